Background: an optimization exercise with open tools, aiming at small area. Do not read the settings as production practice.
At most, simulation tests tie the RTL to the original design; equivalence was not proved.
Order is by start time. A run may have started before the one above it ended, and the first run may already hold edits.
Some runs may be left out. An edit can pass the tests and still lose a function that they never use.
For runs 3 and 9 to 11, only the layout was checked, not whether the RTL still works.
No activity file was given, so power comes from the tool's default toggle rates.

## flow/design.v

```verilog
package aipPkg;
  localparam int DataWidth = 32;
  localparam int ConfigWidth = 5;
  localparam int MaxAddrWidth = 16;
  typedef logic [DataWidth-1:0] data_t;
  localparam data_t IpId = 32'h1000500A;
  typedef enum logic [ConfigWidth-1:0] {
    CodeMemInData  = 5'd0,
    CodeMemInAddr  = 5'd1,
    CodeMemOutData = 5'd2,
    CodeMemOutAddr = 5'd3,
    CodeConfData   = 5'd4,
    CodeConfAddr   = 5'd5,
    CodeStatus     = 5'd30,
    CodeId         = 5'd31
  } configCode_e;
  typedef enum logic [1:0] {
    SelMemOut = 2'd0,
    SelNone   = 2'd1,
    SelStatus = 2'd2,
    SelId     = 2'd3
  } readSel_e;
  localparam int StatusBusyBit = 0;
  localparam int StatusMaskBit = 8;
  localparam int StatusDoneBit = 16;
endpackage
`timescale 1ns/1ps
module aipDualPortRam #(
  parameter int AddrWidth = 5
) (
  input  logic                 clk,
  input  logic                 wrEn_i,
  input  logic [AddrWidth-1:0] wrAddr_i,
  input  aipPkg::data_t        wrData_i,
  input  logic [AddrWidth-1:0] rdAddr_i,
  output aipPkg::data_t        rdData_o
);
  aipPkg::data_t mem [2**AddrWidth];
  always_ff @(posedge clk) begin
    if (wrEn_i) begin
      mem[wrAddr_i] <= wrData_i;
    end
  end
  assign rdData_o = mem[rdAddr_i];
endmodule
`timescale 1ns/1ps
module aipCtrl #(
  parameter int MemInAddrWidth = 5,
  parameter int MemOutAddrWidth = 6,
  parameter int ConfRegCount = 2,
  localparam int ConfAddrWidth = (ConfRegCount > 1) ? $clog2(ConfRegCount) : 1
) (
  input  logic                            clk,
  input  logic                            rst,
  input  logic                            en_i,
  input  aipPkg::configCode_e             config_i,
  input  logic                            write_i,
  input  logic                            read_i,
  input  logic [aipPkg::MaxAddrWidth-1:0] addr_i,
  output logic                            memInWrEn_o,
  output logic [MemInAddrWidth-1:0]       memInWrAddr_o,
  output logic [MemOutAddrWidth-1:0]      memOutRdAddr_o,
  output logic                            confWrEn_o,
  output logic [ConfAddrWidth-1:0]        confWrAddr_o,
  output logic                            statusWrEn_o,
  output aipPkg::readSel_e                readSel_o
);
  localparam logic [ConfAddrWidth-1:0] ConfLast = ConfAddrWidth'(ConfRegCount - 1);
  logic [MemInAddrWidth-1:0]  memInPtr;
  logic [MemOutAddrWidth-1:0] memOutPtr;
  logic [ConfAddrWidth-1:0]   confPtr;
  logic memInAddrSet;
  logic memOutAddrSet;
  logic memOutRead;
  logic confAddrSet;
  assign memInWrEn_o   = write_i && (config_i == aipPkg::CodeMemInData);
  assign confWrEn_o    = write_i && (config_i == aipPkg::CodeConfData);
  assign statusWrEn_o  = write_i && (config_i == aipPkg::CodeStatus);
  assign memInAddrSet  = write_i && (config_i == aipPkg::CodeMemInAddr);
  assign memOutAddrSet = write_i && (config_i == aipPkg::CodeMemOutAddr);
  assign confAddrSet   = write_i && (config_i == aipPkg::CodeConfAddr);
  assign memOutRead    = read_i && (config_i == aipPkg::CodeMemOutData);
  always_comb begin
    case (config_i)
      aipPkg::CodeMemOutData: readSel_o = aipPkg::SelMemOut;
      aipPkg::CodeStatus:     readSel_o = aipPkg::SelStatus;
      aipPkg::CodeId:         readSel_o = aipPkg::SelId;
      default:        readSel_o = aipPkg::SelNone;
    endcase
  end
  always_ff @(posedge clk or negedge rst) begin
    if (!rst) begin
      memInPtr  <= '0;
      memOutPtr <= '0;
      confPtr   <= '0;
    end else if (en_i) begin
      if (memInAddrSet) begin
        memInPtr <= addr_i[MemInAddrWidth-1:0];
      end else if (memInWrEn_o) begin
        memInPtr <= memInPtr + MemInAddrWidth'(1);   
      end
      if (memOutAddrSet) begin
        memOutPtr <= addr_i[MemOutAddrWidth-1:0];
      end else if (memOutRead) begin
        memOutPtr <= memOutPtr + MemOutAddrWidth'(1);
      end
      if (confAddrSet) begin
        confPtr <= addr_i[ConfAddrWidth-1:0];
      end else if (confWrEn_o) begin
        if (confPtr >= ConfLast) begin
          confPtr <= '0;
        end else begin
          confPtr <= confPtr + ConfAddrWidth'(1);
        end
      end
    end
  end
  assign memInWrAddr_o  = memInPtr;
  assign memOutRdAddr_o = memOutPtr;
  assign confWrAddr_o   = confPtr;
endmodule
`timescale 1ns/1ps
module aipConfigBank #(
  parameter int ConfRegCount = 2,
  localparam int ConfAddrWidth = (ConfRegCount > 1) ? $clog2(ConfRegCount) : 1
) (
  input  logic                                      clk,
  input  logic                                      rst,
  input  logic                                      wrEn_i,
  input  logic [ConfAddrWidth-1:0]                  wrAddr_i,
  input  aipPkg::data_t                             wrData_i,
  output logic [ConfRegCount*aipPkg::DataWidth-1:0] confData_o
);
  aipPkg::data_t confRegs [ConfRegCount];
  always_ff @(posedge clk or negedge rst) begin
    if (!rst) begin
      for (int i = 0; i < ConfRegCount; i++) begin
        confRegs[i] <= '0;
      end
    end else if (wrEn_i && (int'(wrAddr_i) < ConfRegCount)) begin
      confRegs[wrAddr_i] <= wrData_i;   
    end
  end
  always_comb begin
    for (int i = 0; i < ConfRegCount; i++) begin
      confData_o[i*aipPkg::DataWidth +: aipPkg::DataWidth] = confRegs[i];
    end
  end
endmodule
`timescale 1ns/1ps
module aipReadback (
  input  logic             clk,
  input  logic             rst,
  input  logic             statusWrEn_i,
  input  aipPkg::data_t    data_i,
  input  aipPkg::readSel_e readSel_i,
  input  aipPkg::data_t    memOutData_i,
  input  logic             coreBusy_i,
  input  logic             coreDone_i,
  output aipPkg::data_t    dataOut_o,
  output logic             intAIP_o
);
  logic  maskReg;
  logic  doneReg;
  logic  intReg;
  aipPkg::data_t statusWord;
  always_ff @(posedge clk or negedge rst) begin
    if (!rst) begin
      maskReg <= 1'b0;
    end else if (statusWrEn_i) begin
      maskReg <= data_i[aipPkg::StatusMaskBit];
    end
  end
  always_ff @(posedge clk or negedge rst) begin
    if (!rst) begin
      doneReg <= 1'b0;
    end else if (coreDone_i) begin
      doneReg <= 1'b1;   
    end else if (statusWrEn_i && data_i[aipPkg::StatusDoneBit]) begin
      doneReg <= 1'b0;
    end
  end
  always_ff @(posedge clk or negedge rst) begin
    if (!rst) begin
      intReg <= 1'b0;
    end else begin
      intReg <= doneReg & maskReg;
    end
  end
  assign intAIP_o = intReg;
  always_comb begin
    statusWord = '0;
    statusWord[aipPkg::StatusBusyBit] = coreBusy_i;
    statusWord[aipPkg::StatusMaskBit] = maskReg;
    statusWord[aipPkg::StatusDoneBit] = doneReg;
  end
  always_comb begin
    case (readSel_i)
      aipPkg::SelMemOut: dataOut_o = memOutData_i;
      aipPkg::SelStatus: dataOut_o = statusWord;
      aipPkg::SelId:     dataOut_o = aipPkg::IpId;
      default:   dataOut_o = '0;
    endcase
  end
endmodule
`timescale 1ns/1ps
module aipWrapper #(
  parameter int MemInAddrWidth = 5,
  parameter int MemOutAddrWidth = 6,
  parameter int ConfRegCount = 2
) (
  input  logic                                  clk,
  input  logic                                  rst,
  input  logic                                  en_i,
  input  aipPkg::configCode_e                   config_i,
  input  aipPkg::data_t                         data_i,
  input  logic                                  write_i,
  input  logic                                  read_i,
  input  logic                                  start_i,
  input  logic [MemInAddrWidth-1:0]             memInRdAddr_i,
  input  logic                                  memOutWrEn_i,
  input  logic [MemOutAddrWidth-1:0]            memOutWrAddr_i,
  input  aipPkg::data_t                         memOutWrData_i,
  input  logic                                  coreBusy_i,
  input  logic                                  coreDone_i,
  output aipPkg::data_t                         dataOut_o,
  output logic                                  intAIP_o,
  output aipPkg::data_t                         memInRdData_o,
  output logic [ConfRegCount*aipPkg::DataWidth-1:0] confData_o,
  output logic                                  coreStart_o
);
  localparam int ConfAddrWidth = (ConfRegCount > 1) ? $clog2(ConfRegCount) : 1;
  logic                       memInWrEn;
  logic [MemInAddrWidth-1:0]  memInWrAddr;
  logic [MemOutAddrWidth-1:0] memOutRdAddr;
  aipPkg::data_t                      memOutData;
  logic                       confWrEn;
  logic [ConfAddrWidth-1:0]   confWrAddr;
  logic                       statusWrEn;
  aipPkg::readSel_e                   readSel;
  assign coreStart_o = start_i;   
  aipCtrl #(
    .MemInAddrWidth (MemInAddrWidth),
    .MemOutAddrWidth(MemOutAddrWidth),
    .ConfRegCount   (ConfRegCount)
  ) ctrl_inst (
    .clk           (clk),
    .rst           (rst),
    .en_i          (en_i),
    .config_i      (config_i),
    .write_i       (write_i),
    .read_i        (read_i),
    .addr_i        (data_i[aipPkg::MaxAddrWidth-1:0]),
    .memInWrEn_o   (memInWrEn),
    .memInWrAddr_o (memInWrAddr),
    .memOutRdAddr_o(memOutRdAddr),
    .confWrEn_o    (confWrEn),
    .confWrAddr_o  (confWrAddr),
    .statusWrEn_o  (statusWrEn),
    .readSel_o     (readSel)
  );
  aipDualPortRam #(
    .AddrWidth(MemInAddrWidth)
  ) memIn_inst (
    .clk     (clk),
    .wrEn_i  (memInWrEn),
    .wrAddr_i(memInWrAddr),
    .wrData_i(data_i),
    .rdAddr_i(memInRdAddr_i),
    .rdData_o(memInRdData_o)
  );
  aipDualPortRam #(
    .AddrWidth(MemOutAddrWidth)
  ) memOut_inst (
    .clk     (clk),
    .wrEn_i  (memOutWrEn_i),
    .wrAddr_i(memOutWrAddr_i),
    .wrData_i(memOutWrData_i),
    .rdAddr_i(memOutRdAddr),
    .rdData_o(memOutData)
  );
  aipConfigBank #(
    .ConfRegCount(ConfRegCount)
  ) confBank_inst (
    .clk       (clk),
    .rst       (rst),
    .wrEn_i    (confWrEn),
    .wrAddr_i  (confWrAddr),
    .wrData_i  (data_i),
    .confData_o(confData_o)
  );
  aipReadback readback_inst (
    .clk         (clk),
    .rst         (rst),
    .statusWrEn_i(statusWrEn),
    .data_i      (data_i),
    .readSel_i   (readSel),
    .memOutData_i(memOutData),
    .coreBusy_i  (coreBusy_i),
    .coreDone_i  (coreDone_i),
    .dataOut_o   (dataOut_o),
    .intAIP_o    (intAIP_o)
  );
endmodule
```

## flow/run.sh

```bash
#!/bin/bash
# synth_recipe.tcl (not shown) runs the flow's synth.tcl, then flattens the netlist and writes it again
# the make line also repeats each setting of config.mk as NAME=value (left out here)
make -C /OpenROAD-flow-scripts/flow DESIGN_CONFIG=/design/flow/config.mk WORK_HOME=/design/flow/orfs CLKGATE_MAP_FILE= SYNTH_SCRIPT=/design/flow/synth_recipe.tcl finish
```

## flow/config.mk

```make
export PLATFORM = sky130hd
export DESIGN_NAME = aipWrapper
export DESIGN_NICKNAME = aipWrapper
export VERILOG_FILES = /design/flow/design.v
export SDC_FILE = /design/flow/constraint.sdc
export NUM_CORES = 4
export LEC_CHECK = 0
export CAP_MARGIN = 20
export CORE_MARGIN = 2
export CORE_UTILIZATION = 45
export SLEW_MARGIN = 20
```

## flow/constraint.sdc

```tcl
create_clock -name core_clock -period 10.0 [get_ports {clk}]
set_input_delay 2.0000 -clock core_clock [delete_from_list [all_inputs] [get_ports {clk}]]
set_output_delay 2.0000 -clock core_clock [all_outputs]
set_load 0.01 [all_outputs]
```

==> impl_metrics.tcl, run 1 <==
set metrics [dict create \
    numPlacedInstances 8786 \
    reg2reg_from "ctrl_inst.memInPtr[0]" \
    slowest_delay_ns 0.94 \
    grt_max_degree 109 \
    whs_endpoint "confBank_inst.confRegs[1][6]" \
    status "no timing/DRC/antenna violations" \
    yosysUniqueCellTypes 70 \
    syn-cell-area_sq_um 121000 \
    grt-busiest-layer "met2" \
    synthMuxAreaShare_pct 17.8 \
    r2r_slack_ns 6.95 \
    crit_path_end_kind "output pin" \
    post_drt_via_cell_ratio 6.14 \
    area_delta_synth_final_pct 14.5 \
    drt_iter0_markers 6982 \
    clockBufferDepth 4 \
    rsz0062_at_grt "false" \
    synth_comb_area_leader "multiplexers" \
    hold_viol_final 0 \
    leakage_nw 43.0 \
    setup_violations 0 \
    start_util_pct 45.2 \
    final_util_pct 51.7 \
    synthArstFlopShare_pct 2.51 \
    pin_count 219 \
    ys_warn_count 6 \
    crit_required_ns 8.00 \
    cts-buffers-inserted 327 \
    drc 0 \
    synth_compound_area_share_pct 1.48 \
    worstHoldPathType "reg2reg" \
    post-cts-setup-buffers 0 \
    place_ws_ns 1.92 \
    grt_usage_pct 23.4 \
    gp_congestion 0.793 \
    synth_flop_cell "edfxtp_1" \
    antenna_found_initial 19 \
    cts.sinks 3151 \
    cp-start-kind "input pin" \
    gr-usage-met1_pct 32.5 \
    synthXorXnorAreaFrac_pct 0 \
    yosys.area_share.simple_pct 1.40 \
    die_h_um 522 \
    vias 57570 \
    vdd_drop_max_uv 150 \
    worst-path-buf-inv 2 \
    synth_edf_count 3072 \
    slew_violations 0 \
    holdPathStages 1 \
    num-fill-cells 20795 \
    crit_type "in2out" \
    grt_util_met2_pct 38.8 \
    powerDensity_nw_per_um2 224 \
    layout_common_cells "edfxtp_1, mux4_2, clkbuf_16" \
    hold_start "confBank_inst.confRegs[1][6]" \
    seqCellArea_sq_um 94200 \
    worstPathCellList "clkdlybuf4s50_1 -> nor4_1 -> and2_0 -> nand2_1 -> a2111oi_0 -> a211oi_1 -> a22oi_1 -> clkdlybuf4s50_1" \
    synthCells 5122 \
    htree_num_levels 5 \
    multi_input_area_sq_um 25800 \
    grt_pass1_wl_mm 449 \
    r2r_end "memIn_inst.mem[31][15]" \
    ctsHoldBuffers 0 \
    setup_ws_ns 1.81 \
    critPathMaxFanout 11 \
    rows 190 \
    fin_crit_ns 8.19 \
    reg2reg_depth 4 \
    worstSkewPairLatency_ns 0.92 \
    place.port_buffers 216 \
    cts_tree "done" \
    drv_cap 0 \
    avgSynthCellArea_sq_um 23.6 \
    max_freq_mhz 122 \
    crit_path_frequent_cell "clkdlybuf4s50_1" \
    coreArea_sq_um 268000 \
    fin_crit_sh_pct 81.9 \
    cts.clk_slew.worst_paths_ns 0.06 \
    setup_tns_ns 0 \
    clock_skew_ns 0.0686 \
    first_global_vias 58014 \
    final_cell_count_no_fill 9378 \
    totalWireLength_mm 320 \
    seq_area_frac_synth_pct 77.9 \
    drive_above_1_share_pct 30.6 \
    final_common_cell "edfxtp_1" \
    slowest_stage "and2_0" \
    drt_pre_antenna_iters 5 \
    critPathTopFamily "simple AND/OR/NAND/NOR gates" \
    die_x_um 522 \
    cts_root_buf "clkbuf_16" \
    grt_overflow 0 \
    cts_resized 0 \
    synthAdderAreaFrac_pct 0.0517 \
    antenna_left 0 \
    relSlewSlack_pct 19.3 \
    avgRoutedWirePerCell_um 34.2 \
    ys_ff_latch 3151 \
    met3_usage_pct 3.85 \
    die-area_sq_um 273000 \
    dp_hpwl_mm 173 \
    worst_slew_pin_slew_ns 1.21 \
    final_nets 5658 \
    cp.arrival_ns 6.19 \
]
cell type report:
cell class | instances | area share [%]
diodes | 6 | 0.0108
clock buffers | 393 | 6.14
clock inverters | 192 | 1.41
inverters | 7 | 0.0208
multi-input cells | 1685 | 18.6
flip-flops and latches | 3151 | 68.1
well taps | 3552 | 3.21
repair buffers | 392 | 2.51
sequential cells by signal, summed over array words and instances, names as in the netlist:
signal	count
ctrl_inst.memOutPtr	6
memOut_inst.mem	2048
readback_inst.doneReg	1
memIn_inst.mem	1024
confBank_inst.confRegs	64
ctrl_inst.memInPtr	5
readback_inst.maskReg	1
ctrl_inst.confPtr	1
readback_inst.intReg	1
worst max-delay path by stage:
stage,start,endpoint,slack (ns),cells after the start
2_1_floorplan,memInRdAddr_i[0],memInRdData_o[10],4.03,5
3_3_place_gp,config_i[0],dataOut_o[0],1.97,8
3_5_place_dp,config_i[0],dataOut_o[0],1.92,8
4_1_cts,config_i[0],dataOut_o[0],1.88,8
5_1_grt,config_i[0],dataOut_o[0],1.67,8
6_report,config_i[0],dataOut_o[0],1.81,8
per-layer routing:
layer | share of wire, % | routed length (um)
met1 | 40 | 127000
met3 | 7.7 | 24700
met2 | 50 | 160000
met5 | 0.017 | 53
met4 | 2.5 | 7930
cell usage after synthesis, drive strengths merged, types with 6 or more instances:
cell type	number	area share [%]
edfxtp	3072	76
mux4	855	16
buf	183	1.0
nor2	159	0.50
mux2	115	1.1
clkbuf	96	0.30
mux2i	92	0.76
dfrtp	79	1.6
nand2	59	0.18
a21oi	55	0.23
a22oi	43	0.27
nand3	33	0.14
nor3	31	0.13
nor2b	25	0.13
a211oi	23	0.14
o21ai	23	0.095
o22ai	21	0.11
a22o	17	0.12
a221oi	16	0.12
a2111oi	11	0.090
nand2b	11	0.057
and2	9	0.047
nand3b	8	0.050
inv	7	0.022
a31oi	6	0.031
cell families after synthesis:
group / count (synthesis)
adders and majority gates: 5
buffers and inverters: 286
and+or+nand+nor: 365
AOI/OAI and AO/OA: 253
DFF: 3151
muxes: 1062
worst reg2reg max path: cells and delay by family, from the launching register on:
| kind | cells | cell delay, ns |
|---|---|---|
| flops | 1 | 0.45 |
| simple gates | 2 | 1.41 |
| fa+ha+maj | 1 | 0.28 |
| buf+inv | 1 | 0.55 |
through the flow:
| step | cell area, sq um | power (mW) | hold slack [ns] |
|---|---|---|---|
| finish | 138000 | 31.0 | 0.501 |
| global route | 138000 | 31.9 | 0.516 |
| CTS | 138000 | 31.2 | 0.506 |
| detailed placement | 128000 | 19.3 | 0.486 |
| global placement | 128000 | 19.3 | 0.480 |
| floorplan | 121000 | 18.0 | 0.466 |
where the power goes:
group / leakage (nW) / internal [mW] / total, mW / switching [mW]
clock network: 5.11 / 6.87 / 12.0 / 5.11
logic: 9.23 / 2.02 / 4.24 / 2.22
registers: 28.6 / 14.6 / 14.7 / 0.132
==> run 2: changes to the inputs <==
==> flow/design.v (replaced) <==
package aipPkg;
  localparam int DataWidth = 32;
  localparam int ConfigWidth = 5;
  localparam int MaxAddrWidth = 16;
  typedef logic [DataWidth-1:0] data_t;
  localparam data_t IpId = 32'h1000500A;
  typedef enum logic [ConfigWidth-1:0] {
    CodeMemInData  = 5'd0,
    CodeMemInAddr  = 5'd1,
    CodeMemOutData = 5'd2,
    CodeMemOutAddr = 5'd3,
    CodeConfData   = 5'd4,
    CodeConfAddr   = 5'd5,
    CodeStatus     = 5'd30,
    CodeId         = 5'd31
  } configCode_e;
  typedef enum logic [1:0] {
    SelMemOut = 2'd0,
    SelNone   = 2'd1,
    SelStatus = 2'd2,
    SelId     = 2'd3
  } readSel_e;
  localparam int StatusBusyBit = 0;
  localparam int StatusMaskBit = 8;
  localparam int StatusDoneBit = 16;
endpackage
`timescale 1ns/1ps
module aipDualPortRam #(
  parameter int AddrWidth = 5,
  localparam int Depth = 2**AddrWidth
) (
  input  logic                 clk,
  input  logic                 wrEn_i,
  input  logic [AddrWidth-1:0] wrAddr_i,
  input  aipPkg::data_t        wrData_i,
  input  logic                 rdEn_i,
  input  logic [AddrWidth-1:0] rdAddr_i,
  output aipPkg::data_t        rdData_o
);
  logic [Depth-1:0][aipPkg::DataWidth-1:0] mem;
  logic [Depth-1:0] wrSel;
  logic [Depth-1:0] rdSel;
  always_comb begin
    for (int k = 0; k < Depth; k++) begin
      wrSel[k] = wrEn_i && (wrAddr_i == AddrWidth'(k));
      rdSel[k] = rdEn_i && (rdAddr_i == AddrWidth'(k));
    end
  end
  always_ff @(posedge clk) begin
    for (int k = 0; k < Depth; k++) begin
      if (wrSel[k]) begin
        mem[k] <= wrData_i;
      end
    end
  end
  localparam int Groups = (Depth + 2) / 3;
  logic [Groups-1:0][aipPkg::DataWidth-1:0] grpN;
  for (genvar g = 0; g < Groups; g++) begin : gen_grp
    for (genvar b = 0; b < aipPkg::DataWidth; b++) begin : gen_bit
      if (3*g + 2 < Depth) begin : gen_three
        aipAoi222 aoi_inst (
          .a0(mem[3*g][b]),   .s0(rdSel[3*g]),
          .a1(mem[3*g+1][b]), .s1(rdSel[3*g+1]),
          .a2(mem[3*g+2][b]), .s2(rdSel[3*g+2]),
          .y_n(grpN[g][b])
        );
      end else begin : gen_rest
        logic [1:0] restN;
        for (genvar r = 0; r < 2; r++) begin : gen_word
          if (3*g + r < Depth) begin : gen_nand
            assign restN[r] = ~(mem[3*g+r][b] & rdSel[3*g+r]);
          end else begin : gen_none
            assign restN[r] = 1'b1;
          end
        end
        assign grpN[g][b] = restN[0] & restN[1];   
      end
    end
  end
  always_comb begin
    rdData_o = '0;
    for (int g = 0; g < Groups; g++) begin
      rdData_o = rdData_o | ~grpN[g];
    end
  end
endmodule
module aipAoi222 (
  input  logic a0, s0,
  input  logic a1, s1,
  input  logic a2, s2,
  output logic y_n
);
  assign y_n = ~((a0 & s0) | (a1 & s1) | (a2 & s2));
endmodule
`timescale 1ns/1ps
module aipCtrl (
  input  logic        clk,
  input  logic        rst,
  input  logic        en_i,
  input  logic [4:0]  config_i,
  input  logic        write_i,
  input  logic        read_i,
  input  logic [5:0]  addr_i,
  output logic        memInWrEn_o,
  output logic [4:0]  memInWrAddr_o,
  output logic        memOutRdEn_o,
  output logic [5:0]  memOutRdAddr_o,
  output logic        confWrEn_o,
  output logic        confWrAddr_o,
  output logic        statusWrEn_o
);
  logic [4:0] memInPtr;
  logic [5:0] memOutPtr;
  logic       confPtr;
  assign memInWrEn_o  = write_i && (config_i == 5'd0);
  assign confWrEn_o   = write_i && (config_i == 5'd4);
  assign statusWrEn_o = write_i && (config_i == 5'd30);
  assign memOutRdEn_o = (config_i == 5'd2);
  always_ff @(posedge clk or negedge rst) begin
    if (!rst) begin
      memInPtr <= '0;
    end else if (en_i) begin
      if (write_i && (config_i == 5'd1)) begin
        memInPtr <= addr_i[4:0];
      end else if (memInWrEn_o) begin
        memInPtr <= memInPtr + 5'd1;
      end
    end
  end
  always_ff @(posedge clk or negedge rst) begin
    if (!rst) begin
      memOutPtr <= '0;
    end else if (en_i) begin
      if (write_i && (config_i == 5'd3)) begin
        memOutPtr <= addr_i[5:0];
      end else if (read_i && memOutRdEn_o) begin
        memOutPtr <= memOutPtr + 6'd1;
      end
    end
  end
  always_ff @(posedge clk or negedge rst) begin
    if (!rst) begin
      confPtr <= 1'b0;
    end else if (en_i) begin
      if (write_i && (config_i == 5'd5)) begin
        confPtr <= addr_i[0];
      end else if (confWrEn_o) begin
        confPtr <= ~confPtr;
      end
    end
  end
  assign memInWrAddr_o  = memInPtr;
  assign memOutRdAddr_o = memOutPtr;
  assign confWrAddr_o   = confPtr;
endmodule
`timescale 1ns/1ps
module aipConfigBank (
  input  logic          clk,
  input  logic          rst,
  input  logic          wrEn_i,
  input  logic          wrAddr_i,
  input  aipPkg::data_t wrData_i,
  output logic [2*aipPkg::DataWidth-1:0] confData_o
);
  aipPkg::data_t conf0;
  aipPkg::data_t conf1;
  always_ff @(posedge clk or negedge rst) begin
    if (!rst) begin
      conf0 <= '0;
    end else if (wrEn_i && !wrAddr_i) begin
      conf0 <= wrData_i;
    end
  end
  always_ff @(posedge clk or negedge rst) begin
    if (!rst) begin
      conf1 <= '0;
    end else if (wrEn_i && wrAddr_i) begin
      conf1 <= wrData_i;
    end
  end
  assign confData_o = {conf1, conf0};
endmodule
`timescale 1ns/1ps
module aipReadback (
  input  logic          clk,
  input  logic          rst,
  input  logic          statusWrEn_i,
  input  aipPkg::data_t data_i,
  input  logic [4:0]    config_i,
  input  aipPkg::data_t memOutData_i,   
  input  logic          coreBusy_i,
  input  logic          coreDone_i,
  output aipPkg::data_t dataOut_o,
  output logic          intAIP_o
);
  logic maskReg;
  logic doneReg;
  logic intReg;
  logic selStatus;
  logic selId;
  always_ff @(posedge clk or negedge rst) begin
    if (!rst) begin
      maskReg <= 1'b0;
    end else if (statusWrEn_i) begin
      maskReg <= data_i[aipPkg::StatusMaskBit];
    end
  end
  always_ff @(posedge clk or negedge rst) begin
    if (!rst) begin
      doneReg <= 1'b0;
    end else if (coreDone_i) begin
      doneReg <= 1'b1;
    end else if (statusWrEn_i && data_i[aipPkg::StatusDoneBit]) begin
      doneReg <= 1'b0;
    end
  end
  always_ff @(posedge clk or negedge rst) begin
    if (!rst) begin
      intReg <= 1'b0;
    end else begin
      intReg <= doneReg & maskReg;
    end
  end
  assign intAIP_o = intReg;
  assign selStatus = (config_i == 5'd30);
  assign selId     = (config_i == 5'd31);
  always_comb begin
    dataOut_o = memOutData_i | ({aipPkg::DataWidth{selId}} & aipPkg::IpId);
    dataOut_o[aipPkg::StatusBusyBit] = dataOut_o[aipPkg::StatusBusyBit] | (selStatus & coreBusy_i);
    dataOut_o[aipPkg::StatusMaskBit] = dataOut_o[aipPkg::StatusMaskBit] | (selStatus & maskReg);
    dataOut_o[aipPkg::StatusDoneBit] = dataOut_o[aipPkg::StatusDoneBit] | (selStatus & doneReg);
  end
endmodule
`timescale 1ns/1ps
module aipWrapper (
  input  logic                       clk,
  input  logic                       rst,
  input  logic                       en_i,
  input  aipPkg::configCode_e        config_i,
  input  aipPkg::data_t              data_i,
  input  logic                       write_i,
  input  logic                       read_i,
  input  logic                       start_i,
  input  logic [4:0]                 memInRdAddr_i,
  input  logic                       memOutWrEn_i,
  input  logic [5:0]                 memOutWrAddr_i,
  input  aipPkg::data_t              memOutWrData_i,
  input  logic                       coreBusy_i,
  input  logic                       coreDone_i,
  output aipPkg::data_t              dataOut_o,
  output logic                       intAIP_o,
  output aipPkg::data_t              memInRdData_o,
  output logic [2*aipPkg::DataWidth-1:0] confData_o,
  output logic                       coreStart_o
);
  logic          memInWrEn;
  logic [4:0]    memInWrAddr;
  logic          memOutRdEn;
  logic [5:0]    memOutRdAddr;
  aipPkg::data_t memOutData;
  logic          confWrEn;
  logic          confWrAddr;
  logic          statusWrEn;
  assign coreStart_o = start_i;
  aipCtrl ctrl_inst (
    .clk           (clk),
    .rst           (rst),
    .en_i          (en_i),
    .config_i      (config_i),
    .write_i       (write_i),
    .read_i        (read_i),
    .addr_i        (data_i[5:0]),
    .memInWrEn_o   (memInWrEn),
    .memInWrAddr_o (memInWrAddr),
    .memOutRdEn_o  (memOutRdEn),
    .memOutRdAddr_o(memOutRdAddr),
    .confWrEn_o    (confWrEn),
    .confWrAddr_o  (confWrAddr),
    .statusWrEn_o  (statusWrEn)
  );
  aipDualPortRam #(
    .AddrWidth(5)
  ) memIn_inst (
    .clk     (clk),
    .wrEn_i  (memInWrEn),
    .wrAddr_i(memInWrAddr),
    .wrData_i(data_i),
    .rdEn_i  (1'b1),
    .rdAddr_i(memInRdAddr_i),
    .rdData_o(memInRdData_o)
  );
  aipDualPortRam #(
    .AddrWidth(6)
  ) memOut_inst (
    .clk     (clk),
    .wrEn_i  (memOutWrEn_i),
    .wrAddr_i(memOutWrAddr_i),
    .wrData_i(memOutWrData_i),
    .rdEn_i  (memOutRdEn),
    .rdAddr_i(memOutRdAddr),
    .rdData_o(memOutData)
  );
  aipConfigBank confBank_inst (
    .clk       (clk),
    .rst       (rst),
    .wrEn_i    (confWrEn),
    .wrAddr_i  (confWrAddr),
    .wrData_i  (data_i),
    .confData_o(confData_o)
  );
  aipReadback readback_inst (
    .clk         (clk),
    .rst         (rst),
    .statusWrEn_i(statusWrEn),
    .data_i      (data_i),
    .config_i    (config_i),
    .memOutData_i(memOutData),
    .coreBusy_i  (coreBusy_i),
    .coreDone_i  (coreDone_i),
    .dataOut_o   (dataOut_o),
    .intAIP_o    (intAIP_o)
  );
endmodule
--- a/flow/config.mk
+++ b/flow/config.mk
@@ -7,5 +7,8 @@
 export LEC_CHECK = 0
 export CAP_MARGIN = 20
 export CORE_MARGIN = 2
-export CORE_UTILIZATION = 45
+export CORE_UTILIZATION = 70
+export CTS_BUF_LIST = sky130_fd_sc_hd__clkbuf_4 sky130_fd_sc_hd__clkbuf_8
 export SLEW_MARGIN = 20
+export SYNTH_HIERARCHICAL = 1
+export SYNTH_MINIMUM_KEEP_SIZE = 0
==> run 2 against run 1 <==
Flip-flop and latch count unchanged. Synthesized cell count about the same. Register-to-register slack improved by 0.31 ns. Fmax decreased by 16%. Hold slack improved by 0.00081 ns. Wire length decreased by 0.45%. Clock-buffer cell count increased by 284. Total power decreased by 18%. Critical endpoint is now dataOut_o[28]. Combinational power decreased by 82%. Highest routed layer unchanged.
==> impl_metrics.tcl, run 2 <==
set metrics [dict create \
    antenna_left 0 \
    crit_end "dataOut_o[28]" \
    grt_usage_pct 39.6 \
    relSlewSlack_pct 17.2 \
    reg_top3 "memOut_inst.mem x2048, memIn_inst.mem x1024" \
    cts_root_buf "clkbuf_8" \
    ys_ff_latch 3151 \
    ctsHoldBuffers 0 \
    die-area_sq_um 161000 \
    post_drt_via_cell_ratio 7.59 \
    synth_area_leader_cell "edfxtp_1" \
    rows 145 \
    worstSkewPairLatency_ns 1.13 \
    grt_max_degree 65 \
    critPathMaxFanout 11 \
    vdd_drop_max_uv 151 \
    status "no timing/DRC/antenna violations" \
    cp-start-kind "input pin" \
    fin_crit_sh_pct 97.5 \
    p_int_mw 20.1 \
    first_global_vias 61898 \
    largest_reg_flops 2048 \
    synthCells 5120 \
    num-fill-cells 7696 \
    setup_tns_ns 0 \
    die_h_um 401 \
    worst_hold_slack_ns 0.502 \
    final_common_cell "edfxtp_1" \
    antenna_found_initial 17 \
    drc 0 \
    final_util_pct 81.1 \
    r2r_end "memIn_inst.mem[756]" \
    crit_required_ns 8.00 \
    detailed_place.area_sq_um 118000 \
    synth_flop_cell "edfxtp_1" \
    drive_above_1_share_pct 21.0 \
    setup_violations 0 \
    reg2reg_from "ctrl_inst.memInPtr[0]" \
    avgRoutedWirePerCell_um 37.7 \
    seq_area_frac_synth_pct 85.4 \
    powerDensity_nw_per_um2 200 \
    sw_frac_of_total_pct 20.9 \
    synth_top_cell_area_share_pct 83.6 \
    clock_skew_ns 0.0321 \
    avgSynthCellArea_sq_um 21.5 \
    cts-buffers-inserted 468 \
    drv_cap 0 \
    place.port_buffers 216 \
    combPwrFrac_pct 3.1 \
    numPlacedInstances 7610 \
    ys_top_cells_by_area "edfxtp_1, a222oi_1, dfrtp_1, nand4_1, nor2_1" \
    coreArea_sq_um 156000 \
    cp.arrival_ns 7.75 \
    place_ws_ns 0.475 \
    slew_violations 0 \
    cts_tree "done" \
    worstHoldPathType "reg2reg" \
    drt_pre_antenna_iters 17 \
    final_nets 6122 \
    largest-register "memOut_inst.mem" \
    worst_slew_pin_slew_ns 1.24 \
    cts.clk_slew.worst_paths_ns 0.06 \
    totalWireLength_mm 319 \
    rsz0062_at_grt "false" \
    cts_resized 0 \
    synth_edf_count 3072 \
    clkPwrFrac_pct 39.1 \
    startpoint "config_i[2]" \
    reg2reg_depth 3 \
    postLayoutCellArea_sq_um 127000 \
    dp_hpwl_mm 182 \
    setup_ws_ns 0.254 \
    yosysUniqueCellTypes 57 \
    leakage_nw 40.8 \
    p_switching_mw 5.32 \
    clockBufferDepth 4 \
    synth_most_common_cell "edfxtp_1" \
    ys_warn_count 11 \
    ys_top_cells_by_count "edfxtp_1, a222oi_1, nor2_1, nand4_1, nand2_1" \
    hold_viol_final 0 \
    r2r_slack_ns 7.26 \
    post-cts-setup-buffers 0 \
    grt_pass1_wl_mm 446 \
    layout_common_cells "edfxtp_1, a222oi_1, clkbuf_8" \
    grt_overflow 0 \
    htree_num_levels 5 \
    fin_crit_ns 9.75 \
    crit_type "in2out" \
    vias 64232 \
    pin_count 219 \
    crit_path_end_kind "output pin" \
    syn-cell-area_sq_um 110000 \
    gp_congestion 0.953 \
    final_cell_count_no_fill 8462 \
    power.total_mw 25.4 \
    synthArstFlopShare_pct 2.51 \
    area_delta_synth_final_pct 15.0 \
    max_freq_mhz 103 \
    drt_iter0_markers 14405 \
    p_seq_share_pct 57.8 \
    die_x_um 401 \
    start_util_pct 70.5 \
    cts.sinks 3151 \
]
## run 2: kinds of logic after synthesis
family	count (synthesis)	synth area share, %
flip-flops	3151	85.4
AO/OA/AOI/OAI	1089	9.64
AND/OR/NAND/NOR	700	3.44
multiplexers	107	1.08
buffers and inverters	70	0.397
adder cells (fa/ha/maj)	2	0.0227
other	1	0.00340
## run 2: cell type report
class,count,area [sq um],share of cell area [%]
Tap cell,2058,2570,2.03
Inverter,8,30.0,0.0237
Clock buffer,677,8090,6.38
Sequential cell,3151,94200,74.2
Clock inverter,158,759,0.598
Timing Repair Buffer,499,4350,3.43
Antenna cell,8,20.0,0.0158
Multi-Input combinational cell,1903,16900,13.3
## run 2: worst min-delay path by stage
stage                             from                 endpoint  cells past startpoint
2_1_floorplan    readback_inst.doneReg    readback_inst.doneReg                      1
3_3_place_gp     readback_inst.doneReg    readback_inst.doneReg                      1
3_5_place_dp   confBank_inst.conf1[18]  confBank_inst.conf1[18]                      1
4_1_cts        confBank_inst.conf1[18]  confBank_inst.conf1[18]                      1
5_1_grt        confBank_inst.conf1[26]  confBank_inst.conf1[26]                      1
6_report       confBank_inst.conf1[18]  confBank_inst.conf1[18]                      1
## run 2: power groups by stage
stage                     logic [mW]  clock network (mW)  registers (mW)
after floorplan                0.194                   0            14.9
after global placement         0.742                   0            14.9
after detailed placement       0.764                   0            15.0
after CTS                      0.765                9.98            14.7
after global routing           0.803                10.5            14.7
final                          0.779                9.94            14.7
## run 2: critical path, stage by stage
cell and delay [ns]:
clkdlybuf4s50_1 0.65, nor4b_1 0.16, buf_4 0.18, nor2b_1 0.20
or3b_1 0.81, buf_4 0.36, nor2_4 0.06, a222oi_1 0.99
nand4_1 0.38, or4_1 0.65, a2111o_1 0.38, o21bai_1 0.32
clkdlybuf4s50_1 0.56
## run 2: layer usage
layer / track usage, % / vias to the layer above / share of wire [%]
met1: 51.7 / 31999 / 32
met4: 24.4 / 14 / 7.0
met2: 61.2 / 5787 / 47
li1: - / 25506 / -
met5: 0 / - / 0.033
met3: 9.87 / 926 / 14
## run 2: per-module statistics from Yosys (local to each module, per instance), a selection
module	flops+latches	cell area, sq um	cells	copies in the design
aipAoi222	0	10.0	1	992
aipCtrl	12	827	93	1
aipConfigBank	64	2430	137	1
aipReadback	3	388	44	1
aipWrapper	0	11.3	2	1
==> run 3: changes to the inputs <==
--- a/flow/design.v
+++ b/flow/design.v
@@ -33,7 +33,6 @@
   input  logic                 wrEn_i,
   input  logic [AddrWidth-1:0] wrAddr_i,
   input  aipPkg::data_t        wrData_i,
-  input  logic                 rdEn_i,
   input  logic [AddrWidth-1:0] rdAddr_i,
   output aipPkg::data_t        rdData_o
 );
@@ -43,7 +42,7 @@
   always_comb begin
     for (int k = 0; k < Depth; k++) begin
       wrSel[k] = wrEn_i && (wrAddr_i == AddrWidth'(k));
-      rdSel[k] = rdEn_i && (rdAddr_i == AddrWidth'(k));
+      rdSel[k] = (rdAddr_i == AddrWidth'(k));
     end
   end
   always_ff @(posedge clk) begin
@@ -103,7 +102,6 @@
   input  logic [5:0]  addr_i,
   output logic        memInWrEn_o,
   output logic [4:0]  memInWrAddr_o,
-  output logic        memOutRdEn_o,
   output logic [5:0]  memOutRdAddr_o,
   output logic        confWrEn_o,
   output logic        confWrAddr_o,
@@ -115,7 +113,6 @@
   assign memInWrEn_o  = write_i && (config_i == 5'd0);
   assign confWrEn_o   = write_i && (config_i == 5'd4);
   assign statusWrEn_o = write_i && (config_i == 5'd30);
-  assign memOutRdEn_o = (config_i == 5'd2);
   always_ff @(posedge clk or negedge rst) begin
     if (!rst) begin
       memInPtr <= '0;
@@ -133,7 +130,7 @@
     end else if (en_i) begin
       if (write_i && (config_i == 5'd3)) begin
         memOutPtr <= addr_i[5:0];
-      end else if (read_i && memOutRdEn_o) begin
+      end else if (read_i && (config_i == 5'd2)) begin
         memOutPtr <= memOutPtr + 6'd1;
       end
     end
@@ -187,7 +184,7 @@
   input  logic          statusWrEn_i,
   input  aipPkg::data_t data_i,
   input  logic [4:0]    config_i,
-  input  aipPkg::data_t memOutData_i,   
+  input  aipPkg::data_t memOutData_i,
   input  logic          coreBusy_i,
   input  logic          coreDone_i,
   output aipPkg::data_t dataOut_o,
@@ -196,6 +193,7 @@
   logic maskReg;
   logic doneReg;
   logic intReg;
+  logic selMemOut;
   logic selStatus;
   logic selId;
   always_ff @(posedge clk or negedge rst) begin
@@ -222,10 +220,11 @@
     end
   end
   assign intAIP_o = intReg;
+  assign selMemOut = (config_i == 5'd2);
   assign selStatus = (config_i == 5'd30);
   assign selId     = (config_i == 5'd31);
   always_comb begin
-    dataOut_o = memOutData_i | ({aipPkg::DataWidth{selId}} & aipPkg::IpId);
+    dataOut_o = ({aipPkg::DataWidth{selMemOut}} & memOutData_i) | ({aipPkg::DataWidth{selId}} & aipPkg::IpId);
     dataOut_o[aipPkg::StatusBusyBit] = dataOut_o[aipPkg::StatusBusyBit] | (selStatus & coreBusy_i);
     dataOut_o[aipPkg::StatusMaskBit] = dataOut_o[aipPkg::StatusMaskBit] | (selStatus & maskReg);
     dataOut_o[aipPkg::StatusDoneBit] = dataOut_o[aipPkg::StatusDoneBit] | (selStatus & doneReg);
@@ -255,7 +254,6 @@
 );
   logic          memInWrEn;
   logic [4:0]    memInWrAddr;
-  logic          memOutRdEn;
   logic [5:0]    memOutRdAddr;
   aipPkg::data_t memOutData;
   logic          confWrEn;
@@ -272,7 +270,6 @@
     .addr_i        (data_i[5:0]),
     .memInWrEn_o   (memInWrEn),
     .memInWrAddr_o (memInWrAddr),
-    .memOutRdEn_o  (memOutRdEn),
     .memOutRdAddr_o(memOutRdAddr),
     .confWrEn_o    (confWrEn),
     .confWrAddr_o  (confWrAddr),
@@ -285,7 +282,6 @@
     .wrEn_i  (memInWrEn),
     .wrAddr_i(memInWrAddr),
     .wrData_i(data_i),
-    .rdEn_i  (1'b1),
     .rdAddr_i(memInRdAddr_i),
     .rdData_o(memInRdData_o)
   );
@@ -296,7 +292,6 @@
     .wrEn_i  (memOutWrEn_i),
     .wrAddr_i(memOutWrAddr_i),
     .wrData_i(memOutWrData_i),
-    .rdEn_i  (memOutRdEn),
     .rdAddr_i(memOutRdAddr),
     .rdData_o(memOutData)
   );
==> flow/flow/run.sh (new file) <==
#!/bin/bash
export BUFFER_PORTS_ARGS="-buffer_cell sky130_fd_sc_hd__buf_1"
export CTS_ARGS="-sink_clustering_enable -repair_clock_nets -dont_use_dummy_load -buf_list {sky130_fd_sc_hd__clkbuf_8 sky130_fd_sc_hd__clkbuf_16} -sink_clustering_buffer sky130_fd_sc_hd__clkbuf_8 -sink_clustering_size 16 -sink_clustering_max_diameter 50"
bash standard.sh > standard.log 2>&1
==> flow/standard.sh (new file) <==
#!/bin/bash
# synth_recipe.tcl (not shown) runs the flow's synth.tcl, then flattens the netlist and writes it again
# the make line also repeats each setting of config.mk as NAME=value (left out here)
make -C /OpenROAD-flow-scripts/flow DESIGN_CONFIG=/design/flow/config.mk WORK_HOME=/design/flow/orfs CLKGATE_MAP_FILE= SYNTH_SCRIPT=/design/flow/synth_recipe.tcl "${@:-finish}"
==> flow/config.mk (replaced) <==
export PLATFORM = sky130hd
export DESIGN_NAME = aipWrapper
export DESIGN_NICKNAME = aipWrapper
export VERILOG_FILES = /design/flow/design.v
export SDC_FILE = /design/flow/constraint.sdc
export NUM_CORES = 4
export LEC_CHECK = 0
export CAP_MARGIN = 10
export CORE_MARGIN = 2
export CORE_UTILIZATION = 70
export SLEW_MARGIN = 10
export SYNTH_HIERARCHICAL = 1
export SYNTH_MINIMUM_KEEP_SIZE = 0
removed: flow/run.sh
==> run 3 against run 2 <==
Hold slack better by 0.0026 ns. Flip-flop and latch count unchanged. Utilization is 4.5 points lower. Synthesized area up 0.28%. Synthesized cell count shrank 1.2%. Largest power group unchanged. Total power shrank 13%. Sequential power barely moved. Clock skew up 0.011 ns. Global-route usage down 1.1 points. Clock-buffer cell count shrank 451.
==> impl_metrics.tcl, run 3 <==
set metrics [dict create \
    fin_crit_ns 7.45 \
    hold_viol_final 0 \
    rows 145 \
    vdd_drop_max_uv 186 \
    slowest_delay_ns 0.79 \
    crit_type "reg2out" \
    drc 0 \
    synth_top_cell_area_share_pct 83.4 \
    synth_area_leader_cell "edfxtp_1" \
    combPwrFrac_pct 6.7 \
    clock_skew_ns 0.0427 \
    start_util_pct 70.7 \
    cp.arrival_ns 5.45 \
    crit_required_ns 8.00 \
    detailed_place.area_sq_um 117000 \
    place.port_buffers 216 \
    largest_reg_flops 2048 \
    totalWireLength_mm 313 \
    htree_num_levels 4 \
    worstPathCellList "nand2b_1 -> buf_4 -> nor2_4 -> buf_4 -> a222oi_1 -> nand4_1 -> or4_1 -> a2111o_1 -> nand2_1 -> a21boi_0 -> buf_1" \
    leakage_nw 37.4 \
    cp-start-kind "flop" \
    die-area_sq_um 161000 \
    slew_violations 0 \
    synth_edf_count 3072 \
    avgSynthCellArea_sq_um 21.9 \
    clkPwrFrac_pct 26.9 \
    ys_ff_latch 3151 \
    critPathMaxFanout 32 \
    sw_frac_of_total_pct 22.3 \
    rsz0062_at_grt "false" \
    worst_slew_pin_slew_ns 1.31 \
    fin_crit_sh_pct 74.5 \
    antenna_found_initial 30 \
    syn-cell-area_sq_um 111000 \
    reg2reg_depth 3 \
    crit_end "dataOut_o[14]" \
    post_drt_via_cell_ratio 7.92 \
    p_int_mw 17.1 \
    ctsHoldBuffers 0 \
    final_nets 5779 \
    drt_pre_antenna_iters 14 \
    avgRoutedWirePerCell_um 40.3 \
    worstSkewPairLatency_ns 0.80 \
    coreArea_sq_um 157000 \
    setup_tns_ns 0 \
    powerDensity_nw_per_um2 183 \
    ys_top_cells_by_count "edfxtp_1, a222oi_1, nand4_1, nor2_1, nand2_1" \
    slowest_stage "or4_1" \
    seq_area_frac_synth_pct 85.2 \
    drv_cap 0 \
    first_global_vias 59018 \
    p_seq_share_pct 66.5 \
    cts.clk_slew.worst_paths_ns 0.07 \
    yosysUniqueCellTypes 61 \
    drt_iter0_markers 13836 \
    ys_top_cells_by_area "edfxtp_1, a222oi_1, dfrtp_1, nand4_1, nor2_1" \
    clockBufferDepth 3 \
    layout_common_cells "edfxtp_1, a222oi_1, buf_4" \
    pin_count 219 \
    final_common_cell "edfxtp_1" \
    reg2reg_from "ctrl_inst.memInPtr[0]" \
    max_freq_mhz 134 \
    synthArstFlopShare_pct 2.51 \
    cts_tree "done" \
    synthCells 5057 \
    crit_path_end_kind "output pin" \
    grt_max_degree 65 \
    r2r_end "memIn_inst.mem[581]" \
    startpoint "ctrl_inst.memOutPtr[4]" \
    grt_usage_pct 38.5 \
    vias 61488 \
    largest-register "memOut_inst.mem" \
    cts-buffers-inserted 226 \
    status "no timing/DRC/antenna violations" \
    dp_hpwl_mm 174 \
    cts_root_buf "clkbuf_16" \
    synth_flop_cell "edfxtp_1" \
    cts.sinks 3151 \
    grt_overflow 0 \
    final_util_pct 76.7 \
    grt_pass1_wl_mm 433 \
    crit_path_frequent_cell "buf_4" \
    worstHoldPathType "reg2reg" \
    die_h_um 402 \
    relSlewSlack_pct 12.7 \
    setup_ws_ns 2.55 \
    area_delta_synth_final_pct 8.55 \
    place_ws_ns 2.92 \
    r2r_slack_ns 7.42 \
    p_switching_mw 4.91 \
    die_x_um 402 \
    postLayoutCellArea_sq_um 120000 \
    setup_violations 0 \
    reg_top3 "memOut_inst.mem x2048, memIn_inst.mem x1024" \
    antenna_left 0 \
    gp_congestion 0.915 \
    drive_above_1_share_pct 14.8 \
    cts_resized 0 \
    post-cts-setup-buffers 0 \
    ys_warn_count 11 \
    synth_most_common_cell "edfxtp_1" \
]
## run 3: changes by cell type after synthesis, sizes merged, moves of 8 or more
cell | previous run | this run
a2111o | 19 | 63
and3 | 2 | 25
buf | 50 | 23
clkbuf | 12 | 22
mux2 | 68 | 98
mux2i | 39 | 8
nand2 | 113 | 92
nor3 | 45 | 4
nor4 | 13 | 2
o21ai | 40 | 6
o21bai | 8 | 0
o311ai | 13 | 0
or4 | 19 | 31
## run 3: cells by family (layout without fill, tap and decap cells)
kind of cell	count (synthesis)	in the layout	synth area share, %
other	0	19	0
and+or+nand+nor	659	659	3.48
AOI/OAI and AO/OA	1090	1090	9.86
adders and majority gates	2	2	0.0226
buffers and inverters	49	678	0.265
muxes	106	106	1.19
DFF	3151	3151	85.2
## run 3: layout make-up
| cell class | instances | area (sq um) |
|---|---|---|
| tap | 2058 | 2570 |
| timing repair buffer | 448 | 2610 |
| fill | 8478 | 36500 |
| multi-input combinational | 1857 | 17300 |
| inverter | 4 | 15.0 |
| antenna | 19 | 47.5 |
| clock buffer | 226 | 3300 |
| sequential | 3151 | 94200 |
## run 3: critical path, delay by kind of cell, from the launching register on
family | cells | cell delay, ns
AND/OR/NAND/NOR | 5 | 2.13
AO/OA/AOI/OAI | 3 | 1.00
buffers and inverters | 3 | 0.94
flip-flops | 1 | 0.56
## run 3: per-layer routing
metal | vias up | track usage, % | wire (um)
li1 | 24473 | - | -
met3 | 904 | 8.95 | 41200
met5 | - | 0 | 157
met2 | 5013 | 62.1 | 151000
met4 | 26 | 20.3 | 19500
met1 | 31072 | 49.6 | 101000
## run 3: modules after synthesis, one instance, submodules excluded, a selection
module | times used | flops+latches
aipConfigBank | 1 | 64
aipCtrl | 1 | 12
aipReadback | 1 | 3
aipAoi222 | 992 | 0
aipWrapper | 1 | 0
## run 3: through the flow
stage               cells  power (mW)  hold slack [ns]
floorplan            5057        15.4            0.465
global placement     7518        16.3            0.484
detailed placement   7518        16.4            0.490
CTS                  7744        22.0            0.506
global route         7749        22.5            0.521
finish               7763        22.0            0.505
## run 3: worst min path at each step
stage	startpoint	endpoint	slack [ns]	cells after the start
floorplan	readback_inst.doneReg	readback_inst.doneReg	0.46	1
global placement	confBank_inst.conf1[5]	confBank_inst.conf1[5]	0.48	1
detailed placement	confBank_inst.conf0[31]	confBank_inst.conf0[31]	0.49	1
CTS	confBank_inst.conf1[29]	confBank_inst.conf1[29]	0.51	1
global route	confBank_inst.conf1[26]	confBank_inst.conf1[26]	0.52	1
finish	confBank_inst.conf1[29]	confBank_inst.conf1[29]	0.50	1
## run 3: power groups by stage
stage	clock network [mW]	logic [mW]	registers [mW]
floorplan	0	0.494	14.9
global placement	0	1.41	14.9
detailed placement	0	1.43	14.9
CTS	5.93	1.44	14.6
global route	6.36	1.48	14.7
finish	5.92	1.47	14.6
==> run 4: changes to the inputs <==
==> flow/design.v: back to that of run 2 <==
==> run 4 against run 3 <==
Still clean. Synthesized area down 0.28%. Total power shrank 3.4%. Global-route usage rose by 0.35 points. Non-clock buffer count increased by 11. Combinational power shrank 54%. Fmax decreased by 18%. Flip-flop and latch count unchanged. Wire length rose by 0.36%. Utilization fell by 0.10 points. Register-to-register slack got worse by 0.16 ns. Die area down 0.27%. Largest power group unchanged. Highest routed layer unchanged.
==> impl_metrics.tcl, run 4 <==
set metrics [dict create \
    ys_ff_latch 3151 \
    worstPathCellList "buf_1 -> nor2b_1 -> or3b_1 -> buf_4 -> nor2_4 -> a222oi_1 -> nand4_1 -> or4_1 -> a2111o_1 -> o21bai_1 -> buf_1" \
    crit_required_ns 8.00 \
    largest_reg_flops 2048 \
    grt_usage_pct 38.9 \
    cts.sinks 3151 \
    synth_comb_area_leader "compound AO/OA/AOI/OAI gates" \
    postLayoutCellArea_sq_um 120000 \
    synth_top_cell_area_share_pct 83.6 \
    drv_cap 0 \
    gp_congestion 0.916 \
    final_cell_count_no_fill 7812 \
    first_global_vias 59701 \
    vias 62226 \
    layout_common_cells "edfxtp_1, a222oi_1, buf_4" \
    critPathMaxFanout 15 \
    place_ws_ns 1.17 \
    yosysUniqueCellTypes 57 \
    worst-path-buf-inv 3 \
    clockBufferDepth 3 \
    die_h_um 401 \
    synthCells 5120 \
    final_common_cell "edfxtp_1" \
    p_int_mw 16.9 \
    p_seq_share_pct 68.9 \
    dr_wl_met2_mm 147 \
    totalWireLength_mm 314 \
    antenna_found_initial 17 \
    ys_top_cells_by_count "edfxtp_1, a222oi_1, nor2_1, nand4_1, nand2_1" \
    sw_frac_of_total_pct 20.5 \
    wl_met3_mm 43.4 \
    powerDensity_nw_per_um2 178 \
    rows 145 \
    coreArea_sq_um 156000 \
    synthAdderAreaFrac_pct 0.0227 \
    combPwrFrac_pct 3.2 \
    cp-start-kind "input pin" \
    synthXorXnorAreaFrac_pct 0 \
    drt_iter0_markers 13837 \
    area_delta_synth_final_pct 8.58 \
    reg_top3 "memOut_inst.mem x2048, memIn_inst.mem x1024" \
    antenna_left 0 \
    die_x_um 401 \
    largest-register "memOut_inst.mem" \
    fin_crit_ns 9.09 \
    post-cts-setup-buffers 0 \
    synth_compound_area_share_pct 9.64 \
    clock_skew_ns 0.0243 \
    crit_path_end_kind "output pin" \
    rsz0062_at_grt "false" \
    reg2reg_depth 4 \
    status "no timing/DRC/antenna violations" \
    startpoint "config_i[0]" \
    cts_resized 0 \
    final_nets 5841 \
    post_drt_via_cell_ratio 7.97 \
    syn-cell-area_sq_um 110000 \
    htree_num_levels 4 \
    p_switching_mw 4.35 \
    synth_flop_cell "edfxtp_1" \
    grt_pass1_wl_mm 438 \
    cts_tree "done" \
    setup_ws_ns 0.915 \
    highest_layer "met5" \
    cp.arrival_ns 7.09 \
    critPathTopFamily "simple AND/OR/NAND/NOR gates" \
    drt_pre_antenna_iters 14 \
    crit_path_frequent_cell "buf_1" \
    synth_most_common_cell "edfxtp_1" \
    r2r_slack_ns 7.26 \
    max_freq_mhz 110 \
    cts-buffers-inserted 227 \
    worstSkewPairLatency_ns 0.81 \
    ctsHoldBuffers 0 \
    slew_violations 0 \
    wl_met1_mm 101 \
    r2r_end "memIn_inst.mem[152]" \
    pin_count 219 \
    drc 0 \
    cts.clk_slew.worst_paths_ns 0.06 \
    ys_top_cells_by_area "edfxtp_1, a222oi_1, dfrtp_1, nand4_1, nor2_1" \
    crit_type "in2out" \
    avgSynthCellArea_sq_um 21.5 \
    die-area_sq_um 161000 \
    vdd_drop_max_uv 201 \
    relSlewSlack_pct 14.0 \
    dp_hpwl_mm 181 \
    setup_violations 0 \
    seq_area_frac_synth_pct 85.4 \
    grt_overflow 0 \
    slowest_delay_ns 0.98 \
    place.port_buffers 216 \
    worstHoldPathType "reg2reg" \
    hold_viol_final 0 \
    path_depth 11 \
    leakage_nw 37.1 \
    drive_above_1_share_pct 14.1 \
    ys_warn_count 11 \
    numPlacedInstances 7579 \
    start_util_pct 70.5 \
    synth_edf_count 3072 \
    synthArstFlopShare_pct 2.51 \
    yosys.area_share.simple_pct 3.44 \
    synthMuxAreaShare_pct 1.08 \
    detailed_place.area_sq_um 116000 \
    fin_crit_sh_pct 90.9 \
    avgRoutedWirePerCell_um 40.2 \
    synth_area_leader_cell "edfxtp_1" \
    worst_hold_slack_ns 0.506 \
    clkPwrFrac_pct 27.9 \
    slowest_stage "a222oi_1" \
    reg2reg_from "ctrl_inst.memInPtr[4]" \
    setup_tns_ns 0 \
    grt_max_degree 65 \
    crit_end "dataOut_o[28]" \
    cts_root_buf "clkbuf_16" \
    worst_slew_pin_slew_ns 1.29 \
]
==> run 4: kinds of logic (layout without fill, tap and decap cells) <==
group / count (synthesis) / count (layout)
flip-flops: 3151 / 3151
AO/OA/AOI/OAI: 1089 / 1089
AND/OR/NAND/NOR: 700 / 700
multiplexers: 107 / 107
buffers and inverters: 70 / 694
adder cells (fa/ha/maj): 2 / 2
other: 1 / 11
==> run 4: final cells by class <==
| type | instances | area [sq um] |
|---|---|---|
| diodes | 6 | 15.0 |
| clock buffers | 227 | 3320 |
| fillers | 8578 | 36600 |
| inverters | 8 | 30.0 |
| multi-input cells | 1903 | 16900 |
| flip-flops and latches | 3151 | 94200 |
| well taps | 2058 | 2570 |
| repair buffers | 459 | 2750 |
==> run 4: worst register-to-register path: cells and delay by family, from the launching register on <==
family / cells / cell delay, ns
buffers and inverters: 1 / 0.59
flip-flops: 1 / 0.53
AND/OR/NAND/NOR: 3 / 1.19
==> run 4: Yosys stat by module, one instance, submodules excluded, excerpt <==
| module | flops+latches | cells | cell area [sq um] | copies in the design |
|---|---|---|---|---|
| aipConfigBank | 64 | 137 | 2430 | 1 |
| aipCtrl | 12 | 93 | 827 | 1 |
| aipReadback | 3 | 44 | 388 | 1 |
| aipWrapper | 0 | 2 | 11.3 | 1 |
| aipAoi222 | 0 | 1 | 10.0 | 992 |
==> run 4: per-layer routing <==
layer / vias up / track usage [%]
met4: 14 / 22.0
met2: 5400 / 60.5
li1: 24541 / -
met1: 31391 / 52.3
met3: 880 / 8.18
met5: - / 0
==> run 4: power groups by stage <==
stage	combinational (mW)	clock (mW)	sequential [mW]
2_1_floorplan	0.194	0	14.9
3_3_place_gp	0.641	0	15.0
3_5_place_dp	0.661	0	15.0
4_1_cts	0.661	5.94	14.7
5_1_grt	0.701	6.38	14.7
6_report	0.675	5.93	14.7
==> run 4: worst min-delay path by stage <==
stage                            startpoint                       to  slack [ns]  cells past startpoint
CTS                 confBank_inst.conf1[23]  confBank_inst.conf1[23]        0.51                      1
detailed placement  confBank_inst.conf1[23]  confBank_inst.conf1[23]        0.49                      1
finish              confBank_inst.conf1[23]  confBank_inst.conf1[23]        0.51                      1
global placement      readback_inst.doneReg    readback_inst.doneReg        0.47                      1
global route        confBank_inst.conf1[21]  confBank_inst.conf1[21]        0.52                      1
floorplan             readback_inst.doneReg    readback_inst.doneReg        0.46                      1
==> run 4: metrics by stage <==
stage / power [mW] / utilization [%]
CTS: 21.3 / 76.6
global placement: 15.6 / 74.5
detailed placement: 15.6 / 74.5
floorplan: 15.1 / -
global route: 21.7 / 76.6
finish: 21.3 / 76.6
==> run 5: changes to the inputs <==
--- a/flow/design.v
+++ b/flow/design.v
@@ -27,25 +27,31 @@
 `timescale 1ns/1ps
 module aipDualPortRam #(
   parameter int AddrWidth = 5,
-  localparam int Depth = 2**AddrWidth
+  localparam int Depth = 2**AddrWidth,
+  localparam int Groups = Depth / 3,           
+  localparam int Leaves = Groups + Depth % 3,  
+  localparam int Parts = (Leaves + 3) / 4
 ) (
   input  logic                 clk,
   input  logic                 wrEn_i,
   input  logic [AddrWidth-1:0] wrAddr_i,
   input  aipPkg::data_t        wrData_i,
-  input  logic                 rdEn_i,
   input  logic [AddrWidth-1:0] rdAddr_i,
-  output aipPkg::data_t        rdData_o
+  output logic [Parts-1:0][aipPkg::DataWidth-1:0] rdPart_o
 );
   logic [Depth-1:0][aipPkg::DataWidth-1:0] mem;
   logic [Depth-1:0] wrSel;
   logic [Depth-1:0] rdSel;
-  always_comb begin
-    for (int k = 0; k < Depth; k++) begin
-      wrSel[k] = wrEn_i && (wrAddr_i == AddrWidth'(k));
-      rdSel[k] = rdEn_i && (rdAddr_i == AddrWidth'(k));
-    end
-  end
+  aipDecoder #(.AddrWidth(AddrWidth)) wrDec_inst (
+    .en_i  (wrEn_i),
+    .addr_i(wrAddr_i),
+    .sel_o (wrSel)
+  );
+  aipDecoder #(.AddrWidth(AddrWidth)) rdDec_inst (
+    .en_i  (1'b1),
+    .addr_i(rdAddr_i),
+    .sel_o (rdSel)
+  );
   always_ff @(posedge clk) begin
     for (int k = 0; k < Depth; k++) begin
       if (wrSel[k]) begin
@@ -53,34 +59,56 @@
       end
     end
   end
-  localparam int Groups = (Depth + 2) / 3;
-  logic [Groups-1:0][aipPkg::DataWidth-1:0] grpN;
-  for (genvar g = 0; g < Groups; g++) begin : gen_grp
-    for (genvar b = 0; b < aipPkg::DataWidth; b++) begin : gen_bit
-      if (3*g + 2 < Depth) begin : gen_three
-        aipAoi222 aoi_inst (
-          .a0(mem[3*g][b]),   .s0(rdSel[3*g]),
-          .a1(mem[3*g+1][b]), .s1(rdSel[3*g+1]),
-          .a2(mem[3*g+2][b]), .s2(rdSel[3*g+2]),
-          .y_n(grpN[g][b])
+  for (genvar b = 0; b < aipPkg::DataWidth; b++) begin : gen_bit
+    logic [4*Parts-1:0] leafN;   
+    for (genvar g = 0; g < Groups; g++) begin : gen_grp
+      aipAoi222 aoi_inst (
+        .a0(mem[3*g][b]),   .s0(rdSel[3*g]),
+        .a1(mem[3*g+1][b]), .s1(rdSel[3*g+1]),
+        .a2(mem[3*g+2][b]), .s2(rdSel[3*g+2]),
+        .y_n(leafN[g])
+      );
+    end
+    for (genvar r = 0; r < Depth % 3; r++) begin : gen_rest
+      aipNand2 nand_inst (
+        .a(mem[3*Groups+r][b]), .b(rdSel[3*Groups+r]),
+        .y_n(leafN[Groups+r])
+      );
+    end
+    for (genvar l = Leaves; l < 4*Parts; l++) begin : gen_pad
+      assign leafN[l] = 1'b1;
+    end
+    for (genvar p = 0; p < Parts; p++) begin : gen_part
+      if (4*p + 2 >= Leaves) begin : gen_two
+        aipNand2 nand_inst (
+          .a(leafN[4*p]), .b(leafN[4*p+1]),
+          .y_n(rdPart_o[p][b])
+        );
+      end else if (4*p + 3 >= Leaves) begin : gen_three
+        aipNand3 nand_inst (
+          .a(leafN[4*p]), .b(leafN[4*p+1]), .c(leafN[4*p+2]),
+          .y_n(rdPart_o[p][b])
+        );
+      end else begin : gen_four
+        aipNand4 nand_inst (
+          .a(leafN[4*p]), .b(leafN[4*p+1]), .c(leafN[4*p+2]), .d(leafN[4*p+3]),
+          .y_n(rdPart_o[p][b])
         );
-      end else begin : gen_rest
-        logic [1:0] restN;
-        for (genvar r = 0; r < 2; r++) begin : gen_word
-          if (3*g + r < Depth) begin : gen_nand
-            assign restN[r] = ~(mem[3*g+r][b] & rdSel[3*g+r]);
-          end else begin : gen_none
-            assign restN[r] = 1'b1;
-          end
-        end
-        assign grpN[g][b] = restN[0] & restN[1];   
       end
     end
   end
+endmodule
+module aipDecoder #(
+  parameter int AddrWidth = 5,
+  localparam int Depth = 2**AddrWidth
+) (
+  input  logic                 en_i,
+  input  logic [AddrWidth-1:0] addr_i,
+  output logic [Depth-1:0]     sel_o
+);
   always_comb begin
-    rdData_o = '0;
-    for (int g = 0; g < Groups; g++) begin
-      rdData_o = rdData_o | ~grpN[g];
+    for (int k = 0; k < Depth; k++) begin
+      sel_o[k] = en_i && (addr_i == AddrWidth'(k));
     end
   end
 endmodule
@@ -92,6 +120,24 @@
 );
   assign y_n = ~((a0 & s0) | (a1 & s1) | (a2 & s2));
 endmodule
+module aipNand2 (
+  input  logic a, b,
+  output logic y_n
+);
+  assign y_n = ~(a & b);
+endmodule
+module aipNand3 (
+  input  logic a, b, c,
+  output logic y_n
+);
+  assign y_n = ~(a & b & c);
+endmodule
+module aipNand4 (
+  input  logic a, b, c, d,
+  output logic y_n
+);
+  assign y_n = ~(a & b & c & d);
+endmodule
 `timescale 1ns/1ps
 module aipCtrl (
   input  logic        clk,
@@ -103,7 +149,6 @@
   input  logic [5:0]  addr_i,
   output logic        memInWrEn_o,
   output logic [4:0]  memInWrAddr_o,
-  output logic        memOutRdEn_o,
   output logic [5:0]  memOutRdAddr_o,
   output logic        confWrEn_o,
   output logic        confWrAddr_o,
@@ -115,7 +160,6 @@
   assign memInWrEn_o  = write_i && (config_i == 5'd0);
   assign confWrEn_o   = write_i && (config_i == 5'd4);
   assign statusWrEn_o = write_i && (config_i == 5'd30);
-  assign memOutRdEn_o = (config_i == 5'd2);
   always_ff @(posedge clk or negedge rst) begin
     if (!rst) begin
       memInPtr <= '0;
@@ -133,7 +177,7 @@
     end else if (en_i) begin
       if (write_i && (config_i == 5'd3)) begin
         memOutPtr <= addr_i[5:0];
-      end else if (read_i && memOutRdEn_o) begin
+      end else if (read_i && (config_i == 5'd2)) begin
         memOutPtr <= memOutPtr + 6'd1;
       end
     end
@@ -181,13 +225,15 @@
   assign confData_o = {conf1, conf0};
 endmodule
 `timescale 1ns/1ps
-module aipReadback (
+module aipReadback #(
+  parameter int MemOutParts = 6
+) (
   input  logic          clk,
   input  logic          rst,
   input  logic          statusWrEn_i,
   input  aipPkg::data_t data_i,
   input  logic [4:0]    config_i,
-  input  aipPkg::data_t memOutData_i,   
+  input  logic [MemOutParts-1:0][aipPkg::DataWidth-1:0] memOutPart_i,   
   input  logic          coreBusy_i,
   input  logic          coreDone_i,
   output aipPkg::data_t dataOut_o,
@@ -196,8 +242,10 @@
   logic maskReg;
   logic doneReg;
   logic intReg;
+  logic selMemOut;
   logic selStatus;
   logic selId;
+  aipPkg::data_t memOutData;
   always_ff @(posedge clk or negedge rst) begin
     if (!rst) begin
       maskReg <= 1'b0;
@@ -209,7 +257,7 @@
     if (!rst) begin
       doneReg <= 1'b0;
     end else if (coreDone_i) begin
-      doneReg <= 1'b1;
+      doneReg <= 1'b1;   
     end else if (statusWrEn_i && data_i[aipPkg::StatusDoneBit]) begin
       doneReg <= 1'b0;
     end
@@ -222,10 +270,16 @@
     end
   end
   assign intAIP_o = intReg;
-  assign selStatus = (config_i == 5'd30);
-  assign selId     = (config_i == 5'd31);
+  assign selMemOut = (config_i == aipPkg::CodeMemOutData);
+  assign selStatus = (config_i == aipPkg::CodeStatus);
+  assign selId     = (config_i == aipPkg::CodeId);
   always_comb begin
-    dataOut_o = memOutData_i | ({aipPkg::DataWidth{selId}} & aipPkg::IpId);
+    memOutData = '0;
+    for (int p = 0; p < MemOutParts; p++) begin
+      memOutData = memOutData | memOutPart_i[p];
+    end
+    dataOut_o = ({aipPkg::DataWidth{selMemOut}} & memOutData)
+              | ({aipPkg::DataWidth{selId}} & aipPkg::IpId);
     dataOut_o[aipPkg::StatusBusyBit] = dataOut_o[aipPkg::StatusBusyBit] | (selStatus & coreBusy_i);
     dataOut_o[aipPkg::StatusMaskBit] = dataOut_o[aipPkg::StatusMaskBit] | (selStatus & maskReg);
     dataOut_o[aipPkg::StatusDoneBit] = dataOut_o[aipPkg::StatusDoneBit] | (selStatus & doneReg);
@@ -253,15 +307,17 @@
   output logic [2*aipPkg::DataWidth-1:0] confData_o,
   output logic                       coreStart_o
 );
+  localparam int MemInParts  = 3;   
+  localparam int MemOutParts = 6;   
   logic          memInWrEn;
   logic [4:0]    memInWrAddr;
-  logic          memOutRdEn;
   logic [5:0]    memOutRdAddr;
-  aipPkg::data_t memOutData;
   logic          confWrEn;
   logic          confWrAddr;
   logic          statusWrEn;
-  assign coreStart_o = start_i;
+  logic [MemInParts-1:0][aipPkg::DataWidth-1:0]  memInPart;
+  logic [MemOutParts-1:0][aipPkg::DataWidth-1:0] memOutPart;
+  assign coreStart_o = start_i;   
   aipCtrl ctrl_inst (
     .clk           (clk),
     .rst           (rst),
@@ -272,7 +328,6 @@
     .addr_i        (data_i[5:0]),
     .memInWrEn_o   (memInWrEn),
     .memInWrAddr_o (memInWrAddr),
-    .memOutRdEn_o  (memOutRdEn),
     .memOutRdAddr_o(memOutRdAddr),
     .confWrEn_o    (confWrEn),
     .confWrAddr_o  (confWrAddr),
@@ -285,10 +340,15 @@
     .wrEn_i  (memInWrEn),
     .wrAddr_i(memInWrAddr),
     .wrData_i(data_i),
-    .rdEn_i  (1'b1),
     .rdAddr_i(memInRdAddr_i),
-    .rdData_o(memInRdData_o)
+    .rdPart_o(memInPart)
   );
+  always_comb begin
+    memInRdData_o = '0;
+    for (int p = 0; p < MemInParts; p++) begin
+      memInRdData_o = memInRdData_o | memInPart[p];
+    end
+  end
   aipDualPortRam #(
     .AddrWidth(6)
   ) memOut_inst (
@@ -296,9 +356,8 @@
     .wrEn_i  (memOutWrEn_i),
     .wrAddr_i(memOutWrAddr_i),
     .wrData_i(memOutWrData_i),
-    .rdEn_i  (memOutRdEn),
     .rdAddr_i(memOutRdAddr),
-    .rdData_o(memOutData)
+    .rdPart_o(memOutPart)
   );
   aipConfigBank confBank_inst (
     .clk       (clk),
@@ -308,13 +367,15 @@
     .wrData_i  (data_i),
     .confData_o(confData_o)
   );
-  aipReadback readback_inst (
+  aipReadback #(
+    .MemOutParts(MemOutParts)
+  ) readback_inst (
     .clk         (clk),
     .rst         (rst),
     .statusWrEn_i(statusWrEn),
     .data_i      (data_i),
     .config_i    (config_i),
-    .memOutData_i(memOutData),
+    .memOutPart_i(memOutPart),
     .coreBusy_i  (coreBusy_i),
     .coreDone_i  (coreDone_i),
     .dataOut_o   (dataOut_o),
==> run 5 against run 4 <==
Now fails the layout checks on antenna violations. Via count is 1.6% lower. Clock skew is 0.037 ns higher. Critical path depth is 2 lower. Hold slack got worse by 0.00088 ns. Design area decreased by 0.18%. Synthesized area down 0.37%. Register-to-register slack better by 0.14 ns. Sequential power about the same. Largest power group unchanged. Highest routed layer unchanged.
==> impl_metrics.tcl, run 5 <==
set metrics [dict create \
    p_switching_mw 4.71 \
    rows 145 \
    fin_crit_sh_pct 75.7 \
    grt_max_degree 65 \
    status "complete, but fails checks" \
    leakage_nw 36.5 \
    cts_root_buf "clkbuf_16" \
    clock_skew_ns 0.0609 \
    crit_path_end_kind "output pin" \
    largest-register "memOut_inst.mem" \
    avgRoutedWirePerCell_um 39.2 \
    die_h_um 400 \
    ctsHoldBuffers 0 \
    vias 61226 \
    synthArstFlopShare_pct 2.51 \
    synth_flop_cell "edfxtp_1" \
    drv_cap 0 \
    p_seq_share_pct 67.3 \
    gp_congestion 0.885 \
    slew_violations 0 \
    drt_pre_antenna_iters 14 \
    dp_hpwl_mm 169 \
    grt_pass1_wl_mm 429 \
    sw_frac_of_total_pct 21.7 \
    ys_top_cells_by_area "edfxtp_1, a222oi_1, dfrtp_1, nand4_1, nor2_1" \
    reg2reg_depth 3 \
    clkPwrFrac_pct 27.1 \
    grt_overflow 0 \
    antenna_found_initial 19 \
    syn-cell-area_sq_um 110000 \
    first_global_vias 58371 \
    post_drt_via_cell_ratio 7.83 \
    die_x_um 400 \
    worst_slew_pin_slew_ns 1.34 \
    synth_edf_count 3072 \
    cts.clk_slew.worst_paths_ns 0.09 \
    combPwrFrac_pct 5.5 \
    crit_required_ns 8.00 \
    detailed_place.area_sq_um 116000 \
    cts.sinks 3151 \
    cts_resized 0 \
    crit_type "reg2out" \
    synth_area_leader_cell "edfxtp_1" \
    cts_tree "done" \
    yosysUniqueCellTypes 56 \
    hold_viol_final 0 \
    clockBufferDepth 3 \
    seq_area_frac_synth_pct 85.7 \
    num-fill-cells 8497 \
    ys_warn_count 14 \
    synthCells 5103 \
    postLayoutCellArea_sq_um 120000 \
    final_common_cell "edfxtp_1" \
    setup_violations 0 \
    place.port_buffers 216 \
    vdd_drop_max_uv 199 \
    worstHoldPathType "reg2reg" \
    setup_tns_ns 0 \
    fin_crit_ns 7.57 \
    pin_count 219 \
    synth_most_common_cell "edfxtp_1" \
    area_delta_synth_final_pct 8.78 \
    cp.arrival_ns 5.57 \
    post-cts-setup-buffers 0 \
    grt_usage_pct 38.2 \
    max_freq_mhz 132 \
    rsz0062_at_grt "false" \
    totalWireLength_mm 307 \
    final_nets 5843 \
    layout_common_cells "edfxtp_1, a222oi_1, nand4_1" \
    synth_top_cell_area_share_pct 83.9 \
    cts-buffers-inserted 227 \
    antenna_left 1 \
    reg_top3 "memOut_inst.mem x2048, memIn_inst.mem x1024" \
    largest_reg_flops 2048 \
    critPathMaxFanout 32 \
    die-area_sq_um 160000 \
    so_faults "antenna violations" \
    drc 0 \
    holdPathStages 1 \
    ys_top_cells_by_count "edfxtp_1, a222oi_1, nand4_1, nor2_1, nand2_1" \
    htree_num_levels 4 \
    drt_iter0_markers 14133 \
    worst_hold_slack_ns 0.505 \
    relSlewSlack_pct 11.0 \
    drive_above_1_share_pct 14.1 \
    start_util_pct 70.4 \
    powerDensity_nw_per_um2 182 \
    worstSkewPairLatency_ns 0.83 \
    cp-start-kind "flop" \
    ys_ff_latch 3151 \
    coreArea_sq_um 156000 \
    p_int_mw 17.0 \
    avgSynthCellArea_sq_um 21.5 \
]
-- run 5: cell count changes after synthesis, moves of 25 or more --
cell | previous run | this run
nand4_1 | 196 | 261
mux2i_1 | 39 | 5
nor3_1 | 45 | 12
or3_1 | 0 | 33
nand3_1 | 38 | 8
nand2_1 | 113 | 140
o21ai_1 | 31 | 4
buf_4 | 27 | 2
-- run 5: per-module statistics from Yosys (local to each module, per instance), a selection --
module         copies in the design  cells inside
aipWrapper                        1            33
aipCtrl                           1            91
aipNand2                        128             1
aipAoi222                       992             1
aipConfigBank                     1           137
aipNand4                        256             1
-- run 5: logic make-up (layout without fill, tap and decap cells) --
| logic type | after synthesis | count (layout) | share of synthesized area, % |
|---|---|---|---|
| compound gates | 1047 | 1047 | 9.41 |
| mux | 72 | 72 | 0.759 |
| simple gates | 784 | 784 | 3.84 |
| fa+ha+maj | 2 | 2 | 0.0228 |
| other cells | 2 | 24 | 0.00683 |
| buf+inv | 45 | 682 | 0.232 |
| flops | 3151 | 3151 | 85.7 |
-- run 5: power by group through the flow --
stage / sequential (mW) / combinational [mW] / clock, mW
after detailed placement: 14.9 / 1.18 / 0
after floorplan: 14.9 / 0.347 / 0
final: 14.6 / 1.21 / 5.91
after global placement: 14.9 / 1.15 / 0
after global routing: 14.7 / 1.23 / 6.38
after CTS: 14.6 / 1.18 / 5.93
-- run 5: critical path, cell delays in order, from the launching register on --
cell and delay (ns):
dfrtp_1 0.77, nand4bb_1 0.69, nor2_4 0.06, buf_4 0.31, a222oi_1 0.37, nand4_1 0.49
or4_1 0.88, nor3_1 0.83, o2bb2ai_1 0.16, buf_1 0.17
-- run 5: worst paths after layout --
path / from / end / slack [ns]
setup / recovery: ctrl_inst.memOutPtr[2] / dataOut_o[0] / 2.43
hold / removal: confBank_inst.conf1[12] / confBank_inst.conf1[12] / 0.50
setup reg to reg: ctrl_inst.memInPtr[0] / memIn_inst.mem[462] / 7.40
hold reg to reg: confBank_inst.conf1[12] / confBank_inst.conf1[12] / 0.50
max in group asynchronous: rst / confBank_inst.conf1[16] / 7.47
min in group asynchronous: rst / confBank_inst.conf1[2] / 1.15
-- run 5: per-stage QoR --
step | power [mW] | setup slack (ns) | utilization (%) | std cells
floorplan | 15.3 | 3.95 | - | 5113
global placement | 16.1 | 3.08 | 74.5 | 7580
detailed placement | 16.1 | 2.99 | 74.5 | 7580
CTS | 21.7 | 2.68 | 76.6 | 7807
global route | 22.3 | 2.19 | 76.6 | 7811
finish | 21.8 | 2.43 | 76.6 | 7820
-- run 5: cell type report --
class / instances / area, sq um / share of cell area (%)
inverters: 6 / 22.5 / 0.0188
clock buffers: 227 / 3320 / 2.77
flip-flops and latches: 3151 / 94200 / 78.8
multi-input cells: 1917 / 16800 / 14.0
diodes: 12 / 30.0 / 0.0251
repair buffers: 449 / 2640 / 2.21
well taps: 2058 / 2570 / 2.15
-- run 5: layer usage --
metal,global-route usage [%],routed length (um),up-vias
li1,-,-,24582
met1,52.2,100000,30772
met2,58.9,144000,5173
met3,8.43,43400,687
met4,20.5,19100,12
met5,0,80,-
==> run 6: changes to the inputs <==
==> flow/flow/run.sh (replaced) <==
#!/bin/bash
export BUFFER_PORTS_ARGS="-buffer_cell sky130_fd_sc_hd__buf_1"
export CTS_ARGS="-sink_clustering_enable -repair_clock_nets -dont_use_dummy_load -buf_list {sky130_fd_sc_hd__clkbuf_8 sky130_fd_sc_hd__clkbuf_16} -sink_clustering_buffer sky130_fd_sc_hd__clkbuf_8 -sink_clustering_size 18 -sink_clustering_max_diameter 50"
export PRE_RESIZE_TCL="$PWD/flow/rm_place_buffers.tcl"
export RECOVER_POWER=100
bash standard.sh > standard.log 2>&1
==> flow/flow/rm_place_buffers.tcl (new file) <==
# Drop the buffers that timing-driven global placement inserted while the
# placement was still spread out; repair_design re-buffers on the final one.
set place_bufs [get_cells -quiet place*]
puts "Removing [llength $place_bufs] global-placement buffers"
if { [llength $place_bufs] > 0 } {
  remove_buffers $place_bufs
}
==> run 6 against run 5 <==
Non-clock buffer count fell by 338. Global-route usage fell by 0.14 points. Synthesized cell count did not move. Clock-buffer cell count fell by 13. The layout fails its checks (max-capacitance violations, max-slew violations). Register-to-register slack got worse by 1.7 ns. Synthesized area did not move. Total power fell by 2.4%. First-iteration DRC count fell by 4.3%.
==> impl_metrics.tcl, run 6 <==
set metrics [dict create \
    max_freq_mhz 118 \
    layout_common_cells "edfxtp_1, a222oi_1, nand4_1" \
    synth_top_cell_area_share_pct 83.9 \
    vdd_drop_max_uv 187 \
    dp_hpwl_mm 176 \
    drive_above_1_share_pct 8.43 \
    fin_crit_sh_pct 84.7 \
    ctsHoldBuffers 0 \
    die_x_um 400 \
    slowest_stage "nor2_1" \
    yosysUniqueCellTypes 56 \
    sw_frac_of_total_pct 20.6 \
    slowest_delay_ns 2.84 \
    final_nets 5492 \
    htree_num_levels 4 \
    largest-register "memOut_inst.mem" \
    num-fill-cells 8663 \
    p_switching_mw 4.39 \
    gp_congestion 0.885 \
    synth_most_common_cell "edfxtp_1" \
    clockBufferDepth 3 \
    pin_count 219 \
    die_h_um 400 \
    startpoint "memInRdAddr_i[0]" \
    comb_cell_power_mw 0.808 \
    cts.clk_slew.worst_paths_ns 0.08 \
    reg2reg_depth 3 \
    leakage_nw 35.3 \
    cts_root_buf "clkbuf_16" \
    synthArstFlopShare_pct 2.51 \
    synth_flop_cell "edfxtp_1" \
    ys_ff_latch 3151 \
    largest_reg_flops 2048 \
    worst-path-buf-inv 0 \
    seq_area_frac_synth_pct 85.7 \
    clock_skew_ns 0.0504 \
    hold_viol_final 0 \
    avgRoutedWirePerCell_um 41.1 \
    antenna_left 0 \
    cts-buffers-inserted 214 \
    top_power_group "registers" \
    status "complete, but fails checks" \
    post-cts-setup-buffers 0 \
    grt_max_degree 80 \
    avgSynthCellArea_sq_um 21.5 \
    setup_violations 0 \
    cts_resized 0 \
    hold_start "readback_inst.doneReg" \
    setup_tns_ns 0 \
    first_global_vias 56950 \
    area_delta_synth_final_pct 6.99 \
    crit_end "memInRdData_o[28]" \
    slew_violations 3096 \
    relSlewSlack_pct -158 \
    powerDensity_nw_per_um2 181 \
    die-area_sq_um 160000 \
    cts_tree "done" \
    totalWireLength_mm 307 \
    ys_warn_count 14 \
    worst_slew_pin_slew_ns 3.85 \
    critPathTopFamily "simple AND/OR/NAND/NOR gates" \
    drt_pre_antenna_iters 15 \
    ys_top_cells_by_count "edfxtp_1, a222oi_1, nand4_1, nor2_1, nand2_1" \
    drv_cap 136 \
    ys_top_cells_by_area "edfxtp_1, a222oi_1, dfrtp_1, nand4_1, nor2_1" \
    start_util_pct 70.4 \
    grt_overflow 0 \
    drc 0 \
    synth_area_leader_cell "edfxtp_1" \
    drt_iter0_markers 13526 \
    rows 145 \
    grt_pass1_wl_mm 427 \
    place.port_buffers 216 \
    p_int_mw 16.9 \
    synth_edf_count 3072 \
    vias 60150 \
    reg_top3 "memOut_inst.mem x2048, memIn_inst.mem x1024" \
    cp.arrival_ns 6.47 \
    crit_path_end_kind "output pin" \
    power.total_mw 21.2 \
    so_faults "max-capacitance violations, max-slew violations" \
    worstHoldPathType "reg2reg" \
    r2r_end "memIn_inst.mem[18]" \
    whs_endpoint "readback_inst.doneReg" \
    combPwrFrac_pct 3.8 \
    cts.sinks 3151 \
    p_seq_share_pct 69.1 \
    final_common_cell "edfxtp_1" \
    grt_usage_pct 38.1 \
    worstPathCellList "nand2b_1 -> nor2_1 -> a222oi_1 -> nand4_1 -> or3_1" \
    worstSkewPairLatency_ns 0.79 \
    reg2reg_from "ctrl_inst.memInPtr[4]" \
    post_drt_via_cell_ratio 8.06 \
    crit_type "in2out" \
    r2r_slack_ns 5.72 \
    fin_crit_ns 8.47 \
    clkPwrFrac_pct 27.1 \
    path_depth 5 \
    pg_clk_mw 5.75 \
    critPathMaxFanout 32 \
    synthCells 5103 \
    antenna_found_initial 15 \
    holdPathStages 1 \
    pg_seq_mw 14.7 \
    syn-cell-area_sq_um 110000 \
    crit_required_ns 8.00 \
    cp-start-kind "input pin" \
    rsz0062_at_grt "false" \
    coreArea_sq_um 156000 \
]
run 6: worst max-delay path by stage:
stage                      startpoint          endpoint  slack [ns]
3_5_place_dp         memInRdAddr_i[1]  memInRdData_o[9]        3.37
2_1_floorplan        memInRdAddr_i[4]  memInRdData_o[0]        3.95
4_1_cts        ctrl_inst.memOutPtr[0]      dataOut_o[0]        2.59
3_3_place_gp         memInRdAddr_i[3]  memInRdData_o[9]        3.08
run 6: area by class of cell:
cell class | instances | area, sq um | share of cell area [%]
clock buffers | 214 | 3140 | 2.67
diodes | 5 | 12.5 | 0.0106
repair buffers | 111 | 1490 | 1.27
well taps | 2058 | 2570 | 2.19
inverters | 6 | 22.5 | 0.0192
flip-flops and latches | 3151 | 94200 | 80.1
multi-input cells | 1917 | 16100 | 13.7
run 6: layer usage:
layer | share of wire [%] | up-vias | global-route usage (%)
met5 | 0.037 | - | 0
met4 | 6.7 | 18 | 20.2
met3 | 14 | 786 | 8.48
met2 | 47 | 5101 | 59.1
met1 | 33 | 30387 | 51.7
li1 | - | 23858 | -
run 6: power by group through the flow:
stage          Sequential [mW]  Clock (mW)  Combinational (mW)
2_1_floorplan             14.9           0               0.347
3_3_place_gp              14.9           0                1.15
4_1_cts                   14.7        5.77               0.825
3_5_place_dp              15.0           0               0.824
run 6: cell families after synthesis:
logic type	after synthesis	synth area share, %
fa+ha+maj	2	0.0228
compound gates	1047	9.41
simple gates	784	3.84
buf+inv	45	0.232
mux	72	0.759
other cells	2	0.00683
flops	3151	85.7
run 6: through the flow:
stage	util, %	cell area (sq um)	cells	hold slack, ns	setup slack, ns
after floorplan	-	110000	5113	0.464	3.95
after global placement	74.5	116000	7580	0.482	3.08
after detailed placement	74.3	116000	7228	0.493	3.37
after CTS	76.3	119000	7442	0.507	2.59
after global routing	75.4	118000	7457	0.529	1.36
final	75.4	118000	7462	0.513	1.53
run 6: modules after synthesis, one instance, submodules excluded, a selection:
module | copies in the design | cell area (sq um) | flip-flops and latches | cells
aipAoi222 | 992 | 10.0 | 0 | 1
aipConfigBank | 1 | 2430 | 64 | 137
aipCtrl | 1 | 841 | 12 | 91
aipNand2 | 128 | 3.75 | 0 | 1
aipNand4 | 256 | 6.26 | 0 | 1
aipWrapper | 1 | 208 | 0 | 33
==> run 7: changes to the inputs <==
--- a/flow/config.mk
+++ b/flow/config.mk
@@ -7,7 +7,7 @@
 export LEC_CHECK = 0
 export CAP_MARGIN = 10
 export CORE_MARGIN = 2
-export CORE_UTILIZATION = 70
+export CORE_UTILIZATION = 80
 export SLEW_MARGIN = 10
 export SYNTH_HIERARCHICAL = 1
 export SYNTH_MINIMUM_KEEP_SIZE = 0
==> run 7 against run 6 <==
The layout still fails its checks (max-capacitance violations, max-slew violations). Synthesized area unchanged. Sequential share of layout area fell by 0.091 points. Via count up 4.0%. First-iteration DRC count is 19% higher. Clock skew decreased by 0.019 ns. Design area grew 0.11%. Total power down 0.52%. Fmax shrank 5.6%. Clock power down 2%. Synthesized cell count unchanged. Sequential power barely moved. Register-to-register slack got worse by 0.31 ns. Critical path type is now reg2out.
==> impl_metrics.tcl, run 7 <==
set metrics [dict create \
    so_faults "max-capacitance violations, max-slew violations" \
    place_ws_ns 3.36 \
    ctsHoldBuffers 0 \
    setup_violations 0 \
    power.total_mw 21.1 \
    slowest_stage "nor4_1" \
    reg_top3 "memOut_inst.mem x2048, memIn_inst.mem x1024" \
    gp_congestion 0.910 \
    clkPwrFrac_pct 26.6 \
    yosysUniqueCellTypes 56 \
    num-fill-cells 5494 \
    cts.sinks 3151 \
    first_global_vias 58951 \
    clock_skew_ns 0.0310 \
    drive_above_1_share_pct 8.69 \
    htree_num_levels 4 \
    synth_top_cell_area_share_pct 83.9 \
    comb_cell_power_mw 0.827 \
    cts_resized 0 \
    drt_iter0_markers 16075 \
    syn-cell-area_sq_um 110000 \
    avgSynthCellArea_sq_um 21.5 \
    cp.arrival_ns 6.97 \
    powerDensity_nw_per_um2 179 \
    die-area_sq_um 140000 \
    critPathTopFamily "simple AND/OR/NAND/NOR gates" \
    sw_frac_of_total_pct 20.5 \
    worstPathCellList "or3b_1 -> nor2_1 -> clkbuf_1 -> a222oi_1 -> nand4_1 -> nor4_1 -> a21oi_2" \
    cts_root_buf "clkbuf_16" \
    coreArea_sq_um 137000 \
    postLayoutCellArea_sq_um 118000 \
    status "complete, but fails checks" \
    final_common_cell "edfxtp_1" \
    antenna_left 0 \
    grt_max_degree 80 \
    cp-start-kind "flop" \
    ys_warn_count 14 \
    path_depth 7 \
    reg2reg_depth 3 \
    p_switching_mw 4.34 \
    synth_edf_count 3072 \
    setup_ws_ns 1.03 \
    crit_type "reg2out" \
    hold_start "readback_inst.doneReg" \
    worst-path-buf-inv 1 \
    combPwrFrac_pct 3.9 \
    totalWireLength_mm 310 \
    synth_most_common_cell "edfxtp_1" \
    cts_tree "done" \
    rsz0062_at_grt "false" \
    detailed_place.area_sq_um 116000 \
    critPathMaxFanout 19 \
    r2r_slack_ns 5.41 \
    crit_required_ns 8.00 \
    vdd_drop_max_uv 197 \
    r2r_end "memIn_inst.mem[19]" \
    crit_end "dataOut_o[19]" \
    p_seq_share_pct 69.5 \
    post_drt_via_cell_ratio 8.68 \
    leakage_nw 35.5 \
    hold_viol_final 0 \
    synthCells 5103 \
    pg_seq_mw 14.7 \
    drv_cap 128 \
    worst_hold_slack_ns 0.509 \
    rows 136 \
    top_power_group "registers" \
    layout_common_cells "edfxtp_1, a222oi_1, nand4_1" \
    grt_usage_pct 44.3 \
    antenna_found_initial 16 \
    synth_flop_cell "edfxtp_1" \
    ys_ff_latch 3151 \
    die_h_um 375 \
    drc 0 \
    worstHoldPathType "reg2reg" \
    startpoint "ctrl_inst.memOutPtr[4]" \
    reg2reg_from "ctrl_inst.memInPtr[4]" \
    crit_path_end_kind "output pin" \
    slowest_delay_ns 1.46 \
    largest_reg_flops 2048 \
    drt_pre_antenna_iters 14 \
    die_x_um 375 \
    pin_count 219 \
    dp_hpwl_mm 178 \
    grt_overflow 0 \
    ys_top_cells_by_count "edfxtp_1, a222oi_1, nand4_1, nor2_1, nand2_1" \
    grt_pass1_wl_mm 431 \
    fin_crit_ns 8.97 \
    ys_top_cells_by_area "edfxtp_1, a222oi_1, dfrtp_1, nand4_1, nor2_1" \
    avgRoutedWirePerCell_um 43.1 \
    worstSkewPairLatency_ns 0.82 \
    relSlewSlack_pct -170 \
    worst_slew_pin_slew_ns 4.03 \
    fin_crit_sh_pct 89.7 \
    p_int_mw 16.8 \
    place.port_buffers 216 \
    pg_clk_mw 5.62 \
    vias 62530 \
    cts.clk_slew.worst_paths_ns 0.11 \
    final_nets 5490 \
    area_delta_synth_final_pct 7.11 \
    clockBufferDepth 3 \
    post-cts-setup-buffers 0 \
    setup_tns_ns 0 \
    slew_violations 3143 \
    cts-buffers-inserted 206 \
    whs_endpoint "readback_inst.doneReg" \
    start_util_pct 80.2 \
    largest-register "memOut_inst.mem" \
    max_freq_mhz 111 \
    seq_area_frac_synth_pct 85.7 \
    holdPathStages 1 \
    synth_area_leader_cell "edfxtp_1" \
    synthArstFlopShare_pct 2.51 \
]
-- run 7: cell counts after synthesis --
Identical to the previous run, type by type.
-- run 7: cell type report --
class / count / area [sq um] / area share [%]
Sequential cell: 3151 / 94200 / 80.0
Tap cell: 1794 / 2240 / 1.91
Multi-Input combinational cell: 1917 / 16100 / 13.7
Clock buffer: 206 / 3030 / 2.57
Inverter: 6 / 22.5 / 0.0191
Timing Repair Buffer: 117 / 2030 / 1.73
Antenna cell: 16 / 40.0 / 0.0340
-- run 7: metrics by stage --
stage               util [%]  instances
global route            85.9       7191
finish                  85.9       7207
detailed placement      84.5       6964
global placement        84.4       7301
floorplan                  -       5113
CTS                     86.7       7170
-- run 7: worst max-delay path by stage --
stage	cells past startpoint	endpoint	slack, ns	startpoint
detailed placement	6	memInRdData_o[10]	3.36	memInRdAddr_i[0]
floorplan	5	memInRdData_o[0]	3.95	memInRdAddr_i[4]
global placement	8	memInRdData_o[8]	3.18	memInRdAddr_i[4]
CTS	7	dataOut_o[1]	2.48	ctrl_inst.memOutPtr[2]
-- run 7: cells by family after synthesis --
logic type | after synthesis | share of synthesized area (%)
DFF | 3151 | 85.7
AOI/OAI and AO/OA | 1047 | 9.41
and+or+nand+nor | 784 | 3.84
muxes | 72 | 0.759
buffers and inverters | 45 | 0.232
adders and majority gates | 2 | 0.0228
other | 2 | 0.00683
-- run 7: power groups by stage --
stage	registers (mW)	clock network, mW	logic (mW)
3_3_place_gp	14.9	0	1.10
2_1_floorplan	14.9	0	0.347
3_5_place_dp	15.0	0	0.814
4_1_cts	14.7	5.60	0.817
-- run 7: Yosys stat by module (local to each module, per instance), excerpt --
module         area, sq um  flip-flops and latches
aipWrapper             208                       0
aipCtrl                841                      12
aipAoi222             10.0                       0
aipConfigBank         2430                      64
aipNand4              6.26                       0
aipNand2              3.75                       0
-- run 7: per-layer routing --
layer	wire [um]	part of all wire, %	global-route usage (%)	up-vias
li1	-	-	-	23917
met1	91000	29	58.0	30353
met2	142000	46	66.4	7085
met3	52300	17	13.1	1173
met4	25000	8.1	28.5	2
met5	13	0.0042	0	-
==> run 8: changes to the inputs <==
==> flow/flow/run.sh (replaced) <==
#!/bin/bash
export BUFFER_PORTS_ARGS="-buffer_cell sky130_fd_sc_hd__buf_1"
export CTS_ARGS="-sink_clustering_enable -repair_clock_nets -dont_use_dummy_load -buf_list {sky130_fd_sc_hd__clkbuf_8 sky130_fd_sc_hd__clkbuf_16} -sink_clustering_buffer sky130_fd_sc_hd__clkbuf_8 -sink_clustering_size 18 -sink_clustering_max_diameter 50"
export PRE_RESIZE_TCL="$PWD/flow/rm_place_buffers.tcl"
bash standard.sh > standard.log 2>&1
--- a/flow/config.mk
+++ b/flow/config.mk
@@ -7,7 +7,7 @@
 export LEC_CHECK = 0
 export CAP_MARGIN = 10
 export CORE_MARGIN = 2
-export CORE_UTILIZATION = 80
+export CORE_UTILIZATION = 70
 export SLEW_MARGIN = 10
 export SYNTH_HIERARCHICAL = 1
 export SYNTH_MINIMUM_KEEP_SIZE = 0
==> run 8 against run 7 <==
Now clean on timing, DRC and antenna. Synthesized area stayed put. Global-route usage is 6.2 points lower. Utilization is 9.4 points lower. Setup slack better by 1.0 ns. Largest power group unchanged. Critical path depth stayed put.
==> impl_metrics.tcl, run 8 <==
set metrics [dict create \
    status "no timing/DRC/antenna violations" \
    ys_top_cells_by_area "edfxtp_1, a222oi_1, dfrtp_1, nand4_1, nor2_1" \
    worstPathCellList "nand4bb_1 -> nor2_4 -> a222oi_1 -> nand4_1 -> or4_1 -> nor3_1 -> o2bb2ai_1" \
    grt_max_degree 80 \
    multi_input_area_sq_um 17000 \
    final_common_cell "edfxtp_1" \
    setup_tns_ns 0 \
    powerDensity_nw_per_um2 178 \
    worst_slew_pin_slew_ns 1.42 \
    cts_tree "done" \
    vdd_drop_max_uv 187 \
    htree_num_levels 4 \
    crit_path_end_kind "output pin" \
    grt_overflow 0 \
    clockBufferDepth 3 \
    drive_above_1_share_pct 11.7 \
    cp-start-kind "flop" \
    cts-buffers-inserted 214 \
    ctsHoldBuffers 0 \
    totalWireLength_mm 306 \
    clock_skew_ns 0.0523 \
    post_drt_via_cell_ratio 8.06 \
    layout_common_cells "edfxtp_1, a222oi_1, nand4_1" \
    area_delta_synth_final_pct 8.65 \
    syn-cell-area_sq_um 110000 \
    cts_resized 0 \
    synthArstFlopShare_pct 2.51 \
    dp_hpwl_mm 176 \
    gp_congestion 0.885 \
    largest_reg_flops 2048 \
    rows 145 \
    setup_ws_ns 2.07 \
    place_ws_ns 3.37 \
    grt_usage_pct 38.1 \
    num-fill-cells 8360 \
    reg_top3 "memOut_inst.mem x2048, memIn_inst.mem x1024" \
    crit_required_ns 8.00 \
    ys_warn_count 14 \
    start_util_pct 70.4 \
    die_x_um 400 \
    critPathMaxFanout 32 \
    slowest_delay_ns 0.93 \
    drt_pre_antenna_iters 14 \
    avgRoutedWirePerCell_um 41.0 \
    worst-path-buf-inv 0 \
    ys_ff_latch 3151 \
    slew_violations 0 \
    antenna_found_initial 13 \
    grt_pass1_wl_mm 427 \
    die_h_um 400 \
    place.port_buffers 216 \
    first_global_vias 56950 \
    synth_top_cell_area_share_pct 83.9 \
    relSlewSlack_pct 4.79 \
    final_util_pct 76.5 \
    die-area_sq_um 160000 \
    worstHoldPathType "reg2reg" \
    synth_flop_cell "edfxtp_1" \
    critPathTopFamily "simple AND/OR/NAND/NOR gates" \
    pin_count 219 \
    yosys.area_share.simple_pct 3.84 \
    post-cts-setup-buffers 0 \
    fin_crit_ns 7.93 \
    cp.arrival_ns 5.93 \
    detailed_place.area_sq_um 116000 \
    avgSynthCellArea_sq_um 21.5 \
    final_nets 5492 \
    synthXorXnorAreaFrac_pct 0 \
    synthCells 5103 \
    fin_crit_sh_pct 79.3 \
    worst_hold_slack_ns 0.511 \
    synth_compound_area_share_pct 9.41 \
    yosysUniqueCellTypes 56 \
    drc 0 \
    synth_area_leader_cell "edfxtp_1" \
    hold_viol_final 0 \
    antenna_left 0 \
    postLayoutCellArea_sq_um 119000 \
    synth_comb_area_leader "compound AO/OA/AOI/OAI gates" \
    coreArea_sq_um 156000 \
    rsz0062_at_grt "false" \
    cts.sinks 3151 \
    vias 60127 \
    synthMuxAreaShare_pct 0.759 \
    cts.clk_slew.worst_paths_ns 0.10 \
    worstSkewPairLatency_ns 0.80 \
    slowest_stage "nor3_1" \
    max_freq_mhz 126 \
    largest-register "memOut_inst.mem" \
    seq_area_frac_synth_pct 85.7 \
    cts_root_buf "clkbuf_16" \
    synth_most_common_cell "edfxtp_1" \
    seqCellArea_sq_um 94200 \
    crit_type "reg2out" \
    synthAdderAreaFrac_pct 0.0228 \
    setup_violations 0 \
    synth_edf_count 3072 \
    drt_iter0_markers 13708 \
    leakage_nw 35.8 \
    drv_cap 0 \
    ys_top_cells_by_count "edfxtp_1, a222oi_1, nand4_1, nor2_1, nand2_1" \
]
## run 8: final cells by class
class	count	area share, %
flip-flops and latches	3151	78.9
multi-input cells	1917	14.2
clock buffers	214	2.63
well taps	2058	2.16
repair buffers	111	2.05
inverters	6	0.0189
diodes	6	0.0126
## run 8: final timing paths
check | from | to | slack, ns | cells after the start
worst max-delay path | ctrl_inst.memOutPtr[0] | dataOut_o[0] | 2.07 | 7
worst min-delay path | readback_inst.doneReg | readback_inst.doneReg | 0.51 | 1
worst max register to register | ctrl_inst.memInPtr[0] | memIn_inst.mem[628] | 7.37 | 2
worst min register to register | readback_inst.doneReg | readback_inst.doneReg | 0.51 | 1
max in group asynchronous | rst | confBank_inst.conf1[16] | 8.79 | 0
min in group asynchronous | rst | confBank_inst.conf1[4] | 0.89 | 0
## run 8: cells by family after synthesis
kind of cell	count (synthesis)
compound gates	1047
other cells	2
buf+inv	45
flops	3151
mux	72
simple gates	784
fa+ha+maj	2
## run 8: Yosys stat by module (local to each module, per instance), excerpt
| module | copies in the design | area [sq um] |
|---|---|---|
| aipAoi222 | 992 | 10.0 |
| aipConfigBank | 1 | 2430 |
| aipCtrl | 1 | 841 |
| aipNand2 | 128 | 3.75 |
| aipNand4 | 256 | 6.26 |
| aipWrapper | 1 | 208 |
## run 8: per-stage QoR
step / instances / power [mW]
floorplan: 5113 / 15.3
global placement: 7580 / 16.1
detailed placement: 7228 / 15.8
CTS: 7442 / 21.3
global route: 7457 / 21.8
finish: 7463 / 21.3
## run 8: power breakdown
| group | internal (mW) | total (mW) | leakage (nW) | switching (mW) |
|---|---|---|---|---|
| sequential | 14.6 | 14.7 | 28.7 | 0.108 |
| combinational | 0.213 | 0.853 | 5.51 | 0.640 |
| clock | 2.08 | 5.75 | 1.63 | 3.67 |
## run 8: layer usage
metal  wire, um  share of wire [%]  up-vias  global-route usage, %
met5         78              0.025        -                      0
met4      18900                6.2       12                   20.2
met3      41400                 14      695                   8.48
met2     145000                 47     5083                   59.1
met1     101000                 33    30433                   51.7
li1           -                  -    23904                      -
==> run 9: changes to the inputs <==
--- a/flow/design.v
+++ b/flow/design.v
@@ -30,7 +30,9 @@
   localparam int Depth = 2**AddrWidth,
   localparam int Groups = Depth / 3,           
   localparam int Leaves = Groups + Depth % 3,  
-  localparam int Parts = (Leaves + 3) / 4
+  localparam int Parts = (Leaves + 3) / 4,
+  localparam int Slices = 4,                    
+  localparam int SliceWidth = aipPkg::DataWidth / Slices
 ) (
   input  logic                 clk,
   input  logic                 wrEn_i,
@@ -40,22 +42,40 @@
   output logic [Parts-1:0][aipPkg::DataWidth-1:0] rdPart_o
 );
   logic [Depth-1:0][aipPkg::DataWidth-1:0] mem;
-  logic [Depth-1:0] wrSel;
-  logic [Depth-1:0] rdSel;
-  aipDecoder #(.AddrWidth(AddrWidth)) wrDec_inst (
+  logic [Slices-1:0][Depth-1:0] wrSel;
+  logic [Slices-1:0][Depth-1:0] rdSel;
+  logic [(2**(AddrWidth-3))-1:0] wrHiN, rdHiN;
+  logic [7:0]                    wrLoN, rdLoN;
+  aipPredecoder #(.AddrWidth(AddrWidth)) wrPre_inst (
     .en_i  (wrEn_i),
     .addr_i(wrAddr_i),
-    .sel_o (wrSel)
+    .hiN_o (wrHiN),
+    .loN_o (wrLoN)
   );
-  aipDecoder #(.AddrWidth(AddrWidth)) rdDec_inst (
+  aipPredecoder #(.AddrWidth(AddrWidth)) rdPre_inst (
     .en_i  (1'b1),
     .addr_i(rdAddr_i),
-    .sel_o (rdSel)
+    .hiN_o (rdHiN),
+    .loN_o (rdLoN)
   );
+  for (genvar s = 0; s < Slices; s++) begin : gen_slice
+    aipSelect #(.AddrWidth(AddrWidth)) wrSel_inst (
+      .hiN_i(wrHiN),
+      .loN_i(wrLoN),
+      .sel_o(wrSel[s])
+    );
+    aipSelect #(.AddrWidth(AddrWidth)) rdSel_inst (
+      .hiN_i(rdHiN),
+      .loN_i(rdLoN),
+      .sel_o(rdSel[s])
+    );
+  end
   always_ff @(posedge clk) begin
     for (int k = 0; k < Depth; k++) begin
-      if (wrSel[k]) begin
-        mem[k] <= wrData_i;
+      for (int s = 0; s < Slices; s++) begin
+        if (wrSel[s][k]) begin
+          mem[k][s*SliceWidth +: SliceWidth] <= wrData_i[s*SliceWidth +: SliceWidth];
+        end
       end
     end
   end
@@ -63,15 +83,15 @@
     logic [4*Parts-1:0] leafN;   
     for (genvar g = 0; g < Groups; g++) begin : gen_grp
       aipAoi222 aoi_inst (
-        .a0(mem[3*g][b]),   .s0(rdSel[3*g]),
-        .a1(mem[3*g+1][b]), .s1(rdSel[3*g+1]),
-        .a2(mem[3*g+2][b]), .s2(rdSel[3*g+2]),
+        .a0(mem[3*g][b]),   .s0(rdSel[b/SliceWidth][3*g]),
+        .a1(mem[3*g+1][b]), .s1(rdSel[b/SliceWidth][3*g+1]),
+        .a2(mem[3*g+2][b]), .s2(rdSel[b/SliceWidth][3*g+2]),
         .y_n(leafN[g])
       );
     end
     for (genvar r = 0; r < Depth % 3; r++) begin : gen_rest
       aipNand2 nand_inst (
-        .a(mem[3*Groups+r][b]), .b(rdSel[3*Groups+r]),
+        .a(mem[3*Groups+r][b]), .b(rdSel[b/SliceWidth][3*Groups+r]),
         .y_n(leafN[Groups+r])
       );
     end
@@ -98,17 +118,34 @@
     end
   end
 endmodule
-module aipDecoder #(
+module aipPredecoder #(
+  parameter int AddrWidth = 5
+) (
+  input  logic                          en_i,
+  input  logic [AddrWidth-1:0]          addr_i,
+  output logic [(2**(AddrWidth-3))-1:0] hiN_o,
+  output logic [7:0]                    loN_o
+);
+  always_comb begin
+    for (int h = 0; h < 2**(AddrWidth-3); h++) begin
+      hiN_o[h] = !(en_i && (addr_i[AddrWidth-1:3] == (AddrWidth-3)'(h)));
+    end
+    for (int l = 0; l < 8; l++) begin
+      loN_o[l] = !(addr_i[2:0] == 3'(l));
+    end
+  end
+endmodule
+module aipSelect #(
   parameter int AddrWidth = 5,
   localparam int Depth = 2**AddrWidth
 ) (
-  input  logic                 en_i,
-  input  logic [AddrWidth-1:0] addr_i,
-  output logic [Depth-1:0]     sel_o
+  input  logic [(2**(AddrWidth-3))-1:0] hiN_i,
+  input  logic [7:0]                    loN_i,
+  output logic [Depth-1:0]              sel_o
 );
   always_comb begin
     for (int k = 0; k < Depth; k++) begin
-      sel_o[k] = en_i && (addr_i == AddrWidth'(k));
+      sel_o[k] = !(hiN_i[k / 8] || loN_i[k % 8]);
     end
   end
 endmodule
==> run 9 against run 8 <==
Flip-flop and latch count unchanged. Clock-buffer cell count is the same. Fmax up 3.6%. Global-route usage is 3.5 points lower. Largest power group unchanged.
==> impl_metrics.tcl, run 9 <==
set metrics [dict create \
    setup_violations 0 \
    die-area_sq_um 165000 \
    ys_top_cells_by_count "edfxtp_1, a222oi_1, nor2_1, nand4_1, nand2_1" \
    avgSynthCellArea_sq_um 19.5 \
    synthCells 5807 \
    detailed_place.area_sq_um 116000 \
    cts_resized 0 \
    vias 63122 \
    slowest_stage "or3b_2" \
    grt_util_met2_pct 52.7 \
    ctsHoldBuffers 0 \
    grt_usage_pct 34.6 \
    hold_start "readback_inst.doneReg" \
    drive_above_1_share_pct 7.16 \
    grt_max_degree 80 \
    worstPathCellList "or3b_2 -> nor2_1 -> a222oi_1 -> nand4_1 -> or4_1 -> nor3_1 -> o2bb2ai_1" \
    final_common_cell "edfxtp_1" \
    synth_most_common_cell "edfxtp_1" \
    worstHoldPathType "reg2reg" \
    fin_crit_sh_pct 76.6 \
    reg2reg_from "ctrl_inst.memInPtr[0]" \
    synthAdderAreaFrac_pct 0.0220 \
    postLayoutCellArea_sq_um 119000 \
    largest-register "memOut_inst.mem" \
    place_ws_ns 3.29 \
    drt_iter0_markers 13574 \
    synth_edf_count 3072 \
    numPlacedInstances 7885 \
    synth_area_leader_cell "edfxtp_1" \
    hold_viol_final 0 \
    die_x_um 407 \
    grt_pass1_wl_mm 412 \
    relSlewSlack_pct 10.6 \
    drc 0 \
    leakage_nw 35.9 \
    yosysUniqueCellTypes 54 \
    cts.sinks 3151 \
    critPathMaxFanout 32 \
    status "no timing/DRC/antenna violations" \
    startpoint "ctrl_inst.memOutPtr[2]" \
    cts_root_buf "clkbuf_16" \
    ys_top_cells_by_area "edfxtp_1, a222oi_1, nor2_1, dfrtp_1, nand4_1" \
    rows 147 \
    powerDensity_nw_per_um2 180 \
    antenna_found_initial 5 \
    num-fill-cells 9325 \
    gp_congestion 0.964 \
    path_depth 7 \
    dp_hpwl_mm 178 \
    syn-cell-area_sq_um 113000 \
    cts_tree "done" \
    final_cell_count_no_fill 8101 \
    htree_num_levels 4 \
    totalWireLength_mm 288 \
    synth_comb_area_leader "compound AO/OA/AOI/OAI gates" \
    worst_hold_slack_ns 0.560 \
    cts-buffers-inserted 214 \
    worstSkewPairLatency_ns 0.83 \
    synthArstFlopShare_pct 2.51 \
    max_freq_mhz 131 \
    slew_violations 0 \
    vdd_drop_max_uv 252 \
    post-cts-setup-buffers 0 \
    crit_type "reg2out" \
    pin_count 219 \
    cp.arrival_ns 5.66 \
    synthXorXnorAreaFrac_pct 0 \
    grt_overflow 0 \
    worst-path-buf-inv 0 \
    post_drt_via_cell_ratio 7.79 \
    first_global_vias 59685 \
    rsz0062_at_grt "false" \
    synthMuxAreaShare_pct 0.742 \
    reg2reg_depth 2 \
    layout_common_cells "edfxtp_1, a222oi_1, nor2_1" \
    start_util_pct 70.6 \
    area_delta_synth_final_pct 5.04 \
    drv_cap 0 \
    place.port_buffers 216 \
    cp-start-kind "flop" \
    coreArea_sq_um 161000 \
    yosys.area_share.simple_pct 5.49 \
    fin_crit_ns 7.66 \
    synth_flop_cell "edfxtp_1" \
    synth_compound_area_share_pct 9.14 \
    clockBufferDepth 3 \
    setup_tns_ns 0 \
    die_h_um 407 \
    antenna_left 0 \
    largest_reg_flops 2048 \
    met3_usage_pct 7.42 \
    synth_top_cell_area_share_pct 81.3 \
    crit_required_ns 8.00 \
    holdPathStages 1 \
    ys_warn_count 16 \
    worst_slew_pin_slew_ns 1.34 \
    crit_path_end_kind "output pin" \
    seq_area_frac_synth_pct 83.0 \
    grt-busiest-layer "met2" \
    setup_ws_ns 2.34 \
    cts.clk_slew.worst_paths_ns 0.11 \
    ys_ff_latch 3151 \
    final_nets 6032 \
    critPathTopFamily "simple AND/OR/NAND/NOR gates" \
    gr-usage-met1_pct 50.5 \
    reg_top3 "memOut_inst.mem x2048, memIn_inst.mem x1024" \
    final_util_pct 74.2 \
    clock_skew_ns 0.0373 \
    power.total_mw 21.4 \
    avgRoutedWirePerCell_um 35.5 \
    slowest_delay_ns 1.07 \
    drt_pre_antenna_iters 17 \
]
[run 9: cell count changes in the layout (fill, tap and decap cells not counted), moves of 7 or more]
cell	previous run	this run
buf_16	39	20
buf_12	62	3
buf_8	8	40
nor4_2	10	0
nor2_4	192	1
nand3b_1	4	18
nor2_1	31	795
buf_6	0	19
nand2_1	139	132
nand4b_1	14	6
nor4_1	14	24
nand4bb_1	18	0
[run 9: final timing paths]
kind | end | slack [ns]
worst max-delay path | dataOut_o[16] | 2.34
worst min-delay path | readback_inst.doneReg | 0.56
worst max register to register | memIn_inst.mem[551] | 7.27
worst min register to register | readback_inst.doneReg | 0.56
max in group asynchronous | confBank_inst.conf0[18] | 8.88
min in group asynchronous | confBank_inst.conf0[5] | 0.86
[run 9: final cells by class]
| cell class | count | area (sq um) | share of cell area, % |
|---|---|---|---|
| well taps | 2160 | 2700 | 2.27 |
| inverters | 8 | 30.0 | 0.0252 |
| diodes | 2 | 5.00 | 0.00420 |
| clock buffers | 214 | 3140 | 2.63 |
| repair buffers | 82 | 1430 | 1.20 |
| flip-flops and latches | 3151 | 94200 | 79.0 |
| multi-input cells | 2484 | 17700 | 14.8 |
[run 9: modules after synthesis, one instance, submodules excluded, a selection]
module,cells inside,copies in the design,area [sq um],flip-flops and latches
aipConfigBank,137,1,2430,64
aipCtrl,91,1,870,12
aipWrapper,33,1,208,0
aipAoi222,1,992,10.0,0
aipNand4,1,256,6.26,0
aipNand2,1,128,3.75,0
[run 9: cell families after synthesis]
logic type	count (synthesis)
adders and majority gates	2
muxes	73
AOI/OAI and AO/OA	1052
and+or+nand+nor	1345
DFF	3151
buffers and inverters	182
other	2
[run 9: per-layer routing]
layer | part of all wire, % | vias to the layer above
li1 | - | 25581
met1 | 36 | 32008
met2 | 47 | 4897
met3 | 13 | 632
met4 | 4.0 | 4
met5 | 0.012 | -
[run 9: report_power, final]
part / switching, mW / internal, mW / total [mW]
Sequential: 0.104 / 14.6 / 14.7
Combinational: 0.725 / 0.286 / 1.01
Clock: 3.67 / 2.08 / 5.74
==> run 10: changes to the inputs <==
--- a/flow/design.v
+++ b/flow/design.v
@@ -31,7 +31,7 @@
   localparam int Groups = Depth / 3,           
   localparam int Leaves = Groups + Depth % 3,  
   localparam int Parts = (Leaves + 3) / 4,
-  localparam int Slices = 4,                    
+  localparam int Slices = 2,                    
   localparam int SliceWidth = aipPkg::DataWidth / Slices
 ) (
   input  logic                 clk,
==> flow/flow/run.sh (replaced) <==
#!/bin/bash
export BUFFER_PORTS_ARGS="-buffer_cell sky130_fd_sc_hd__buf_1"
export CTS_ARGS="-sink_clustering_enable -repair_clock_nets -dont_use_dummy_load -buf_list {sky130_fd_sc_hd__clkbuf_8 sky130_fd_sc_hd__clkbuf_16} -sink_clustering_buffer sky130_fd_sc_hd__clkbuf_8 -sink_clustering_size 18 -sink_clustering_max_diameter 50"
export PRE_RESIZE_TCL="$PWD/flow/rm_place_buffers.tcl"
bash standard.sh "DONT_USE_CELLS=sky130_fd_sc_hd__probe_p_8 sky130_fd_sc_hd__probec_p_8 sky130_fd_sc_hd__lpflow_bleeder_1 sky130_fd_sc_hd__lpflow_clkbufkapwr_1 sky130_fd_sc_hd__lpflow_clkbufkapwr_16 sky130_fd_sc_hd__lpflow_clkbufkapwr_2 sky130_fd_sc_hd__lpflow_clkbufkapwr_4 sky130_fd_sc_hd__lpflow_clkbufkapwr_8 sky130_fd_sc_hd__lpflow_clkinvkapwr_1 sky130_fd_sc_hd__lpflow_clkinvkapwr_16 sky130_fd_sc_hd__lpflow_clkinvkapwr_2 sky130_fd_sc_hd__lpflow_clkinvkapwr_4 sky130_fd_sc_hd__lpflow_clkinvkapwr_8 sky130_fd_sc_hd__lpflow_decapkapwr_12 sky130_fd_sc_hd__lpflow_decapkapwr_3 sky130_fd_sc_hd__lpflow_decapkapwr_4 sky130_fd_sc_hd__lpflow_decapkapwr_6 sky130_fd_sc_hd__lpflow_decapkapwr_8 sky130_fd_sc_hd__lpflow_inputiso0n_1 sky130_fd_sc_hd__lpflow_inputiso0p_1 sky130_fd_sc_hd__lpflow_inputiso1n_1 sky130_fd_sc_hd__lpflow_inputiso1p_1 sky130_fd_sc_hd__lpflow_inputisolatch_1 sky130_fd_sc_hd__lpflow_isobufsrc_1 sky130_fd_sc_hd__lpflow_isobufsrc_16 sky130_fd_sc_hd__lpflow_isobufsrc_2 sky130_fd_sc_hd__lpflow_isobufsrc_4 sky130_fd_sc_hd__lpflow_isobufsrc_8 sky130_fd_sc_hd__lpflow_isobufsrckapwr_16 sky130_fd_sc_hd__lpflow_lsbuf_lh_hl_isowell_tap_1 sky130_fd_sc_hd__lpflow_lsbuf_lh_hl_isowell_tap_2 sky130_fd_sc_hd__lpflow_lsbuf_lh_hl_isowell_tap_4 sky130_fd_sc_hd__lpflow_lsbuf_lh_isowell_4 sky130_fd_sc_hd__lpflow_lsbuf_lh_isowell_tap_1 sky130_fd_sc_hd__lpflow_lsbuf_lh_isowell_tap_2 sky130_fd_sc_hd__lpflow_lsbuf_lh_isowell_tap_4 sky130_fd_sc_hd__buf_6 sky130_fd_sc_hd__buf_8 sky130_fd_sc_hd__buf_12 sky130_fd_sc_hd__buf_16" finish > standard.log 2>&1
--- a/flow/config.mk
+++ b/flow/config.mk
@@ -5,9 +5,9 @@
 export SDC_FILE = /design/flow/constraint.sdc
 export NUM_CORES = 4
 export LEC_CHECK = 0
-export CAP_MARGIN = 10
+export CAP_MARGIN = 15
 export CORE_MARGIN = 2
 export CORE_UTILIZATION = 70
-export SLEW_MARGIN = 10
+export SLEW_MARGIN = 15
 export SYNTH_HIERARCHICAL = 1
 export SYNTH_MINIMUM_KEEP_SIZE = 0
==> run 10 against run 9 <==
Still clean on timing, DRC and antenna. Die area is 2.2% lower. Register-to-register slack worse by 0.18 ns. Non-clock buffer count is 123 higher. First-iteration DRC count is 6.8% lower. Fmax is 1.7% higher. Total power is 1.4% lower. Cell count is 4.3% lower. Clock skew is 0.019 ns higher. Critical endpoint is now dataOut_o[27].
==> impl_metrics.tcl, run 10 <==
set metrics [dict create \
    worstHoldPathType "reg2reg" \
    worstSkewPairLatency_ns 0.82 \
    reg_top3 "memOut_inst.mem x2048, memIn_inst.mem x1024" \
    cts.sinks 3151 \
    coreArea_sq_um 158000 \
    synthArstFlopShare_pct 2.51 \
    wl_met3_mm 40.0 \
    final_util_pct 75.1 \
    drt_iter0_markers 12645 \
    hold_start "readback_inst.doneReg" \
    avgRoutedWirePerCell_um 37.0 \
    antenna_found_initial 8 \
    grt_max_degree 80 \
    synth_edf_count 3072 \
    setup_tns_ns 0 \
    leakage_nw 36.0 \
    r2r_slack_ns 7.09 \
    die_x_um 402 \
    reg2reg_depth 2 \
    grt_usage_pct 35.1 \
    synth_most_common_cell "edfxtp_1" \
    grt_pass1_wl_mm 405 \
    relSlewSlack_pct 13.7 \
    cts_resized 0 \
    worst_hold_slack_ns 0.533 \
    holdPathStages 1 \
    final_common_cell "edfxtp_1" \
    final_cell_count_no_fill 7750 \
    first_global_vias 56905 \
    dr_wl_met2_mm 134 \
    synthMuxAreaShare_pct 0.844 \
    power.total_mw 21.1 \
    crit_path_end_kind "output pin" \
    worst_slew_pin_slew_ns 1.29 \
    drc 0 \
    die-area_sq_um 162000 \
    drive_above_1_share_pct 14.9 \
    htree_num_levels 4 \
    max_freq_mhz 133 \
    drt_pre_antenna_iters 17 \
    crit_required_ns 8.00 \
    seq_area_frac_synth_pct 84.9 \
    synthCells 5342 \
    crit_type "reg2out" \
    vdd_drop_max_uv 184 \
    die_h_um 402 \
    rows 146 \
    setup_ws_ns 2.47 \
    cp.arrival_ns 5.53 \
    syn-cell-area_sq_um 111000 \
    clock_skew_ns 0.0567 \
    layout_common_cells "edfxtp_1, a222oi_1, nor2_2" \
    yosysUniqueCellTypes 51 \
    cts-buffers-inserted 213 \
    drv_cap 0 \
    critPathMaxFanout 16 \
    ys_ff_latch 3151 \
    antenna_left 0 \
    r2r_end "memIn_inst.mem[170]" \
    ys_top_cells_by_area "edfxtp_1, a222oi_1, dfrtp_1, nand4_1, nor2_1" \
    place.port_buffers 216 \
    setup_violations 0 \
    postLayoutCellArea_sq_um 119000 \
    hold_viol_final 0 \
    vias 61045 \
    numPlacedInstances 7529 \
    gp_congestion 0.982 \
    synth_comb_area_leader "compound AO/OA/AOI/OAI gates" \
    largest-register "memOut_inst.mem" \
    yosys.area_share.simple_pct 4.32 \
    cts_tree "done" \
    grt_overflow 0 \
    final_nets 5767 \
    synth_area_leader_cell "edfxtp_1" \
    detailed_place.area_sq_um 115000 \
    totalWireLength_mm 287 \
    synth_compound_area_share_pct 9.26 \
    slew_violations 0 \
    post_drt_via_cell_ratio 7.88 \
    reg2reg_from "ctrl_inst.memInPtr[2]" \
    place_ws_ns 3.35 \
    pin_count 219 \
    avgSynthCellArea_sq_um 20.8 \
    cp-start-kind "flop" \
    area_delta_synth_final_pct 6.86 \
    ctsHoldBuffers 0 \
    synth_top_cell_area_share_pct 83.1 \
    cts.clk_slew.worst_paths_ns 0.11 \
    status "no timing/DRC/antenna violations" \
    largest_reg_flops 2048 \
    fin_crit_sh_pct 75.3 \
    powerDensity_nw_per_um2 178 \
    clockBufferDepth 3 \
    fin_crit_ns 7.53 \
    start_util_pct 70.3 \
    ys_top_cells_by_count "edfxtp_1, a222oi_1, nor2_1, nand4_1, nand2_1" \
    cts_root_buf "clkbuf_16" \
    synthAdderAreaFrac_pct 0.0226 \
    dp_hpwl_mm 182 \
    wl_met1_mm 102 \
    ys_warn_count 16 \
    synth_flop_cell "edfxtp_1" \
    synthXorXnorAreaFrac_pct 0 \
    post-cts-setup-buffers 0 \
    rsz0062_at_grt "false" \
    whs_endpoint "readback_inst.doneReg" \
    highest_layer "met5" \
]
-- run 10: cell count changes after synthesis, sizes merged, moves of 3 or more --
| cell | delta |
|---|---|
| nor2 | -382 |
| buf | -83 |
| clkbuf | +5 |
| inv | -4 |
| o21ai | -3 |
-- run 10: critical path, stage by stage (launching register included) --
cell      delay (ns)
dfrtp_1         0.60
or3b_2          0.98
nor2_1          0.59
a222oi_1        0.81
nand4_1         0.54
nor4_1          0.94
a21oi_1         0.27
-- run 10: layer usage --
layer,vias to the layer above,track usage [%]
met4,8,11.0
met2,4897,54.0
met5,-,0
met1,31020,50.6
li1,24572,-
met3,548,8.98
-- run 10: power by group --
part	switching [mW]	internal, mW	total [mW]
Clock	3.63	2.07	5.70
Combinational	0.572	0.194	0.766
Sequential	0.0956	14.6	14.7
-- run 10: final cells by class --
type                    instances  area [sq um]
diodes                          4          10.0
multi-input cells            2101         17000
flip-flops and latches       3151         94200
well taps                    2072          2590
clock buffers                 213          3120
fillers                      8881         39300
inverters                       4          15.0
repair buffers                205          1600
-- run 10: how the worst max path moves through the flow --
stage	startpoint	endpoint	depth (start not counted)
5_1_grt	ctrl_inst.memOutPtr[2]	dataOut_o[27]	6
3_5_place_dp	memInRdAddr_i[3]	memInRdData_o[9]	5
2_1_floorplan	memInRdAddr_i[3]	memInRdData_o[0]	6
6_report	ctrl_inst.memOutPtr[2]	dataOut_o[27]	6
3_3_place_gp	memInRdAddr_i[4]	memInRdData_o[28]	8
4_1_cts	ctrl_inst.memOutPtr[3]	dataOut_o[28]	7
-- run 10: modules after synthesis, one instance, submodules excluded, a selection --
| module | cell area [sq um] | cells inside | copies in the design | flip-flops and latches |
|---|---|---|---|---|
| aipNand2 | 3.75 | 1 | 128 | 0 |
| aipAoi222 | 10.0 | 1 | 992 | 0 |
| aipNand4 | 6.26 | 1 | 256 | 0 |
| aipCtrl | 852 | 90 | 1 | 12 |
| aipWrapper | 208 | 33 | 1 | 0 |
| aipConfigBank | 2540 | 137 | 1 | 64 |
-- run 10: cells by family (layout without fill, tap and decap cells) --
kind of cell	Yosys count	count (layout)
compound gates	1050	1050
fa+ha+maj	2	2
buf+inv	100	422
flops	3151	3151
mux	74	74
other cells	2	16
simple gates	963	963
==> run 11: changes to the inputs <==
--- a/flow/design.v
+++ b/flow/design.v
@@ -31,7 +31,7 @@
   localparam int Groups = Depth / 3,           
   localparam int Leaves = Groups + Depth % 3,  
   localparam int Parts = (Leaves + 3) / 4,
-  localparam int Slices = 2,                    
+  localparam int Slices = 4,                    
   localparam int SliceWidth = aipPkg::DataWidth / Slices
 ) (
   input  logic                 clk,
==> flow/flow/run.sh (replaced) <==
#!/bin/bash
export BUFFER_PORTS_ARGS="-buffer_cell sky130_fd_sc_hd__buf_1"
export CTS_ARGS="-sink_clustering_enable -repair_clock_nets -dont_use_dummy_load -buf_list {sky130_fd_sc_hd__clkbuf_8 sky130_fd_sc_hd__clkbuf_16} -sink_clustering_buffer sky130_fd_sc_hd__clkbuf_8 -sink_clustering_size 22 -sink_clustering_max_diameter 45"
export PRE_RESIZE_TCL="$PWD/flow/rm_place_buffers.tcl"
bash standard.sh "DONT_USE_CELLS=sky130_fd_sc_hd__probe_p_8 sky130_fd_sc_hd__probec_p_8 sky130_fd_sc_hd__lpflow_bleeder_1 sky130_fd_sc_hd__lpflow_clkbufkapwr_1 sky130_fd_sc_hd__lpflow_clkbufkapwr_16 sky130_fd_sc_hd__lpflow_clkbufkapwr_2 sky130_fd_sc_hd__lpflow_clkbufkapwr_4 sky130_fd_sc_hd__lpflow_clkbufkapwr_8 sky130_fd_sc_hd__lpflow_clkinvkapwr_1 sky130_fd_sc_hd__lpflow_clkinvkapwr_16 sky130_fd_sc_hd__lpflow_clkinvkapwr_2 sky130_fd_sc_hd__lpflow_clkinvkapwr_4 sky130_fd_sc_hd__lpflow_clkinvkapwr_8 sky130_fd_sc_hd__lpflow_decapkapwr_12 sky130_fd_sc_hd__lpflow_decapkapwr_3 sky130_fd_sc_hd__lpflow_decapkapwr_4 sky130_fd_sc_hd__lpflow_decapkapwr_6 sky130_fd_sc_hd__lpflow_decapkapwr_8 sky130_fd_sc_hd__lpflow_inputiso0n_1 sky130_fd_sc_hd__lpflow_inputiso0p_1 sky130_fd_sc_hd__lpflow_inputiso1n_1 sky130_fd_sc_hd__lpflow_inputiso1p_1 sky130_fd_sc_hd__lpflow_inputisolatch_1 sky130_fd_sc_hd__lpflow_isobufsrc_1 sky130_fd_sc_hd__lpflow_isobufsrc_16 sky130_fd_sc_hd__lpflow_isobufsrc_2 sky130_fd_sc_hd__lpflow_isobufsrc_4 sky130_fd_sc_hd__lpflow_isobufsrc_8 sky130_fd_sc_hd__lpflow_isobufsrckapwr_16 sky130_fd_sc_hd__lpflow_lsbuf_lh_hl_isowell_tap_1 sky130_fd_sc_hd__lpflow_lsbuf_lh_hl_isowell_tap_2 sky130_fd_sc_hd__lpflow_lsbuf_lh_hl_isowell_tap_4 sky130_fd_sc_hd__lpflow_lsbuf_lh_isowell_4 sky130_fd_sc_hd__lpflow_lsbuf_lh_isowell_tap_1 sky130_fd_sc_hd__lpflow_lsbuf_lh_isowell_tap_2 sky130_fd_sc_hd__lpflow_lsbuf_lh_isowell_tap_4 sky130_fd_sc_hd__buf_6 sky130_fd_sc_hd__buf_8 sky130_fd_sc_hd__buf_12 sky130_fd_sc_hd__buf_16" finish > standard.log 2>&1
==> run 11 against run 10 <==
Still clean. Design area increased by 0.26%. Utilization is 1.0 points lower. Global-route usage down 0.42 points. Cell count increased by 4.7%. Largest power group unchanged. Highest routed layer unchanged.
==> impl_metrics.tcl, run 11 <==
set metrics [dict create \
    antenna_left 0 \
    synthCells 5807 \
    final_common_cell "edfxtp_1" \
    die_h_um 406 \
    avgSynthCellArea_sq_um 19.4 \
    seqCellArea_sq_um 94200 \
    vdd_drop_max_uv 200 \
    die-area_sq_um 165000 \
    ys_warn_count 16 \
    totalWireLength_mm 288 \
    setup_violations 0 \
    clockBufferDepth 3 \
    cp.arrival_ns 5.38 \
    grt_max_degree 80 \
    ys_ff_latch 3151 \
    slew_violations 0 \
    worst_hold_slack_ns 0.583 \
    setup_tns_ns 0 \
    grt_pass1_wl_mm 409 \
    reg_top3 "memOut_inst.mem x2048, memIn_inst.mem x1024" \
    avgRoutedWirePerCell_um 35.5 \
    fin_crit_sh_pct 73.8 \
    post_drt_via_cell_ratio 7.75 \
    drt_iter0_markers 13653 \
    cts-buffers-inserted 237 \
    synth_area_leader_cell "edfxtp_1" \
    powerDensity_nw_per_um2 182 \
    setup_ws_ns 2.62 \
    crit_type "reg2out" \
    cts_root_buf "clkbuf_16" \
    synth_top_cell_area_share_pct 81.7 \
    synth_flop_cell "edfxtp_1" \
    final_util_pct 74.1 \
    cts_resized 0 \
    cp-start-kind "flop" \
    rows 147 \
    max_freq_mhz 135 \
    first_global_vias 59395 \
    synthArstFlopShare_pct 2.51 \
    cts.sinks 3151 \
    worst_slew_pin_slew_ns 1.30 \
    final_cell_count_no_fill 8111 \
    num-fill-cells 9279 \
    worstSkewPairLatency_ns 0.84 \
    drc 0 \
    detailed_place.area_sq_um 115000 \
    start_util_pct 70.4 \
    post-cts-setup-buffers 0 \
    area_delta_synth_final_pct 5.28 \
    drt_pre_antenna_iters 15 \
    multi_input_area_sq_um 17700 \
    critPathMaxFanout 32 \
    antenna_found_initial 7 \
    yosysUniqueCellTypes 50 \
    largest_reg_flops 2048 \
    status "no timing/DRC/antenna violations" \
    relSlewSlack_pct 12.7 \
    dp_hpwl_mm 178 \
    worstHoldPathType "reg2reg" \
    place_ws_ns 3.02 \
    synth_edf_count 3072 \
    drv_cap 0 \
    crit_path_end_kind "output pin" \
    crit_required_ns 8.00 \
    drive_above_1_share_pct 6.86 \
    ys_top_cells_by_area "edfxtp_1, a222oi_1, nor2_1, dfrtp_1, nand4_1" \
    syn-cell-area_sq_um 113000 \
    cts.clk_slew.worst_paths_ns 0.11 \
    numPlacedInstances 7872 \
    clock_skew_ns 0.0615 \
    vias 62848 \
    htree_num_levels 4 \
    die_x_um 406 \
    coreArea_sq_um 160000 \
    seq_area_frac_synth_pct 83.5 \
    grt_overflow 0 \
    pin_count 219 \
    postLayoutCellArea_sq_um 119000 \
    rsz0062_at_grt "false" \
    hold_viol_final 0 \
    ctsHoldBuffers 0 \
    fin_crit_ns 7.38 \
    gp_congestion 0.973 \
    place.port_buffers 216 \
    leakage_nw 35.9 \
    layout_common_cells "edfxtp_1, a222oi_1, nor2_1" \
    synth_most_common_cell "edfxtp_1" \
    power.total_mw 21.6 \
    ys_top_cells_by_count "edfxtp_1, a222oi_1, nor2_1, nand4_1, nand2_1" \
    final_nets 6042 \
    largest-register "memOut_inst.mem" \
    cts_tree "done" \
    grt_usage_pct 34.7 \
]
run 11: final cells by class:
class                   instances  area share (%)
diodes                          2         0.00421
clock buffers                 237            2.91
inverters                       8          0.0253
multi-input cells            2484            14.9
flip-flops and latches       3151            79.3
well taps                    2160            2.27
repair buffers                 69           0.642
run 11: worst paths after layout:
check | startpoint | to | slack, ns | cells past startpoint
min in group asynchronous | rst | confBank_inst.conf0[21] | 0.87 | 0
min | confBank_inst.conf0[28] | confBank_inst.conf0[28] | 0.58 | 1
max reg2reg | ctrl_inst.memInPtr[0] | memIn_inst.mem[509] | 7.16 | 2
max in group asynchronous | rst | confBank_inst.conf1[17] | 8.90 | 0
min reg2reg | confBank_inst.conf0[28] | confBank_inst.conf0[28] | 0.58 | 1
max | ctrl_inst.memOutPtr[2] | dataOut_o[28] | 2.62 | 7
run 11: modules after synthesis (local to each module, per instance), excerpt:
module | cells | times used | area, sq um | flip-flops and latches
aipConfigBank | 137 | 1 | 2540 | 64
aipCtrl | 91 | 1 | 850 | 12
aipWrapper | 33 | 1 | 208 | 0
aipNand4 | 1 | 256 | 6.26 | 0
aipAoi222 | 1 | 992 | 10.0 | 0
aipNand2 | 1 | 128 | 3.75 | 0
run 11: critical path: stages (launching register included):
cell and delay [ns]:
dfrtp_1 0.56, or3b_4 1.13, nor2_1 0.43, a222oi_1 0.61
nand4_1 0.25, or4_1 0.64, nor3_1 0.40, o21ai_0 0.53
run 11: power breakdown:
group          leakage, nW  total (mW)  switching (mW)  internal, mW
sequential            28.7        14.7           0.101          14.6
clock                 1.79        5.94            3.66          2.27
combinational         5.46       0.974           0.723         0.251
run 11: metal layers:
metal / share of wire (%) / vias to the layer above / routed length, um / track usage (%)
met5: 0.019 / - / 56 / 0
met4: 3.6 / 8 / 10300 / 11.5
met3: 13 / 614 / 38500 / 7.54
met2: 47 / 5147 / 134000 / 53.4
met1: 36 / 31481 / 104000 / 50.5
li1: - / 25598 / - / -
run 11: logic make-up (layout without fill, tap and decap cells):
| logic type | after synthesis | in the layout | share of synthesized area [%] |
|---|---|---|---|
| AO/OA/AOI/OAI | 1052 | 1052 | 9.11 |
| multiplexers | 73 | 73 | 0.819 |
| other | 2 | 14 | 0.00665 |
| adder cells (fa/ha/maj) | 2 | 2 | 0.0222 |
| flip-flops | 3151 | 3151 | 83.5 |
| AND/OR/NAND/NOR | 1345 | 1345 | 5.52 |
| buffers and inverters | 182 | 314 | 1.07 |
==> run 12: changes to the inputs <==
--- a/flow/design.v
+++ b/flow/design.v
@@ -31,8 +31,10 @@
   localparam int Groups = Depth / 3,           
   localparam int Leaves = Groups + Depth % 3,  
   localparam int Parts = (Leaves + 3) / 4,
-  localparam int Slices = 4,                    
-  localparam int SliceWidth = aipPkg::DataWidth / Slices
+  localparam int WrSlices = 4,                  
+  localparam int RdSlices = 2,                  
+  localparam int WrSliceWidth = aipPkg::DataWidth / WrSlices,
+  localparam int RdSliceWidth = aipPkg::DataWidth / RdSlices
 ) (
   input  logic                 clk,
   input  logic                 wrEn_i,
@@ -42,8 +44,8 @@
   output logic [Parts-1:0][aipPkg::DataWidth-1:0] rdPart_o
 );
   logic [Depth-1:0][aipPkg::DataWidth-1:0] mem;
-  logic [Slices-1:0][Depth-1:0] wrSel;
-  logic [Slices-1:0][Depth-1:0] rdSel;
+  logic [WrSlices-1:0][Depth-1:0] wrSel;
+  logic [RdSlices-1:0][Depth-1:0] rdSel;
   logic [(2**(AddrWidth-3))-1:0] wrHiN, rdHiN;
   logic [7:0]                    wrLoN, rdLoN;
   aipPredecoder #(.AddrWidth(AddrWidth)) wrPre_inst (
@@ -58,12 +60,14 @@
     .hiN_o (rdHiN),
     .loN_o (rdLoN)
   );
-  for (genvar s = 0; s < Slices; s++) begin : gen_slice
+  for (genvar s = 0; s < WrSlices; s++) begin : gen_wr_slice
     aipSelect #(.AddrWidth(AddrWidth)) wrSel_inst (
       .hiN_i(wrHiN),
       .loN_i(wrLoN),
       .sel_o(wrSel[s])
     );
+  end
+  for (genvar s = 0; s < RdSlices; s++) begin : gen_rd_slice
     aipSelect #(.AddrWidth(AddrWidth)) rdSel_inst (
       .hiN_i(rdHiN),
       .loN_i(rdLoN),
@@ -72,9 +76,9 @@
   end
   always_ff @(posedge clk) begin
     for (int k = 0; k < Depth; k++) begin
-      for (int s = 0; s < Slices; s++) begin
+      for (int s = 0; s < WrSlices; s++) begin
         if (wrSel[s][k]) begin
-          mem[k][s*SliceWidth +: SliceWidth] <= wrData_i[s*SliceWidth +: SliceWidth];
+          mem[k][s*WrSliceWidth +: WrSliceWidth] <= wrData_i[s*WrSliceWidth +: WrSliceWidth];
         end
       end
     end
@@ -83,15 +87,15 @@
     logic [4*Parts-1:0] leafN;   
     for (genvar g = 0; g < Groups; g++) begin : gen_grp
       aipAoi222 aoi_inst (
-        .a0(mem[3*g][b]),   .s0(rdSel[b/SliceWidth][3*g]),
-        .a1(mem[3*g+1][b]), .s1(rdSel[b/SliceWidth][3*g+1]),
-        .a2(mem[3*g+2][b]), .s2(rdSel[b/SliceWidth][3*g+2]),
+        .a0(mem[3*g][b]),   .s0(rdSel[b/RdSliceWidth][3*g]),
+        .a1(mem[3*g+1][b]), .s1(rdSel[b/RdSliceWidth][3*g+1]),
+        .a2(mem[3*g+2][b]), .s2(rdSel[b/RdSliceWidth][3*g+2]),
         .y_n(leafN[g])
       );
     end
     for (genvar r = 0; r < Depth % 3; r++) begin : gen_rest
       aipNand2 nand_inst (
-        .a(mem[3*Groups+r][b]), .b(rdSel[b/SliceWidth][3*Groups+r]),
+        .a(mem[3*Groups+r][b]), .b(rdSel[b/RdSliceWidth][3*Groups+r]),
         .y_n(leafN[Groups+r])
       );
     end
==> flow/flow/run.sh (replaced) <==
#!/bin/bash
export BUFFER_PORTS_ARGS="-buffer_cell sky130_fd_sc_hd__buf_1"
export CTS_ARGS="-sink_clustering_enable -repair_clock_nets -dont_use_dummy_load -buf_list {sky130_fd_sc_hd__clkbuf_8 sky130_fd_sc_hd__clkbuf_16} -sink_clustering_buffer sky130_fd_sc_hd__clkbuf_8 -sink_clustering_size 18 -sink_clustering_max_diameter 50"
export PRE_RESIZE_TCL="$PWD/flow/rm_place_buffers.tcl"
bash standard.sh "DONT_USE_CELLS=sky130_fd_sc_hd__probe_p_8 sky130_fd_sc_hd__probec_p_8 sky130_fd_sc_hd__lpflow_bleeder_1 sky130_fd_sc_hd__lpflow_clkbufkapwr_1 sky130_fd_sc_hd__lpflow_clkbufkapwr_16 sky130_fd_sc_hd__lpflow_clkbufkapwr_2 sky130_fd_sc_hd__lpflow_clkbufkapwr_4 sky130_fd_sc_hd__lpflow_clkbufkapwr_8 sky130_fd_sc_hd__lpflow_clkinvkapwr_1 sky130_fd_sc_hd__lpflow_clkinvkapwr_16 sky130_fd_sc_hd__lpflow_clkinvkapwr_2 sky130_fd_sc_hd__lpflow_clkinvkapwr_4 sky130_fd_sc_hd__lpflow_clkinvkapwr_8 sky130_fd_sc_hd__lpflow_decapkapwr_12 sky130_fd_sc_hd__lpflow_decapkapwr_3 sky130_fd_sc_hd__lpflow_decapkapwr_4 sky130_fd_sc_hd__lpflow_decapkapwr_6 sky130_fd_sc_hd__lpflow_decapkapwr_8 sky130_fd_sc_hd__lpflow_inputiso0n_1 sky130_fd_sc_hd__lpflow_inputiso0p_1 sky130_fd_sc_hd__lpflow_inputiso1n_1 sky130_fd_sc_hd__lpflow_inputiso1p_1 sky130_fd_sc_hd__lpflow_inputisolatch_1 sky130_fd_sc_hd__lpflow_isobufsrc_1 sky130_fd_sc_hd__lpflow_isobufsrc_16 sky130_fd_sc_hd__lpflow_isobufsrc_2 sky130_fd_sc_hd__lpflow_isobufsrc_4 sky130_fd_sc_hd__lpflow_isobufsrc_8 sky130_fd_sc_hd__lpflow_isobufsrckapwr_16 sky130_fd_sc_hd__lpflow_lsbuf_lh_hl_isowell_tap_1 sky130_fd_sc_hd__lpflow_lsbuf_lh_hl_isowell_tap_2 sky130_fd_sc_hd__lpflow_lsbuf_lh_hl_isowell_tap_4 sky130_fd_sc_hd__lpflow_lsbuf_lh_isowell_4 sky130_fd_sc_hd__lpflow_lsbuf_lh_isowell_tap_1 sky130_fd_sc_hd__lpflow_lsbuf_lh_isowell_tap_2 sky130_fd_sc_hd__lpflow_lsbuf_lh_isowell_tap_4 sky130_fd_sc_hd__buf_6 sky130_fd_sc_hd__buf_8 sky130_fd_sc_hd__buf_12 sky130_fd_sc_hd__buf_16" finish > standard.log 2>&1
==> flow/flow/rm_place_buffers.tcl (replaced) <==
# Drop the buffers that timing-driven global placement inserted (named
# place*) while the placement was still spread out; repair_design
# re-buffers on the final placement. Port buffers (input*/output*) stay.
set place_bufs {}
foreach c [get_cells -quiet place*] {
  lappend place_bufs [get_full_name $c]
}
puts "Removing [llength $place_bufs] global-placement buffers"
if { [llength $place_bufs] > 0 } {
  remove_buffers {*}$place_bufs
}
==> run 12 against run 11 <==
Clock skew fell by 0.031 ns. Critical endpoint is now dataOut_o[1]. Non-clock buffer count rose by 211. Sequential share of layout area barely moved. First-iteration DRC count fell by 2.5%. Combinational power rose by 25%. Fmax fell by 5.0%. Global-route usage rose by 0.26 points. Clock power fell by 4.0%. Cell count fell by 1.2%. Hold slack got worse by 0.070 ns. Wire length fell by 0.25%.
==> impl_metrics.tcl, run 12 <==
set metrics [dict create \
    p_seq_share_pct 67.9 \
    final_common_cell "edfxtp_1" \
    met3_usage_pct 6.51 \
    coreArea_sq_um 159000 \
    first_global_vias 59175 \
    worstSkewPairLatency_ns 0.80 \
    synthArstFlopShare_pct 2.51 \
    rsz0062_at_grt "false" \
    cts-buffers-inserted 211 \
    setup_tns_ns 0 \
    synth_top_cell_area_share_pct 82.4 \
    slew_violations 0 \
    cp.arrival_ns 5.77 \
    worst_slew_pin_slew_ns 1.27 \
    place_ws_ns 2.77 \
    crit_path_end_kind "output pin" \
    drv_cap 0 \
    gp_congestion 0.967 \
    hold_viol_final 0 \
    ys_top_cells_by_count "edfxtp_1, a222oi_1, nor2_1, nand4_1, nand2_1" \
    grt_usage_pct 34.9 \
    grt_pass1_wl_mm 409 \
    sw_frac_of_total_pct 21.6 \
    drt_iter0_markers 13314 \
    num-fill-cells 9035 \
    reg_top3 "memOut_inst.mem x2048, memIn_inst.mem x1024" \
    cts_root_buf "clkbuf_16" \
    synth_area_leader_cell "edfxtp_1" \
    drive_above_1_share_pct 9.78 \
    p_switching_mw 4.66 \
    synth_edf_count 3072 \
    grt_max_degree 80 \
    grt_util_met2_pct 54.5 \
    clock_skew_ns 0.0308 \
    r2r_end "memIn_inst.mem[1020]" \
    fin_crit_ns 7.77 \
    detailed_place.area_sq_um 116000 \
    die-area_sq_um 163000 \
    area_delta_synth_final_pct 6.19 \
    cp-start-kind "flop" \
    post_drt_via_cell_ratio 7.77 \
    n_antenna_cell 0 \
    reg2reg_from "ctrl_inst.memInPtr[2]" \
    layout_common_cells "edfxtp_1, a222oi_1, nor2_1" \
    yosysUniqueCellTypes 50 \
    critPathMaxFanout 16 \
    ys_ff_latch 3151 \
    worst_hold_slack_ns 0.513 \
    ctsHoldBuffers 0 \
    synthCells 5575 \
    numPlacedInstances 7798 \
    die_x_um 404 \
    max_freq_mhz 129 \
    post-cts-setup-buffers 0 \
    r2r_slack_ns 7.27 \
    totalWireLength_mm 287 \
    antenna_left 0 \
    start_util_pct 70.6 \
    worstHoldPathType "reg2reg" \
    relSlewSlack_pct 15.1 \
    power.total_mw 21.6 \
    ys_warn_count 16 \
    final_cell_count_no_fill 8014 \
    antenna_found_initial 6 \
    powerDensity_nw_per_um2 181 \
    final_nets 6035 \
    cts.clk_slew.worst_paths_ns 0.10 \
    whs_endpoint "confBank_inst.conf1[31]" \
    postLayoutCellArea_sq_um 119000 \
    reg2reg_depth 2 \
    synth_flop_cell "edfxtp_1" \
    vias 62302 \
    die_h_um 404 \
    setup_violations 0 \
    combPwrFrac_pct 5.7 \
    place.port_buffers 216 \
    largest-register "memOut_inst.mem" \
    avgRoutedWirePerCell_um 35.8 \
    avgSynthCellArea_sq_um 20.1 \
    synth_most_common_cell "edfxtp_1" \
    fin_crit_sh_pct 77.7 \
    final_util_pct 75.0 \
    pin_count 219 \
    dp_hpwl_mm 182 \
    status "no timing/DRC/antenna violations" \
    seq_area_frac_synth_pct 84.2 \
    drc 0 \
    clkPwrFrac_pct 26.4 \
    ys_top_cells_by_area "edfxtp_1, a222oi_1, nor2_1, dfrtp_1, nand4_1" \
    grt-busiest-layer "met2" \
    setup_ws_ns 2.23 \
    p_int_mw 16.9 \
    clockBufferDepth 3 \
    htree_num_levels 4 \
    hold_start "confBank_inst.conf1[31]" \
    grt_overflow 0 \
    crit_required_ns 8.00 \
    vdd_drop_max_uv 256 \
    syn-cell-area_sq_um 112000 \
    cts.sinks 3151 \
    leakage_nw 35.9 \
    cts_resized 0 \
    cts_tree "done" \
    drt_pre_antenna_iters 17 \
    largest_reg_flops 2048 \
    holdPathStages 1 \
    crit_type "reg2out" \
    rows 146 \
    gr-usage-met1_pct 51.5 \
]
## run 12: worst max-delay path by stage
stage / slack (ns) / depth (start not counted) / to / from
after CTS: 2.35 / 8 / dataOut_o[28] / ctrl_inst.memOutPtr[2]
after global routing: 2.18 / 8 / dataOut_o[28] / ctrl_inst.memOutPtr[2]
after floorplan: 4.47 / 6 / memInRdData_o[0] / memInRdAddr_i[3]
final: 2.23 / 8 / dataOut_o[1] / ctrl_inst.memOutPtr[2]
after global placement: 2.82 / 10 / dataOut_o[28] / ctrl_inst.memOutPtr[2]
after detailed placement: 2.77 / 7 / memInRdData_o[3] / memInRdAddr_i[3]
## run 12: modules after synthesis, one instance, submodules excluded, a selection
module / cells / area, sq um / flip-flops and latches / copies in the design
aipWrapper: 33 / 208 / 0 / 1
aipCtrl: 91 / 850 / 12 / 1
aipNand2: 1 / 3.75 / 0 / 128
aipConfigBank: 137 / 2540 / 64 / 1
aipAoi222: 1 / 10.0 / 0 / 992
aipNand4: 1 / 6.26 / 0 / 256
## run 12: power by group through the flow
stage	logic [mW]	clock network, mW	registers, mW
2_1_floorplan	0.434	0	14.9
3_3_place_gp	1.17	0	14.9
3_5_place_dp	1.19	0	14.9
4_1_cts	1.19	5.73	14.6
5_1_grt	1.25	6.15	14.7
6_report	1.22	5.70	14.6
## run 12: worst max-delay path, cell delays in order (launching register included)
cell	delay, ns
dfrtp_1	0.60
or3b_2	0.95
nor2_2	0.42
a222oi_1	0.67
nand4_1	0.36
or4_1	0.63
nor3_1	0.74
o21ai_0	0.34
buf_1	0.22
## run 12: layout make-up
type                       count  area (sq um)  area share (%)
clock buffer                 211          3100            2.60
sequential                  3151         94200            79.3
timing repair buffer         280          1660            1.40
multi-input combinational   2292         17300            14.5
tap                         2072          2590            2.18
inverter                       8          30.0          0.0253
## run 12: cells by family after synthesis
group                    count (synthesis)  synth area share, %
AO/OA/AOI/OAI                         1052                 9.19
adder cells (fa/ha/maj)                  2               0.0224
buffers and inverters                  142                0.847
flip-flops                            3151                 84.2
multiplexers                            73                0.826
other                                    2              0.00671
AND/OR/NAND/NOR                       1153                 4.93
## run 12: routing by layer
| layer | vias to the layer above | share of wire (%) |
|---|---|---|
| li1 | 25345 | - |
| met1 | 31418 | 36 |
| met2 | 4997 | 47 |
| met3 | 534 | 13 |
| met4 | 8 | 3.3 |
| met5 | - | 0.019 |
==> run 13: changes to the inputs <==
==> flow/flow/run.sh (replaced) <==
#!/bin/bash
export BUFFER_PORTS_ARGS="-buffer_cell sky130_fd_sc_hd__buf_1"
export CTS_ARGS="-sink_clustering_enable -repair_clock_nets -dont_use_dummy_load -buf_list {sky130_fd_sc_hd__clkbuf_8} -sink_clustering_buffer sky130_fd_sc_hd__clkbuf_8 -sink_clustering_size 18 -sink_clustering_max_diameter 50"
export PRE_RESIZE_TCL="$PWD/flow/rm_place_buffers.tcl"
bash standard.sh "DONT_USE_CELLS=sky130_fd_sc_hd__probe_p_8 sky130_fd_sc_hd__probec_p_8 sky130_fd_sc_hd__lpflow_bleeder_1 sky130_fd_sc_hd__lpflow_clkbufkapwr_1 sky130_fd_sc_hd__lpflow_clkbufkapwr_16 sky130_fd_sc_hd__lpflow_clkbufkapwr_2 sky130_fd_sc_hd__lpflow_clkbufkapwr_4 sky130_fd_sc_hd__lpflow_clkbufkapwr_8 sky130_fd_sc_hd__lpflow_clkinvkapwr_1 sky130_fd_sc_hd__lpflow_clkinvkapwr_16 sky130_fd_sc_hd__lpflow_clkinvkapwr_2 sky130_fd_sc_hd__lpflow_clkinvkapwr_4 sky130_fd_sc_hd__lpflow_clkinvkapwr_8 sky130_fd_sc_hd__lpflow_decapkapwr_12 sky130_fd_sc_hd__lpflow_decapkapwr_3 sky130_fd_sc_hd__lpflow_decapkapwr_4 sky130_fd_sc_hd__lpflow_decapkapwr_6 sky130_fd_sc_hd__lpflow_decapkapwr_8 sky130_fd_sc_hd__lpflow_inputiso0n_1 sky130_fd_sc_hd__lpflow_inputiso0p_1 sky130_fd_sc_hd__lpflow_inputiso1n_1 sky130_fd_sc_hd__lpflow_inputiso1p_1 sky130_fd_sc_hd__lpflow_inputisolatch_1 sky130_fd_sc_hd__lpflow_isobufsrc_1 sky130_fd_sc_hd__lpflow_isobufsrc_16 sky130_fd_sc_hd__lpflow_isobufsrc_2 sky130_fd_sc_hd__lpflow_isobufsrc_4 sky130_fd_sc_hd__lpflow_isobufsrc_8 sky130_fd_sc_hd__lpflow_isobufsrckapwr_16 sky130_fd_sc_hd__lpflow_lsbuf_lh_hl_isowell_tap_1 sky130_fd_sc_hd__lpflow_lsbuf_lh_hl_isowell_tap_2 sky130_fd_sc_hd__lpflow_lsbuf_lh_hl_isowell_tap_4 sky130_fd_sc_hd__lpflow_lsbuf_lh_isowell_4 sky130_fd_sc_hd__lpflow_lsbuf_lh_isowell_tap_1 sky130_fd_sc_hd__lpflow_lsbuf_lh_isowell_tap_2 sky130_fd_sc_hd__lpflow_lsbuf_lh_isowell_tap_4 sky130_fd_sc_hd__buf_6 sky130_fd_sc_hd__buf_8 sky130_fd_sc_hd__buf_12 sky130_fd_sc_hd__buf_16 sky130_fd_sc_hd__bufbuf_8 sky130_fd_sc_hd__bufbuf_16" finish > standard.log 2>&1
==> run 13 against run 12 <==
First-iteration DRC count grew 0.62%. Design area shrank 0.34%. Via count shrank 0.54%. Largest power group unchanged.
==> impl_metrics.tcl, run 13 <==
set metrics [dict create \
    grt_usage_pct 34.4 \
    slowest_delay_ns 1.08 \
    relSlewSlack_pct 12.0 \
    setup_violations 0 \
    fin_crit_sh_pct 79.2 \
    ys_top_cells_by_count "edfxtp_1, a222oi_1, nor2_1, nand4_1, nand2_1" \
    ys_ff_latch 3151 \
    setup_tns_ns 0 \
    crit_type "reg2out" \
    htree_num_levels 4 \
    setup_ws_ns 2.08 \
    post_drt_via_cell_ratio 7.73 \
    crit_required_ns 8.00 \
    start_util_pct 70.6 \
    coreArea_sq_um 159000 \
    post-cts-setup-buffers 0 \
    slew_violations 0 \
    ctsHoldBuffers 0 \
    max_freq_mhz 126 \
    avgSynthCellArea_sq_um 20.1 \
    ys_top_cells_by_area "edfxtp_1, a222oi_1, nor2_1, dfrtp_1, nand4_1" \
    ys_warn_count 16 \
    drive_above_1_share_pct 9.68 \
    worstHoldPathType "reg2reg" \
    die-area_sq_um 163000 \
    first_global_vias 58459 \
    synth_edf_count 3072 \
    place.port_buffers 216 \
    final_nets 6035 \
    final_common_cell "edfxtp_1" \
    power.total_mw 21.4 \
    seq_area_frac_synth_pct 84.2 \
    place_ws_ns 2.96 \
    gp_congestion 0.972 \
    cts-buffers-inserted 213 \
    fin_crit_ns 7.92 \
    die_h_um 404 \
    hold_viol_final 0 \
    layout_common_cells "edfxtp_1, a222oi_1, nor2_1" \
    die_x_um 404 \
    dp_hpwl_mm 179 \
    yosysUniqueCellTypes 50 \
    vias 61964 \
    totalWireLength_mm 284 \
    clockBufferDepth 3 \
    status "no timing/DRC/antenna violations" \
    grt_pass1_wl_mm 402 \
    syn-cell-area_sq_um 112000 \
    pin_count 219 \
    cp.arrival_ns 5.92 \
    worstSkewPairLatency_ns 0.98 \
    rsz0062_at_grt "false" \
    powerDensity_nw_per_um2 181 \
    largest-register "memOut_inst.mem" \
    synth_most_common_cell "edfxtp_1" \
    avgRoutedWirePerCell_um 35.4 \
    vdd_drop_max_uv 226 \
    largest_reg_flops 2048 \
    synthCells 5575 \
    cts_root_buf "clkbuf_8" \
    cp-start-kind "flop" \
    synth_top_cell_area_share_pct 82.4 \
    synthArstFlopShare_pct 2.51 \
    grt_max_degree 80 \
    drt_pre_antenna_iters 15 \
    rows 146 \
    antenna_left 0 \
    synth_flop_cell "edfxtp_1" \
    worstPathCellList "or3b_2 -> nor2_1 -> a222oi_1 -> nand4_1 -> or4_1 -> nor3_1 -> o21ai_0 -> buf_1" \
    final_util_pct 74.7 \
    worst_slew_pin_slew_ns 1.32 \
    reg_top3 "memOut_inst.mem x2048, memIn_inst.mem x1024" \
    grt_overflow 0 \
    drc 0 \
    leakage_nw 35.7 \
    cts.clk_slew.worst_paths_ns 0.10 \
    critPathMaxFanout 16 \
    drv_cap 0 \
    clock_skew_ns 0.0635 \
    area_delta_synth_final_pct 5.84 \
    antenna_found_initial 4 \
    cts.sinks 3151 \
    synth_area_leader_cell "edfxtp_1" \
    cts_resized 0 \
    cts_tree "done" \
    drt_iter0_markers 13396 \
    slowest_stage "or3b_2" \
    crit_path_end_kind "output pin" \
]
-- run 13: changes by cell type in the layout (fill, tap and decap cells not counted), sizes merged --
cell,delta
bufbuf,-9
diode,+6
clkbuf,+1
buf,+8
-- run 13: area by class of cell --
class,instances,area [sq um]
clock buffer,213,2930
inverter,8,30.0
fill,9090,40100
tap,2072,2590
timing repair buffer,278,1440
multi-input combinational,2292,17200
antenna,6,15.0
sequential,3151,94200
-- run 13: worst max-delay path: cells and delay by family (launching register included) --
kind / cells / cell delay, ns
compound gates: 2 / 0.84
buf+inv: 1 / 0.22
simple gates: 5 / 3.36
flops: 1 / 0.53
-- run 13: metrics by stage --
stage / instance area, sq um / instances / hold WS, ns
after global placement: 116000 / 7995 / 0.481
after global routing: 118000 / 8016 / 0.523
after detailed placement: 115000 / 7795 / 0.489
final: 118000 / 8020 / 0.508
after CTS: 118000 / 8008 / 0.507
after floorplan: 112000 / 5585 / 0.464
-- run 13: per-module statistics from Yosys (local to each module, per instance), excerpt --
module | area [sq um] | copies in the design
aipCtrl | 850 | 1
aipNand2 | 3.75 | 128
aipAoi222 | 10.0 | 992
aipConfigBank | 2540 | 1
aipWrapper | 208 | 1
aipNand4 | 6.26 | 256
-- run 13: report_power, final --
group | total (mW) | switching, mW | internal [mW] | leakage, nW
Combinational | 1.22 | 0.952 | 0.265 | 5.52
Sequential | 14.6 | 0.0659 | 14.6 | 28.7
Clock | 5.53 | 3.63 | 1.90 | 1.53
-- run 13: cells by family after synthesis --
kind of cell | Yosys count | synth area share (%)
buffers and inverters | 142 | 0.847
AO/OA/AOI/OAI | 1052 | 9.19
AND/OR/NAND/NOR | 1153 | 4.93
other | 2 | 0.00671
flip-flops | 3151 | 84.2
adder cells (fa/ha/maj) | 2 | 0.0224
multiplexers | 73 | 0.826
-- run 13: layer usage --
metal / GRT usage, % / vias up / wire [um]
met5: 0 / - / 13
met4: 10.5 / 2 / 9000
met3: 6.89 / 497 / 38300
met2: 52.7 / 4840 / 133000
met1: 51.3 / 31254 / 103000
li1: - / 25371 / -
-- run 13: path summary, 6_finish.rpt --
kind | cells after the start | from | slack (ns) | end
setup / recovery | 8 | ctrl_inst.memOutPtr[2] | 2.08 | dataOut_o[1]
hold / removal | 1 | confBank_inst.conf1[4] | 0.51 | confBank_inst.conf1[4]
hold reg to reg | 1 | confBank_inst.conf1[4] | 0.51 | confBank_inst.conf1[4]
setup reg to reg | 2 | ctrl_inst.memInPtr[0] | 6.86 | memIn_inst.mem[710]
max in group asynchronous | 1 | rst | 8.37 | confBank_inst.conf1[18]
min in group asynchronous | 1 | rst | 1.07 | confBank_inst.conf0[24]
==> run 14: changes to the inputs <==
==> flow/flow/run.sh (replaced) <==
#!/bin/bash
export BUFFER_PORTS_ARGS="-buffer_cell sky130_fd_sc_hd__buf_1"
export CTS_ARGS="-sink_clustering_enable -repair_clock_nets -dont_use_dummy_load -buf_list {sky130_fd_sc_hd__clkbuf_8} -sink_clustering_buffer sky130_fd_sc_hd__clkbuf_8 -sink_clustering_size 20 -sink_clustering_max_diameter 55"
export PRE_RESIZE_TCL="$PWD/flow/rm_place_buffers.tcl"
bash standard.sh "DONT_USE_CELLS=sky130_fd_sc_hd__probe_p_8 sky130_fd_sc_hd__probec_p_8 sky130_fd_sc_hd__lpflow_bleeder_1 sky130_fd_sc_hd__lpflow_clkbufkapwr_1 sky130_fd_sc_hd__lpflow_clkbufkapwr_16 sky130_fd_sc_hd__lpflow_clkbufkapwr_2 sky130_fd_sc_hd__lpflow_clkbufkapwr_4 sky130_fd_sc_hd__lpflow_clkbufkapwr_8 sky130_fd_sc_hd__lpflow_clkinvkapwr_1 sky130_fd_sc_hd__lpflow_clkinvkapwr_16 sky130_fd_sc_hd__lpflow_clkinvkapwr_2 sky130_fd_sc_hd__lpflow_clkinvkapwr_4 sky130_fd_sc_hd__lpflow_clkinvkapwr_8 sky130_fd_sc_hd__lpflow_decapkapwr_12 sky130_fd_sc_hd__lpflow_decapkapwr_3 sky130_fd_sc_hd__lpflow_decapkapwr_4 sky130_fd_sc_hd__lpflow_decapkapwr_6 sky130_fd_sc_hd__lpflow_decapkapwr_8 sky130_fd_sc_hd__lpflow_inputiso0n_1 sky130_fd_sc_hd__lpflow_inputiso0p_1 sky130_fd_sc_hd__lpflow_inputiso1n_1 sky130_fd_sc_hd__lpflow_inputiso1p_1 sky130_fd_sc_hd__lpflow_inputisolatch_1 sky130_fd_sc_hd__lpflow_isobufsrc_1 sky130_fd_sc_hd__lpflow_isobufsrc_16 sky130_fd_sc_hd__lpflow_isobufsrc_2 sky130_fd_sc_hd__lpflow_isobufsrc_4 sky130_fd_sc_hd__lpflow_isobufsrc_8 sky130_fd_sc_hd__lpflow_isobufsrckapwr_16 sky130_fd_sc_hd__lpflow_lsbuf_lh_hl_isowell_tap_1 sky130_fd_sc_hd__lpflow_lsbuf_lh_hl_isowell_tap_2 sky130_fd_sc_hd__lpflow_lsbuf_lh_hl_isowell_tap_4 sky130_fd_sc_hd__lpflow_lsbuf_lh_isowell_4 sky130_fd_sc_hd__lpflow_lsbuf_lh_isowell_tap_1 sky130_fd_sc_hd__lpflow_lsbuf_lh_isowell_tap_2 sky130_fd_sc_hd__lpflow_lsbuf_lh_isowell_tap_4 sky130_fd_sc_hd__buf_6 sky130_fd_sc_hd__buf_8 sky130_fd_sc_hd__buf_12 sky130_fd_sc_hd__buf_16 sky130_fd_sc_hd__bufbuf_8 sky130_fd_sc_hd__bufbuf_16" finish > standard.log 2>&1
==> run 14 against run 13 <==
Still clean on timing, DRC and antenna. Highest routed layer unchanged. Synthesized area unchanged. Clock-buffer cell count shrank 19. Sequential share of layout area increased by 0.18 points. Largest cell class unchanged. Utilization fell by 0.17 points. Cell count down 0.26%. Sequential power is essentially flat. Non-clock buffer count fell by 1.
==> impl_metrics.tcl, run 14 <==
set metrics [dict create \
    ys_warn_count 16 \
    worstSkewPairLatency_ns 0.95 \
    place_ws_ns 2.96 \
    gr-usage-met1_pct 51.2 \
    cts-buffers-inserted 194 \
    coreArea_sq_um 159000 \
    grt_util_met2_pct 52.5 \
    synth_flop_cell "edfxtp_1" \
    grt-busiest-layer "met2" \
    yosys.area_share.simple_pct 4.93 \
    yosysUniqueCellTypes 50 \
    antenna_found_initial 8 \
    crit_path_end_kind "output pin" \
    largest-register "memOut_inst.mem" \
    post-cts-setup-buffers 0 \
    synthArstFlopShare_pct 2.51 \
    worst_hold_slack_ns 0.505 \
    power.total_mw 21.2 \
    layout_common_cells "edfxtp_1, a222oi_1, nor2_1" \
    ys_top_cells_by_count "edfxtp_1, a222oi_1, nor2_1, nand4_1, nand2_1" \
    combPwrFrac_pct 5.8 \
    grt_max_degree 80 \
    rsz0062_at_grt "false" \
    synth_top_cell_area_share_pct 82.4 \
    synthAdderAreaFrac_pct 0.0224 \
    seqCellArea_sq_um 94200 \
    synth_compound_area_share_pct 9.19 \
    post_drt_via_cell_ratio 7.77 \
    ctsHoldBuffers 0 \
    reg_top3 "memOut_inst.mem x2048, memIn_inst.mem x1024" \
    place.port_buffers 216 \
    cp.arrival_ns 5.90 \
    clkPwrFrac_pct 25.0 \
    synthCells 5575 \
    synth_most_common_cell "edfxtp_1" \
    p_int_mw 16.6 \
    ys_top_cells_by_area "edfxtp_1, a222oi_1, nor2_1, dfrtp_1, nand4_1" \
    final_util_pct 74.5 \
    die_h_um 404 \
    final_cell_count_no_fill 7999 \
    grt_pass1_wl_mm 401 \
    p_switching_mw 4.57 \
    rows 146 \
    hold_viol_final 0 \
    vias 62186 \
    relSlewSlack_pct 12.2 \
    avgRoutedWirePerCell_um 35.3 \
    grt_overflow 0 \
    htree_num_levels 4 \
    max_freq_mhz 127 \
    drc 0 \
    cts_tree "done" \
    seq_area_frac_synth_pct 84.2 \
    sw_frac_of_total_pct 21.6 \
    drt_pre_antenna_iters 15 \
    leakage_nw 35.6 \
    crit_required_ns 8.00 \
    setup_violations 0 \
    ys_ff_latch 3151 \
    status "no timing/DRC/antenna violations" \
    critPathMaxFanout 16 \
    cts_root_buf "clkbuf_8" \
    grt_usage_pct 34.3 \
    fin_crit_ns 7.90 \
    drv_cap 0 \
    totalWireLength_mm 283 \
    synthMuxAreaShare_pct 0.826 \
    area_delta_synth_final_pct 5.60 \
    synthXorXnorAreaFrac_pct 0 \
    largest_reg_flops 2048 \
    synth_edf_count 3072 \
    gp_congestion 0.972 \
    die_x_um 404 \
    antenna_left 0 \
    pin_count 219 \
    die-area_sq_um 163000 \
    numPlacedInstances 7795 \
    postLayoutCellArea_sq_um 118000 \
    dp_hpwl_mm 179 \
    p_seq_share_pct 69.2 \
    slew_violations 0 \
    num-fill-cells 9090 \
    cp-start-kind "flop" \
    cts.sinks 3151 \
    setup_tns_ns 0 \
    fin_crit_sh_pct 79.0 \
    first_global_vias 58465 \
    avgSynthCellArea_sq_um 20.1 \
    setup_ws_ns 2.10 \
    cts.clk_slew.worst_paths_ns 0.11 \
    worstHoldPathType "reg2reg" \
    crit_type "reg2out" \
    powerDensity_nw_per_um2 179 \
    final_nets 6015 \
    met3_usage_pct 6.90 \
    detailed_place.area_sq_um 115000 \
    drt_iter0_markers 13793 \
    vdd_drop_max_uv 231 \
    worst_slew_pin_slew_ns 1.31 \
    multi_input_area_sq_um 17200 \
    clockBufferDepth 3 \
    synth_comb_area_leader "compound AO/OA/AOI/OAI gates" \
    start_util_pct 70.6 \
    final_common_cell "edfxtp_1" \
    cts_resized 0 \
    synth_area_leader_cell "edfxtp_1" \
    clock_skew_ns 0.0545 \
    syn-cell-area_sq_um 112000 \
    drive_above_1_share_pct 9.41 \
]
==> run 14: cell count changes in the layout (fill, tap and decap cells not counted) <==
cell,delta
nor2_2,+2
buf_2,-1
nor2_1,-2
diode_2,-1
clkbuf_8,-19
==> run 14: logic make-up (layout without fill, tap and decap cells) <==
logic type                 after synthesis  after routing
DFF                                   3151           3151
and+or+nand+nor                       1153           1153
AOI/OAI and AO/OA                     1052           1052
buffers and inverters                  142            479
muxes                                   73             73
adders and majority gates                2              2
other                                    2             17
==> run 14: path summary, 6_finish.rpt <==
check	end	cells after the start	from	slack [ns]
max in group asynchronous	readback_inst.doneReg	1	rst	8.35
min in group asynchronous	confBank_inst.conf0[24]	1	rst	1.08
hold reg to reg	readback_inst.intReg	1	readback_inst.doneReg	0.50
setup / recovery	dataOut_o[1]	8	ctrl_inst.memOutPtr[1]	2.10
hold / removal	readback_inst.intReg	1	readback_inst.doneReg	0.50
setup reg to reg	memIn_inst.mem[707]	2	ctrl_inst.memInPtr[0]	6.85
==> run 14: Yosys stat by module, one instance, submodules excluded, a selection <==
module | cells | cell area (sq um)
aipNand4 | 1 | 6.26
aipConfigBank | 137 | 2540
aipWrapper | 33 | 208
aipNand2 | 1 | 3.75
aipAoi222 | 1 | 10.0
aipCtrl | 91 | 850
==> run 14: power by group through the flow <==
stage	sequential, mW	combinational, mW	clock, mW
global route	14.7	1.25	5.75
finish	14.6	1.22	5.30
global placement	14.9	1.15	0
CTS	14.6	1.18	5.36
floorplan	14.9	0.434	0
detailed placement	14.9	1.18	0
==> run 14: routing by layer <==
layer	routed length [um]	vias to the layer above	share of wire (%)
met2	132000	4802	47
met1	103000	31501	36
li1	-	25318	-
met3	37700	557	13
met4	9660	8	3.4
met5	52	-	0.018
==> run 14: final cells by class <==
type	count	share of cell area, %
multi-input combinational	2292	14.6
sequential	3151	79.7
timing repair buffer	277	1.21
inverter	8	0.0254
clock buffer	194	2.26
tap	2072	2.19
antenna	5	0.0106
==> run 14: worst max-delay path, cell delays in order (launching register included) <==
cell,delay (ns)
dfrtp_1,0.56
or3b_2,1.02
nor2_1,0.59
a222oi_1,0.62
nand4_1,0.27
or4_1,0.66
nor3_1,0.78
o21ai_0,0.21
buf_1,0.22
==> run 15: changes to the inputs <==
==> flow/flow/run.sh (replaced) <==
#!/bin/bash
export BUFFER_PORTS_ARGS="-buffer_cell sky130_fd_sc_hd__buf_1"
export CTS_ARGS="-sink_clustering_enable -repair_clock_nets -dont_use_dummy_load -buf_list {sky130_fd_sc_hd__clkbuf_8} -sink_clustering_buffer sky130_fd_sc_hd__clkbuf_8 -sink_clustering_size 18 -sink_clustering_max_diameter 50"
export PRE_RESIZE_TCL="$PWD/flow/rm_place_buffers.tcl"
bash standard.sh "DONT_USE_CELLS=sky130_fd_sc_hd__probe_p_8 sky130_fd_sc_hd__probec_p_8 sky130_fd_sc_hd__lpflow_bleeder_1 sky130_fd_sc_hd__lpflow_clkbufkapwr_1 sky130_fd_sc_hd__lpflow_clkbufkapwr_16 sky130_fd_sc_hd__lpflow_clkbufkapwr_2 sky130_fd_sc_hd__lpflow_clkbufkapwr_4 sky130_fd_sc_hd__lpflow_clkbufkapwr_8 sky130_fd_sc_hd__lpflow_clkinvkapwr_1 sky130_fd_sc_hd__lpflow_clkinvkapwr_16 sky130_fd_sc_hd__lpflow_clkinvkapwr_2 sky130_fd_sc_hd__lpflow_clkinvkapwr_4 sky130_fd_sc_hd__lpflow_clkinvkapwr_8 sky130_fd_sc_hd__lpflow_decapkapwr_12 sky130_fd_sc_hd__lpflow_decapkapwr_3 sky130_fd_sc_hd__lpflow_decapkapwr_4 sky130_fd_sc_hd__lpflow_decapkapwr_6 sky130_fd_sc_hd__lpflow_decapkapwr_8 sky130_fd_sc_hd__lpflow_inputiso0n_1 sky130_fd_sc_hd__lpflow_inputiso0p_1 sky130_fd_sc_hd__lpflow_inputiso1n_1 sky130_fd_sc_hd__lpflow_inputiso1p_1 sky130_fd_sc_hd__lpflow_inputisolatch_1 sky130_fd_sc_hd__lpflow_isobufsrc_1 sky130_fd_sc_hd__lpflow_isobufsrc_16 sky130_fd_sc_hd__lpflow_isobufsrc_2 sky130_fd_sc_hd__lpflow_isobufsrc_4 sky130_fd_sc_hd__lpflow_isobufsrc_8 sky130_fd_sc_hd__lpflow_isobufsrckapwr_16 sky130_fd_sc_hd__lpflow_lsbuf_lh_hl_isowell_tap_1 sky130_fd_sc_hd__lpflow_lsbuf_lh_hl_isowell_tap_2 sky130_fd_sc_hd__lpflow_lsbuf_lh_hl_isowell_tap_4 sky130_fd_sc_hd__lpflow_lsbuf_lh_isowell_4 sky130_fd_sc_hd__lpflow_lsbuf_lh_isowell_tap_1 sky130_fd_sc_hd__lpflow_lsbuf_lh_isowell_tap_2 sky130_fd_sc_hd__lpflow_lsbuf_lh_isowell_tap_4 sky130_fd_sc_hd__buf_6 sky130_fd_sc_hd__buf_8 sky130_fd_sc_hd__buf_12 sky130_fd_sc_hd__buf_16 sky130_fd_sc_hd__bufbuf_8 sky130_fd_sc_hd__bufbuf_16" finish > standard.log 2>&1
--- a/flow/config.mk
+++ b/flow/config.mk
@@ -7,7 +7,7 @@
 export LEC_CHECK = 0
 export CAP_MARGIN = 15
 export CORE_MARGIN = 2
-export CORE_UTILIZATION = 70
+export CORE_UTILIZATION = 75
 export SLEW_MARGIN = 15
 export SYNTH_HIERARCHICAL = 1
 export SYNTH_MINIMUM_KEEP_SIZE = 0
==> run 15 against run 14 <==
Still clean on timing, DRC and antenna. Clock power is 2% higher. Wire length decreased by 0.98%. Sequential power about the same. Synthesized area did not move. Register-to-register slack gained 0.33 ns. Sequential share of layout area is essentially flat. Largest power group unchanged. Highest routed layer unchanged.
==> impl_metrics.tcl, run 15 <==
set metrics [dict create \
    fin_crit_ns 8.03 \
    drt_iter0_markers 12947 \
    ys_ff_latch 3151 \
    place.port_buffers 216 \
    cts-buffers-inserted 207 \
    drv_cap 0 \
    clock_skew_ns 0.0279 \
    synth_flop_cell "edfxtp_1" \
    worst_slew_pin_slew_ns 1.30 \
    layout_common_cells "edfxtp_1, a222oi_1, nor2_1" \
    gp_congestion 0.912 \
    fin_crit_sh_pct 80.3 \
    r2r_slack_ns 7.18 \
    grt_pass1_wl_mm 400 \
    grt_usage_pct 36.6 \
    die_h_um 390 \
    met3_usage_pct 6.56 \
    gr-usage-met1_pct 51.7 \
    dp_hpwl_mm 178 \
    first_global_vias 59367 \
    rows 141 \
    antenna_left 0 \
    pin_count 219 \
    area_delta_synth_final_pct 5.64 \
    setup_violations 0 \
    clockBufferDepth 3 \
    reg_top3 "memOut_inst.mem x2048, memIn_inst.mem x1024" \
    synth_top_cell_area_share_pct 82.4 \
    drt_pre_antenna_iters 13 \
    cp.arrival_ns 6.03 \
    grt_max_degree 80 \
    final_common_cell "edfxtp_1" \
    largest_reg_flops 2048 \
    cts.sinks 3151 \
    drive_above_1_share_pct 9.88 \
    start_util_pct 75.6 \
    ys_top_cells_by_area "edfxtp_1, a222oi_1, nor2_1, dfrtp_1, nand4_1" \
    critPathMaxFanout 16 \
    coreArea_sq_um 148000 \
    rsz0062_at_grt "false" \
    ys_top_cells_by_count "edfxtp_1, a222oi_1, nor2_1, nand4_1, nand2_1" \
    detailed_place.area_sq_um 115000 \
    post-cts-setup-buffers 0 \
    hold_viol_final 0 \
    synth_most_common_cell "edfxtp_1" \
    avgSynthCellArea_sq_um 20.1 \
    worstSkewPairLatency_ns 0.98 \
    cts.clk_slew.worst_paths_ns 0.10 \
    vias 62187 \
    grt-busiest-layer "met2" \
    syn-cell-area_sq_um 112000 \
    synth_area_leader_cell "edfxtp_1" \
    worstHoldPathType "reg2reg" \
    synthCells 5575 \
    ctsHoldBuffers 0 \
    max_freq_mhz 125 \
    slew_violations 0 \
    htree_num_levels 4 \
    status "no timing/DRC/antenna violations" \
    synthArstFlopShare_pct 2.51 \
    post_drt_via_cell_ratio 7.90 \
    powerDensity_nw_per_um2 180 \
    grt_overflow 0 \
    cts_resized 0 \
    cts_root_buf "clkbuf_8" \
    cp-start-kind "flop" \
    die_x_um 390 \
    synth_edf_count 3072 \
    leakage_nw 35.6 \
    grt_util_met2_pct 59.1 \
    ys_warn_count 16 \
    totalWireLength_mm 280 \
    crit_type "reg2out" \
    die-area_sq_um 152000 \
    crit_required_ns 8.00 \
    relSlewSlack_pct 13.3 \
    postLayoutCellArea_sq_um 118000 \
    setup_tns_ns 0 \
    drc 0 \
    crit_path_end_kind "output pin" \
    vdd_drop_max_uv 186 \
    avgRoutedWirePerCell_um 35.6 \
    antenna_found_initial 5 \
    cts_tree "done" \
    seq_area_frac_synth_pct 84.2 \
    yosysUniqueCellTypes 50 \
    largest-register "memOut_inst.mem" \
    final_nets 6025 \
]
## run 15: cell counts after synthesis
Identical to the previous run, type by type.
## run 15: layout make-up
type	instances	area, sq um
inverter	8	30.0
timing repair buffer	274	1410
tap	1930	2410
antenna	5	12.5
sequential	3151	94200
clock buffer	207	2850
fill	7498	29800
multi-input combinational	2292	17300
## run 15: routing by layer
metal,vias up,part of all wire [%]
li1,25312,-
met5,-,0.0082
met4,4,3.9
met1,31086,34
met3,633,13
met2,5152,49
## run 15: path summary, 6_finish.rpt
check,start,endpoint,depth (start not counted)
min,confBank_inst.conf1[29],confBank_inst.conf1[29],1
min in group asynchronous,rst,confBank_inst.conf1[4],1
min reg2reg,confBank_inst.conf1[29],confBank_inst.conf1[29],1
max reg2reg,ctrl_inst.memInPtr[2],memIn_inst.mem[601],2
max in group asynchronous,rst,confBank_inst.conf1[18],1
max,ctrl_inst.memOutPtr[2],dataOut_o[28],8
## run 15: modules after synthesis, one instance, submodules excluded, excerpt
module / cells / copies in the design / flops+latches
aipWrapper: 33 / 1 / 0
aipNand4: 1 / 256 / 0
aipNand2: 1 / 128 / 0
aipAoi222: 1 / 992 / 0
aipConfigBank: 137 / 1 / 64
aipCtrl: 91 / 1 / 12
## run 15: worst max-delay path, stage by stage (launching register included)
cell and delay [ns]:
dfrtp_1 0.58, or3_1 0.98, nor2_2 0.41, a222oi_1 0.69
nand4_1 0.28, or4_1 0.65, nor3_1 0.86, o21ai_0 0.35
buf_1 0.23
## run 15: power by group
part | leakage (nW) | internal [mW] | switching, mW | total (mW)
logic | 5.50 | 0.263 | 0.913 | 1.18
registers | 28.7 | 14.6 | 0.0671 | 14.6
clock network | 1.49 | 1.85 | 3.58 | 5.43
## run 15: logic make-up (layout without fill, tap and decap cells)
logic type,after synthesis,after routing,share of synthesized area (%)
DFF,3151,3151,84.2
and+or+nand+nor,1153,1153,4.93
AOI/OAI and AO/OA,1052,1052,9.19
buffers and inverters,142,489,0.847
muxes,73,73,0.826
adders and majority gates,2,2,0.0224
other,2,17,0.00671
## run 15: stage by stage
stage	utilization [%]	hold WS (ns)	cells	setup WS (ns)	total power, mW
3_5_place_dp	77.8	0.491	7649	2.85	16.1
2_1_floorplan	-	0.464	5585	4.47	15.4
3_3_place_gp	77.9	0.486	7839	3.07	16.0
5_1_grt	79.9	0.527	7864	1.82	21.7
4_1_cts	79.7	0.509	7856	1.73	21.2
6_report	79.9	0.508	7867	1.97	21.2

==> afterwards: timing with drivers on the ports <==
Ports are ideal in the flow. The routed layouts listed here were re-timed in OpenROAD. Step 1: set_driving_cell puts a clkbuf_16 on clk and a buf_2 on each other input, an assumption about the parent block. Step 2 moves the port delays by t, midway between the first and last clock arrival at a register: inputs arrive t later, outputs are due t later. That takes back most of the time a late clock gives input paths. Three values: ideal ports, drivers, drivers and shift; two values: the first two.
run	shift t [ns]	slack for setup (ns)	worst hold slack (ns)	latest minus earliest clock arrival (ns)	max-slew violations	capacitance violations	cell pins on the clock port's net
run 1	0.988	1.805 / 1.678 / 1.678	0.501 / 0.501 / 0.501	0.085 / 0.085	0 / 0	0 / 0	1
run 2	1.203	0.254 / 0.224 / 0.224	0.502 / 0.502 / 0.502	0.079 / 0.079	0 / 0	0 / 0	1
run 3	0.873	2.550 / 2.456 / 2.640	0.505 / 0.505 / 0.505	0.065 / 0.064	0 / 0	0 / 0	1
run 4	0.880	0.915 / 0.747 / 0.747	0.506 / 0.506 / 0.506	0.054 / 0.054	0 / 0	0 / 0	1
run 5	0.898	2.431 / 2.336 / 2.775	0.505 / 0.505 / 0.505	0.091 / 0.091	0 / 0	0 / 0	1
run 6	0.867	1.529 / 1.446 / 1.446	0.513 / 0.513 / 0.513	0.071 / 0.071	3096 / 3306	136 / 139	1
run 7	0.885	1.028 / 0.935 / 1.683	0.509 / 0.509 / 0.509	0.063 / 0.063	3143 / 3320	128 / 130	1
run 8	0.867	2.067 / 1.979 / 2.845	0.511 / 0.511 / 0.511	0.069 / 0.069	0 / 210	0 / 3	1
run 9	0.888	2.341 / 2.255 / 3.143	0.560 / 0.560 / 0.560	0.070 / 0.070	0 / 80	0 / 1	1
run 10	0.879	2.468 / 2.377 / 3.103	0.533 / 0.533 / 0.533	0.068 / 0.068	0 / 80	0 / 1	1
run 11	0.899	2.616 / 2.528 / 3.063	0.583 / 0.583 / 0.583	0.076 / 0.076	0 / 80	0 / 1	1
run 12	0.897	2.226 / 2.133 / 2.844	0.513 / 0.513 / 0.513	0.064 / 0.064	0 / 0	0 / 0	1
run 13	1.028	2.079 / 1.998 / 2.772	0.508 / 0.508 / 0.508	0.083 / 0.083	0 / 0	0 / 0	1
run 14	1.006	2.096 / 2.014 / 2.764	0.505 / 0.505 / 0.505	0.093 / 0.093	0 / 0	0 / 0	1
run 15	1.051	1.973 / 1.890 / 2.764	0.508 / 0.508 / 0.508	0.065 / 0.065	0 / 0	0 / 0	1
With drivers on, slew violations rise in 6 of these runs. The drivers bring new capacitance violations in 6 of these runs. The setup slack of run 4, which loses most, moves by -0.168 ns with the drivers and by -0.168 ns with both steps.
